Background: an optimization exercise with open tools, aiming at small area, a short achievable clock period and few clock cycles. Do not read the settings as production practice.
In this exercise RTL edits were held to simulation tests only and were not proved equivalent to the original.
Runs are listed by start time; runs that overlapped did not see each other's results, and the first one shown may already differ from the original design.
Not every run is shown, and edits may drop behaviour that the tests do not exercise.
Power figures rest on the tool's default switching activity, not on a simulated workload.

==> design.v <==
package rpnh_pkg;
   localparam int COORD_BITS = 16;                
   localparam int DIFF_W     = COORD_BITS + 1;    
   localparam int MOP_W      = DIFF_W + 1;        
   localparam int PROD_W     = 2 * MOP_W;         
   localparam int CROSS_W    = 2 * DIFF_W + 1;    
   localparam int MAG_W      = CROSS_W - 1;       
   localparam int HALF_W     = MAG_W / 2;         
   localparam int ACC_W      = 2 * MAG_W + 2;     
   localparam int SCALE_W    = MAG_W + DIFF_W - 1;  
   localparam int FRAC_BITS  = 8;
   localparam int NUM_W      = SCALE_W + FRAC_BITS + 2;  
   localparam int DEN_W      = MAG_W + 1;         
   localparam int OUT_W      = 24;
   localparam int QSAT_W     = OUT_W + 2;         
   localparam int SUM_W      = OUT_W + 3;         
   localparam int STEP_W     = 4;
   typedef enum logic [1:0] {
      CMD_APPEND  = 2'd0,
      CMD_REPLACE = 2'd1,
      CMD_CAST    = 2'd2,
      CMD_NONE    = 2'd3
   } cmd_type;
   typedef enum logic [3:0] {
      ACC_NONE,
      ACC_DEN_SET,
      ACC_DEN_SUB,
      ACC_UN_SET,
      ACC_UN_SUB,
      ACC_TN_SET,
      ACC_TN_SUB,
      ACC_ADD_L0,
      ACC_ADD_L1,
      ACC_ADD_L2,
      ACC_SUB_L0,
      ACC_SUB_L1,
      ACC_SUB_L2
   } acc_op_type;
   typedef struct packed {
      logic busy;
      logic done;
   } div_stat_type;
endpackage
import rpnh_pkg::*;
module rpnh_vstore
#(
   parameter int DEPTH = 64,
   parameter int AW    = 6
) (
   input  logic                    clock,
   input  logic                    we,
   input  logic [AW-1:0]           waddr,
   input  logic [2*COORD_BITS-1:0] wdata,
   input  logic [AW-1:0]           raddr_a,
   input  logic [AW-1:0]           raddr_b,
   output logic [2*COORD_BITS-1:0] rdata_a,
   output logic [2*COORD_BITS-1:0] rdata_b
);
   logic [2*COORD_BITS-1:0] mem [DEPTH];
   logic [2*COORD_BITS-1:0] rd_a_ff;
   logic [2*COORD_BITS-1:0] rd_b_ff;
   always_ff @(posedge clock) begin
      if (we) begin
         mem[waddr] <= wdata;
      end
      rd_a_ff <= mem[raddr_a];
      rd_b_ff <= mem[raddr_b];
   end
   assign rdata_a = rd_a_ff;
   assign rdata_b = rd_b_ff;
endmodule
import rpnh_pkg::*;
module rpnh_mul
(
   input  logic                     clock,
   input  logic                     reset,
   input  logic signed [MOP_W-1:0]  op_a,
   input  logic signed [MOP_W-1:0]  op_b,
   input  logic [3:0]               acc_op,
   output logic signed [PROD_W-1:0] prod,
   output logic [3:0]               prod_op
);
   logic signed [PROD_W-1:0] prod_ff;
   logic [3:0]               op_ff;
   always_ff @(posedge clock) begin
      if (reset) begin
         op_ff <= ACC_NONE;
      end else begin
         op_ff <= acc_op;
      end
      prod_ff <= op_a * op_b;
   end
   assign prod    = prod_ff;
   assign prod_op = op_ff;
endmodule
import rpnh_pkg::*;
module rpnh_div
(
   input  logic               clock,
   input  logic               reset,
   input  logic               start,
   input  logic [NUM_W-1:0]   num,
   input  logic [DEN_W-1:0]   den,
   output logic [1:0]         stat,    
   output logic [NUM_W-1:0]   quo
);
   localparam int CW = $clog2(NUM_W);
   logic [NUM_W-1:0] q_ff,   q_in;
   logic [DEN_W-1:0] rem_ff, rem_in;
   logic [DEN_W-1:0] den_ff, den_in;
   logic [CW-1:0]    cnt_ff, cnt_in;
   logic             busy_ff, busy_in;
   logic             done_ff, done_in;
   logic [DEN_W:0]   rem2;
   logic             ge;
   always_comb begin
      rem2    = {rem_ff, q_ff[NUM_W-1]};
      ge      = rem2 >= {1'b0, den_ff};
      q_in    = q_ff;
      rem_in  = rem_ff;
      den_in  = den_ff;
      cnt_in  = cnt_ff;
      busy_in = busy_ff;
      done_in = 1'b0;
      if (start) begin
         q_in    = num;
         rem_in  = '0;
         den_in  = den;
         cnt_in  = CW'(NUM_W - 1);
         busy_in = 1'b1;
      end else if (busy_ff) begin
         rem_in = ge ? DEN_W'(rem2 - {1'b0, den_ff}) : rem2[DEN_W-1:0];
         q_in   = {q_ff[NUM_W-2:0], ge};
         cnt_in = cnt_ff - CW'(1);
         if (cnt_ff == '0) begin
            busy_in = 1'b0;
            done_in = 1'b1;
         end
      end
   end
   always_ff @(posedge clock) begin
      if (reset) begin
         busy_ff <= 1'b0;
         done_ff <= 1'b0;
      end else begin
         busy_ff <= busy_in;
         done_ff <= done_in;
      end
      q_ff   <= q_in;
      rem_ff <= rem_in;
      den_ff <= den_in;
      cnt_ff <= cnt_in;
   end
   assign stat      = {busy_ff, done_ff};
   assign quo       = q_ff;
endmodule
import rpnh_pkg::*;
module ray_polygon_nearest_hit
#(
   parameter int MAX_VERTICES = 64
) (
   input  logic        clock,
   input  logic        reset,
   input  logic        req_tvalid,
   output logic        req_tready,
   input  logic [63:0] req_tdata,    
   input  logic [1:0]  req_tuser,    
   output logic        rsp_tvalid,
   input  logic        rsp_tready,
   output logic [47:0] rsp_tdata,    
   output logic [1:0]  rsp_tuser     
);
   localparam int AW   = $clog2(MAX_VERTICES);
   localparam int CNTW = $clog2(MAX_VERTICES + 1);
   localparam int CW2  = 2 * COORD_BITS;
   typedef enum logic [3:0] {
      ST_IDLE, ST_EDGE_RD, ST_EDGE_LD, ST_EDGE_MUL, ST_EDGE_CHK, ST_EDGE_CMP,
      ST_EDGE_DEC, ST_FINISH, ST_HIT_MUL, ST_HIT_DIV, ST_HIT_WAIT, ST_RESP
   } state_type;
   state_type                 state_ff, state_in;
   logic [CNTW-1:0]           cnt_ff, cnt_in;
   logic [AW-1:0]             idx_ff, idx_in;
   logic [STEP_W-1:0]         st_ff, st_in;
   logic                      axis_ff, axis_in;
   logic                      found_ff, found_in;
   logic signed [COORD_BITS-1:0] px_ff, px_in, py_ff, py_in;
   logic signed [DIFF_W-1:0]  dx_ff, dx_in, dy_ff, dy_in;
   logic signed [DIFF_W-1:0]  gx_ff, gx_in, gy_ff, gy_in;
   logic signed [DIFF_W-1:0]  qx_ff, qx_in, qy_ff, qy_in;
   logic signed [CROSS_W-1:0] den_ff, den_in, un_ff, un_in, tn_ff, tn_in;
   logic signed [ACC_W-1:0]   acc_ff, acc_in;
   logic [MAG_W-1:0]          cu_ff, cu_in, cd_ff, cd_in, bu_ff, bu_in, bd_ff, bd_in;
   logic                      hit_ff, hit_in, err_ff, err_in;
   logic signed [OUT_W-1:0]   hx_ff, hx_in, hy_ff, hy_in;
   logic                      rsp_valid_ff, rsp_valid_in;
   logic [47:0]               rsp_data_ff, rsp_data_in;
   logic [1:0]                rsp_user_ff, rsp_user_in;
   logic                      accept;
   logic [1:0]                cmd;
   logic                      full, empty, last_edge;
   logic [AW-1:0]             nxt_idx;
   logic                      mem_we;
   logic [AW-1:0]             mem_waddr;
   logic [CW2-1:0]            rd_a, rd_b;
   logic signed [MOP_W-1:0]   mul_a, mul_b;
   logic [3:0]                mul_op, prod_op;
   logic signed [PROD_W-1:0]  prod;
   logic signed [ACC_W-1:0]   prod_x;
   logic                      div_start;
   logic [NUM_W-1:0]          div_num, div_quo;
   logic [1:0]                div_stat;    
   logic signed [CROSS_W-1:0] dn, un_n, tn_n;
   logic                      edge_ok;
   logic [DIFF_W-1:0]         mdir;
   logic                      dneg;
   logic [QSAT_W-1:0]         qc;
   logic signed [SUM_W-1:0]   base, vsum;
   logic signed [OUT_W-1:0]   vsat;
   logic signed [COORD_BITS-1:0] ax, ay, bx, by;
   assign accept     = req_tvalid && req_tready;
   assign req_tready = (state_ff == ST_IDLE);
   assign cmd        = req_tuser;
   assign full       = (cnt_ff == CNTW'(MAX_VERTICES));
   assign empty      = (cnt_ff == '0);
   assign last_edge  = ((CNTW'(idx_ff) + CNTW'(1)) == cnt_ff);
   assign nxt_idx    = last_edge ? '0 : AW'(idx_ff + AW'(1));
   assign mem_we    = accept && (((cmd == CMD_APPEND) && !full) ||
                                 ((cmd == CMD_REPLACE) && !empty));
   assign mem_waddr = (cmd == CMD_APPEND) ? AW'(cnt_ff) : AW'(cnt_ff - CNTW'(1));
   rpnh_vstore #(.DEPTH(MAX_VERTICES), .AW(AW)) u_vstore (
      .clock   (clock),
      .we      (mem_we),
      .waddr   (mem_waddr),
      .wdata   (req_tdata[CW2-1:0]),
      .raddr_a (idx_ff),
      .raddr_b (nxt_idx),
      .rdata_a (rd_a),
      .rdata_b (rd_b)
   );
   rpnh_mul u_mul (
      .clock   (clock),
      .reset   (reset),
      .op_a    (mul_a),
      .op_b    (mul_b),
      .acc_op  (mul_op),
      .prod    (prod),
      .prod_op (prod_op)
   );
   rpnh_div u_div (
      .clock (clock),
      .reset (reset),
      .start (div_start),
      .num   (div_num),
      .den   ({bd_ff, 1'b0}),
      .stat  (div_stat),
      .quo   (div_quo)
   );
   assign ax = rd_a[COORD_BITS-1:0];
   assign ay = rd_a[CW2-1:COORD_BITS];
   assign bx = rd_b[COORD_BITS-1:0];
   assign by = rd_b[CW2-1:COORD_BITS];
   assign dneg = axis_ff ? dy_ff[DIFF_W-1] : dx_ff[DIFF_W-1];
   assign mdir = axis_ff ? (dneg ? DIFF_W'(-dy_ff) : dy_ff)
                         : (dneg ? DIFF_W'(-dx_ff) : dx_ff);
   assign div_start = (state_ff == ST_HIT_DIV);
   assign div_num   = NUM_W'({acc_ff[SCALE_W-1:0], {(FRAC_BITS + 1){1'b0}}})
                    + NUM_W'(bd_ff) - NUM_W'(dneg);
   always_comb begin
      qc   = (|div_quo[NUM_W-1:QSAT_W-1]) ? {1'b1, {(QSAT_W-1){1'b0}}}
                                         : div_quo[QSAT_W-1:0];
      base = SUM_W'(axis_ff ? py_ff : px_ff) <<< FRAC_BITS;
      vsum = dneg ? base - $signed({1'b0, qc}) : base + $signed({1'b0, qc});
      if (vsum > SUM_W'(signed'({1'b0, {(OUT_W-1){1'b1}}}))) begin
         vsat = {1'b0, {(OUT_W-1){1'b1}}};
      end else if (vsum < SUM_W'(signed'({1'b1, {(OUT_W-1){1'b0}}}))) begin
         vsat = {1'b1, {(OUT_W-1){1'b0}}};
      end else begin
         vsat = vsum[OUT_W-1:0];
      end
   end
   always_comb begin
      dn      = den_ff[CROSS_W-1] ? -den_ff : den_ff;
      un_n    = den_ff[CROSS_W-1] ? -un_ff  : un_ff;
      tn_n    = den_ff[CROSS_W-1] ? -tn_ff  : tn_ff;
      edge_ok = (den_ff != '0) && !un_n[CROSS_W-1] && !tn_n[CROSS_W-1] && (tn_n <= dn);
   end
   always_comb begin
      mul_a  = '0;
      mul_b  = '0;
      mul_op = ACC_NONE;
      unique case (state_ff)
         ST_EDGE_MUL: begin
            case (st_ff)
               4'd0: begin mul_a = MOP_W'(dx_ff); mul_b = MOP_W'(gy_ff); mul_op = ACC_DEN_SET; end
               4'd1: begin mul_a = MOP_W'(dy_ff); mul_b = MOP_W'(gx_ff); mul_op = ACC_DEN_SUB; end
               4'd2: begin mul_a = MOP_W'(qx_ff); mul_b = MOP_W'(gy_ff); mul_op = ACC_UN_SET;  end
               4'd3: begin mul_a = MOP_W'(qy_ff); mul_b = MOP_W'(gx_ff); mul_op = ACC_UN_SUB;  end
               4'd4: begin mul_a = MOP_W'(qx_ff); mul_b = MOP_W'(dy_ff); mul_op = ACC_TN_SET;  end
               4'd5: begin mul_a = MOP_W'(qy_ff); mul_b = MOP_W'(dx_ff); mul_op = ACC_TN_SUB;  end
               default: ;
            endcase
         end
         ST_EDGE_CMP: begin
            case (st_ff)
               4'd0: begin mul_a = {1'b0, cu_ff[MAG_W-1:HALF_W]}; mul_b = {1'b0, bd_ff[MAG_W-1:HALF_W]}; mul_op = ACC_ADD_L2; end
               4'd1: begin mul_a = {1'b0, cu_ff[MAG_W-1:HALF_W]}; mul_b = {1'b0, bd_ff[HALF_W-1:0]};     mul_op = ACC_ADD_L1; end
               4'd2: begin mul_a = {1'b0, cu_ff[HALF_W-1:0]};     mul_b = {1'b0, bd_ff[MAG_W-1:HALF_W]}; mul_op = ACC_ADD_L1; end
               4'd3: begin mul_a = {1'b0, cu_ff[HALF_W-1:0]};     mul_b = {1'b0, bd_ff[HALF_W-1:0]};     mul_op = ACC_ADD_L0; end
               4'd4: begin mul_a = {1'b0, bu_ff[MAG_W-1:HALF_W]}; mul_b = {1'b0, cd_ff[MAG_W-1:HALF_W]}; mul_op = ACC_SUB_L2; end
               4'd5: begin mul_a = {1'b0, bu_ff[MAG_W-1:HALF_W]}; mul_b = {1'b0, cd_ff[HALF_W-1:0]};     mul_op = ACC_SUB_L1; end
               4'd6: begin mul_a = {1'b0, bu_ff[HALF_W-1:0]};     mul_b = {1'b0, cd_ff[MAG_W-1:HALF_W]}; mul_op = ACC_SUB_L1; end
               4'd7: begin mul_a = {1'b0, bu_ff[HALF_W-1:0]};     mul_b = {1'b0, cd_ff[HALF_W-1:0]};     mul_op = ACC_SUB_L0; end
               default: ;
            endcase
         end
         ST_HIT_MUL: begin
            case (st_ff)
               4'd0: begin mul_a = {1'b0, bu_ff[MAG_W-1:HALF_W]}; mul_b = {1'b0, mdir}; mul_op = ACC_ADD_L1; end
               4'd1: begin mul_a = {1'b0, bu_ff[HALF_W-1:0]};     mul_b = {1'b0, mdir}; mul_op = ACC_ADD_L0; end
               default: ;
            endcase
         end
         default: ;
      endcase
   end
   assign prod_x = ACC_W'(prod);
   always_comb begin
      state_in     = state_ff;
      cnt_in       = cnt_ff;
      idx_in       = idx_ff;
      st_in        = st_ff;
      axis_in      = axis_ff;
      found_in     = found_ff;
      px_in        = px_ff;
      py_in        = py_ff;
      dx_in        = dx_ff;
      dy_in        = dy_ff;
      gx_in        = gx_ff;
      gy_in        = gy_ff;
      qx_in        = qx_ff;
      qy_in        = qy_ff;
      den_in       = den_ff;
      un_in        = un_ff;
      tn_in        = tn_ff;
      acc_in       = acc_ff;
      cu_in        = cu_ff;
      cd_in        = cd_ff;
      bu_in        = bu_ff;
      bd_in        = bd_ff;
      hit_in       = hit_ff;
      err_in       = err_ff;
      hx_in        = hx_ff;
      hy_in        = hy_ff;
      rsp_valid_in = rsp_valid_ff && !rsp_tready;
      rsp_data_in  = rsp_data_ff;
      rsp_user_in  = rsp_user_ff;
      case (prod_op)
         ACC_DEN_SET: den_in = CROSS_W'(prod);
         ACC_DEN_SUB: den_in = den_ff - CROSS_W'(prod);
         ACC_UN_SET:  un_in  = CROSS_W'(prod);
         ACC_UN_SUB:  un_in  = un_ff - CROSS_W'(prod);
         ACC_TN_SET:  tn_in  = CROSS_W'(prod);
         ACC_TN_SUB:  tn_in  = tn_ff - CROSS_W'(prod);
         ACC_ADD_L0:  acc_in = acc_ff + prod_x;
         ACC_ADD_L1:  acc_in = acc_ff + (prod_x <<< HALF_W);
         ACC_ADD_L2:  acc_in = acc_ff + (prod_x <<< (2 * HALF_W));
         ACC_SUB_L0:  acc_in = acc_ff - prod_x;
         ACC_SUB_L1:  acc_in = acc_ff - (prod_x <<< HALF_W);
         ACC_SUB_L2:  acc_in = acc_ff - (prod_x <<< (2 * HALF_W));
         default: ;
      endcase
      unique case (state_ff)
         ST_IDLE: begin
            if (accept) begin
               px_in  = req_tdata[15:0];
               py_in  = req_tdata[31:16];
               dx_in  = DIFF_W'(signed'(req_tdata[47:32])) - DIFF_W'(signed'(req_tdata[15:0]));
               dy_in  = DIFF_W'(signed'(req_tdata[63:48])) - DIFF_W'(signed'(req_tdata[31:16]));
               hit_in = 1'b0;
               err_in = 1'b0;
               hx_in  = '0;
               hy_in  = '0;
               state_in = ST_RESP;
               unique case (cmd)
                  CMD_APPEND: begin
                     if (full) err_in = 1'b1;
                     else      cnt_in = cnt_ff + CNTW'(1);
                  end
                  CMD_REPLACE: begin
                     if (empty) err_in = 1'b1;
                  end
                  CMD_CAST: begin
                     found_in = 1'b0;
                     idx_in   = '0;
                     state_in = empty ? ST_FINISH : ST_EDGE_RD;
                  end
                  CMD_NONE: ;
               endcase
            end
         end
         ST_EDGE_RD: state_in = ST_EDGE_LD;
         ST_EDGE_LD: begin
            gx_in    = DIFF_W'(bx) - DIFF_W'(ax);
            gy_in    = DIFF_W'(by) - DIFF_W'(ay);
            qx_in    = DIFF_W'(ax) - DIFF_W'(px_ff);
            qy_in    = DIFF_W'(ay) - DIFF_W'(py_ff);
            st_in    = '0;
            state_in = ST_EDGE_MUL;
         end
         ST_EDGE_MUL: begin
            st_in = st_ff + STEP_W'(1);
            if (st_ff == STEP_W'(6)) state_in = ST_EDGE_CHK;
         end
         ST_EDGE_CHK: begin
            cu_in = un_n[MAG_W-1:0];
            cd_in = dn[MAG_W-1:0];
            if (edge_ok && found_ff) begin
               st_in    = '0;
               acc_in   = '0;
               state_in = ST_EDGE_CMP;
            end else begin
               if (edge_ok) begin
                  found_in = 1'b1;
                  bu_in    = un_n[MAG_W-1:0];
                  bd_in    = dn[MAG_W-1:0];
               end
               idx_in   = last_edge ? idx_ff : nxt_idx;
               state_in = last_edge ? ST_FINISH : ST_EDGE_RD;
            end
         end
         ST_EDGE_CMP: begin
            st_in = st_ff + STEP_W'(1);
            if (st_ff == STEP_W'(8)) state_in = ST_EDGE_DEC;
         end
         ST_EDGE_DEC: begin
            if (acc_ff[ACC_W-1]) begin
               bu_in = cu_ff;
               bd_in = cd_ff;
            end
            idx_in   = last_edge ? idx_ff : nxt_idx;
            state_in = last_edge ? ST_FINISH : ST_EDGE_RD;
         end
         ST_FINISH: begin
            if (found_ff) begin
               axis_in  = 1'b0;
               st_in    = '0;
               acc_in   = '0;
               state_in = ST_HIT_MUL;
            end else begin
               state_in = ST_RESP;
            end
         end
         ST_HIT_MUL: begin
            st_in = st_ff + STEP_W'(1);
            if (st_ff == STEP_W'(2)) state_in = ST_HIT_DIV;
         end
         ST_HIT_DIV: state_in = ST_HIT_WAIT;
         ST_HIT_WAIT: begin
            if (div_stat[0]) begin
               if (!axis_ff) begin
                  hx_in    = vsat;
                  axis_in  = 1'b1;
                  st_in    = '0;
                  acc_in   = '0;
                  state_in = ST_HIT_MUL;
               end else begin
                  hy_in    = vsat;
                  hit_in   = 1'b1;
                  state_in = ST_RESP;
               end
            end
         end
         ST_RESP: begin
            if (!rsp_valid_ff || rsp_tready) begin
               rsp_valid_in = 1'b1;
               rsp_data_in  = {hy_ff, hx_ff};
               rsp_user_in  = {err_ff, hit_ff};
               state_in     = ST_IDLE;
            end
         end
      endcase
   end
   always_ff @(posedge clock) begin
      if (reset) begin
         state_ff     <= ST_IDLE;
         cnt_ff       <= '0;
         rsp_valid_ff <= 1'b0;
      end else begin
         state_ff     <= state_in;
         cnt_ff       <= cnt_in;
         rsp_valid_ff <= rsp_valid_in;
      end
      idx_ff      <= idx_in;
      st_ff       <= st_in;
      axis_ff     <= axis_in;
      found_ff    <= found_in;
      px_ff       <= px_in;
      py_ff       <= py_in;
      dx_ff       <= dx_in;
      dy_ff       <= dy_in;
      gx_ff       <= gx_in;
      gy_ff       <= gy_in;
      qx_ff       <= qx_in;
      qy_ff       <= qy_in;
      den_ff      <= den_in;
      un_ff       <= un_in;
      tn_ff       <= tn_in;
      acc_ff      <= acc_in;
      cu_ff       <= cu_in;
      cd_ff       <= cd_in;
      bu_ff       <= bu_in;
      bd_ff       <= bd_in;
      hit_ff      <= hit_in;
      err_ff      <= err_in;
      hx_ff       <= hx_in;
      hy_ff       <= hy_in;
      rsp_data_ff <= rsp_data_in;
      rsp_user_ff <= rsp_user_in;
   end
   assign rsp_tvalid = rsp_valid_ff;
   assign rsp_tdata  = rsp_data_ff;
   assign rsp_tuser  = rsp_user_ff;
endmodule
==> run.sh <==
#!/bin/bash
# synth_recipe.tcl (not shown) runs the flow's synth.tcl, then flattens the netlist and writes it again
# the make line also repeats each setting of config.mk as NAME=value (left out here)
make -C /OpenROAD-flow-scripts/flow DESIGN_CONFIG=/design/flow/config.mk WORK_HOME=/design/flow/orfs CLKGATE_MAP_FILE= SYNTH_SCRIPT=/design/flow/synth_recipe.tcl finish
==> config.mk <==
export PLATFORM = sky130hd
export DESIGN_NAME = ray_polygon_nearest_hit
export DESIGN_NICKNAME = ray_polygon_nearest_hit
export VERILOG_FILES = /design/flow/design.v
export SDC_FILE = /design/flow/constraint.sdc
export NUM_CORES = 4
export LEC_CHECK = 0
export CAP_MARGIN = 20
export CORE_MARGIN = 2
export CORE_UTILIZATION = 45
export PLACE_DENSITY = 0.6
export SLEW_MARGIN = 20
==> constraint.sdc <==
create_clock -name core_clock -period 10.0 [get_ports {clock}]
set_input_delay 2.0000 -clock core_clock [delete_from_list [all_inputs] [get_ports {clock}]]
set_output_delay 2.0000 -clock core_clock [all_outputs]
set_load 0.01 [all_outputs]
==> metrics.md, run 1 <==
| Metric | Value |
|---|---|
| CP max-delay cell | sky130_fd_sc_hd__fa_1 |
| # DRC | 0 |
| Most common cell after layout, fill and taps aside | sky130_fd_sc_hd__edfxtp_1 |
| Setup fix buffers added after clock tree synthesis | 0 |
| Final Hold Viols | 0 |
| Post-layout worst setup margin | 0.680 ns |
| Crit path max fanout | 15 |
| I/O pins | 122 |
| Total Routed Length | 577000 um |
| Number of antenna-violating nets in the routed design | 0 |
| Synthesized netlist net count | 14100 |
| Slew Viols, Final | 0 |
| Setup Total Neg Slack | 0 ns |
| Horiz. Die Dim | 615 um |
| Critical path capture point type | flip-flop |
| Setup Skew | 0.0827 ns |
| Number of standard cells after synthesis | 13000 |
| Final global-route overflow total | 0 |
| Via count of the first global-routing pass | 117000 |
| Final net count | 14100 |
| Wire length of the first global-routing pass | 825000 um |
| CTS tree | built |
| Cell seen most often among critical-path stages | sky130_fd_sc_hd__inv_1 |
| Routed length per instance | 31.5 um |
| Clock sinks | 2858 |
| Sequential fraction of the synthesis area | 49.7% |
| Measured slew at the worst slew-check pin | 1.21 ns |
| Cell Rows | 224 |
| Initial core utilization | 45.2% |
| Resize count post-CTS | 0 |
| Outcome | timing/DRC/antenna clean |
| Unrepaired setup endpoints after global routing | false |
| Area of the core region | 372000 sq um |
| Area of the die | 378000 sq um |
| Post-synthesis average cell area | 12.9 sq um |
| Setup violation total in the final timing report | 0 |
| Clock slew at reported path FFs | 0.06 ns |
| Critical Path AT | 10.15 ns |
| Crit path required time | 10.83 ns |
| Commonest cells after routing, fill and taps aside | sky130_fd_sc_hd__edfxtp_1, sky130_fd_sc_hd__nand2_1, sky130_fd_sc_hd__mux4_2 |
| Synthesis Warnings | 4 |
| Global routing usage summed across all routing layers | 29.8% |
| Biggest cell delay along the critical path | 0.57 ns |
| Primary FF master, synth | sky130_fd_sc_hd__edfxtp_1 |
| Maximum level of the CTS H-tree | 5 |
| Vias per std cell | 6.43 |
| Starting DRC count in detailed routing | 15600 |
| Vias after detailed routing | 118000 |
| Cts bufs inserted | 325 |
| Final Wtd Congestion | 0.951 |
| Antenna violations before repair | 41 |
| Flip-flop and latch count after synthesis | 2858 |
| Longest Clk Path Bufs | 4 |
| Critical path startpoint category | flip-flop |
| Max-cap viol count | 0 |
| Final critical-path required period | 9.32 ns |
| Post-synthesis instance area | 168000 sq um |
| Detailed-routing iteration count for the pre-antenna-repair pass | 9 |
| Area overhead of the layout relative to synthesis | 11.3% |
| Clock Latency Late Sink | 0.99 ns |
| Clock tree root driver cell | sky130_fd_sc_hd__clkbuf_16 |
| Maximum number of pins on one net before global-route repair | 141 |
| Maximum operating frequency | 107 MHz |
| Number of enable flip-flop cells after synthesis | 2629 |
| Layout cell share with drive strength beyond 1 | 16.0% |
| Cell type group with the largest total delay on the critical path | adder cells |
| Final cycle utilization of the critical path | 93.2% |
| CTS Hold Bufs | 0 |
| Normalized max-slew margin | 18.8% |
| Crit path buffers/inverters | 9 |
| HPWL Detailed | 384000 um |
| Category of the most critical setup path | reg -> reg |
| Async S/R FF share, synth | 0% |
| Die H | 615 um |
| Cell variety after synth | 83 |
| Classification of the worst-slack hold path | reg -> reg |
| Worst setup slack before clock tree synthesis | 0.780 ns |
| Port buffer count | 121 |
| Worst hold slack across all endpoints | 0.400 ns |
==> Yosys cell counts, types with 61 or more instances <==
library cell	number	area (sq um)
sky130_fd_sc_hd__nor2b_1	135	845
sky130_fd_sc_hd__o41ai_1	66	578
sky130_fd_sc_hd__xnor2_1	435	3810
sky130_fd_sc_hd__o21a_1	101	758
sky130_fd_sc_hd__o21ai_0	559	2800
sky130_fd_sc_hd__a31oi_1	67	419
sky130_fd_sc_hd__clkbuf_1	556	2090
sky130_fd_sc_hd__a21boi_0	64	480
sky130_fd_sc_hd__fa_1	345	6910
sky130_fd_sc_hd__buf_1	140	526
sky130_fd_sc_hd__dfxtp_1	229	4580
sky130_fd_sc_hd__a211oi_1	66	495
sky130_fd_sc_hd__ha_1	655	8200
sky130_fd_sc_hd__mux4_2	1051	23700
sky130_fd_sc_hd__nand4_1	99	619
sky130_fd_sc_hd__nor2_1	707	2650
sky130_fd_sc_hd__a21o_1	238	1790
sky130_fd_sc_hd__nand2b_1	90	563
sky130_fd_sc_hd__nand3_1	153	766
sky130_fd_sc_hd__nor4_1	70	438
sky130_fd_sc_hd__and2_1	69	432
sky130_fd_sc_hd__nor3_1	124	621
sky130_fd_sc_hd__o21bai_1	81	608
sky130_fd_sc_hd__and3_1	61	382
sky130_fd_sc_hd__nand2_1	1077	4040
sky130_fd_sc_hd__a21oi_1	699	3500
sky130_fd_sc_hd__mux2i_1	318	3180
sky130_fd_sc_hd__edfxtp_1	2629	78900
sky130_fd_sc_hd__o31ai_1	63	473
sky130_fd_sc_hd__xor2_1	200	1750
sky130_fd_sc_hd__inv_1	940	3530
sky130_fd_sc_hd__a221oi_1	225	1970
==> kinds of logic (layout without fill, tap and decap cells) <==
logic type	after synthesis	after routing	synth area share, %
DFF	2858	2858	49.7
and+or+nand+nor	2788	2788	7.63
AOI/OAI and AO/OA	2647	2647	10.4
buffers and inverters	1645	1988	3.69
muxes	1413	1413	16.3
adders and majority gates	1000	1000	8.99
xor gates and xnor gates	635	635	3.31
other	0	12	0
==> area by class of cell <==
| class | count | area [sq um] |
|---|---|---|
| multi-input cells | 8483 | 79100 |
| inverters | 946 | 3550 |
| clock buffers | 421 | 8930 |
| flip-flops and latches | 2858 | 83500 |
| well taps | 4972 | 6220 |
| fillers | 31600 | 185000 |
| clock inverters | 168 | 1880 |
| diodes | 12 | 30.0 |
| repair buffers | 453 | 3770 |
==> worst reg2reg max path, delay by kind of cell, from the launching register on <==
kind / cells / cell delay (ns)
AO/OA/AOI/OAI: 8 / 2.38
XOR/XNOR: 1 / 0.15
adder cells (fa/ha/maj): 8 / 3.49
buffers and inverters: 9 / 1.04
flip-flops: 1 / 0.32
AND/OR/NAND/NOR: 8 / 1.82
==> registers in the layout, indices dropped and copies added (netlist names), 24 cells and up <==
| register | flops |
|---|---|
| u_vstore.mem | 2048 |
| acc_ff | 70 |
| u_div.q_ff | 60 |
| rsp_data_ff | 48 |
| u_mul.prod_ff | 36 |
| den_ff | 35 |
| tn_ff | 35 |
| u_div.rem_ff | 35 |
| un_ff | 35 |
| bd_ff | 34 |
| bu_ff | 34 |
| cd_ff | 34 |
| cu_ff | 34 |
| u_div.den_ff | 34 |
| u_vstore.rd_a_ff | 32 |
| u_vstore.rd_b_ff | 32 |
| hx_ff | 24 |
| hy_ff | 24 |
==> layer usage <==
layer	global-route usage, %	part of all wire, %
met2	48.1	47
met4	15.7	6.0
met1	37.8	37
met5	0	0.017
met3	6.13	9.6
==> per-stage QoR <==
step / cells / util [%] / area (sq um)
after floorplan: 13000 / - / 168000
after global placement: 17700 / 47.3 / 176000
after detailed placement: 17700 / 47.3 / 176000
after CTS: 18300 / 50.2 / 187000
after global routing: 18300 / 50.3 / 187000
final: 18300 / 50.3 / 187000
==> worst paths after layout <==
| check | startpoint | cells past startpoint | slack [ns] | end |
|---|---|---|---|---|
| max | state_ff[3] | 34 | 0.68 | u_mul.prod_ff[34] |
| min | hy_ff[23] | 0 | 0.40 | rsp_data_ff[47] |
| max reg2reg | state_ff[3] | 34 | 0.68 | u_mul.prod_ff[34] |
| min reg2reg | hy_ff[23] | 0 | 0.40 | rsp_data_ff[47] |
Testbench counts, summed over its fixed seeds: cycles 417,588.
Power of run 1 is not shown: the default activity estimate is doubtful for this run.
==> inputs of run 2 (changes only) <==
==> design.v (replaced) <==
package rpnh_pkg;
   localparam int COORD_BITS = 16;                
   localparam int DIFF_W     = COORD_BITS + 1;    
   localparam int CROSS_W    = 2 * DIFF_W + 1;    
   localparam int MAG_W      = 33;                
   localparam int LO_W       = 17;                
   localparam int HI_W       = MAG_W - LO_W;      
   localparam int OUT_W      = 24;
   localparam logic [1:0] CMD_APPEND  = 2'd0;
   localparam logic [1:0] CMD_REPLACE = 2'd1;
   localparam logic [1:0] CMD_CAST    = 2'd2;
   localparam logic [1:0] CMD_NONE    = 2'd3;
endpackage
import rpnh_pkg::*;
module rpnh_vstore
#(
   parameter int DEPTH = 64
) (
   input  logic                    clock,
   input  logic                    we,
   input  logic [2*COORD_BITS-1:0] wdata,
   output logic [2*COORD_BITS-1:0] rdata
);
   logic [2*COORD_BITS-1:0] ring [DEPTH];
   always_ff @(posedge clock) begin
      for (int i = 0; i < DEPTH - 1; i++) begin
         ring[i] <= ring[i + 1];
      end
      ring[DEPTH - 1] <= we ? wdata : ring[0];
   end
   assign rdata = ring[0];
endmodule
import rpnh_pkg::*;
module rpnh_mul
#(
   parameter int AW = DIFF_W,
   parameter int BW = DIFF_W,
   parameter int YW = CROSS_W
) (
   input  logic signed [AW-1:0] a,
   input  logic signed [BW-1:0] b,
   input  logic signed [AW-1:0] c,
   input  logic signed [BW-1:0] d,
   output logic signed [YW-1:0] y
);
   logic signed [AW+BW-1:0] p1, p2;
   assign p1 = a * b;
   assign p2 = c * d;
   assign y  = YW'(p1) - YW'(p2);
endmodule
module rpnh_umul
#(
   parameter int AW = LO_W,
   parameter int BW = LO_W,
   parameter int YW = 2 * LO_W + 1
) (
   input  logic [AW-1:0]        a,
   input  logic [BW-1:0]        b,
   input  logic [AW-1:0]        c,
   input  logic [BW-1:0]        d,
   output logic signed [YW-1:0] y
);
   logic [AW+BW-1:0] p1, p2;
   assign p1 = a * b;
   assign p2 = c * d;
   assign y  = signed'(YW'(p1)) - signed'(YW'(p2));
endmodule
import rpnh_pkg::*;
module rpnh_div
(
   input  logic                         clock,
   input  logic                         reset,
   input  logic                         start,
   input  logic [MAG_W-1:0]             un,
   input  logic [MAG_W-1:0]             den,
   input  logic signed [COORD_BITS-1:0] p,
   input  logic signed [DIFF_W-1:0]     d,
   output logic                         done,
   output logic signed [OUT_W-1:0]      v
);
   localparam int MW   = COORD_BITS;             
   localparam int AW   = MAG_W + MW;             
   localparam int NW   = AW + 9;                 
   localparam int QW   = 25;                     
   localparam int RW   = MAG_W + 1;              
   typedef enum logic [1:0] { S_IDLE, S_MUL, S_PREP, S_DIV } st_t;
   st_t                     st_ff;
   logic [4:0]              cnt_ff;
   logic [MW-1:0]           m_ff;
   logic                    neg_ff;
   logic [MAG_W-1:0]        un_ff, den_ff;
   logic signed [COORD_BITS-1:0] p_ff;
   logic [AW-1:0]           acc_ff;
   logic [RW-1:0]           r_ff;
   logic [QW-1:0]           q_ff;
   logic                    ovf_ff;
   logic                    done_ff;
   logic signed [OUT_W-1:0] v_ff;
   logic [NW-1:0]           num;
   logic [RW-1:0]           d2;
   logic [RW:0]             r2, r2s;
   logic [QW:0]             qc;
   logic signed [OUT_W+2:0] base, vsum;
   logic signed [OUT_W-1:0] vsat;
   assign d2  = {den_ff, 1'b0};
   assign num = {acc_ff, 9'b0} + NW'(den_ff) - NW'(neg_ff);
   assign r2  = {r_ff, q_ff[QW-1]};
   assign r2s = r2 - {1'b0, d2};
   always_comb begin
      qc   = ovf_ff ? {1'b1, {QW{1'b0}}} : {1'b0, q_ff};
      base = (OUT_W+3)'(p_ff) <<< 8;
      vsum = neg_ff ? base - $signed({1'b0, qc}) : base + $signed({1'b0, qc});
      if (vsum > (OUT_W+3)'(signed'({1'b0, {(OUT_W-1){1'b1}}}))) begin
         vsat = {1'b0, {(OUT_W-1){1'b1}}};
      end else if (vsum < (OUT_W+3)'(signed'({1'b1, {(OUT_W-1){1'b0}}}))) begin
         vsat = {1'b1, {(OUT_W-1){1'b0}}};
      end else begin
         vsat = vsum[OUT_W-1:0];
      end
   end
   always_ff @(posedge clock) begin
      done_ff <= 1'b0;
      if (reset) begin
         st_ff <= S_IDLE;
      end else begin
         unique case (st_ff)
            S_IDLE: begin
               if (start) begin
                  st_ff  <= S_MUL;
                  cnt_ff <= 5'(MW - 1);
                  m_ff   <= MW'(d[DIFF_W-1] ? -d : d);
                  neg_ff <= d[DIFF_W-1];
                  un_ff  <= un;
                  den_ff <= den;
                  p_ff   <= p;
                  acc_ff <= '0;
               end
            end
            S_MUL: begin
               acc_ff <= {acc_ff[AW-2:0], 1'b0} + (m_ff[MW-1] ? AW'(un_ff) : AW'(0));
               m_ff   <= {m_ff[MW-2:0], 1'b0};
               cnt_ff <= cnt_ff - 5'd1;
               if (cnt_ff == '0) st_ff <= S_PREP;
            end
            S_PREP: begin
               r_ff   <= RW'(num[NW-1:QW]);
               q_ff   <= num[QW-1:0];
               ovf_ff <= RW'(num[NW-1:QW]) >= d2;
               cnt_ff <= 5'(QW - 1);
               st_ff  <= S_DIV;
            end
            S_DIV: begin
               r_ff   <= r2s[RW] ? r2[RW-1:0] : r2s[RW-1:0];
               q_ff   <= {q_ff[QW-2:0], ~r2s[RW]};
               cnt_ff <= cnt_ff - 5'd1;
               if (cnt_ff == '0) begin
                  st_ff   <= S_IDLE;
                  done_ff <= 1'b1;
               end
            end
         endcase
      end
   end
   assign done = done_ff;
   assign v    = vsat;
endmodule
import rpnh_pkg::*;
module ray_polygon_nearest_hit
#(
   parameter int MAX_VERTICES = 64
) (
   input  logic        clock,
   input  logic        reset,
   input  logic        req_tvalid,
   output logic        req_tready,
   input  logic [63:0] req_tdata,    
   input  logic [1:0]  req_tuser,    
   output logic        rsp_tvalid,
   input  logic        rsp_tready,
   output logic [47:0] rsp_tdata,    
   output logic [1:0]  rsp_tuser     
);
   localparam int AW   = $clog2(MAX_VERTICES);
   localparam int CNTW = $clog2(MAX_VERTICES + 1);
   localparam int CW2  = 2 * COORD_BITS;
   localparam int FD   = 4;                
   localparam int FAW  = 2;
   logic                 rdy_ff, rdy_in;
   logic                 accept;
   logic [1:0]           cmd;
   logic [CNTW-1:0]      cnt_ff, cnt_in;
   logic [AW-1:0]        ph_ff, ph_in;
   logic [CW2-1:0]       vlast_ff, v0_ff;
   logic                 ring_we;
   logic [CW2-1:0]       ring_rd;
   logic                 full, empty;
   logic                 is_scan;       
   logic                 simple_err;
   assign accept     = req_tvalid && rdy_ff;
   assign req_tready = rdy_ff;
   assign cmd        = req_tuser;
   assign full       = (cnt_ff == CNTW'(MAX_VERTICES));
   assign empty      = (cnt_ff == '0);
   assign is_scan    = accept && (cmd == CMD_CAST) && (cnt_ff > CNTW'(1));
   assign simple_err = ((cmd == CMD_APPEND) && full) || ((cmd == CMD_REPLACE) && empty);
   assign ring_we = accept && (cmd == CMD_APPEND) && !full && !empty;
   rpnh_vstore #(.DEPTH(MAX_VERTICES)) u_vstore (
      .clock (clock),
      .we    (ring_we),
      .wdata (vlast_ff),
      .rdata (ring_rd)
   );
   always_comb begin
      cnt_in = cnt_ff;
      ph_in  = AW'(ph_ff + AW'(1));
      if (accept && (cmd == CMD_APPEND) && !full) begin
         cnt_in = cnt_ff + CNTW'(1);
         if (cnt_ff == CNTW'(1)) ph_in = AW'(1);    
      end
   end
   always_ff @(posedge clock) begin
      if (reset) begin
         cnt_ff <= '0;
      end else begin
         cnt_ff <= cnt_in;
      end
      ph_ff <= ph_in;
      if (accept && (((cmd == CMD_APPEND) && !full) || ((cmd == CMD_REPLACE) && !empty))) begin
         vlast_ff <= req_tdata[CW2-1:0];
         if (cnt_ff == CNTW'(cmd == CMD_REPLACE)) v0_ff <= req_tdata[CW2-1:0];
      end
   end
   logic                 scan_ff, scan_in;
   logic                 first_ff;
   logic                 pv_ff;
   logic                 casea_ff;
   logic [AW-1:0]        ph0_ff;
   logic [CNTW-1:0]      cc_ff;
   logic [CW2-1:0]       lv_ff;
   logic signed [COORD_BITS-1:0] px_ff, py_ff;
   logic signed [DIFF_W-1:0]     dx_ff, dy_ff;
   logic signed [COORD_BITS-1:0] ptx_ff, pty_ff;    
   logic signed [DIFF_W-1:0]     dtx_ff, dty_ff;
   logic                 inject, in_range, vvalid, is_end;
   logic [CW2-1:0]       vsel;
   logic signed [DIFF_W-1:0] qx_n, qy_n;
   assign inject   = (CNTW'(ph_ff) == cc_ff);
   assign in_range = (CNTW'(ph_ff) < cc_ff);
   assign vvalid   = scan_ff && (in_range || inject);
   assign vsel     = inject ? v0_ff :
                     ((CNTW'(ph_ff) + CNTW'(1)) == cc_ff) ? lv_ff : ring_rd;
   assign is_end   = scan_ff && !first_ff &&
                     (casea_ff ? (ph_ff == ph0_ff) : inject);
   assign qx_n     = DIFF_W'(signed'(vsel[COORD_BITS-1:0])) - DIFF_W'(px_ff);
   assign qy_n     = DIFF_W'(signed'(vsel[CW2-1:COORD_BITS])) - DIFF_W'(py_ff);
   assign scan_in  = is_scan || (scan_ff && !is_end);
   always_ff @(posedge clock) begin
      if (reset) begin
         scan_ff <= 1'b0;
      end else begin
         scan_ff <= scan_in;
      end
      first_ff <= 1'b0;
      pv_ff    <= (pv_ff && !first_ff) || vvalid;
      if (is_scan) begin
         first_ff <= 1'b1;
         ph0_ff   <= ph_in;
         casea_ff <= (cnt_ff == CNTW'(MAX_VERTICES)) ||
                     ((ph_in != '0) && (CNTW'(ph_in) < cnt_ff));
         cc_ff    <= cnt_ff;
         lv_ff    <= vlast_ff;
         px_ff    <= req_tdata[15:0];
         py_ff    <= req_tdata[31:16];
         dx_ff    <= DIFF_W'(signed'(req_tdata[47:32])) - DIFF_W'(signed'(req_tdata[15:0]));
         dy_ff    <= DIFF_W'(signed'(req_tdata[63:48])) - DIFF_W'(signed'(req_tdata[31:16]));
      end
      if (is_end) begin
         ptx_ff <= px_ff;
         pty_ff <= py_ff;
         dtx_ff <= dx_ff;
         dty_ff <= dy_ff;
      end
   end
   logic                     v1_ff, e1_ff, l1_ff;
   logic signed [DIFF_W-1:0] qcx_ff, qcy_ff, qpx_ff, qpy_ff;
   always_ff @(posedge clock) begin
      if (reset) begin
         v1_ff <= 1'b0;
         e1_ff <= 1'b0;
         l1_ff <= 1'b0;
      end else begin
         v1_ff <= vvalid;
         e1_ff <= vvalid && pv_ff && !first_ff;
         l1_ff <= is_end;
      end
      if (vvalid) begin
         qcx_ff <= qx_n;
         qcy_ff <= qy_n;
         qpx_ff <= qcx_ff;
         qpy_ff <= qcy_ff;
      end
   end
   logic signed [CROSS_W-1:0] s_n, un_n;
   logic                      e2_ff, l2_ff;
   logic signed [CROSS_W-1:0] s2_ff, sp2_ff, un2_ff;
   rpnh_mul u_mul_s (.a(qcx_ff), .b(dy_ff), .c(qcy_ff), .d(dx_ff), .y(s_n));
   rpnh_mul u_mul_u (.a(qpx_ff), .b(qcy_ff), .c(qpy_ff), .d(qcx_ff), .y(un_n));
   always_ff @(posedge clock) begin
      if (reset) begin
         e2_ff <= 1'b0;
         l2_ff <= 1'b0;
      end else begin
         e2_ff <= e1_ff;
         l2_ff <= l1_ff;
      end
      if (v1_ff) begin
         s2_ff  <= s_n;
         sp2_ff <= s2_ff;
         un2_ff <= un_n;
      end
   end
   logic                  pos_n, neg_n, hit_n;
   logic                  sp_z, s_z;
   logic [MAG_W-1:0]      um_n, dm_n;
   logic                  h3_ff, l3_ff;
   logic [MAG_W-1:0]      um3_ff, dm3_ff;
   always_comb begin
      sp_z  = (sp2_ff == '0);
      s_z   = (s2_ff == '0);
      pos_n = !sp2_ff[CROSS_W-1] && (s2_ff[CROSS_W-1] || s_z) && !un2_ff[CROSS_W-1];
      neg_n = (sp2_ff[CROSS_W-1] || sp_z) && !s2_ff[CROSS_W-1] &&
              (un2_ff[CROSS_W-1] || (un2_ff == '0));
      hit_n = e2_ff && (pos_n || neg_n) && !(sp_z && s_z);
      if (!sp2_ff[CROSS_W-1] && !(sp_z && s_z) && (s2_ff[CROSS_W-1] || s_z)) begin
         dm_n = MAG_W'(sp2_ff - s2_ff);
         um_n = MAG_W'(un2_ff);
      end else begin
         dm_n = MAG_W'(s2_ff - sp2_ff);
         um_n = MAG_W'(-un2_ff);
      end
   end
   always_ff @(posedge clock) begin
      if (reset) begin
         h3_ff <= 1'b0;
         l3_ff <= 1'b0;
      end else begin
         h3_ff <= hit_n;
         l3_ff <= l2_ff;
      end
      um3_ff <= um_n;
      dm3_ff <= dm_n;
   end
   logic                  lane_ff;
   logic [MAG_W-1:0]      bu_ff [2];
   logic [MAG_W-1:0]      bd_ff [2];
   logic [1:0]            bf_ff;
   logic                  lc1_ff, lc2_ff;     
   logic                  merge;
   logic [MAG_W-1:0]      cu, cd, xu, xd;     
   logic                  cf, xf;
   logic signed [2*LO_W:0]   m_ll_n, m_lh_n, m_hl_n, m_hh_n;
   logic signed [2*LO_W:0]   m_ll_ff, m_lh_ff, m_hl_ff, m_hh_ff;
   logic                  k_h_ff, k_xf_ff, k_m_ff, k_lane_ff, k_f0_ff, k_f1_ff;
   logic [MAG_W-1:0]      k_u_ff, k_d_ff;
   assign merge = lc2_ff;
   always_comb begin
      if (merge) begin
         cu = bu_ff[1]; cd = bd_ff[1]; cf = bf_ff[1];
         xu = bu_ff[0]; xd = bd_ff[0]; xf = bf_ff[0];
      end else begin
         cu = um3_ff;   cd = dm3_ff;   cf = h3_ff;
         xu = bu_ff[lane_ff]; xd = bd_ff[lane_ff]; xf = bf_ff[lane_ff];
      end
   end
   rpnh_umul #(.AW(LO_W), .BW(LO_W), .YW(2*LO_W+1)) u_c_ll
      (.a(cu[LO_W-1:0]), .b(xd[LO_W-1:0]), .c(xu[LO_W-1:0]), .d(cd[LO_W-1:0]), .y(m_ll_n));
   rpnh_umul #(.AW(LO_W), .BW(HI_W), .YW(2*LO_W+1)) u_c_lh
      (.a(cu[LO_W-1:0]), .b(xd[MAG_W-1:LO_W]), .c(xu[LO_W-1:0]), .d(cd[MAG_W-1:LO_W]), .y(m_lh_n));
   rpnh_umul #(.AW(HI_W), .BW(LO_W), .YW(2*LO_W+1)) u_c_hl
      (.a(cu[MAG_W-1:LO_W]), .b(xd[LO_W-1:0]), .c(xu[MAG_W-1:LO_W]), .d(cd[LO_W-1:0]), .y(m_hl_n));
   rpnh_umul #(.AW(HI_W), .BW(HI_W), .YW(2*LO_W+1)) u_c_hh
      (.a(cu[MAG_W-1:LO_W]), .b(xd[MAG_W-1:LO_W]), .c(xu[MAG_W-1:LO_W]), .d(cd[MAG_W-1:LO_W]), .y(m_hh_n));
   always_ff @(posedge clock) begin
      if (reset) begin
         lc1_ff  <= 1'b0;
         lc2_ff  <= 1'b0;
         k_h_ff  <= 1'b0;
         k_m_ff  <= 1'b0;
      end else begin
         lc1_ff  <= l3_ff;
         lc2_ff  <= lc1_ff;
         k_h_ff  <= cf && !merge;
         k_m_ff  <= merge;
      end
      lane_ff   <= ~lane_ff;
      m_ll_ff   <= m_ll_n;
      m_lh_ff   <= m_lh_n;
      m_hl_ff   <= m_hl_n;
      m_hh_ff   <= m_hh_n;
      k_xf_ff   <= xf;
      k_lane_ff <= lane_ff;
      k_f0_ff   <= bf_ff[0];
      k_f1_ff   <= bf_ff[1];
      k_u_ff    <= cu;
      k_d_ff    <= cd;
   end
   localparam int DW = 2 * MAG_W + 2;
   logic signed [DW-1:0] diff;
   logic                 lt;
   logic                 upd;
   logic                 mwin;
   assign diff = (DW'(m_hh_ff) <<< (2 * LO_W)) +
                 ((DW'(m_lh_ff) + DW'(m_hl_ff)) <<< LO_W) + DW'(m_ll_ff);
   assign lt   = diff[DW-1];
   assign upd  = k_h_ff && (!k_xf_ff || lt);
   assign mwin = k_f1_ff && (!k_f0_ff || lt);
   always_ff @(posedge clock) begin
      if (reset || merge) begin
         bf_ff <= '0;
      end else if (upd) begin
         bf_ff[k_lane_ff] <= 1'b1;
      end
      if (upd) begin
         bu_ff[k_lane_ff] <= k_u_ff;
         bd_ff[k_lane_ff] <= k_d_ff;
      end
   end
   logic                 f_ff;         
   logic                 f_found_ff;
   logic [MAG_W-1:0]     f_u_ff, f_d_ff;
   logic signed [COORD_BITS-1:0] f_px_ff, f_py_ff;
   logic signed [DIFF_W-1:0]     f_dx_ff, f_dy_ff;
   logic                 fin_ff;       
   logic                 fstart;
   logic                 dx_done, dy_done;
   logic signed [OUT_W-1:0] hx_n, hy_n;
   logic                 res_ff, res_hit_ff;
   logic [47:0]          res_data_ff;
   logic                 res_take;
   assign fstart = f_ff && !fin_ff && !res_ff && f_found_ff;
   always_ff @(posedge clock) begin
      if (merge) begin
         f_px_ff <= ptx_ff;
         f_py_ff <= pty_ff;
         f_dx_ff <= dtx_ff;
         f_dy_ff <= dty_ff;
      end
      if (k_m_ff) begin
         f_found_ff <= k_f0_ff || k_f1_ff;
         f_u_ff     <= mwin ? bu_ff[1] : bu_ff[0];
         f_d_ff     <= mwin ? bd_ff[1] : bd_ff[0];
      end
   end
   rpnh_div u_div_x (.clock(clock), .reset(reset), .start(fstart), .un(f_u_ff), .den(f_d_ff),
                     .p(f_px_ff), .d(f_dx_ff), .done(dx_done), .v(hx_n));
   rpnh_div u_div_y (.clock(clock), .reset(reset), .start(fstart), .un(f_u_ff), .den(f_d_ff),
                     .p(f_py_ff), .d(f_dy_ff), .done(dy_done), .v(hy_n));
   always_ff @(posedge clock) begin
      if (reset) begin
         f_ff   <= 1'b0;
         fin_ff <= 1'b0;
         res_ff <= 1'b0;
      end else begin
         if (k_m_ff) begin
            f_ff <= 1'b1;
         end else if (f_ff && !fin_ff && !res_ff) begin
            f_ff <= 1'b0;
            if (f_found_ff) fin_ff <= 1'b1;
         end
         if (fin_ff && dx_done) fin_ff <= 1'b0;
         if (f_ff && !fin_ff && !f_found_ff && !res_ff) begin
            res_ff <= 1'b1;
         end else if (fin_ff && dx_done) begin
            res_ff <= 1'b1;
         end else if (res_take) begin
            res_ff <= 1'b0;
         end
      end
      if (f_ff && !fin_ff && !f_found_ff && !res_ff) begin
         res_hit_ff  <= 1'b0;
         res_data_ff <= '0;
      end else if (fin_ff && dx_done) begin
         res_hit_ff  <= 1'b1;
         res_data_ff <= {hy_n, hx_n};
      end
   end
   logic [1:0]           oq_ff [FD];
   logic [FAW-1:0]       oq_rd_ff, oq_wr_ff;
   logic [FAW:0]         oq_n_ff, oq_n_in;
   logic [1:0]           ncast_ff, ncast_in;
   logic                 rsp_valid_ff;
   logic [47:0]          rsp_data_ff;
   logic [1:0]           rsp_user_ff;
   logic                 head_cast, load;
   assign head_cast = oq_ff[oq_rd_ff][1];
   assign load      = (!rsp_valid_ff || rsp_tready) && (oq_n_ff != '0) &&
                      (!head_cast || res_ff);
   assign res_take  = load && head_cast;
   assign oq_n_in  = oq_n_ff + (FAW+1)'(accept) - (FAW+1)'(load);
   assign ncast_in = ncast_ff + 2'(is_scan) - 2'(res_take);
   always_ff @(posedge clock) begin
      if (reset) begin
         oq_rd_ff     <= '0;
         oq_wr_ff     <= '0;
         oq_n_ff      <= '0;
         ncast_ff     <= '0;
         rsp_valid_ff <= 1'b0;
      end else begin
         oq_n_ff  <= oq_n_in;
         ncast_ff <= ncast_in;
         if (accept) oq_wr_ff <= oq_wr_ff + FAW'(1);
         if (load)   oq_rd_ff <= oq_rd_ff + FAW'(1);
         if (load) begin
            rsp_valid_ff <= 1'b1;
         end else if (rsp_tready) begin
            rsp_valid_ff <= 1'b0;
         end
      end
      if (accept) oq_ff[oq_wr_ff] <= {is_scan, simple_err};
      if (load) begin
         rsp_data_ff <= head_cast ? res_data_ff : 48'd0;
         rsp_user_ff <= head_cast ? {1'b0, res_hit_ff} : {oq_ff[oq_rd_ff][0], 1'b0};
      end
   end
   logic append_ok, cast_ok, oq_ok;
   assign append_ok = (cnt_in <= CNTW'(1)) || (cnt_in == CNTW'(MAX_VERTICES)) ||
                      ((CNTW'(ph_in) + CNTW'(1)) == cnt_in);
   assign cast_ok   = !scan_in && (ncast_in <= 2'd1);
   assign oq_ok     = (oq_n_in < (FAW+1)'(FD));
   always_comb begin
      if (accept || !req_tvalid) begin
         rdy_in = oq_ok && append_ok && cast_ok;
      end else begin
         unique case (cmd)
            CMD_APPEND: rdy_in = oq_ok && append_ok;
            CMD_CAST:   rdy_in = oq_ok && cast_ok;
            default:    rdy_in = oq_ok;
         endcase
      end
   end
   always_ff @(posedge clock) begin
      if (reset) begin
         rdy_ff <= 1'b0;
      end else begin
         rdy_ff <= rdy_in;
      end
   end
   assign rsp_tvalid = rsp_valid_ff;
   assign rsp_tdata  = rsp_data_ff;
   assign rsp_tuser  = rsp_user_ff;
endmodule
==> run 2 against run 1 <==
Maximum frequency shrank 3.2%. Non-clock buffer count grew 172. Highest routed layer unchanged. Flip-flop and latch count grew 709. Largest cell class is now multi-input gates. Synthesized cell count grew 72%.
==> metrics.md, run 2 <==
| Metric | Value |
|---|---|
| Layout cell share with drive strength beyond 1 | 6.54% (-9.4 points) |
| Most frequent cells after synthesis | sky130_fd_sc_hd__inv_1, sky130_fd_sc_hd__fa_1, sky130_fd_sc_hd__dfxtp_1, sky130_fd_sc_hd__nand2_1, sky130_fd_sc_hd__ha_1 |
| Normalized max-slew margin | 16.0% (-2.9 points) |
| Starting DRC count in detailed routing | 12400 (-21%) |
| Cell seen most often among critical-path stages | sky130_fd_sc_hd__fa_1 |
| Worst hold slack across all endpoints | 0.244 ns (-0.156 ns) |
| Cts bufs inserted | 360 (+11%) |
| Port buffer count | 121 (unchanged) |
| Final cell count without fillers | 29900 (+63%) |
| Power share of the sequential group | 36.0% |
| Outcome | timing/DRC/antenna clean |
| Area overhead of the layout relative to synthesis | 10.2% |
| Unrepaired setup endpoints after global routing | false |
| Number of antenna-violating nets in the routed design | 0 (unchanged) |
| Slew Viols, Final | 0 (unchanged) |
| Synth top area cells | sky130_fd_sc_hd__fa_1, sky130_fd_sc_hd__dfxtp_1, sky130_fd_sc_hd__edfxtp_1 |
| Measured slew at the worst slew-check pin | 1.26 ns (+0.0540 ns) |
| Synthesized netlist net count | 27500 (+96%) |
| Area of the core region | 529000 sq um (+42%) |
| Vias after detailed routing | 155000 (+32%) |
| Critical path startpoint category | flip-flop |
| Final Wtd Congestion | 0.978 (+2.9%) |
| Commonest cells after routing, fill and taps aside | sky130_fd_sc_hd__inv_1, sky130_fd_sc_hd__fa_1, sky130_fd_sc_hd__dfxtp_1 |
| Number of standard cells after synthesis | 22300 (+72%) |
| Total placed cells including tap cells | 29200 (+65%) |
| Area of the die | 537000 sq um (+42%) |
| Crit path required time | 10.79 ns (-0.04 ns) |
| Synthesis Warnings | 4 (unchanged) |
| Vias per std cell | 5.18 (-19%) |
| Final net count | 27800 (+97%) |
| Setup Skew | 0.105 ns (+0.0223 ns) |
| Post-synthesis instance area | 239000 sq um (+42%) |
| # DRC | 0 (unchanged) |
| I/O pins | 122 (unchanged) |
| Clock sinks | 3567 (+25%) |
| Category of the most critical setup path | reg -> reg |
| CTS Hold Bufs | 0 (unchanged) |
| Registers with the most flip-flops | u_vstore.ring: 2048 flops, bd_ff: 66 flops, bu_ff: 66 flops |
| Setup Total Neg Slack | 0 ns (unchanged) |
| Via count of the first global-routing pass | 161000 (+37%) |
| Number of enable flip-flop cells after synthesis | 1164 (-56%) |
| Switching power as a share of total power | 33.2% |
| Routed length per instance | 22.9 um (-27%) |
| Maximum operating frequency | 104 MHz (-3.2%) |
| Fraction of synthesized cell area taken by the top area cell type | 27.6% (-19 points) |
| Initial core utilization | 45.2% (about the same) |
| Wire length of the first global-routing pass | 1030000 um (+25%) |
| Primary FF master, synth | sky130_fd_sc_hd__dfxtp_1 |
| Part of the total power dissipated in combinational logic | 32.5% |
| Post-synthesis average cell area | 10.7 sq um (-17%) |
| Final critical-path required period | 9.62 ns (+0.304 ns) |
| Biggest cell delay along the critical path | 0.93 ns (+0.36 ns) |
| Net Switching | 14.8 mW |
| Final Hold Viols | 0 (unchanged) |
| Peak ir drop on the vdd network | 0.424 mV |
| Clock tree root driver cell | sky130_fd_sc_hd__clkbuf_16 |
| Global routing usage summed across all routing layers | 25.6% (-4.2 points) |
| CP max-delay cell | sky130_fd_sc_hd__mux2i_1 |
| Utilization after layout | 49.8% (-0.46 points) |
| Maximum level of the CTS H-tree | 5 (unchanged) |
| Most common cell after layout, fill and taps aside | sky130_fd_sc_hd__inv_1 |
| Cell Rows | 267 (+19%) |
| Die H | 733 um (+19%) |
| Clock slew at reported path FFs | 0.06 ns (about the same) |
| Flip-flop and latch count after synthesis | 3567 (+25%) |
| Critical Path AT | 10.41 ns (+0.26 ns) |
| Internal | 29.8 mW |
| Register with the highest flop count | u_vstore.ring |
| Max-cap viol count | 0 (unchanged) |
| P per Cell Area | 169 nW/um^2 |
| Final global-route overflow total | 0 (unchanged) |
| Horiz. Die Dim | 733 um (+19%) |
| HPWL Detailed | 550000 um (+43%) |
| Flip-flop count of the largest register, all copies and words added | 2048 (unchanged) |
| Most frequently used cell type in the post-synthesis netlist | sky130_fd_sc_hd__inv_1 |
| CTS tree | built |
| Critical path capture point type | flip-flop |
| Sequential fraction of the synthesis area | 34.7% (-15 points) |
| Antenna violations before repair | 57 (+39%) |
| Crit path max fanout | 25 (+10) |
| Classification of the worst-slack hold path | reg -> reg |
| Maximum number of pins on one net before global-route repair | 90 (-36%) |
| Cell variety after synth | 99 (+19%) |
| Library cell occupying the most area in the post-synthesis netlist | sky130_fd_sc_hd__fa_1 |
| Setup violation total in the final timing report | 0 (unchanged) |
| Clk pwr share | 31.5% |
| Total Routed Length | 686000 um (+19%) |
| Async S/R FF share, synth | 0% (unchanged) |
| Detailed-routing iteration count for the pre-antenna-repair pass | 6 (-3) |
| Longest Clk Path Bufs | 4 (unchanged) |
| Clock Latency Late Sink | 1.00 ns (about the same) |
| Leakage Power | 121 nW |
| Final cycle utilization of the critical path | 96.2% (+3.0 points) |
==> run 2: final cells by class <==
class,count,area (sq um)
antenna,54,135
clock buffer,494,10300
clock inverter,171,2190
fill,48100,265000
inverter,4295,16100
multi-input combinational,13700,138000
sequential,3567,83100
tap,6994,8750
timing repair buffer,625,5370
==> run 2: metrics by stage <==
stage / setup WS (ns) / instance area (sq um) / power (mW)
after CTS: 0.145 / 263000 / 45.0
after global placement: 0.305 / 251000 / 30.6
after detailed placement: 0.162 / 251000 / 30.8
final: 0.375 / 263000 / 44.6
after global routing: 0.0435 / 263000 / 47.2
after floorplan: 0.137 / 239000 / 25.9
==> run 2: power groups by stage <==
stage / clock network, mW / registers, mW / logic (mW)
global route: 14.9 / 16.1 / 16.2
CTS: 14.4 / 16.1 / 14.5
detailed placement: 0 / 16.4 / 14.4
finish: 14.0 / 16.1 / 14.5
global placement: 0 / 16.4 / 14.2
floorplan: 0 / 16.2 / 9.63
==> run 2: routing by layer <==
| metal | share of wire [%] | global-route usage (%) | up-vias | wire [um] |
|---|---|---|---|---|
| li1 | - | - | 70000 | - |
| met1 | 43 | 35.1 | 78800 | 292000 |
| met2 | 46 | 40.8 | 5120 | 312000 |
| met3 | 6.8 | 3.78 | 1151 | 46500 |
| met4 | 5.1 | 10.7 | 22 | 34800 |
| met5 | 0.023 | 0 | - | 159 |
==> run 2: critical path: cells and delay by family, from the launching register on <==
kind                       cells  cell delay [ns]
adders and majority gates      9             4.36
and+or+nand+nor                4             0.94
AOI/OAI and AO/OA              5             1.06
muxes                          1             0.93
xor gates and xnor gates       1             0.22
DFF                            1             0.61
buffers and inverters          8             1.29
==> run 2: kinds of logic (layout without fill, tap and decap cells) <==
group	Yosys count	in the layout	synth area share, %
xor gates and xnor gates	696	696	2.55
muxes	446	446	1.99
AOI/OAI and AO/OA	2098	2098	5.56
DFF	3567	3567	34.7
adders and majority gates	5133	5133	37.2
buffers and inverters	5024	5585	7.92
other	0	54	0
and+or+nand+nor	5361	5361	10.0
==> run 2: worst paths after layout <==
| kind | depth (start not counted) | startpoint | end | slack, ns |
|---|---|---|---|---|
| worst max-delay path | 28 | lc2_ff | m_lh_ff[33] | 0.38 |
| worst min-delay path | 0 | u_vstore.ring[16][29] | u_vstore.ring[15][29] | 0.24 |
| worst max register to register | 28 | lc2_ff | m_lh_ff[33] | 0.38 |
| worst min register to register | 0 | u_vstore.ring[16][29] | u_vstore.ring[15][29] | 0.24 |
==> run 2: repair_timing <==
action / in CTS / in global routing
endpoints found under the hold margin: 0 / 0
endpoints found under the setup margin: 0 / 5
setup buffers: 0 / 0
resized for setup: 0 / 3
Testbench counts for the RTL of run 2, summed over its fixed seeds: cycles 34,145.
## Run 3: large edit since run 2, in outline
design.v: 551 -> 3563 lines; modules unchanged: 0
  rpnh_vstore: edited, 18 -> 23 lines
  rpnh_mac: new, 1692 lines, shown in part
  rpnh_mmul: new, 1098 lines, not shown
  rpnh_norm: new, 14 lines
  rpnh_div: edited, 98 -> 97 lines
  ray_polygon_nearest_hit: edited, 384 -> 622 lines
  removed: rpnh_mul, rpnh_umul
  code outside the modules changed too, not shown
==> module rpnh_vstore as of run 3 <==
module rpnh_vstore
#(
   parameter int DEPTH = 64,
   parameter int NR    = 1
) (
   input  logic                           clock,
   input  logic                           we,
   input  logic [2*COORD_BITS-1:0]        wdata,
   output logic [NR-1:0][2*COORD_BITS-1:0] rdata
);
   logic [2*COORD_BITS-1:0] ring [DEPTH];
   always_ff @(posedge clock) begin
      for (int i = 0; i < DEPTH - 1; i++) begin
         ring[i] <= ring[i + 1];
      end
      ring[DEPTH - 1] <= we ? wdata : ring[0];
   end
   always_comb begin
      for (int r = 0; r < NR; r++) begin
         rdata[r] = ring[r * (DEPTH / NR)];
      end
   end
endmodule
==> module rpnh_mac as of run 3, first 67 of 1692 lines <==
module rpnh_mac (
   input  logic clock,
   input  logic [16:0] a,
   input  logic [16:0] b,
   input  logic [16:0] c,
   input  logic [16:0] d,
   output logic [34:0] ys,
   output logic [34:0] yc
);
   wire w1 = a[0] & b[0];
   wire w2 = a[0] & b[1];
   wire w3 = a[0] & b[2];
   wire w4 = a[0] & b[3];
   wire w5 = a[0] & b[4];
   wire w6 = a[0] & b[5];
   wire w7 = a[0] & b[6];
   wire w8 = a[0] & b[7];
   wire w9 = a[0] & b[8];
   wire w10 = a[0] & b[9];
   wire w11 = a[0] & b[10];
   wire w12 = a[0] & b[11];
   wire w13 = a[0] & b[12];
   wire w14 = a[0] & b[13];
   wire w15 = a[0] & b[14];
   wire w16 = a[0] & b[15];
   wire w17 = ~(a[0] & b[16]);
   wire w18 = a[1] & b[0];
   wire w19 = a[1] & b[1];
   wire w20 = a[1] & b[2];
   wire w21 = a[1] & b[3];
   wire w22 = a[1] & b[4];
   wire w23 = a[1] & b[5];
   wire w24 = a[1] & b[6];
   wire w25 = a[1] & b[7];
   wire w26 = a[1] & b[8];
   wire w27 = a[1] & b[9];
   wire w28 = a[1] & b[10];
   wire w29 = a[1] & b[11];
   wire w30 = a[1] & b[12];
   wire w31 = a[1] & b[13];
   wire w32 = a[1] & b[14];
   wire w33 = a[1] & b[15];
   wire w34 = ~(a[1] & b[16]);
   wire w35 = a[2] & b[0];
   wire w36 = a[2] & b[1];
   wire w37 = a[2] & b[2];
   wire w38 = a[2] & b[3];
   wire w39 = a[2] & b[4];
   wire w40 = a[2] & b[5];
   wire w41 = a[2] & b[6];
   wire w42 = a[2] & b[7];
   wire w43 = a[2] & b[8];
   wire w44 = a[2] & b[9];
   wire w45 = a[2] & b[10];
   wire w46 = a[2] & b[11];
   wire w47 = a[2] & b[12];
   wire w48 = a[2] & b[13];
   wire w49 = a[2] & b[14];
   wire w50 = a[2] & b[15];
   wire w51 = ~(a[2] & b[16]);
   wire w52 = a[3] & b[0];
   wire w53 = a[3] & b[1];
   wire w54 = a[3] & b[2];
   wire w55 = a[3] & b[3];
   wire w56 = a[3] & b[4];
   wire w57 = a[3] & b[5];
   wire w58 = a[3] & b[6];
==> module rpnh_norm as of run 3 <==
module rpnh_norm
(
   input  logic [MAG_W-1:0] x,
   output logic [LZ_W-1:0]  lz,
   output logic [MAG_W-1:0] y
);
   always_comb begin
      lz = '0;
      for (int i = 0; i < MAG_W; i++) begin
         if (x[i]) lz = LZ_W'(MAG_W - 1 - i);
      end
      y = x << lz;
   end
endmodule
==> module rpnh_div as of run 3 <==
module rpnh_div
(
   input  logic                         clock,
   input  logic                         reset,
   input  logic                         start,
   input  logic [MAG_W-1:0]             un,
   input  logic [MAG_W-1:0]             den,
   input  logic signed [COORD_BITS-1:0] p,
   input  logic signed [DIFF_W-1:0]     d,
   output logic                         done,
   output logic signed [OUT_W-1:0]      v
);
   localparam int MW = COORD_BITS;             
   localparam int AW = MAG_W + MW;             
   localparam int QW = 25;                     
   localparam int RW = MAG_W + 1;              
   localparam int XW = RW + QW;                
   typedef enum logic [1:0] { S_IDLE, S_MUL, S_PREP, S_DIV } st_t;
   st_t                     st_ff;
   logic [4:0]              cnt_ff;
   logic [MW-1:0]           m_ff;
   logic                    neg_ff;
   logic signed [COORD_BITS-1:0] p_ff;
   logic [XW-1:0]           x_ff;          
   logic                    ovf_ff;
   logic                    done_ff;
   logic [AW-1:0]           acc_n;
   logic [XW-1:0]           num;
   logic [RW-1:0]           d2;
   logic [RW-1:0]           r;
   logic [QW-1:0]           q;
   logic [RW:0]             r2, r2s;
   logic [QW:0]             qc;
   logic signed [OUT_W+2:0] base, vsum;
   logic signed [OUT_W-1:0] vsat;
   assign d2    = {den, 1'b0};
   assign r     = x_ff[XW-1:QW];
   assign q     = x_ff[QW-1:0];
   assign acc_n = {x_ff[AW-3:0], 2'b00} + (m_ff[MW-1] ? {un, 1'b0} : AW'(0))
                                        + (m_ff[MW-2] ? AW'(un) : AW'(0));
   assign num   = {x_ff[AW-1:0], 9'b0} + XW'(den) - XW'(neg_ff);
   assign r2    = {r, q[QW-1]};
   assign r2s   = r2 - {1'b0, d2};
   always_comb begin
      qc   = ovf_ff ? {1'b1, {QW{1'b0}}} : {1'b0, q};
      base = (OUT_W+3)'(p_ff) <<< 8;
      vsum = neg_ff ? base - $signed({1'b0, qc}) : base + $signed({1'b0, qc});
      if (vsum > (OUT_W+3)'(signed'({1'b0, {(OUT_W-1){1'b1}}}))) begin
         vsat = {1'b0, {(OUT_W-1){1'b1}}};
      end else if (vsum < (OUT_W+3)'(signed'({1'b1, {(OUT_W-1){1'b0}}}))) begin
         vsat = {1'b1, {(OUT_W-1){1'b0}}};
      end else begin
         vsat = vsum[OUT_W-1:0];
      end
   end
   always_ff @(posedge clock) begin
      done_ff <= 1'b0;
      if (reset) begin
         st_ff <= S_IDLE;
      end else begin
         unique case (st_ff)
            S_IDLE: begin
               if (start) begin
                  st_ff  <= S_MUL;
                  cnt_ff <= 5'(MW / 2 - 1);
                  m_ff   <= MW'(d[DIFF_W-1] ? -d : d);
                  neg_ff <= d[DIFF_W-1];
                  p_ff   <= p;
                  x_ff   <= '0;
               end
            end
            S_MUL: begin
               x_ff   <= XW'(acc_n);
               m_ff   <= {m_ff[MW-3:0], 2'b00};
               cnt_ff <= cnt_ff - 5'd1;
               if (cnt_ff == '0) st_ff <= S_PREP;
            end
            S_PREP: begin
               x_ff   <= num;
               ovf_ff <= RW'(num[XW-1:QW]) >= d2;
               cnt_ff <= 5'(QW - 1);
               st_ff  <= S_DIV;
            end
            S_DIV: begin
               x_ff   <= {(r2s[RW] ? r2[RW-1:0] : r2s[RW-1:0]), q[QW-2:0], ~r2s[RW]};
               cnt_ff <= cnt_ff - 5'd1;
               if (cnt_ff == '0) begin
                  st_ff   <= S_IDLE;
                  done_ff <= 1'b1;
               end
            end
         endcase
      end
   end
   assign done = done_ff;
   assign v    = vsat;
endmodule
==> module ray_polygon_nearest_hit as of run 3 <==
module ray_polygon_nearest_hit
#(
   parameter int MAX_VERTICES = 64,
   parameter int NE           = 2
) (
   input  logic        clock,
   input  logic        reset,
   input  logic        req_tvalid,
   output logic        req_tready,
   input  logic [63:0] req_tdata,    
   input  logic [1:0]  req_tuser,    
   output logic        rsp_tvalid,
   input  logic        rsp_tready,
   output logic [47:0] rsp_tdata,    
   output logic [1:0]  rsp_tuser     
);
   localparam int AW   = $clog2(MAX_VERTICES);
   localparam int CNTW = $clog2(MAX_VERTICES + 1);
   localparam int CW2  = 2 * COORD_BITS;
   localparam int W    = MAX_VERTICES / NE;      
   localparam int KW   = $clog2(W + 1);
   localparam int BUB  = (NE == 1) ? 2 : 4;      
   localparam int FD   = 4;                      
   localparam int FAW  = 2;
   localparam int DW2  = 2 * MANT_W + 6;         
   localparam int TB   = MANT_W + 5;             
   localparam logic signed [LZ_W+1:0] DM3 = -3, DM2 = -2, DM1 = -1, D0 = 0, DP1 = 1,
                                      DP2 = 2, DP3 = 3;
   typedef struct packed {
      logic              f;       
      logic              uz;      
      logic [LZ_W-1:0]   lzu;
      logic [MANT_W-1:0] mu;
      logic [LZ_W-1:0]   lzd;
      logic [MANT_W-1:0] md;
      logic [MAG_W-1:0]  ue;      
      logic [MAG_W-1:0]  de;      
   } cand_t;
   logic                 rdy_ff, rdy_in;
   logic                 accept;
   logic [1:0]           cmd;
   logic [CNTW-1:0]      cnt_ff, cnt_in;
   logic [AW-1:0]        ph_ff, ph_in;
   logic [CW2-1:0]       vlast_ff, v0_ff;
   logic                 ring_we;
   logic [NE-1:0][CW2-1:0] ring_rd;
   logic                 full, empty;
   logic                 is_scan;
   logic                 simple_err;
   assign accept     = req_tvalid && rdy_ff;
   assign req_tready = rdy_ff;
   assign cmd        = req_tuser;
   assign full       = (cnt_ff == CNTW'(MAX_VERTICES));
   assign empty      = (cnt_ff == '0);
   assign is_scan    = accept && (cmd == CMD_CAST) && (cnt_ff > CNTW'(1));
   assign simple_err = ((cmd == CMD_APPEND) && full) || ((cmd == CMD_REPLACE) && empty);
   assign ring_we    = accept && (cmd == CMD_APPEND) && !full && !empty;
   rpnh_vstore #(.DEPTH(MAX_VERTICES), .NR(NE)) u_vstore (
      .clock (clock),
      .we    (ring_we),
      .wdata (vlast_ff),
      .rdata (ring_rd)
   );
   always_comb begin
      cnt_in = cnt_ff;
      ph_in  = AW'(ph_ff + AW'(1));
      if (accept && (cmd == CMD_APPEND) && !full) begin
         cnt_in = cnt_ff + CNTW'(1);
         if (cnt_ff == CNTW'(1)) ph_in = AW'(1);    
      end
   end
   always_ff @(posedge clock) begin
      if (reset) begin
         cnt_ff <= '0;
      end else begin
         cnt_ff <= cnt_in;
      end
      ph_ff <= ph_in;
      if (accept && (((cmd == CMD_APPEND) && !full) || ((cmd == CMD_REPLACE) && !empty))) begin
         vlast_ff <= req_tdata[CW2-1:0];
         if (cnt_ff == CNTW'(cmd == CMD_REPLACE)) v0_ff <= req_tdata[CW2-1:0];
      end
   end
   logic                 scan_ff, scan_in;
   logic                 stag_ff;                  
   logic [KW-1:0]        k_ff;
   logic                 is_end;
   logic [1:0]           cool_ff, cool_in;
   logic [CNTW-1:0]      cc_ff, tcc_ff;
   logic [CW2-1:0]       lv_ff, tlv_ff;
   logic signed [COORD_BITS-1:0] px_ff, py_ff, tpx_ff, tpy_ff;
   logic signed [DIFF_W-1:0]     dx_ff, dy_ff, tdx_ff, tdy_ff;
   logic                 sreq_ff;                  
   logic                 slow_ff;                  
   logic                 swap;                     
   logic                 restart_ff;               
   logic                 srot_start, srestart;
   logic [2:0]           sdrain_ff;
   logic                 scmp_ff;
   logic [5:0]           scnt_ff;
   logic                 sdone;
   assign is_end  = scan_ff && (k_ff == KW'(W));
   assign scan_in = is_scan || srot_start || srestart || (scan_ff && !is_end);
   assign cool_in = (is_end && !stag_ff) ? 2'(BUB - 1) : ((cool_ff != '0) ? cool_ff - 2'd1 : 2'd0);
   always_ff @(posedge clock) begin
      if (reset) begin
         scan_ff <= 1'b0;
         cool_ff <= '0;
      end else begin
         scan_ff <= scan_in;
         cool_ff <= cool_in;
      end
      k_ff <= (is_scan || srot_start || srestart) ? '0 : KW'(k_ff + KW'(1));
      if (is_scan || srestart) stag_ff <= 1'b0;
      if (srot_start) stag_ff <= 1'b1;
      if (is_scan) begin
         cc_ff <= cnt_ff;
         lv_ff <= vlast_ff;
         px_ff <= req_tdata[15:0];
         py_ff <= req_tdata[31:16];
         dx_ff <= DIFF_W'(signed'(req_tdata[47:32])) - DIFF_W'(signed'(req_tdata[15:0]));
         dy_ff <= DIFF_W'(signed'(req_tdata[63:48])) - DIFF_W'(signed'(req_tdata[31:16]));
      end else if (swap) begin
         cc_ff <= tcc_ff;
         lv_ff <= tlv_ff;
         px_ff <= tpx_ff;
         py_ff <= tpy_ff;
         dx_ff <= tdx_ff;
         dy_ff <= tdy_ff;
      end
      if (swap || (is_end && !stag_ff)) begin
         tcc_ff <= cc_ff;
         tlv_ff <= lv_ff;
         tpx_ff <= px_ff;
         tpy_ff <= py_ff;
         tdx_ff <= dx_ff;
         tdy_ff <= dy_ff;
      end
   end
   logic e_ok;                                    
   logic l1_ff, l2_ff, l3_ff, l4_ff;              
   logic t1_ff, t2_ff, t3_ff, t4_ff;              
   logic s1_ff, s2_ff, s3_ff, s4_ff;              
   assign e_ok = scan_ff && (k_ff != '0);
   always_ff @(posedge clock) begin
      if (reset) begin
         {l1_ff, l2_ff, l3_ff, l4_ff} <= '0;
         {s1_ff, s2_ff, s3_ff, s4_ff} <= '0;
      end else begin
         l1_ff <= is_end && !stag_ff;
         l2_ff <= l1_ff;
         l3_ff <= l2_ff;
         l4_ff <= l3_ff;
         s1_ff <= e_ok;
         s2_ff <= s1_ff;
         s3_ff <= s2_ff;
         s4_ff <= s3_ff;
      end
      t1_ff <= stag_ff;
      t2_ff <= t1_ff;
      t3_ff <= t2_ff;
      t4_ff <= t3_ff;
   end
   logic lc1_ff, lc2_ff, lc3_ff, lc4_ff;
   logic m1, mf;                                  
   logic k_m1_ff, k_mf_ff;                        
   always_ff @(posedge clock) begin
      if (reset) begin
         {lc1_ff, lc2_ff, lc3_ff, lc4_ff} <= '0;
         k_m1_ff <= 1'b0;
         k_mf_ff <= 1'b0;
      end else begin
         lc1_ff  <= l4_ff;
         lc2_ff  <= lc1_ff;
         lc3_ff  <= lc2_ff;
         lc4_ff  <= lc3_ff;
         k_m1_ff <= m1;
         k_mf_ff <= mf;
      end
   end
   assign m1 = lc2_ff;
   assign mf = (NE == 1) ? lc2_ff : lc4_ff;
   logic                 lane_ff;
   localparam int CANDW = 2 + 2 * (LZ_W + MANT_W + MAG_W);
   logic [NE-1:0][1:0][CANDW-1:0] lane_ff_a;   
   logic [NE-1:0][CANDW-1:0]      kc_w;        
   logic [NE-1:0]                 kbf_w;
   logic [NE-1:0][1:0]   lamb_ff;                 
   logic                 clr_lanes;
   logic [NE-1:0]            h3_w;
   logic [NE-1:0][AW-1:0]    idx3_w;
   logic [NE-1:0][MAG_W-1:0] um3_w, dm3_w;
   logic                     fin_lt, fin_amb;     
   always_ff @(posedge clock) begin
      lane_ff <= ~lane_ff;
   end
   for (genvar e = 0; e < NE; e++) begin : g_eng
      logic [AW-1:0]            slot;
      logic                     inj, islast, vv;
      logic [CW2-1:0]           vsel;
      logic signed [DIFF_W-1:0] qx_n, qy_n;
      assign slot   = AW'(ph_ff + AW'(e * W));
      assign inj    = (CNTW'(slot) == cc_ff);
      assign islast = ((CNTW'(slot) + CNTW'(1)) == cc_ff);
      assign vv     = (CNTW'(slot) < cc_ff);
      assign vsel   = inj ? v0_ff : islast ? lv_ff : ring_rd[e];
      assign qx_n   = DIFF_W'(signed'(vsel[COORD_BITS-1:0])) - DIFF_W'(px_ff);
      assign qy_n   = DIFF_W'(signed'(vsel[CW2-1:COORD_BITS])) - DIFF_W'(py_ff);
      logic                     pvv_ff, e1_ff;
      logic [AW-1:0]            idx1_ff;
      logic signed [DIFF_W-1:0] qcx_ff, qcy_ff, qpx_ff, qpy_ff;
      always_ff @(posedge clock) begin
         pvv_ff  <= vv;
         e1_ff   <= e_ok && pvv_ff;
         idx1_ff <= AW'(slot - AW'(1));
         qcx_ff  <= qx_n;
         qcy_ff  <= qy_n;
         qpx_ff  <= qcx_ff;
         qpy_ff  <= qcy_ff;
      end
      logic [CROSS_W-1:0]        s_rs, s_rc, u_rs, u_rc;
      logic                      e2_ff;
      logic [AW-1:0]             idx2_ff;
      logic signed [CROSS_W-1:0] s2, sp2_ff, un2;
      rpnh_mac u_mac_s (.clock(clock), .a(qcx_ff), .b(dy_ff), .c(qcy_ff), .d(dx_ff),
                        .ys(s_rs), .yc(s_rc));
      rpnh_mac u_mac_u (.clock(clock), .a(qpx_ff), .b(qcy_ff), .c(qpy_ff), .d(qcx_ff),
                        .ys(u_rs), .yc(u_rc));
      assign s2  = s_rs + s_rc;
      assign un2 = u_rs + u_rc;
      always_ff @(posedge clock) begin
         e2_ff   <= e1_ff && s1_ff;
         idx2_ff <= idx1_ff;
         sp2_ff  <= s2;                    
      end
      logic                  sp_z, s_z, u_z, pos_n, neg_n, hit_n;
      logic [MAG_W-1:0]      um_n, dm_n;
      logic                  h3_ff;
      logic [AW-1:0]         idx3_ff;
      logic [MAG_W-1:0]      um3_ff, dm3_ff;
      always_comb begin
         sp_z  = (sp2_ff == '0);
         s_z   = (s2 == '0);
         u_z   = (un2 == '0);
         pos_n = !sp2_ff[CROSS_W-1] && (s2[CROSS_W-1] || s_z) && !(sp_z && s_z);
         neg_n = (sp2_ff[CROSS_W-1] || sp_z) && !s2[CROSS_W-1] && !(sp_z && s_z);
         hit_n = e2_ff && ((pos_n && !un2[CROSS_W-1]) || (neg_n && (un2[CROSS_W-1] || u_z)));
         if (pos_n) begin
            dm_n = MAG_W'(sp2_ff - s2);
            um_n = MAG_W'(un2);
         end else begin
            dm_n = MAG_W'(s2 - sp2_ff);
            um_n = MAG_W'(-un2);
         end
      end
      always_ff @(posedge clock) begin
         h3_ff   <= hit_n;
         idx3_ff <= idx2_ff;
         um3_ff  <= um_n;
         dm3_ff  <= dm_n;
      end
      assign h3_w[e]   = h3_ff && s3_ff;
      assign idx3_w[e] = idx3_ff;
      assign um3_w[e]  = um3_ff;
      assign dm3_w[e]  = dm3_ff;
      logic [LZ_W-1:0]   lzu_n, lzd_n;
      logic [MAG_W-1:0]  nu_n, nd_n;
      cand_t             c4_ff;
      rpnh_norm u_norm_u (.x(um3_ff), .lz(lzu_n), .y(nu_n));
      rpnh_norm u_norm_d (.x(dm3_ff), .lz(lzd_n), .y(nd_n));
      always_ff @(posedge clock) begin
         c4_ff.f   <= h3_ff && s3_ff && !t3_ff && !reset;
         c4_ff.uz  <= (um3_ff == '0);
         c4_ff.lzu <= lzu_n;
         c4_ff.mu  <= nu_n[MAG_W-1:MAG_W-MANT_W];
         c4_ff.lzd <= lzd_n;
         c4_ff.md  <= nd_n[MAG_W-1:MAG_W-MANT_W];
         c4_ff.ue  <= um3_ff;
         c4_ff.de  <= dm3_ff;
      end
      logic [CANDW-1:0]    ln0_ff, ln1_ff;    
      logic                la0_ff, la1_ff;    
      cand_t               ca, cb;            
      cand_t               l0, l1, lx, lo;    
      logic [2*MANT_W-1:0] p1s, p1c, p2s, p2c;
      logic signed [LZ_W+1:0] dx_n, dex_ff;
      cand_t               kc_ff;             
      logic                kbf_ff, kbuz_ff, klane_ff;
      assign l0 = lane_ff_a[e][0];
      assign l1 = lane_ff_a[e][1];
      assign lx = lane_ff_a[NE-1][0];
      assign lo = lane_ff_a[e][lane_ff];
      always_comb begin
         if (m1) begin
            ca = l1;
            cb = l0;
         end else if (mf && (e == 0)) begin
            ca = lx;
            cb = l0;
         end else begin
            ca = c4_ff;
            cb = lo;
         end
         dx_n = (LZ_W+2)'(cb.lzu) + (LZ_W+2)'(ca.lzd) - (LZ_W+2)'(ca.lzu) - (LZ_W+2)'(cb.lzd);
      end
      rpnh_mmul u_p1 (.clock(clock), .a(ca.mu), .b(cb.md), .ys(p1s), .yc(p1c));
      rpnh_mmul u_p2 (.clock(clock), .a(cb.mu), .b(ca.md), .ys(p2s), .yc(p2c));
      always_ff @(posedge clock) begin
         dex_ff   <= dx_n;
         kc_ff    <= ca;
         if (reset) kc_ff.f <= 1'b0;
         kbf_ff   <= cb.f;
         kbuz_ff  <= cb.uz;
         klane_ff <= lane_ff;
      end
      logic [DW2-1:0]        a1s, a1c;
      logic signed [DW2-1:0] diff;
      logic          lt_s, ge_s, lt, amb;
      always_comb begin
         unique case (dex_ff)
            DM2:     begin a1s = DW2'(p1s);      a1c = DW2'(p1c);      end
            DM1:     begin a1s = DW2'(p1s) << 1; a1c = DW2'(p1c) << 1; end
            D0:      begin a1s = DW2'(p1s) << 2; a1c = DW2'(p1c) << 2; end
            DP1:     begin a1s = DW2'(p1s) << 3; a1c = DW2'(p1c) << 3; end
            DP2:     begin a1s = DW2'(p1s) << 4; a1c = DW2'(p1c) << 4; end
            default: begin a1s = '0;       a1c = '0;       end
         endcase
      end
      assign diff = (DW2'(p2s) << 2) + (DW2'(p2c) << 2) - a1s - a1c;
      always_comb begin
         if (dex_ff <= DM3) begin
            lt_s = 1'b1;
            ge_s = 1'b0;
         end else if (dex_ff >= DP3) begin
            lt_s = 1'b0;
            ge_s = 1'b1;
         end else begin
            lt_s = !diff[DW2-1] && (diff[DW2-2:TB] != '0);
            ge_s = diff[DW2-1] && (diff[DW2-2:TB] != '1);
         end
         if (kc_ff.uz || kbuz_ff) begin
            lt  = kc_ff.uz && !kbuz_ff;
            amb = 1'b0;
         end else begin
            lt  = lt_s;
            amb = !lt_s && !ge_s;
         end
      end
      logic k_norm, k_upd;
      assign k_norm = !k_m1_ff && !(k_mf_ff && (e == 0));
      assign k_upd  = kc_ff.f && (!kbf_ff || lt);
      always_ff @(posedge clock) begin
         if ((k_norm && k_upd && !klane_ff) || (k_m1_ff && k_upd)) ln0_ff <= kc_ff;
         if (k_norm && k_upd && klane_ff) ln1_ff <= kc_ff;
         if (reset || clr_lanes || (k_mf_ff && (NE == 1))) begin
            ln0_ff[CANDW-1] <= 1'b0;
            ln1_ff[CANDW-1] <= 1'b0;
            la0_ff          <= 1'b0;
            la1_ff          <= 1'b0;
         end else if (k_mf_ff) begin
            ln0_ff[CANDW-1] <= 1'b0;
            la0_ff          <= 1'b0;
         end else if (k_m1_ff) begin
            ln1_ff[CANDW-1] <= 1'b0;
            la1_ff          <= 1'b0;
            if (kc_ff.f) ln0_ff[CANDW-1] <= 1'b1;
            la0_ff          <= la0_ff || la1_ff || (kc_ff.f && kbf_ff && amb);
         end else if (k_norm && kc_ff.f && kbf_ff && !lt && amb) begin
            if (klane_ff) la1_ff <= 1'b1;
            else          la0_ff <= 1'b1;
         end
      end
      assign lane_ff_a[e][0] = ln0_ff;
      assign lane_ff_a[e][1] = ln1_ff;
      assign lamb_ff[e]      = {la1_ff, la0_ff};
      assign kc_w[e]  = kc_ff;
      assign kbf_w[e] = kbf_ff;
      if (e == 0) begin : g_fin
         assign fin_lt  = lt;
         assign fin_amb = amb;
      end
   end
   logic       fr_found, fr_win, fr_amb;
   cand_t      fr, kc0, l00;
   logic       c_f, c_bf;
   assign kc0      = kc_w[0];
   assign l00      = lane_ff_a[0][0];
   assign c_f      = kc0.f;
   assign c_bf     = kbf_w[0];
   assign fr_win   = c_f && (!c_bf || fin_lt);
   assign fr_found = c_f || c_bf;
   assign fr_amb   = (|lamb_ff) || (c_f && c_bf && fin_amb);
   assign fr       = fr_win ? kc0 : l00;
   logic                 cap_v_ff;
   logic [AW-1:0]        cap_i_ff;
   logic [MAG_W-1:0]     cap_u_ff, cap_d_ff;
   logic                 last_v_ff;
   logic [AW-1:0]        last_i_ff;
   logic                 sb_v_ff;
   logic [MAG_W-1:0]     sb_u_ff, sb_d_ff;
   logic signed [2*MAG_W+2:0] sacc_ff;
   logic                 f_ff;
   logic                 cv;
   logic [AW-1:0]        ci;
   logic [MAG_W-1:0]     cu_s, cd_s;
   always_comb begin
      cv   = 1'b0;
      ci   = '0;
      cu_s = '0;
      cd_s = '0;
      for (int e = 0; e < NE; e++) begin
         if (h3_w[e] && t3_ff && (!last_v_ff || (idx3_w[e] > last_i_ff)) &&
             (!cv || (idx3_w[e] < ci))) begin
            cv   = 1'b1;
            ci   = idx3_w[e];
            cu_s = um3_w[e];
            cd_s = dm3_w[e];
         end
      end
   end
   logic [MAG_W-1:0] sbit_sel;
   logic signed [2*MAG_W+2:0] sacc_n;
   assign sacc_n = (sacc_ff <<< 1)
                 + ((2*MAG_W+3)'(sb_d_ff[scnt_ff[5:0]] ? cap_u_ff : '0))
                 - ((2*MAG_W+3)'(cap_d_ff[scnt_ff[5:0]] ? sb_u_ff : '0));
   assign swap       = sreq_ff || sdone;
   assign srot_start = sreq_ff || (scmp_ff && (scnt_ff == '0));
   assign sdone      = slow_ff && !scan_ff && !scmp_ff && (sdrain_ff == '0) && !sreq_ff &&
                       !cap_v_ff && !f_ff;
   assign srestart   = sdone && restart_ff;
   assign clr_lanes  = srestart;
   always_ff @(posedge clock) begin
      if (reset) begin
         sreq_ff <= 1'b0;
         slow_ff <= 1'b0;
         scmp_ff <= 1'b0;
         sdrain_ff <= '0;
      end else begin
         sreq_ff <= k_mf_ff && fr_amb;
         if (sreq_ff) begin
            slow_ff    <= 1'b1;
            restart_ff <= scan_ff && !stag_ff;
            sb_v_ff    <= 1'b0;
            last_v_ff  <= 1'b0;
            cap_v_ff   <= 1'b0;
         end
         if (is_end && stag_ff) sdrain_ff <= 3'd5;
         else if (sdrain_ff != '0) sdrain_ff <= sdrain_ff - 3'd1;
         if (cv && (!cap_v_ff || (ci < cap_i_ff))) begin
            cap_v_ff <= 1'b1;
            cap_i_ff <= ci;
            cap_u_ff <= cu_s;
            cap_d_ff <= cd_s;
         end
         if (slow_ff && (sdrain_ff == 3'd1) && cap_v_ff) begin
            if (!sb_v_ff) begin
               sb_v_ff   <= 1'b1;
               sb_u_ff   <= cap_u_ff;
               sb_d_ff   <= cap_d_ff;
               last_v_ff <= 1'b1;
               last_i_ff <= cap_i_ff;
               cap_v_ff  <= 1'b0;
               scmp_ff   <= 1'b1;           
               scnt_ff   <= '0;
            end else begin
               scmp_ff   <= 1'b1;
               scnt_ff   <= 6'(MAG_W - 1);
               sacc_ff   <= '0;
            end
         end
         if (scmp_ff) begin
            sacc_ff <= sacc_n;
            if (scnt_ff != '0) begin
               scnt_ff <= scnt_ff - 6'd1;
            end else begin
               scmp_ff <= 1'b0;
               if (cap_v_ff) begin
                  if (sacc_n[2*MAG_W+2]) begin
                     sb_u_ff <= cap_u_ff;
                     sb_d_ff <= cap_d_ff;
                  end
                  last_v_ff <= 1'b1;
                  last_i_ff <= cap_i_ff;
                  cap_v_ff  <= 1'b0;
               end
            end
         end
         if (sdone) slow_ff <= 1'b0;
      end
   end
   logic                 f_found_ff;
   logic [MAG_W-1:0]     f_u_ff, f_d_ff;
   logic signed [COORD_BITS-1:0] f_px_ff, f_py_ff;
   logic signed [DIFF_W-1:0]     f_dx_ff, f_dy_ff;
   logic                 f_load_fast, f_load_slow;
   logic [1:0]           fin_ff;           
   logic                 fin_hit_ff;
   logic [MAG_W-1:0]     fin_u_ff, fin_d_ff;
   logic                 ftake, fstart, fdone, res_w;
   logic                 dx_done, dy_done;
   logic signed [OUT_W-1:0] hx_n, hy_n;
   logic                 res_ff, res_hit_ff;
   logic [47:0]          res_data_ff;
   logic                 res_take;
   assign f_load_fast = k_mf_ff && !fr_amb;
   assign f_load_slow = sdone;
   assign ftake       = f_ff && (fin_ff == 2'd0);
   assign fstart      = ftake && f_found_ff;
   assign fdone       = ((fin_ff == 2'd1) && dx_done) || (fin_ff == 2'd2) ||
                        (ftake && !f_found_ff);
   assign res_w       = fdone && !res_ff;
   always_ff @(posedge clock) begin
      if (reset) begin
         f_ff   <= 1'b0;
         fin_ff <= 2'd0;
         res_ff <= 1'b0;
      end else begin
         if (f_load_fast || f_load_slow) f_ff <= 1'b1;
         else if (ftake)                 f_ff <= 1'b0;
         if (ftake && f_found_ff)   fin_ff <= 2'd1;
         else if (fdone && res_w)   fin_ff <= 2'd0;
         else if (fdone)            fin_ff <= 2'd2;
         if (res_w)         res_ff <= 1'b1;
         else if (res_take) res_ff <= 1'b0;
      end
      if (f_load_fast) begin
         f_found_ff <= fr_found;
         f_u_ff     <= fr.ue;
         f_d_ff     <= fr.de;
         f_px_ff    <= tpx_ff;
         f_py_ff    <= tpy_ff;
         f_dx_ff    <= tdx_ff;
         f_dy_ff    <= tdy_ff;
      end else if (f_load_slow) begin
         f_found_ff <= sb_v_ff;
         f_u_ff     <= sb_u_ff;
         f_d_ff     <= sb_d_ff;
         f_px_ff    <= px_ff;
         f_py_ff    <= py_ff;
         f_dx_ff    <= dx_ff;
         f_dy_ff    <= dy_ff;
      end
      if (ftake) begin
         fin_hit_ff <= f_found_ff;
         fin_u_ff   <= f_u_ff;
         fin_d_ff   <= f_d_ff;
      end
      if (res_w) begin
         res_hit_ff  <= (fin_ff == 2'd0) ? 1'b0 : fin_hit_ff;
         res_data_ff <= ((fin_ff == 2'd0) || !fin_hit_ff) ? 48'd0 : {hy_n, hx_n};
      end
   end
   rpnh_div u_div_x (.clock(clock), .reset(reset), .start(fstart), .un(fin_u_ff), .den(fin_d_ff),
                     .p(f_px_ff), .d(f_dx_ff), .done(dx_done), .v(hx_n));
   rpnh_div u_div_y (.clock(clock), .reset(reset), .start(fstart), .un(fin_u_ff), .den(fin_d_ff),
                     .p(f_py_ff), .d(f_dy_ff), .done(dy_done), .v(hy_n));
   logic [1:0]           oq_ff [FD];
   logic [FAW-1:0]       oq_rd_ff, oq_wr_ff;
   logic [FAW:0]         oq_n_ff, oq_n_in;
   logic [1:0]           ncast_ff, ncast_in;
   logic                 rsp_valid_ff;
   logic [47:0]          rsp_data_ff;
   logic [1:0]           rsp_user_ff;
   logic                 head_cast, load;
   assign head_cast = oq_ff[oq_rd_ff][1];
   assign load      = (!rsp_valid_ff || rsp_tready) && (oq_n_ff != '0) &&
                      (!head_cast || res_ff);
   assign res_take  = load && head_cast;
   assign oq_n_in  = oq_n_ff + (FAW+1)'(accept) - (FAW+1)'(load);
   assign ncast_in = ncast_ff + 2'(is_scan) - 2'(res_take);
   always_ff @(posedge clock) begin
      if (reset) begin
         oq_rd_ff     <= '0;
         oq_wr_ff     <= '0;
         oq_n_ff      <= '0;
         ncast_ff     <= '0;
         rsp_valid_ff <= 1'b0;
      end else begin
         oq_n_ff  <= oq_n_in;
         ncast_ff <= ncast_in;
         if (accept) oq_wr_ff <= oq_wr_ff + FAW'(1);
         if (load)   oq_rd_ff <= oq_rd_ff + FAW'(1);
         if (load) begin
            rsp_valid_ff <= 1'b1;
         end else if (rsp_tready) begin
            rsp_valid_ff <= 1'b0;
         end
      end
      if (accept) oq_ff[oq_wr_ff] <= {is_scan, simple_err};
      if (load) begin
         rsp_data_ff <= head_cast ? res_data_ff : 48'd0;
         rsp_user_ff <= head_cast ? {1'b0, res_hit_ff} : {oq_ff[oq_rd_ff][0], 1'b0};
      end
   end
   logic append_ok, cast_ok, oq_ok;
   assign append_ok = (cnt_in <= CNTW'(1)) || (cnt_in == CNTW'(MAX_VERTICES)) ||
                      ((CNTW'(ph_in) + CNTW'(1)) == cnt_in);
   assign cast_ok   = !scan_in && (cool_in == '0) && (ncast_in <= 2'd2) &&
                      !(k_mf_ff && fr_amb) && !sreq_ff && !(slow_ff && !sdone);
   assign oq_ok     = (oq_n_in < (FAW+1)'(FD));
   always_comb begin
      if (accept || !req_tvalid) begin
         rdy_in = oq_ok && append_ok && cast_ok;
      end else begin
         unique case (cmd)
            CMD_APPEND: rdy_in = oq_ok && append_ok;
            CMD_CAST:   rdy_in = oq_ok && cast_ok;
            default:    rdy_in = oq_ok;
         endcase
      end
   end
   always_ff @(posedge clock) begin
      if (reset) begin
         rdy_ff <= 1'b0;
      end else begin
         rdy_ff <= rdy_in;
      end
   end
   assign rsp_tvalid = rsp_valid_ff;
   assign rsp_tdata  = rsp_data_ff;
   assign rsp_tuser  = rsp_user_ff;
endmodule
--- a/config.mk
+++ b/config.mk
@@ -5,8 +5,10 @@
 export SDC_FILE = /design/flow/constraint.sdc
 export NUM_CORES = 4
 export LEC_CHECK = 0
+export ABC_CLOCK_PERIOD_IN_PS = 4500
 export CAP_MARGIN = 20
 export CORE_MARGIN = 2
 export CORE_UTILIZATION = 45
 export PLACE_DENSITY = 0.6
+export SETUP_SLACK_MARGIN = 5
 export SLEW_MARGIN = 20
==> run 3 against run 2 <==
Area after synthesis up 28%. Global-route usage rose by 4.3 points. Worst setup slack better by 2.4 ns. Clock skew hardly changed. Cell area increased by 41%. Clock-buffer cell count rose by 226. Flip-flop and latch count is 1479 higher. First-iteration DRC count rose by 68%. Critical path type unchanged. Largest cell class unchanged.
==> metrics.md, run 3 <==
| Metric | Value |
|---|---|
| Maximum number of pins on one net before global-route repair | 93 (+3.3%) |
| Final critical-path required period | 7.27 ns (-2.36 ns) |
| Maximum operating frequency | 138 MHz (+32%) |
| Synthesized netlist net count | 33800 (+23%) |
| Wire length of the first global-routing pass | 1530000 um (+48%) |
| Vias per std cell | 5.54 (+6.9%) |
| Post-layout worst setup margin | 2.73 ns (+2.36 ns) |
| Launch point of the worst hold path | u_vstore.ring[34][26] |
| Longest Clk Path Bufs | 4 (unchanged) |
| Sequential fraction of the synthesis area | 37.9% (+3.1 points) |
| Critical path startpoint category | flip-flop |
| Maximum level of the CTS H-tree | 6 (+1) |
| Vias after detailed routing | 221000 (+43%) |
| Setup violation total in the final timing report | 0 (unchanged) |
| Clock tree root driver cell | sky130_fd_sc_hd__clkbuf_16 |
| Most frequently used cell type in the post-synthesis netlist | sky130_fd_sc_hd__inv_1 |
| Flip-flop count of the largest register, all copies and words added | 2048 (unchanged) |
| Number of enable flip-flop cells after synthesis | 1475 (+27%) |
| Worst hold path cell count | 0 (unchanged) |
| Final Wtd Congestion | 0.922 (-5.8%) |
| Antenna violations before repair | 133 (+130%) |
| Final global-route overflow total | 0 (unchanged) |
| Initial core utilization | 45.2% (about the same) |
| Number of cell instances on the worst register-to-register path | 26 (-7.1%) |
| Synth top area cells | sky130_fd_sc_hd__fa_1, sky130_fd_sc_hd__dfxtp_1, sky130_fd_sc_hd__edfxtp_1 |
| CTS tree | built |
| Outcome | timing/DRC/antenna clean |
| Setup Skew | 0.105 ns (-0.000128 ns) |
| Async S/R FF share, synth | 0% (unchanged) |
| Horiz. Die Dim | 828 um (+13%) |
| Max-cap viol count | 0 (unchanged) |
| Cell Rows | 302 (+13%) |
| Category of the most critical setup path | reg -> reg |
| CP max-delay cell | sky130_fd_sc_hd__or4_4 |
| Detailed-routing iteration count for the pre-antenna-repair pass | 9 (+3) |
| I/O pins | 122 (unchanged) |
| Cell type group with the largest total delay on the critical path | compound AO/OA/AOI/OAI gates |
| Routed length per instance | 26.6 um (+16%) |
| Clock sinks | 5046 (+41%) |
| Worst Hold End | u_vstore.ring[33][26] |
| Port buffer count | 121 (unchanged) |
| Cts bufs inserted | 541 (+50%) |
| Number of standard cells after synthesis | 28800 (+29%) |
| Crit path buffers/inverters | 4 (-4) |
| Total Routed Length | 1060000 um (+55%) |
| Register with the highest flop count | u_vstore.ring |
| Global routing usage summed across all routing layers | 29.9% (+4.3 points) |
| Reg-to-reg setup timing slack | 2.73 ns (+2.36 ns) |
| Final Hold Viols | 0 (unchanged) |
| Final cycle utilization of the critical path | 72.7% (-24 points) |
| Normalized max-slew margin | 22.1% (+6.1 points) |
| Classification of the worst-slack hold path | reg -> reg |
| Area of the core region | 677000 sq um (+28%) |
| Crit Reg-Reg Startpoint | g_eng[1].dex_ff[5] |
| Starting DRC count in detailed routing | 20800 (+68%) |
| Clock Latency Late Sink | 1.16 ns (+0.16 ns) |
| Final net count | 35300 (+27%) |
| Setup Total Neg Slack | 0 ns (unchanged) |
| Via count of the first global-routing pass | 226000 (+40%) |
| Worst hold slack across all endpoints | 0.272 ns (+0.0281 ns) |
| Flip-flop and latch count after synthesis | 5046 (+41%) |
| # DRC | 0 (unchanged) |
| Fraction of synthesized cell area taken by the top area cell type | 23.9% (-3.7 points) |
| Slew Viols, Final | 0 (unchanged) |
| Post-synthesis instance area | 306000 sq um (+28%) |
| Cell variety after synth | 110 (+11%) |
| Final cell count without fillers | 39900 (+33%) |
| Critical path capture point type | flip-flop |
| Measured slew at the worst slew-check pin | 1.16 ns (-0.101 ns) |
| Number of antenna-violating nets in the routed design | 0 (unchanged) |
| Primary FF master, synth | sky130_fd_sc_hd__dfxtp_1 |
| Post-synthesis average cell area | 10.6 sq um (-0.95%) |
| Biggest cell delay along the critical path | 0.60 ns (-0.33 ns) |
| Total placed cells including tap cells | 37100 (+27%) |
| Layout cell share with drive strength beyond 1 | 17.8% (+11 points) |
| Crit path max fanout | 19 (-24%) |
| Library cell occupying the most area in the post-synthesis netlist | sky130_fd_sc_hd__fa_1 |
| HPWL Detailed | 669000 um (+22%) |
| Die H | 828 um (+13%) |
| Most common cell after layout, fill and taps aside | sky130_fd_sc_hd__inv_1 |
| Worst setup slack before clock tree synthesis | 1.15 ns (+0.989 ns) |
| Clock slew at reported path FFs | 0.06 ns (about the same) |
| Area of the die | 686000 sq um (+28%) |
| Most frequent cells after synthesis | sky130_fd_sc_hd__inv_1, sky130_fd_sc_hd__fa_1, sky130_fd_sc_hd__dfxtp_1, sky130_fd_sc_hd__nor2_1, sky130_fd_sc_hd__and2_1 |
| Crit path required time | 10.83 ns (+0.04 ns) |
| Area overhead of the layout relative to synthesis | 21.4% |
| Unrepaired setup endpoints after global routing | true |
| Reg2Reg Capture Point | g_eng[1].ln0_ff[1] |
| CTS Hold Bufs | 0 (unchanged) |
| Critical Path AT | 8.10 ns (-2.31 ns) |
| Commonest cells after routing, fill and taps aside | sky130_fd_sc_hd__inv_1, sky130_fd_sc_hd__dfxtp_1, sky130_fd_sc_hd__fa_1 |
| Synthesis Warnings | 7 (+3) |
-- run 3: cell count changes after synthesis, moves of 161 or more --
cell / before / now
sky130_fd_sc_hd__nor2_1: 1433 / 2406
sky130_fd_sc_hd__inv_1: 4269 / 4530
sky130_fd_sc_hd__nand2_1: 2339 / 1667
sky130_fd_sc_hd__or2_2: 27 / 188
sky130_fd_sc_hd__o21ai_0: 493 / 840
sky130_fd_sc_hd__clkbuf_1: 649 / 1120
sky130_fd_sc_hd__a21oi_1: 623 / 1010
sky130_fd_sc_hd__mux2i_1: 229 / 937
sky130_fd_sc_hd__and2_1: 725 / 2074
sky130_fd_sc_hd__edfxtp_1: 1164 / 1475
sky130_fd_sc_hd__dfxtp_1: 2403 / 3571
sky130_fd_sc_hd__fa_1: 3298 / 3650
sky130_fd_sc_hd__ha_1: 1835 / 1237
-- run 3: layout make-up --
class	count	area (sq um)
Tap cell	8968	11200
Multi-Input combinational cell	18000	179000
Fill cell	56900	305000
Clock inverter	278	3610
Inverter	4537	17100
Clock buffer	720	15400
Antenna cell	169	423
Timing Repair Buffer	2156	28900
Sequential cell	5046	116000
Timing Repair inverter	2	10.0
-- run 3: metal layers --
metal,routed length [um],up-vias,GRT usage (%)
met3,107000,2939,7.80
li1,-,95300,-
met4,71100,46,15.5
met5,323,-,0
met1,413000,112000,38.4
met2,472000,11300,46.8
-- run 3: worst max path at each step --
stage	slack (ns)	depth (start not counted)	end	startpoint
2_1_floorplan	1.53	27	g_eng[0].ln1_ff[0]	g_eng[0].dex_ff[1]
3_3_place_gp	1.17	28	sb_d_ff[24]	scnt_ff[0]
3_5_place_dp	1.15	28	sb_d_ff[16]	scnt_ff[0]
4_1_cts	2.88	27	g_eng[1].ln0_ff[47]	g_eng[1].dex_ff[6]
5_1_grt	2.63	26	g_eng[1].ln0_ff[1]	g_eng[1].dex_ff[5]
6_report	2.73	26	g_eng[1].ln0_ff[1]	g_eng[1].dex_ff[5]
-- run 3: cell families (layout without fill, tap and decap cells) --
family	count (synthesis)	count (layout)	share of synthesized area (%)
AND/OR/NAND/NOR	7583	7605	12.1
multiplexers	1315	1329	4.55
XOR/XNOR	727	727	2.08
other	0	169	0
flip-flops	5046	5046	37.9
adder cells (fa/ha/maj)	4887	4887	29.0
buffers and inverters	5785	7693	7.15
AO/OA/AOI/OAI	3490	3500	7.32
-- run 3: timing repair --
item	4_1_cts	5_1_grt
setup buffers	920	395
hold endpoints to repair	0	0
endpoints found under the setup margin	1603	1370
cloned	261	57
gates resized for setup	2335	1375
pin swaps	847	892
-- run 3: metrics by stage --
step / instance area, sq um / util [%]
finish: 371000 / 54.9
global route: 371000 / 54.8
CTS: 362000 / 53.4
detailed placement: 319000 / 47.1
global placement: 319000 / 47.1
floorplan: 306000 / -
-- run 3: worst reg2reg max path, delay by kind of cell (launching register included) --
| family | cells | cell delay [ns] |
|---|---|---|
| AO/OA/AOI/OAI | 12 | 2.78 |
| flip-flops | 1 | 0.32 |
| XOR/XNOR | 1 | 0.14 |
| adder cells (fa/ha/maj) | 3 | 1.20 |
| AND/OR/NAND/NOR | 6 | 1.75 |
| buffers and inverters | 4 | 0.81 |
Testbench counts for the RTL of run 3, summed over its fixed seeds: cycles 19,777.
Power of run 3 is not shown: the default activity estimate is doubtful for this run.
==> run 4: too many edits to list; what changed since run 3 <==
design.v: 3563 -> 3627 lines; modules unchanged: 3
  rpnh_pmul: new, 783 lines, not shown
  rpnh_nmul: new, 815 lines, not shown
  rpnh_add: new, 31 lines
  rpnh_div: edited, 97 -> 136 lines
  ray_polygon_nearest_hit: edited, 622 -> 710 lines
  removed: rpnh_mac
==> module rpnh_add as of run 4 <==
module rpnh_add #(parameter int W = 8) (
   input  logic [W-1:0] a,
   input  logic [W-1:0] b,
   input  logic         cin,
   output logic [W-1:0] s,
   output logic         cout
);
   localparam int L = $clog2(W) + 1;
   logic [W-1:0] g [L+1];
   logic [W-1:0] p [L+1];
   logic [W-1:0] p0;
   always_comb begin
      p0   = a ^ b;
      g[0] = a & b;
      p[0] = p0;
      g[0][0] = (a[0] & b[0]) | (p0[0] & cin);
      for (int l = 0; l < L; l++) begin
         for (int i = 0; i < W; i++) begin
            if (i >= (1 << l)) begin
               g[l+1][i] = g[l][i] | (p[l][i] & g[l][i - (1 << l)]);
               p[l+1][i] = p[l][i] & p[l][i - (1 << l)];
            end else begin
               g[l+1][i] = g[l][i];
               p[l+1][i] = p[l][i];
            end
         end
      end
      s    = p0 ^ {g[L][W-2:0], cin};
      cout = g[L][W-1];
   end
endmodule
==> module rpnh_div as of run 4 <==
module rpnh_div
(
   input  logic                         clock,
   input  logic                         reset,
   input  logic                         start,
   input  logic [MAG_W-1:0]             un,
   input  logic [MAG_W-1:0]             den,
   input  logic signed [COORD_BITS-1:0] p,
   input  logic signed [DIFF_W-1:0]     d,
   output logic                         done,
   output logic signed [OUT_W-1:0]      v
);
   localparam int MW = COORD_BITS;             
   localparam int QW = 26;                     
   localparam int RW = MAG_W + 1;              
   localparam int XW = RW + QW;                
   localparam int AW = MAG_W + 2;              
   typedef enum logic [2:0] { S_IDLE, S_PRE, S_MUL, S_DIV, S_RND, S_INC, S_SUM } st_t;
   st_t                     st_ff;
   logic [3:0]              cnt_ff;
   logic                    first_ff;
   logic [MW-1:0]           m_ff;
   logic                    neg_ff;
   logic signed [COORD_BITS-1:0] p_ff;
   logic [XW-1:0]           x_ff;          
   logic [AW-1:0]           ad_ff;         
   logic                    ovf_ff;
   logic                    rup_ff;        
   logic [QW-1:0]           qf_ff;         
   logic signed [OUT_W+2:0] vsum_ff;
   logic                    done_ff;
   logic [RW+1:0]           d3_ff;         
   logic [MAG_W-1:0]        un_ff, den_ff;
   logic [AW-1:0]           ad_n;
   assign ad_n = (m_ff[MW-1] ? {un_ff, 1'b0} : AW'(0)) + (m_ff[MW-2] ? AW'(un_ff) : AW'(0));
   logic [RW-1:0]           d2, r;
   logic [QW-1:0]           q;
   logic [RW+1:0]           r4, d2x2;
   logic [RW+2:0]           c1, c2, c3;
   logic [1:0]              dig;
   logic [RW-1:0]           rn;
   assign d2   = {den_ff, 1'b0};
   assign r    = x_ff[XW-1:QW];
   assign q    = x_ff[QW-1:0];
   assign r4   = {r, q[QW-1:QW-2]};
   assign d2x2 = {d2, 1'b0};
   assign c1   = {1'b0, r4} - (RW+3)'(d2);
   assign c2   = {1'b0, r4} - (RW+3)'(d2x2);
   assign c3   = {1'b0, r4} - (RW+3)'(d3_ff);
   always_comb begin
      if (!c3[RW+2])      begin dig = 2'd3; rn = c3[RW-1:0]; end
      else if (!c2[RW+2]) begin dig = 2'd2; rn = c2[RW-1:0]; end
      else if (!c1[RW+2]) begin dig = 2'd1; rn = c1[RW-1:0]; end
      else                begin dig = 2'd0; rn = r4[RW-1:0]; end
   end
   logic [RW:0]             rc;
   logic                    rc_co;
   rpnh_add #(.W(RW+1)) u_add_rc (.a({1'b0, r}), .b(~((RW+1)'(den_ff))), .cin(!neg_ff),
                                  .s(rc), .cout(rc_co));
   logic [QW-1:0]           qc;
   logic signed [OUT_W+2:0] base, vsum;
   logic signed [OUT_W-1:0] vsat;
   always_comb begin
      qc   = ovf_ff ? {1'b1, {(QW-1){1'b0}}} : qf_ff;
      base = (OUT_W+3)'(p_ff) <<< 8;
      vsum = neg_ff ? base - $signed({1'b0, qc}) : base + $signed({1'b0, qc});
      if (vsum_ff > (OUT_W+3)'(signed'({1'b0, {(OUT_W-1){1'b1}}}))) begin
         vsat = {1'b0, {(OUT_W-1){1'b1}}};
      end else if (vsum_ff < (OUT_W+3)'(signed'({1'b1, {(OUT_W-1){1'b0}}}))) begin
         vsat = {1'b1, {(OUT_W-1){1'b0}}};
      end else begin
         vsat = vsum_ff[OUT_W-1:0];
      end
   end
   always_ff @(posedge clock) begin
      done_ff <= 1'b0;
      if (reset) begin
         st_ff <= S_IDLE;
      end else begin
         unique case (st_ff)
            S_IDLE: begin
               if (start) begin
                  st_ff  <= S_PRE;
                  m_ff   <= MW'(d[DIFF_W-1] ? -d : d);
                  neg_ff <= d[DIFF_W-1];
                  p_ff   <= p;
                  x_ff   <= '0;
                  un_ff  <= un;
                  den_ff <= den;
               end
            end
            S_PRE: begin
               ad_ff  <= ad_n;
               m_ff   <= {m_ff[MW-3:0], 2'b00};
               d3_ff  <= (RW+2)'(d2) + (RW+2)'(d2x2);
               cnt_ff <= 4'(MW / 2 - 1);
               st_ff  <= S_MUL;
            end
            S_MUL: begin
               x_ff   <= (x_ff << 2) + (XW'(ad_ff) << 9);
               ad_ff  <= ad_n;
               m_ff   <= {m_ff[MW-3:0], 2'b00};
               cnt_ff <= cnt_ff - 4'd1;
               if (cnt_ff == '0) begin
                  st_ff    <= S_DIV;
                  cnt_ff   <= 4'(QW / 2 - 1);
                  first_ff <= 1'b1;
               end
            end
            S_DIV: begin
               if (first_ff) ovf_ff <= (r >= RW'(den_ff));
               first_ff <= 1'b0;
               x_ff     <= {rn, q[QW-3:0], dig};
               cnt_ff   <= cnt_ff - 4'd1;
               if (cnt_ff == '0) st_ff <= S_RND;
            end
            S_RND: begin
               rup_ff <= !rc[RW];
               st_ff  <= S_INC;
            end
            S_INC: begin
               qf_ff <= q + QW'(rup_ff);
               st_ff <= S_SUM;
            end
            S_SUM: begin
               vsum_ff <= vsum;
               st_ff   <= S_IDLE;
               done_ff <= 1'b1;
            end
            default: st_ff <= S_IDLE;
         endcase
      end
   end
   assign done = done_ff;
   assign v    = vsat;
endmodule
==> module ray_polygon_nearest_hit as of run 4 <==
module ray_polygon_nearest_hit
#(
   parameter int MAX_VERTICES = 64,
   parameter int NE           = 2
) (
   input  logic        clock,
   input  logic        reset,
   input  logic        req_tvalid,
   output logic        req_tready,
   input  logic [63:0] req_tdata,    
   input  logic [1:0]  req_tuser,    
   output logic        rsp_tvalid,
   input  logic        rsp_tready,
   output logic [47:0] rsp_tdata,    
   output logic [1:0]  rsp_tuser     
);
   localparam int AW   = $clog2(MAX_VERTICES);
   localparam int CNTW = $clog2(MAX_VERTICES + 1);
   localparam int CW2  = 2 * COORD_BITS;
   localparam int W    = MAX_VERTICES / NE;      
   localparam int KW   = $clog2(W + 1);
   localparam int BUB  = (NE == 1) ? 1 : 3;      
   localparam int FD   = 4;                      
   localparam int FAW  = 2;
   localparam int DW2  = 2 * MANT_W + 6;         
   localparam int TB   = MANT_W + 5;             
   localparam logic signed [LZ_W+1:0] DM3 = -3, DM2 = -2, DM1 = -1, D0 = 0, DP1 = 1,
                                      DP2 = 2, DP3 = 3;
   typedef struct packed {
      logic              f;       
      logic              uz;      
      logic [LZ_W-1:0]   lzu;     
      logic [MAG_W-1:0]  nu;
      logic [LZ_W-1:0]   lzd;     
      logic [MAG_W-1:0]  nd;
   } cand_t;
   logic                 rdy_ff, rdy_in;
   logic                 accept;
   logic [1:0]           cmd;
   logic [CNTW-1:0]      cnt_ff, cnt_in;
   logic [AW-1:0]        ph_ff, ph_in;
   logic [CW2-1:0]       vlast_ff, v0_ff;
   logic                 ring_we;
   logic [NE-1:0][CW2-1:0] ring_rd;
   logic                 full, empty;
   logic                 is_scan;
   logic                 simple_err;
   assign accept     = req_tvalid && rdy_ff;
   assign req_tready = rdy_ff;
   assign cmd        = req_tuser;
   assign full       = (cnt_ff == CNTW'(MAX_VERTICES));
   assign empty      = (cnt_ff == '0);
   assign is_scan    = accept && (cmd == CMD_CAST) && (cnt_ff > CNTW'(1));
   assign simple_err = ((cmd == CMD_APPEND) && full) || ((cmd == CMD_REPLACE) && empty);
   assign ring_we    = accept && (cmd == CMD_APPEND) && !full && !empty;
   rpnh_vstore #(.DEPTH(MAX_VERTICES), .NR(NE)) u_vstore (
      .clock (clock),
      .we    (ring_we),
      .wdata (vlast_ff),
      .rdata (ring_rd)
   );
   always_comb begin
      cnt_in = cnt_ff;
      ph_in  = AW'(ph_ff + AW'(1));
      if (accept && (cmd == CMD_APPEND) && !full) begin
         cnt_in = cnt_ff + CNTW'(1);
         if (cnt_ff == CNTW'(1)) ph_in = AW'(1);    
      end
   end
   always_ff @(posedge clock) begin
      if (reset) begin
         cnt_ff <= '0;
      end else begin
         cnt_ff <= cnt_in;
      end
      ph_ff <= ph_in;
      if (accept && (((cmd == CMD_APPEND) && !full) || ((cmd == CMD_REPLACE) && !empty))) begin
         vlast_ff <= req_tdata[CW2-1:0];
         if (cnt_ff == CNTW'(cmd == CMD_REPLACE)) v0_ff <= req_tdata[CW2-1:0];
      end
   end
   logic                 scan_ff, scan_in;
   logic                 stag_ff;                  
   logic [KW-1:0]        k_ff;
   logic                 is_end;
   logic [1:0]           cool_ff, cool_in;
   logic [CNTW-1:0]      cc_ff, tcc_ff;
   logic [CW2-1:0]       lv_ff, tlv_ff;
   logic signed [COORD_BITS-1:0] px_ff, py_ff, tpx_ff, tpy_ff;
   logic signed [DIFF_W-1:0]     dx_ff, dy_ff, tdx_ff, tdy_ff;
   logic                 sreq_ff;                  
   logic                 slow_ff;                  
   logic                 swap;                     
   logic                 restart_ff;               
   logic                 srot_start, srestart;
   logic [2:0]           sdrain_ff;
   logic                 scmp_ff;
   logic [5:0]           scnt_ff;
   logic                 sdone;
   assign is_end  = scan_ff && (k_ff == KW'(W));
   assign scan_in = is_scan || srot_start || srestart || (scan_ff && !is_end);
   assign cool_in = (is_end && !stag_ff) ? 2'(BUB - 1) : ((cool_ff != '0) ? cool_ff - 2'd1 : 2'd0);
   always_ff @(posedge clock) begin
      if (reset) begin
         scan_ff <= 1'b0;
         cool_ff <= '0;
      end else begin
         scan_ff <= scan_in;
         cool_ff <= cool_in;
      end
      k_ff <= (is_scan || srot_start || srestart) ? '0 : KW'(k_ff + KW'(1));
      if (is_scan || srestart) stag_ff <= 1'b0;
      if (srot_start) stag_ff <= 1'b1;
      if (is_scan) begin
         cc_ff <= cnt_ff;
         lv_ff <= vlast_ff;
         px_ff <= req_tdata[15:0];
         py_ff <= req_tdata[31:16];
         dx_ff <= DIFF_W'(signed'(req_tdata[47:32])) - DIFF_W'(signed'(req_tdata[15:0]));
         dy_ff <= DIFF_W'(signed'(req_tdata[63:48])) - DIFF_W'(signed'(req_tdata[31:16]));
      end else if (swap) begin
         cc_ff <= tcc_ff;
         lv_ff <= tlv_ff;
         px_ff <= tpx_ff;
         py_ff <= tpy_ff;
         dx_ff <= tdx_ff;
         dy_ff <= tdy_ff;
      end
      if (swap || (is_end && !stag_ff)) begin
         tcc_ff <= cc_ff;
         tlv_ff <= lv_ff;
         tpx_ff <= px_ff;
         tpy_ff <= py_ff;
         tdx_ff <= dx_ff;
         tdy_ff <= dy_ff;
      end
   end
   logic e_ok;                                    
   logic l1_ff, l2_ff, l3_ff, l4_ff;              
   logic t1_ff, t2_ff, t3_ff, t4_ff;              
   logic s1_ff, s2_ff, s3_ff, s4_ff;              
   assign e_ok = scan_ff && (k_ff != '0);
   always_ff @(posedge clock) begin
      if (reset) begin
         {l1_ff, l2_ff, l3_ff, l4_ff} <= '0;
         {s1_ff, s2_ff, s3_ff, s4_ff} <= '0;
      end else begin
         l1_ff <= is_end && !stag_ff;
         l2_ff <= l1_ff;
         l3_ff <= l2_ff;
         l4_ff <= l3_ff;
         s1_ff <= e_ok;
         s2_ff <= s1_ff;
         s3_ff <= s2_ff;
         s4_ff <= s3_ff;
      end
      t1_ff <= stag_ff;
      t2_ff <= t1_ff;
      t3_ff <= t2_ff;
      t4_ff <= t3_ff;
   end
   logic lc1_ff, lc2_ff, lc3_ff, lc4_ff;
   logic m1, mf;                                  
   logic k_m1_ff, k_mf_ff;                        
   always_ff @(posedge clock) begin
      if (reset) begin
         {lc1_ff, lc2_ff, lc3_ff, lc4_ff} <= '0;
         k_m1_ff <= 1'b0;
         k_mf_ff <= 1'b0;
      end else begin
         lc1_ff  <= l4_ff;
         lc2_ff  <= lc1_ff;
         lc3_ff  <= lc2_ff;
         lc4_ff  <= lc3_ff;
         k_m1_ff <= m1;
         k_mf_ff <= mf;
      end
   end
   assign m1 = lc2_ff;
   assign mf = (NE == 1) ? lc2_ff : lc4_ff;
   logic                 lane_ff;
   localparam int CANDW = 2 + 2 * (LZ_W + MAG_W);
   logic [NE-1:0][1:0][CANDW-1:0] lane_ff_a;   
   logic [NE-1:0][CANDW-1:0]      kc_w;        
   logic [NE-1:0]                 kbf_w;
   cand_t                         kcb0;        
   logic [NE-1:0][1:0]   lamb_ff;                 
   logic                 clr_lanes;
   logic [NE-1:0]            h3_w;
   logic [NE-1:0][AW-1:0]    idx3_w;
   logic [NE-1:0][MAG_W-1:0] um3_w, dm3_w;
   logic                     fin_lt, fin_amb;     
   always_ff @(posedge clock) begin
      lane_ff <= ~lane_ff;
   end
   for (genvar e = 0; e < NE; e++) begin : g_eng
      logic [AW-1:0]            slot;
      logic                     inj, islast, vv;
      logic [CW2-1:0]           vsel;
      logic signed [DIFF_W-1:0] qx_n, qy_n;
      logic [AW-1:0]            slot_n;
      logic [CNTW-1:0]          cc_a, cc_b;
      assign slot   = AW'(ph_ff + AW'(e * W));
      assign slot_n = AW'(ph_ff + AW'(e * W + 1));
      assign cc_a   = cnt_ff;
      assign cc_b   = swap ? tcc_ff : cc_ff;
      always_ff @(posedge clock) begin
         inj    <= is_scan ? (CNTW'(slot_n) == cc_a) : (CNTW'(slot_n) == cc_b);
         islast <= is_scan ? ((CNTW'(slot_n) + CNTW'(1)) == cc_a) : ((CNTW'(slot_n) + CNTW'(1)) == cc_b);
         vv     <= is_scan ? (CNTW'(slot_n) < cc_a) : (CNTW'(slot_n) < cc_b);
      end
      assign vsel   = inj ? v0_ff : islast ? lv_ff : ring_rd[e];
      assign qx_n   = DIFF_W'(signed'(vsel[COORD_BITS-1:0])) - DIFF_W'(px_ff);
      assign qy_n   = DIFF_W'(signed'(vsel[CW2-1:COORD_BITS])) - DIFF_W'(py_ff);
      logic                     pvv_ff, e1_ff;
      logic [AW-1:0]            idx1_ff;
      logic signed [DIFF_W-1:0] qcx_ff, qcy_ff, qpx_ff, qpy_ff;
      always_ff @(posedge clock) begin
         pvv_ff  <= vv;
         e1_ff   <= e_ok && pvv_ff;
         idx1_ff <= AW'(slot - AW'(1));
         qcx_ff  <= qx_n;
         qcy_ff  <= qy_n;
         qpx_ff  <= qcx_ff;
         qpy_ff  <= qcy_ff;
      end
      logic [CROSS_W-1:0]        s_rs, s_rc, u_rs, u_rc;
      logic                      e2_ff;
      logic [AW-1:0]             idx2_ff;
      logic signed [CROSS_W-1:0] s2, sp2_ff, un2;
      logic [CROSS_W-1:0]        q1s, q1c, q2s, q2c, q3s, q3c, q4s, q4c;
      logic [CROSS_W-1:0]        sk1, sc1, uk1, uc1;
      rpnh_pmul u_mul_s1 (.clock(clock), .a(qcx_ff), .b(dy_ff), .ys(q1s), .yc(q1c));
      rpnh_nmul u_mul_s2 (.clock(clock), .a(qcy_ff), .b(dx_ff), .ys(q2s), .yc(q2c));
      rpnh_pmul u_mul_u1 (.clock(clock), .a(qpx_ff), .b(qcy_ff), .ys(q3s), .yc(q3c));
      rpnh_nmul u_mul_u2 (.clock(clock), .a(qpy_ff), .b(qcx_ff), .ys(q4s), .yc(q4c));
      assign sk1  = q1s ^ q1c ^ q2s;
      assign sc1  = ((q1s & q1c) | (q1s & q2s) | (q1c & q2s)) << 1;
      assign s_rs = sk1 ^ sc1 ^ q2c;
      assign s_rc = ((sk1 & sc1) | (sk1 & q2c) | (sc1 & q2c)) << 1;
      assign uk1  = q3s ^ q3c ^ q4s;
      assign uc1  = ((q3s & q3c) | (q3s & q4s) | (q3c & q4s)) << 1;
      assign u_rs = uk1 ^ uc1 ^ q4c;
      assign u_rc = ((uk1 & uc1) | (uk1 & q4c) | (uc1 & q4c)) << 1;
      assign s2  = s_rs + s_rc;
      assign un2 = u_rs + u_rc;
      always_ff @(posedge clock) begin
         e2_ff   <= e1_ff && s1_ff;
         idx2_ff <= idx1_ff;
         sp2_ff  <= s2;                    
      end
      logic                  sp_z, s_z, u_z, pos_n, neg_n, hit_n;
      logic [MAG_W-1:0]      um_n, dm_n;
      logic                  h3_ff;
      logic [AW-1:0]         idx3_ff;
      logic [MAG_W-1:0]      um3_ff, dm3_ff;
      logic [CROSS_W-1:0]    ta, tb, tc, t1s, t1c, t2s, t2c, spn;
      logic [CROSS_W-1:0]    dpa, dna, una, unb;
      assign ta  = ~s_rs;
      assign tb  = ~s_rc;
      assign spn = ~sp2_ff;
      assign t1s = sp2_ff ^ ta ^ tb;
      assign t1c = {((sp2_ff[CROSS_W-2:0] & ta[CROSS_W-2:0]) | (sp2_ff[CROSS_W-2:0] & tb[CROSS_W-2:0]) |
                     (ta[CROSS_W-2:0] & tb[CROSS_W-2:0])), 1'b1};
      assign t2s = s_rs ^ s_rc ^ spn;
      assign t2c = {((s_rs[CROSS_W-2:0] & s_rc[CROSS_W-2:0]) | (s_rs[CROSS_W-2:0] & spn[CROSS_W-2:0]) |
                     (s_rc[CROSS_W-2:0] & spn[CROSS_W-2:0])), 1'b1};
      logic [CROSS_W-1:0]    nus, nuc;
      logic                  co_a, co_b, co_c;
      assign nus = ~u_rs ^ ~u_rc ^ CROSS_W'(2);
      assign nuc = ((~u_rs & ~u_rc) | ((~u_rs | ~u_rc) & CROSS_W'(2))) << 1;
      rpnh_add #(.W(CROSS_W)) u_add_dp (.a(t1s), .b(t1c), .cin(1'b1), .s(dpa), .cout(co_a));  
      assign dna = t2s + t2c;                                                                   
      assign una = u_rs + u_rc;                                                                 
      rpnh_add #(.W(CROSS_W)) u_add_nu (.a(nus), .b(nuc), .cin(1'b0), .s(unb), .cout(co_b));   
      always_comb begin
         sp_z  = (sp2_ff == '0);
         s_z   = (s2 == '0);
         u_z   = (un2 == '0);
         pos_n = !sp2_ff[CROSS_W-1] && (s2[CROSS_W-1] || s_z) && !(sp_z && s_z);
         neg_n = (sp2_ff[CROSS_W-1] || sp_z) && !s2[CROSS_W-1] && !(sp_z && s_z);
         hit_n = e2_ff && ((pos_n && !un2[CROSS_W-1]) || (neg_n && (un2[CROSS_W-1] || u_z)));
         if (pos_n) begin
            dm_n = MAG_W'(dpa);
            um_n = MAG_W'(una);
         end else begin
            dm_n = MAG_W'(dna);
            um_n = MAG_W'(unb);
         end
      end
      always_ff @(posedge clock) begin
         h3_ff   <= hit_n;
         idx3_ff <= idx2_ff;
         um3_ff  <= um_n;
         dm3_ff  <= dm_n;
      end
      assign h3_w[e]   = h3_ff && s3_ff;
      assign idx3_w[e] = idx3_ff;
      assign um3_w[e]  = um3_ff;
      assign dm3_w[e]  = dm3_ff;
      logic [LZ_W-1:0]   lzu_n, lzd_n;
      logic [MAG_W-1:0]  nu_n, nd_n;
      cand_t             c4_ff;
      rpnh_norm u_norm_u (.x(um3_ff), .lz(lzu_n), .y(nu_n));
      rpnh_norm u_norm_d (.x(dm3_ff), .lz(lzd_n), .y(nd_n));
      always_ff @(posedge clock) begin
         c4_ff.f   <= h3_ff && s3_ff && !t3_ff && !reset;
         c4_ff.uz  <= (um3_ff == '0);
         c4_ff.lzu <= lzu_n;
         c4_ff.nu  <= nu_n;
         c4_ff.lzd <= lzd_n;
         c4_ff.nd  <= nd_n;
      end
      logic [CANDW-1:0]    ln0_ff, ln1_ff;    
      logic                la0_ff, la1_ff;    
      cand_t               ca, cb;            
      cand_t               l0, l1, lx, lo;    
      logic [2*MANT_W-1:0] p1s, p1c, p2s, p2c;
      logic signed [LZ_W+1:0] dx_n;
      logic [4:0]          sh_ff;             
      logic                xlt_ff, xge_ff;    
      cand_t               kc_ff;             
      logic                kbf_ff, kbuz_ff, klane_ff;
      assign l0 = lane_ff_a[e][0];
      assign l1 = lane_ff_a[e][1];
      assign lx = lane_ff_a[NE-1][0];
      assign lo = lane_ff_a[e][lane_ff];
      logic sa_l1_ff, sa_lx_ff, sb_l1_ff;
      always_ff @(posedge clock) begin
         sa_l1_ff <= lc1_ff;
         sa_lx_ff <= ((NE == 1) ? lc1_ff : lc3_ff) && (e == 0);
         sb_l1_ff <= !lc1_ff && !((NE == 1) ? lc1_ff : lc3_ff) && !lane_ff;
      end
      always_comb begin
         ca = sa_l1_ff ? l1 : (sa_lx_ff ? lx : c4_ff);
         cb = sb_l1_ff ? l1 : l0;
         dx_n = (LZ_W+2)'(cb.lzu) + (LZ_W+2)'(ca.lzd) - (LZ_W+2)'(ca.lzu) - (LZ_W+2)'(cb.lzd);
      end
      rpnh_mmul u_p1 (.clock(clock), .a(ca.nu[MAG_W-1:MAG_W-MANT_W]), .b(cb.nd[MAG_W-1:MAG_W-MANT_W]),
                      .ys(p1s), .yc(p1c));
      rpnh_mmul u_p2 (.clock(clock), .a(cb.nu[MAG_W-1:MAG_W-MANT_W]), .b(ca.nd[MAG_W-1:MAG_W-MANT_W]),
                      .ys(p2s), .yc(p2c));
      always_ff @(posedge clock) begin
         sh_ff    <= {dx_n == DP2, dx_n == DP1, dx_n == D0, dx_n == DM1, dx_n == DM2};
         xlt_ff   <= (dx_n <= DM3);
         xge_ff   <= (dx_n >= DP3);
         kc_ff    <= ca;
         if (reset) kc_ff.f <= 1'b0;
         kbf_ff   <= cb.f;
         kbuz_ff  <= cb.uz;
         klane_ff <= lane_ff;
      end
      if (e == 0) begin : g_kcb
         cand_t kcb_ff;                       
         always_ff @(posedge clock) begin
            kcb_ff <= cb;
         end
         assign kcb0 = kcb_ff;
      end
      logic [DW2-1:0]        a1s, a1c;
      logic [DW2-1:0]        x1, x2, x3, x4, r1s, r1c, r2s, r2c;
      logic [TB:0]           dlo;
      logic [DW2-TB-1:0]     dha, dhb;
      logic                  lta, ltb, gea, geb;
      logic          lt_s, ge_s, lt, amb;
      always_comb begin
         a1s = '0;
         a1c = '0;
         for (int k = 0; k < 5; k++) begin
            a1s = a1s | ((DW2'(p1s) << k) & {DW2{sh_ff[k]}});
            a1c = a1c | ((DW2'(p1c) << k) & {DW2{sh_ff[k]}});
         end
      end
      assign x1  = DW2'(p2s) << 2;
      assign x2  = DW2'(p2c) << 2;
      assign x3  = ~a1s;
      assign x4  = ~a1c;
      assign r1s = x1 ^ x2 ^ x3;
      assign r1c = {((x1[DW2-2:0] & x2[DW2-2:0]) | (x1[DW2-2:0] & x3[DW2-2:0]) |
                     (x2[DW2-2:0] & x3[DW2-2:0])), 1'b1};
      assign r2s = r1s ^ r1c ^ x4;
      assign r2c = {((r1s[DW2-2:0] & r1c[DW2-2:0]) | (r1s[DW2-2:0] & x4[DW2-2:0]) |
                     (r1c[DW2-2:0] & x4[DW2-2:0])), 1'b1};
      logic [TB-1:0] dlo_s;
      logic          dha_c, dhb_c;
      rpnh_add #(.W(TB))     u_add_lo (.a(r2s[TB-1:0]), .b(r2c[TB-1:0]), .cin(1'b0),
                                       .s(dlo_s), .cout(dlo[TB]));
      rpnh_add #(.W(DW2-TB)) u_add_ha (.a(r2s[DW2-1:TB]), .b(r2c[DW2-1:TB]), .cin(1'b0),
                                       .s(dha), .cout(dha_c));
      rpnh_add #(.W(DW2-TB)) u_add_hb (.a(r2s[DW2-1:TB]), .b(r2c[DW2-1:TB]), .cin(1'b1),
                                       .s(dhb), .cout(dhb_c));
      assign dlo[TB-1:0] = dlo_s;
      assign lta = !dha[DW2-TB-1] && (dha != '0);
      assign ltb = !dhb[DW2-TB-1] && (dhb != '0);
      assign gea = dha[DW2-TB-1] && (dha != '1);
      assign geb = dhb[DW2-TB-1] && (dhb != '1);
      always_comb begin
         if (xlt_ff) begin
            lt_s = 1'b1;
            ge_s = 1'b0;
         end else if (xge_ff) begin
            lt_s = 1'b0;
            ge_s = 1'b1;
         end else begin
            lt_s = dlo[TB] ? ltb : lta;
            ge_s = dlo[TB] ? geb : gea;
         end
         if (kc_ff.uz || kbuz_ff) begin
            lt  = kc_ff.uz && !kbuz_ff;
            amb = 1'b0;
         end else begin
            lt  = lt_s;
            amb = !lt_s && !ge_s;
         end
      end
      logic k_norm, k_upd;
      assign k_norm = !k_m1_ff && !(k_mf_ff && (e == 0));
      assign k_upd  = kc_ff.f && (!kbf_ff || lt);
      always_ff @(posedge clock) begin
         if ((k_norm && k_upd && !klane_ff) || (k_m1_ff && (NE > 1) && k_upd)) ln0_ff <= kc_ff;
         if (k_norm && k_upd && klane_ff) ln1_ff <= kc_ff;
         if (reset || clr_lanes || mf) begin
            ln0_ff[CANDW-1] <= 1'b0;
            ln1_ff[CANDW-1] <= 1'b0;
            la0_ff          <= 1'b0;
            la1_ff          <= 1'b0;
         end else if (k_m1_ff && (NE > 1)) begin
            ln1_ff[CANDW-1] <= 1'b0;
            la1_ff          <= 1'b0;
            if (kc_ff.f) ln0_ff[CANDW-1] <= 1'b1;
            la0_ff          <= la0_ff || la1_ff || (kc_ff.f && kbf_ff && amb);
         end else if (k_norm && kc_ff.f && kbf_ff && !lt && amb) begin
            if (klane_ff) la1_ff <= 1'b1;
            else          la0_ff <= 1'b1;
         end
      end
      assign lane_ff_a[e][0] = ln0_ff;
      assign lane_ff_a[e][1] = ln1_ff;
      assign lamb_ff[e]      = {la1_ff, la0_ff};
      assign kc_w[e]  = kc_ff;
      assign kbf_w[e] = kbf_ff;
      if (e == 0) begin : g_fin
         assign fin_lt  = lt;
         assign fin_amb = amb;
      end
   end
   logic       fr_found, fr_win, fr_amb;
   cand_t      kc0;
   logic       c_f, c_bf;
   logic       mamb_ff;                          
   logic [MAG_W-1:0] ua, da, ub, db, fr_ue, fr_de;
   always_ff @(posedge clock) begin
      mamb_ff <= |lamb_ff;
   end
   assign kc0      = kc_w[0];
   assign c_f      = kc0.f;
   assign c_bf     = kbf_w[0];
   assign fr_win   = c_f && (!c_bf || fin_lt);
   assign fr_found = c_f || c_bf;
   assign fr_amb   = mamb_ff || (c_f && c_bf && fin_amb);
   assign ua       = kc0.nu >> kc0.lzu;
   assign da       = kc0.nd >> kc0.lzd;
   assign ub       = kcb0.nu >> kcb0.lzu;
   assign db       = kcb0.nd >> kcb0.lzd;
   assign fr_ue    = fr_win ? ua : ub;
   assign fr_de    = fr_win ? da : db;
   logic                 cap_v_ff;
   logic [AW-1:0]        cap_i_ff;
   logic [MAG_W-1:0]     cap_u_ff, cap_d_ff;
   logic                 last_v_ff;
   logic [AW-1:0]        last_i_ff;
   logic                 sb_v_ff;
   logic [MAG_W-1:0]     sb_u_ff, sb_d_ff;
   logic signed [2*MAG_W+2:0] sacc_ff;
   logic                 f_ff;
   logic                 cv;
   logic [AW-1:0]        ci;
   logic [MAG_W-1:0]     cu_s, cd_s;
   always_comb begin
      cv   = 1'b0;
      ci   = '0;
      cu_s = '0;
      cd_s = '0;
      for (int e = 0; e < NE; e++) begin
         if (h3_w[e] && t3_ff && (!last_v_ff || (idx3_w[e] > last_i_ff)) &&
             (!cv || (idx3_w[e] < ci))) begin
            cv   = 1'b1;
            ci   = idx3_w[e];
            cu_s = um3_w[e];
            cd_s = dm3_w[e];
         end
      end
   end
   logic                 bd_ff, bc_ff;            
   logic                 sfin_ff, snext_ff;
   logic [5:0]           scnt_m1;
   logic signed [2*MAG_W+2:0] sacc_n;
   assign scnt_m1 = scnt_ff - 6'd1;
   logic [2*MAG_W+2:0] sa1, sa2, sa3, sas, sac;
   assign sa1     = sacc_ff << 1;
   assign sa2     = (2*MAG_W+3)'(bd_ff ? cap_u_ff : '0);
   assign sa3     = ~((2*MAG_W+3)'(bc_ff ? sb_u_ff : '0));
   assign sas     = sa1 ^ sa2 ^ sa3;
   assign sac     = {((sa1[2*MAG_W+1:0] & sa2[2*MAG_W+1:0]) | (sa1[2*MAG_W+1:0] & sa3[2*MAG_W+1:0]) |
                      (sa2[2*MAG_W+1:0] & sa3[2*MAG_W+1:0])), 1'b1};
   assign sacc_n  = sas + sac;
   logic sgo;
   assign sgo        = sreq_ff && !is_scan;
   assign swap       = sgo || sdone;
   assign srot_start = sgo || snext_ff;
   assign sdone      = slow_ff && !scan_ff && !scmp_ff && !sfin_ff && !snext_ff &&
                       (sdrain_ff == '0) && !sreq_ff && !cap_v_ff && !f_ff;
   assign srestart   = sdone && restart_ff;
   assign clr_lanes  = srestart;
   always_ff @(posedge clock) begin
      if (reset) begin
         sreq_ff <= 1'b0;
         slow_ff <= 1'b0;
         scmp_ff <= 1'b0;
         sfin_ff <= 1'b0;
         snext_ff <= 1'b0;
         sdrain_ff <= '0;
      end else begin
         snext_ff <= 1'b0;
         sreq_ff <= (k_mf_ff && fr_amb) || (sreq_ff && is_scan);
         if (sgo) begin
            slow_ff    <= 1'b1;
            restart_ff <= scan_ff && !stag_ff;
            sb_v_ff    <= 1'b0;
            last_v_ff  <= 1'b0;
            cap_v_ff   <= 1'b0;
         end
         if (is_end && stag_ff) sdrain_ff <= 3'd5;
         else if (sdrain_ff != '0) sdrain_ff <= sdrain_ff - 3'd1;
         if (cv && (!cap_v_ff || (ci < cap_i_ff))) begin
            cap_v_ff <= 1'b1;
            cap_i_ff <= ci;
            cap_u_ff <= cu_s;
            cap_d_ff <= cd_s;
         end
         if (slow_ff && (sdrain_ff == 3'd1) && cap_v_ff) begin
            if (!sb_v_ff) begin
               sb_v_ff   <= 1'b1;
               sb_u_ff   <= cap_u_ff;
               sb_d_ff   <= cap_d_ff;
               last_v_ff <= 1'b1;
               last_i_ff <= cap_i_ff;
               cap_v_ff  <= 1'b0;
               snext_ff  <= 1'b1;           
            end else begin
               scmp_ff   <= 1'b1;
               scnt_ff   <= 6'(MAG_W - 1);
               sacc_ff   <= '0;
               bd_ff     <= sb_d_ff[MAG_W-1];
               bc_ff     <= cap_d_ff[MAG_W-1];
            end
         end
         if (scmp_ff) begin
            sacc_ff <= sacc_n;
            scnt_ff <= scnt_m1;
            bd_ff   <= sb_d_ff[scnt_m1];
            bc_ff   <= cap_d_ff[scnt_m1];
            if (scnt_ff == '0) begin
               scmp_ff <= 1'b0;
               sfin_ff <= 1'b1;
            end
         end
         if (sfin_ff) begin
            sfin_ff <= 1'b0;
            if (sacc_ff[2*MAG_W+2]) begin
               sb_u_ff <= cap_u_ff;
               sb_d_ff <= cap_d_ff;
            end
            last_v_ff <= 1'b1;
            last_i_ff <= cap_i_ff;
            cap_v_ff  <= 1'b0;
            snext_ff  <= 1'b1;
         end
         if (sdone) slow_ff <= 1'b0;
      end
   end
   logic                 f_found_ff;
   logic [MAG_W-1:0]     f_u_ff, f_d_ff;
   logic signed [COORD_BITS-1:0] f_px_ff, f_py_ff;
   logic signed [DIFF_W-1:0]     f_dx_ff, f_dy_ff;
   logic                 f_load_fast, f_load_slow;
   logic [1:0]           fin_ff;           
   logic                 fin_hit_ff;
   logic                 ftake, fstart, fdone, res_w;
   logic                 dx_done, dy_done;
   logic signed [OUT_W-1:0] hx_n, hy_n;
   logic                 res_ff, res_hit_ff;
   logic [47:0]          res_data_ff;
   logic                 res_take;
   assign f_load_fast = k_mf_ff && !fr_amb;
   assign f_load_slow = sdone;
   assign ftake       = f_ff && (fin_ff == 2'd0);
   assign fstart      = ftake && f_found_ff;
   assign fdone       = ((fin_ff == 2'd1) && dx_done) || (fin_ff == 2'd2) ||
                        (ftake && !f_found_ff);
   assign res_w       = fdone && !res_ff;
   always_ff @(posedge clock) begin
      if (reset) begin
         f_ff   <= 1'b0;
         fin_ff <= 2'd0;
         res_ff <= 1'b0;
      end else begin
         if (f_load_fast || f_load_slow) f_ff <= 1'b1;
         else if (ftake)                 f_ff <= 1'b0;
         if (ftake && f_found_ff)   fin_ff <= 2'd1;
         else if (fdone && res_w)   fin_ff <= 2'd0;
         else if (fdone)            fin_ff <= 2'd2;
         if (res_w)         res_ff <= 1'b1;
         else if (res_take) res_ff <= 1'b0;
      end
      if (f_load_fast) begin
         f_found_ff <= fr_found;
         f_u_ff     <= fr_ue;
         f_d_ff     <= fr_de;
         f_px_ff    <= tpx_ff;
         f_py_ff    <= tpy_ff;
         f_dx_ff    <= tdx_ff;
         f_dy_ff    <= tdy_ff;
      end else if (f_load_slow) begin
         f_found_ff <= sb_v_ff;
         f_u_ff     <= sb_u_ff;
         f_d_ff     <= sb_d_ff;
         f_px_ff    <= px_ff;
         f_py_ff    <= py_ff;
         f_dx_ff    <= dx_ff;
         f_dy_ff    <= dy_ff;
      end
      if (ftake) begin
         fin_hit_ff <= f_found_ff;
      end
      if (res_w) begin
         res_hit_ff  <= (fin_ff == 2'd0) ? 1'b0 : fin_hit_ff;
         res_data_ff <= ((fin_ff == 2'd0) || !fin_hit_ff) ? 48'd0 : {hy_n, hx_n};
      end
   end
   rpnh_div u_div_x (.clock(clock), .reset(reset), .start(fstart), .un(f_u_ff), .den(f_d_ff),
                     .p(f_px_ff), .d(f_dx_ff), .done(dx_done), .v(hx_n));
   rpnh_div u_div_y (.clock(clock), .reset(reset), .start(fstart), .un(f_u_ff), .den(f_d_ff),
                     .p(f_py_ff), .d(f_dy_ff), .done(dy_done), .v(hy_n));
   logic [1:0]           oq_ff [FD];
   logic [FAW-1:0]       oq_rd_ff, oq_wr_ff;
   logic [FAW:0]         oq_n_ff, oq_n_in;
   logic [1:0]           ncast_ff, ncast_in;
   logic                 rsp_valid_ff;
   logic [47:0]          rsp_data_ff;
   logic [1:0]           rsp_user_ff;
   logic                 head_cast, load;
   assign head_cast = oq_ff[oq_rd_ff][1];
   assign load      = (!rsp_valid_ff || rsp_tready) && (oq_n_ff != '0) &&
                      (!head_cast || res_ff);
   assign res_take  = load && head_cast;
   assign oq_n_in  = oq_n_ff + (FAW+1)'(accept) - (FAW+1)'(load);
   assign ncast_in = ncast_ff + 2'(is_scan) - 2'(res_take);
   always_ff @(posedge clock) begin
      if (reset) begin
         oq_rd_ff     <= '0;
         oq_wr_ff     <= '0;
         oq_n_ff      <= '0;
         ncast_ff     <= '0;
         rsp_valid_ff <= 1'b0;
      end else begin
         oq_n_ff  <= oq_n_in;
         ncast_ff <= ncast_in;
         if (accept) oq_wr_ff <= oq_wr_ff + FAW'(1);
         if (load)   oq_rd_ff <= oq_rd_ff + FAW'(1);
         if (load) begin
            rsp_valid_ff <= 1'b1;
         end else if (rsp_tready) begin
            rsp_valid_ff <= 1'b0;
         end
      end
      if (accept) oq_ff[oq_wr_ff] <= {is_scan, simple_err};
      if (load) begin
         rsp_data_ff <= head_cast ? res_data_ff : 48'd0;
         rsp_user_ff <= head_cast ? {1'b0, res_hit_ff} : {oq_ff[oq_rd_ff][0], 1'b0};
      end
   end
   logic append_ok, cast_ok, oq_ok;
   assign append_ok = (cnt_in <= CNTW'(1)) || (cnt_in == CNTW'(MAX_VERTICES)) ||
                      ((CNTW'(ph_in) + CNTW'(1)) == cnt_in);
   assign cast_ok   = !scan_in && (cool_in == '0) && (ncast_in <= 2'd2) &&
                      !sreq_ff && !(slow_ff && !sdone);
   assign oq_ok     = (oq_n_in < (FAW+1)'(FD));
   always_comb begin
      if (accept || !req_tvalid) begin
         rdy_in = oq_ok && append_ok && cast_ok;
      end else begin
         unique case (cmd)
            CMD_APPEND: rdy_in = oq_ok && append_ok;
            CMD_CAST:   rdy_in = oq_ok && cast_ok;
            default:    rdy_in = oq_ok;
         endcase
      end
   end
   always_ff @(posedge clock) begin
      if (reset) begin
         rdy_ff <= 1'b0;
      end else begin
         rdy_ff <= rdy_in;
      end
   end
   assign rsp_tvalid = rsp_valid_ff;
   assign rsp_tdata  = rsp_data_ff;
   assign rsp_tuser  = rsp_user_ff;
endmodule
--- a/config.mk
+++ b/config.mk
@@ -5,10 +5,9 @@
 export SDC_FILE = /design/flow/constraint.sdc
 export NUM_CORES = 4
 export LEC_CHECK = 0
-export ABC_CLOCK_PERIOD_IN_PS = 4500
 export CAP_MARGIN = 20
 export CORE_MARGIN = 2
-export CORE_UTILIZATION = 45
-export PLACE_DENSITY = 0.6
+export CORE_UTILIZATION = 40
+export PLACE_DENSITY = 0.55
 export SETUP_SLACK_MARGIN = 5
 export SLEW_MARGIN = 20
==> run 4 against run 3 <==
Non-clock buffer count fell by 798. First-iteration DRC count is essentially flat. Core utilization down 8.1 points. Global-route usage shrank 4.6 points. Critical path type unchanged. Worst setup slack improved by 0.49 ns. Synthesized cell count up 8.2%. Still clean on timing, DRC and antenna. Sequential share of layout area rose by 1.3 points. Area after synthesis up 6.9%. Flip-flop and latch count increased by 337. Maximum frequency grew 7.3%.
==> metrics.md, run 4 <==
| Metric | Value |
|---|---|
| Fraction of synthesized cell area taken by the top area cell type | 23.0% (-0.89 points) |
| Die H | 908 um (+9.6%) |
| Synthesized netlist net count | 36300 (+7.5%) |
| Flip-flop count of the largest register, all copies and words added | 2048 (unchanged) |
| Final global-route overflow total | 0 (unchanged) |
| Async S/R FF share, synth | 0% (unchanged) |
| Normalized max-slew margin | 14.5% (-7.6 points) |
| CTS tree | built |
| Sequential fraction of the synthesis area | 37.9% (+0.082 points) |
| Filler cells | 74800 (+31%) |
| Setup violation total in the final timing report | 0 (unchanged) |
| Cell type group with the largest total delay on the critical path | simple AND/OR/NAND/NOR gates |
| Post-synthesis average cell area | 10.5 sq um (-1.2%) |
| Post-DP Area | 342000 sq um (+7.2%) |
| Total Routed Length | 1070000 um (+1.0%) |
| Unrepaired setup endpoints after global routing | true |
| Critical path startpoint category | flip-flop |
| Post-Layout Inst Area | 382000 sq um (+2.8%) |
| Setup Total Neg Slack | 0 ns (unchanged) |
| Slew Viols, Final | 0 (unchanged) |
| Reg-to-reg setup timing slack | 3.23 ns (+0.49 ns) |
| Register with the highest flop count | u_vstore.ring |
| HPWL Detailed | 753000 um (+13%) |
| Synthesis Warnings | 17 (+10) |
| Cell Rows | 332 (+9.9%) |
| Reg2Reg Capture Point | f_px_ff[9] |
| Initial core utilization | 40.1% (-5.1 points) |
| Most common cell after layout, fill and taps aside | sky130_fd_sc_hd__inv_1 |
| Library cell occupying the most area in the post-synthesis netlist | sky130_fd_sc_hd__dfxtp_1 |
| Critical path origin | g_eng[0].sh_ff[0] |
| Area overhead of the layout relative to synthesis | 16.8% |
| Category of the most critical setup path | reg -> reg |
| Clock tree root driver cell | sky130_fd_sc_hd__clkbuf_16 |
| Starting DRC count in detailed routing | 20800 (+0.058%) |
| Area of the die | 825000 sq um (+20%) |
| I/O pins | 122 (unchanged) |
| Number of cell instances on the worst register-to-register path | 29 (+12%) |
| Final cycle utilization of the critical path | 67.7% (-4.9 points) |
| Setup Skew | 0.102 ns (-0.00308 ns) |
| Via count of the first global-routing pass | 237000 (+4.6%) |
| Most frequent cells after synthesis | sky130_fd_sc_hd__inv_1, sky130_fd_sc_hd__dfxtp_1, sky130_fd_sc_hd__fa_1, sky130_fd_sc_hd__nor2_1, sky130_fd_sc_hd__and2_1 |
| Measured slew at the worst slew-check pin | 1.26 ns (+0.0983 ns) |
| CP max-delay cell | sky130_fd_sc_hd__fa_1 |
| Final net count | 37000 (+4.9%) |
| Final Hold Viols | 0 (unchanged) |
| Cell variety after synth | 99 (-10%) |
| Antenna violations before repair | 122 (-8.3%) |
| Primary FF master, synth | sky130_fd_sc_hd__dfxtp_1 |
| Vias per std cell | 5.32 (-4.0%) |
| Vias after detailed routing | 230000 (+4.1%) |
| Commonest cells after routing, fill and taps aside | sky130_fd_sc_hd__inv_1, sky130_fd_sc_hd__dfxtp_1, sky130_fd_sc_hd__fa_1 |
| Final critical-path required period | 6.77 ns (-0.494 ns) |
| Biggest cell delay along the critical path | 0.53 ns (-0.07 ns) |
| Final Wtd Congestion | 0.931 (+0.97%) |
| Worst hold slack across all endpoints | 0.283 ns (+0.0102 ns) |
| Crit Reg-Reg Startpoint | g_eng[0].sh_ff[0] |
| Routed length per instance | 24.8 um (-6.9%) |
| Maximum number of pins on one net before global-route repair | 161 (+73%) |
| Detailed-routing iteration count for the pre-antenna-repair pass | 10 (+1) |
| CTS Hold Bufs | 0 (unchanged) |
| Synth top area cells | sky130_fd_sc_hd__dfxtp_1, sky130_fd_sc_hd__fa_1, sky130_fd_sc_hd__edfxtp_1 |
| Most frequently used cell type in the post-synthesis netlist | sky130_fd_sc_hd__inv_1 |
| Global routing usage summed across all routing layers | 25.3% (-4.6 points) |
| Wire length of the first global-routing pass | 1570000 um (+2.6%) |
| Critical Path AT | 7.65 ns (-0.45 ns) |
| Maximum operating frequency | 148 MHz (+7.3%) |
| # DRC | 0 (unchanged) |
| Longest Clk Path Bufs | 4 (unchanged) |
| Max-cap viol count | 0 (unchanged) |
| Area of the core region | 816000 sq um (+21%) |
| Timing endpoint of the critical path | f_px_ff[9] |
| Port buffer count | 121 (unchanged) |
| Crit path required time | 10.87 ns (+0.04 ns) |
| Outcome | timing/DRC/antenna clean |
| Horiz. Die Dim | 908 um (+9.6%) |
| Post-synthesis instance area | 327000 sq um (+6.9%) |
| Cts bufs inserted | 592 (+9.4%) |
| Number of standard cells after synthesis | 31200 (+8.2%) |
| Maximum level of the CTS H-tree | 6 (unchanged) |
| Layout cell share with drive strength beyond 1 | 12.1% (-5.7 points) |
| Number of enable flip-flop cells after synthesis | 1627 (+10%) |
| Flip-flop and latch count after synthesis | 5383 (+6.7%) |
| Clock sinks | 5383 (+6.7%) |
| Crit path buffers/inverters | 10 (+6) |
| Clock Latency Late Sink | 1.17 ns (about the same) |
| Crit path max fanout | 10 (-9) |
| Number of antenna-violating nets in the routed design | 0 (unchanged) |
| Critical path capture point type | flip-flop |
| Classification of the worst-slack hold path | reg -> reg |
| Clock slew at reported path FFs | 0.06 ns (about the same) |
| Number of stages on the worst setup path | 29 (+12%) |
-- run 4: cell count changes in the layout (fill, tap and decap cells not counted), sizes merged, moves of 141 or more --
| cell | previous run | this run |
|---|---|---|
| mux2i | 951 | 760 |
| dfxtp | 3571 | 3756 |
| a21oi | 1017 | 1158 |
| xnor2 | 472 | 621 |
| nand2 | 1678 | 2065 |
| edfxtp | 1475 | 1627 |
| inv | 4568 | 4772 |
| ha | 1237 | 1415 |
| buf | 1906 | 1170 |
| nor2 | 2406 | 2645 |
-- run 4: worst min-delay path by stage --
stage	start	endpoint	cells after the start
3_3_place_gp	u_vstore.ring[59][24]	u_vstore.ring[58][24]	0
4_1_cts	u_vstore.ring[9][9]	u_vstore.ring[8][9]	0
3_5_place_dp	u_vstore.ring[1][19]	u_vstore.ring[0][19]	0
6_report	u_vstore.ring[9][9]	u_vstore.ring[8][9]	0
5_1_grt	u_vstore.ring[9][9]	u_vstore.ring[8][9]	0
2_1_floorplan	g_eng[0].idx1_ff[0]	g_eng[0].idx2_ff[0]	0
-- run 4: layout make-up --
class / count / area (sq um) / share of cell area (%)
antenna: 79 / 198 / 0.0518
clock buffer: 811 / 17000 / 4.46
clock inverter: 266 / 3600 / 0.942
inverter: 4739 / 17800 / 4.67
multi-input combinational: 19800 / 187000 / 49.1
sequential: 5383 / 124000 / 32.5
tap: 10900 / 13600 / 3.56
timing repair buffer: 1358 / 18100 / 4.74
timing repair inverter: 2 / 12.5 / 0.00328
-- run 4: logic make-up after synthesis --
family          Yosys count  share of synthesized area (%)
fa+ha+maj              5084                           27.9
buf+inv                6043                           6.95
xor+xnor                965                           2.59
simple gates           8360                           12.3
compound gates         4208                           8.37
mux                    1142                           4.02
flops                  5383                           37.9
-- run 4: through the flow --
stage,setup WS (ns),utilization [%],std cells
2_1_floorplan,2.25,-,31200
3_3_place_gp,1.75,41.9,41300
3_5_place_dp,1.86,41.9,41300
4_1_cts,3.40,46.0,42900
5_1_grt,2.97,46.8,43300
6_report,3.23,46.8,43300
-- run 4: timing repair --
action	CTS	global route
setup buffers	391	231
gates cloned	195	46
endpoints found under the setup margin	1074	1031
gates resized for setup	1254	787
pin swaps	175	422
-- run 4: routing by layer --
metal	track usage [%]	up-vias	wire length (um)	share of wire, %
met4	12.0	50	61900	5.8
met1	33.6	116000	443000	41
met3	4.47	2298	82900	7.7
met2	40.3	9172	486000	45
li1	-	102000	-	-
met5	0	-	358	0.033
Testbench counts for the RTL of run 4, summed over its fixed seeds: cycles 19,165.
Power of run 4 is left out: the tool's default activity adds up to more than one toggle a clock period on the data nets, which glitch-free logic cannot reach.
==> inputs of run 5 (changes only) <==
--- a/design.v
+++ b/design.v
@@ -2943,6 +2943,18 @@
    localparam int TB   = MANT_W + 5;             
    localparam logic signed [LZ_W+1:0] DM3 = -3, DM2 = -2, DM1 = -1, D0 = 0, DP1 = 1,
                                       DP2 = 2, DP3 = 3;
+   function automatic logic sum_is(input logic [63:0] a, input logic [63:0] b,
+                                   input logic [63:0] k, input int n);
+      logic ok;
+      ok = ((a[0] ^ b[0] ^ k[0]) == 1'b0);
+      for (int i = 1; i < 64; i++) begin
+         if (i < n) begin
+            ok = ok && ((a[i] ^ b[i] ^ k[i]) ==
+                        (k[i-1] ? (a[i-1] & b[i-1]) : (a[i-1] | b[i-1])));
+         end
+      end
+      sum_is = ok;
+   endfunction
    typedef struct packed {
       logic              f;       
       logic              uz;      
@@ -3145,6 +3157,7 @@
       logic                      e2_ff;
       logic [AW-1:0]             idx2_ff;
       logic signed [CROSS_W-1:0] s2, sp2_ff, un2;
+      logic                      spz_ff;
       logic [CROSS_W-1:0]        q1s, q1c, q2s, q2c, q3s, q3c, q4s, q4c;
       logic [CROSS_W-1:0]        sk1, sc1, uk1, uc1;
       rpnh_pmul u_mul_s1 (.clock(clock), .a(qcx_ff), .b(dy_ff), .ys(q1s), .yc(q1c));
@@ -3165,6 +3178,7 @@
          e2_ff   <= e1_ff && s1_ff;
          idx2_ff <= idx1_ff;
          sp2_ff  <= s2;                    
+         spz_ff  <= sum_is(64'(s_rs), 64'(s_rc), 64'd0, CROSS_W);
       end
       logic                  sp_z, s_z, u_z, pos_n, neg_n, hit_n;
       logic [MAG_W-1:0]      um_n, dm_n;
@@ -3191,9 +3205,9 @@
       assign una = u_rs + u_rc;                                                                 
       rpnh_add #(.W(CROSS_W)) u_add_nu (.a(nus), .b(nuc), .cin(1'b0), .s(unb), .cout(co_b));   
       always_comb begin
-         sp_z  = (sp2_ff == '0);
-         s_z   = (s2 == '0);
-         u_z   = (un2 == '0);
+         sp_z  = spz_ff;
+         s_z   = sum_is(64'(s_rs), 64'(s_rc), 64'd0, CROSS_W);
+         u_z   = sum_is(64'(u_rs), 64'(u_rc), 64'd0, CROSS_W);
          pos_n = !sp2_ff[CROSS_W-1] && (s2[CROSS_W-1] || s_z) && !(sp_z && s_z);
          neg_n = (sp2_ff[CROSS_W-1] || sp_z) && !s2[CROSS_W-1] && !(sp_z && s_z);
          hit_n = e2_ff && ((pos_n && !un2[CROSS_W-1]) || (neg_n && (un2[CROSS_W-1] || u_z)));
@@ -3307,10 +3321,14 @@
       rpnh_add #(.W(DW2-TB)) u_add_hb (.a(r2s[DW2-1:TB]), .b(r2c[DW2-1:TB]), .cin(1'b1),
                                        .s(dhb), .cout(dhb_c));
       assign dlo[TB-1:0] = dlo_s;
-      assign lta = !dha[DW2-TB-1] && (dha != '0);
-      assign ltb = !dhb[DW2-TB-1] && (dhb != '0);
-      assign gea = dha[DW2-TB-1] && (dha != '1);
-      assign geb = dhb[DW2-TB-1] && (dhb != '1);
+      logic ha_z, ha_m1, hb_m1;           
+      assign ha_z  = sum_is(64'(r2s[DW2-1:TB]), 64'(r2c[DW2-1:TB]), 64'd0, DW2-TB);
+      assign ha_m1 = sum_is(64'(r2s[DW2-1:TB]), 64'(r2c[DW2-1:TB]), 64'((DW2-TB)'('1)), DW2-TB);
+      assign hb_m1 = sum_is(64'(r2s[DW2-1:TB]), 64'(r2c[DW2-1:TB]), 64'((DW2-TB)'('1) - 1), DW2-TB);
+      assign lta = !dha[DW2-TB-1] && !ha_z;
+      assign ltb = !dhb[DW2-TB-1] && !ha_m1;    
+      assign gea = dha[DW2-TB-1] && !ha_m1;
+      assign geb = dhb[DW2-TB-1] && !hb_m1;
       always_comb begin
          if (xlt_ff) begin
             lt_s = 1'b1;
@@ -3365,7 +3383,7 @@
    cand_t      kc0;
    logic       c_f, c_bf;
    logic       mamb_ff;                          
-   logic [MAG_W-1:0] ua, da, ub, db, fr_ue, fr_de;
+   logic [MAG_W-1:0] ua, da, ub, db;
    always_ff @(posedge clock) begin
       mamb_ff <= |lamb_ff;
    end
@@ -3379,8 +3397,6 @@
    assign da       = kc0.nd >> kc0.lzd;
    assign ub       = kcb0.nu >> kcb0.lzu;
    assign db       = kcb0.nd >> kcb0.lzd;
-   assign fr_ue    = fr_win ? ua : ub;
-   assign fr_de    = fr_win ? da : db;
    logic                 cap_v_ff;
    logic [AW-1:0]        cap_i_ff;
    logic [MAG_W-1:0]     cap_u_ff, cap_d_ff;
@@ -3497,7 +3513,9 @@
       end
    end
    logic                 f_found_ff;
-   logic [MAG_W-1:0]     f_u_ff, f_d_ff;
+   logic [MAG_W-1:0]     f_ua_ff, f_da_ff, f_ub_ff, f_db_ff;    
+   logic                 f_win_ff;                              
+   logic [MAG_W-1:0]     f_u, f_d;
    logic signed [COORD_BITS-1:0] f_px_ff, f_py_ff;
    logic signed [DIFF_W-1:0]     f_dx_ff, f_dy_ff;
    logic                 f_load_fast, f_load_slow;
@@ -3530,18 +3548,22 @@
          if (res_w)         res_ff <= 1'b1;
          else if (res_take) res_ff <= 1'b0;
       end
-      if (f_load_fast) begin
+      if (k_mf_ff) begin
          f_found_ff <= fr_found;
-         f_u_ff     <= fr_ue;
-         f_d_ff     <= fr_de;
+         f_win_ff   <= fr_win;
+         f_ua_ff    <= ua;
+         f_da_ff    <= da;
+         f_ub_ff    <= ub;
+         f_db_ff    <= db;
          f_px_ff    <= tpx_ff;
          f_py_ff    <= tpy_ff;
          f_dx_ff    <= tdx_ff;
          f_dy_ff    <= tdy_ff;
       end else if (f_load_slow) begin
          f_found_ff <= sb_v_ff;
-         f_u_ff     <= sb_u_ff;
-         f_d_ff     <= sb_d_ff;
+         f_win_ff   <= 1'b1;
+         f_ua_ff    <= sb_u_ff;
+         f_da_ff    <= sb_d_ff;
          f_px_ff    <= px_ff;
          f_py_ff    <= py_ff;
          f_dx_ff    <= dx_ff;
@@ -3555,9 +3577,11 @@
          res_data_ff <= ((fin_ff == 2'd0) || !fin_hit_ff) ? 48'd0 : {hy_n, hx_n};
       end
    end
-   rpnh_div u_div_x (.clock(clock), .reset(reset), .start(fstart), .un(f_u_ff), .den(f_d_ff),
+   assign f_u = f_win_ff ? f_ua_ff : f_ub_ff;
+   assign f_d = f_win_ff ? f_da_ff : f_db_ff;
+   rpnh_div u_div_x (.clock(clock), .reset(reset), .start(fstart), .un(f_u), .den(f_d),
                      .p(f_px_ff), .d(f_dx_ff), .done(dx_done), .v(hx_n));
-   rpnh_div u_div_y (.clock(clock), .reset(reset), .start(fstart), .un(f_u_ff), .den(f_d_ff),
+   rpnh_div u_div_y (.clock(clock), .reset(reset), .start(fstart), .un(f_u), .den(f_d),
                      .p(f_py_ff), .d(f_dy_ff), .done(dy_done), .v(hy_n));
    logic [1:0]           oq_ff [FD];
    logic [FAW-1:0]       oq_rd_ff, oq_wr_ff;
==> run 5 against run 4 <==
Via count decreased by 0.83%. Clock skew decreased by 0.018 ns. Sequential share of layout area increased by 0.73 points. Critical endpoint is now g_eng[0].ln0_ff[33]. Final cell count increased by 0.47%. Flip-flop and latch count increased by 67. Still clean on timing, DRC and antenna. Clock-buffer cell count decreased by 1. Global-route usage decreased by 1.0 points.
==> metrics.md, run 5 <==
| Metric | Value |
|---|---|
| Number of standard cells after synthesis | 31600 (+1.3%) |
| Setup Skew | 0.0837 ns (-0.0181 ns) |
| Most frequent cells after synthesis | sky130_fd_sc_hd__inv_1, sky130_fd_sc_hd__dfxtp_1, sky130_fd_sc_hd__fa_1, sky130_fd_sc_hd__nor2_1, sky130_fd_sc_hd__nand2_1 |
| Sequential fraction of the synthesis area | 38.0% (+0.069 points) |
| Die H | 915 um (+0.71%) |
| CP max-delay cell | sky130_fd_sc_hd__dfxtp_4 |
| Primary FF master, synth | sky130_fd_sc_hd__dfxtp_1 |
| Cell seen most often among critical-path stages | sky130_fd_sc_hd__a21o_1 |
| Number of enable flip-flop cells after synthesis | 1694 (+4.1%) |
| Starting DRC count in detailed routing | 20200 (-2.9%) |
| Synthesis Warnings | 17 (unchanged) |
| Cell type group with the largest total delay on the critical path | compound AO/OA/AOI/OAI gates |
| Post-synthesis average cell area | 10.5 sq um (+0.13%) |
| Top sig layer | met5 |
| Via count of the first global-routing pass | 235000 (-0.87%) |
| Worst setup slack before clock tree synthesis | 2.57 ns (+0.710 ns) |
| Crit Reg-Reg Startpoint | g_eng[0].sh_ff[1] |
| Critical path origin | g_eng[0].sh_ff[1] |
| Category of the most critical setup path | reg -> reg |
| Final Hold Viols | 0 (unchanged) |
| Critical path startpoint category | flip-flop |
| Commonest cells after routing, fill and taps aside | sky130_fd_sc_hd__inv_1, sky130_fd_sc_hd__dfxtp_1, sky130_fd_sc_hd__fa_1 |
| Wire length of the first global-routing pass | 1540000 um (-2.0%) |
| HPWL Detailed | 751000 um (-0.30%) |
| Horiz. Die Dim | 915 um (+0.71%) |
| Longest Clk Path Bufs | 4 (unchanged) |
| Maximum operating frequency | 173 MHz (+17%) |
| Measured slew at the worst slew-check pin | 1.28 ns (+0.0203 ns) |
| Clock slew at reported path FFs | 0.06 ns (about the same) |
| Met3 wire length | 76600 um (-7.6%) |
| Register Area | 126000 sq um (+1.6%) |
| Register with the highest flop count | u_vstore.ring |
| Final Wtd Congestion | 0.928 (-0.29%) |
| Final cycle utilization of the critical path | 57.8% (-9.9 points) |
| Clock sinks | 5450 (+1.2%) |
| Area of the die | 836000 sq um (+1.4%) |
| Detail Route met2 WL | 473000 um (-2.7%) |
| Initial core utilization | 40.1% (+0.047 points) |
| Length of routed wiring on met1 | 442000 um (-0.19%) |
| Flip-flop and latch count after synthesis | 5450 (+1.2%) |
| Post-layout worst setup margin | 4.22 ns (+0.994 ns) |
| Synthesized netlist net count | 36900 (+1.4%) |
| Final net count | 37300 (+0.71%) |
| Area of combinational cells with multiple inputs | 187000 sq um (-0.14%) |
| Setup violation total in the final timing report | 0 (unchanged) |
| Slew Viols, Final | 0 (unchanged) |
| Critical path capture point type | flip-flop |
| Antenna violations before repair | 105 (-14%) |
| Final global-route overflow total | 0 (unchanged) |
| Classification of the worst-slack hold path | reg -> reg |
| Filler cells | 76700 (+2.5%) |
| Number of antenna-violating nets in the routed design | 0 (unchanged) |
| CTS Hold Bufs | 0 (unchanged) |
| Setup Total Neg Slack | 0 ns (unchanged) |
| Vias per std cell | 5.25 (-1.3%) |
| Clock Latency Late Sink | 1.20 ns (+0.03 ns) |
| Clock tree root driver cell | sky130_fd_sc_hd__clkbuf_16 |
| CTS tree | built |
| Fraction of synthesized cell area taken by the top area cell type | 22.7% (-0.33 points) |
| Maximum level of the CTS H-tree | 6 (unchanged) |
| Launch point of the worst hold path | u_vstore.ring[5][28] |
| Total Routed Length | 1040000 um (-3.0%) |
| Crit path max fanout | 49 (+39) |
| I/O pins | 122 (unchanged) |
| Global routing usage summed across all routing layers | 24.3% (-1.0 points) |
| Normalized max-slew margin | 14.2% (-0.27 points) |
| Unrepaired setup endpoints after global routing | true |
| Port buffer count | 121 (unchanged) |
| Cell Rows | 334 (+0.60%) |
| Most common cell after layout, fill and taps aside | sky130_fd_sc_hd__inv_1 |
| Synth top area cells | sky130_fd_sc_hd__dfxtp_1, sky130_fd_sc_hd__fa_1, sky130_fd_sc_hd__edfxtp_1 |
| Most frequently used cell type in the post-synthesis netlist | sky130_fd_sc_hd__inv_1 |
| Layout cell share with drive strength beyond 1 | 10.4% (-1.7 points) |
| Final critical-path required period | 5.78 ns (-0.994 ns) |
| Biggest cell delay along the critical path | 0.57 ns (+0.04 ns) |
| Routed length per instance | 24.0 um (-3.5%) |
| Area of the core region | 827000 sq um (+1.3%) |
| Post-synthesis instance area | 332000 sq um (+1.4%) |
| Cell variety after synth | 114 (+15%) |
| Critical Path AT | 6.64 ns (-1.01 ns) |
| Crit path required time | 10.86 ns (about the same) |
| # DRC | 0 (unchanged) |
| Outcome | timing/DRC/antenna clean |
| Async S/R FF share, synth | 0% (unchanged) |
| Ordered list of cells on the worst path | buf_8 > a22oi_1 > nand2_1 > fa_1 > fa_1 > inv_1 > ha_1 > a21o_1 > a21o_1 > a21o_1 > a21o_1 > a21o_1 > a31oi_4 > o21ai_4 > or3b_4 > a31oi_4 > nand2b_4 > and3_4 > buf_12 > buf_8 > buf_12 > buf_12 |
| Cts bufs inserted | 599 (+1.2%) |
| Detailed-routing iteration count for the pre-antenna-repair pass | 17 (+7) |
| Maximum number of pins on one net before global-route repair | 106 (-34%) |
| Area overhead of the layout relative to synthesis | 14.4% |
| Library cell occupying the most area in the post-synthesis netlist | sky130_fd_sc_hd__dfxtp_1 |
| Max-cap viol count | 0 (unchanged) |
| Vias after detailed routing | 228000 (-0.83%) |
| Flip-flop count of the largest register, all copies and words added | 2048 (unchanged) |
| Crit path buffers/inverters | 6 (-4) |
[run 5: changes by cell type after synthesis, sizes merged, moves of 36 or more]
cell    previous run  this run
nor2            2644      2575
a21oi           1155       995
nor3             282       225
o21ai            934      1039
o211ai            71       113
a31oi            143       103
inv             4729      4985
edfxtp          1627      1694
nand3            281       317
ha              1415      1516
[run 5: what timing repair did]
action,4_1_cts,5_1_grt
endpoints found under the setup margin,763,713
pin swaps,195,319
setup buffers,293,174
gates resized for setup,647,579
cloned,89,30
[run 5: through the flow]
step	cell area, sq um	instances	utilization, %	hold WS, ns
6_report	380000	43500	45.9	0.288
5_1_grt	379000	43500	45.9	0.286
4_1_cts	375000	43200	45.4	0.285
3_5_place_dp	346000	41800	41.9	0.312
3_3_place_gp	346000	41700	41.9	0.310
2_1_floorplan	332000	31600	-	0.310
[run 5: path summary, 6_finish.rpt]
kind	depth (start not counted)	slack, ns	end
setup / recovery	22	4.22	g_eng[0].ln0_ff[33]
hold / removal	0	0.29	u_vstore.ring[4][28]
setup reg to reg	22	4.22	g_eng[0].ln0_ff[33]
hold reg to reg	0	0.29	u_vstore.ring[4][28]
[run 5: routing by layer]
layer,track usage [%],up-vias
met5,0,-
met4,9.57,37
met3,4.09,1903
met2,38.9,8186
met1,33.0,116000
li1,-,103000
[run 5: cell type report]
cell class              count  share of cell area [%]
flip-flops and latches   5450                    33.2
inverters                4988                    4.94
multi-input cells       19900                    49.3
clock inverters           297                    1.01
repair buffers           1085                    3.38
well taps               10900                    3.60
diodes                     45                  0.0297
clock buffers             810                    4.51
[run 5: cell families after synthesis]
group           after synthesis  share of synthesized area [%]
xor+xnor                    998                           2.64
compound gates             4211                           8.34
fa+ha+maj                  5198                           27.9
simple gates               8330                           12.1
mux                        1123                           3.84
buf+inv                    6282                           7.16
flops                      5450                           38.0
Testbench counts for the RTL of run 5, summed over its fixed seeds: cycles 19,165.
Power of run 5 is left out for the same reason.

==> port drivers added, routing unchanged <==
How much do the figures lean on ideal ports? The routed layouts below were timed once more, with nothing changed but the port constraints.
Step 1 assumes that a clkbuf_16 drives the clock port and a buf_2 every other input.
Step 2 adds t to the input delays and takes it off the output delays; t is the mean of the earliest and latest rising clock arrival at the registers after step 1. Input paths then give back, and output paths get back, about the clock's delay inside the block.
Slacks: no drivers / after step 1 / after step 2; pairs: no drivers / after step 1.
| run | t, ns | setup WS [ns] | pins driven straight from the clock port |
|---|---|---|---|
| run 1 | 1.062 | 0.680 / 0.680 / 0.680 | 1 |
| run 2 | 1.087 | 0.375 / 0.375 / 0.375 | 1 |
| run 3 | 1.254 | 2.731 / 2.731 / 2.681 | 1 |
| run 4 | 1.262 | 3.225 / 3.225 / 3.225 | 1 |
| run 5 | 1.257 | 4.219 / 4.219 / 3.795 | 1 |
After both steps setup and hold are still met in every run listed. The setup slack of run 5, which loses most, moves by 0.000 ns with the drivers and by -0.424 ns with both steps.
